What follows belongs to an exercise in optimizing a design on an open flow for small area; a production flow would make more cautious choices. The RTL was checked by simulation tests, not by an equivalence proof against the original design. The runs stand in the order in which they began. Some may have run side by side, so a run need not build on the results above it, and the first need not be the original design. Not every run is shown, and edits may drop behaviour that the tests do not exercise. No activity file was given, so power comes from the tool's default toggle rates.

[run.sh]
#!/bin/bash
# synth_recipe.tcl (not shown) runs the flow's synth.tcl, then flattens the netlist and writes it again
# the make line also repeats each setting of config.mk as NAME=value (left out here)
make -C /OpenROAD-flow-scripts/flow DESIGN_CONFIG=/design/flow/config.mk WORK_HOME=/design/flow/orfs CLKGATE_MAP_FILE= SYNTH_SCRIPT=/design/flow/synth_recipe.tcl finish
[config.mk]
export PLATFORM = sky130hd
export DESIGN_NAME = br_predict_btb
export DESIGN_NICKNAME = br_predict_btb
export VERILOG_FILES = /design/flow/design.v
export SDC_FILE = /design/flow/constraint.sdc
export NUM_CORES = 4
export LEC_CHECK = 0
export CAP_MARGIN = 20
export CORE_MARGIN = 2
export CORE_UTILIZATION = 40
export SETUP_SLACK_MARGIN = 0.3
export SLEW_MARGIN = 20
[constraint.sdc]
create_clock -name core_clock -period 8.0 [get_ports {CLK}]
set_input_delay 1.6000 -clock core_clock [delete_from_list [all_inputs] [get_ports {CLK}]]
set_output_delay 1.6000 -clock core_clock [all_outputs]
set_load 0.01 [all_outputs]
[design.v]
module br_predict_btb #(
  parameter int IDX_W  = 5,
  parameter int TAG_W  = 8,
  parameter int STAT_W = 12
) (
  input  logic              CLK,
  input  logic              nRST,
  input  logic [31:0]       if_pc,
  output logic              pred_taken,
  output logic [31:0]       pred_target,
  output logic              pred_hit,
  input  logic              upd_valid,
  input  logic [31:0]       upd_pc,
  input  logic              upd_taken,
  input  logic [31:0]       upd_target,
  input  logic              upd_mispredict,
  input  logic              clear,
  output logic [STAT_W-1:0] stat_branches,
  output logic [STAT_W-1:0] stat_mispred
);
  localparam int ENTRIES = 2 ** IDX_W;
  typedef logic [IDX_W-1:0] idx_t;
  typedef logic [TAG_W-1:0] tag_t;
  logic [ENTRIES-1:0] valid_q, valid_d;
  tag_t               tag_q    [ENTRIES];
  tag_t               tag_d    [ENTRIES];
  logic [31:0]        target_q [ENTRIES];
  logic [31:0]        target_d [ENTRIES];
  logic [1:0]         ctr_q    [ENTRIES];
  logic [1:0]         ctr_d    [ENTRIES];
  logic [STAT_W-1:0]  stat_br_q, stat_br_d;
  logic [STAT_W-1:0]  stat_mis_q, stat_mis_d;
  idx_t if_idx, upd_idx;
  tag_t if_tag, upd_tag;
  logic upd_hit;
  logic unused_pc;
  assign if_idx  = if_pc[IDX_W+1:2];
  assign if_tag  = if_pc[IDX_W+TAG_W+1:IDX_W+2];
  assign upd_idx = upd_pc[IDX_W+1:2];
  assign upd_tag = upd_pc[IDX_W+TAG_W+1:IDX_W+2];
  assign unused_pc = ^{if_pc, upd_pc};
  assign pred_hit    = valid_q[if_idx] && (tag_q[if_idx] == if_tag);
  assign pred_taken  = pred_hit && ctr_q[if_idx][1];
  assign pred_target = pred_hit ? target_q[if_idx] : 32'h0;
  assign upd_hit = valid_q[upd_idx] && (tag_q[upd_idx] == upd_tag);
  assign stat_branches = stat_br_q;
  assign stat_mispred  = stat_mis_q;
  always_comb begin
    valid_d    = valid_q;
    for (int i = 0; i < ENTRIES; i++) begin
      tag_d[i]    = tag_q[i];
      target_d[i] = target_q[i];
      ctr_d[i]    = ctr_q[i];
    end
    stat_br_d  = stat_br_q + STAT_W'(upd_valid);
    stat_mis_d = stat_mis_q + STAT_W'(upd_valid & upd_mispredict);
    if (clear) begin
      valid_d = '0;
    end else if (upd_valid) begin
      if (upd_hit) begin
        if (upd_taken) begin
          ctr_d[upd_idx]    = (ctr_q[upd_idx] == 2'b11) ? 2'b11 : ctr_q[upd_idx] + 2'd1;
          target_d[upd_idx] = upd_target;
        end else begin
          ctr_d[upd_idx]    = (ctr_q[upd_idx] == 2'b00) ? 2'b00 : ctr_q[upd_idx] - 2'd1;
        end
      end else if (upd_taken) begin
        valid_d[upd_idx]  = 1'b1;
        tag_d[upd_idx]    = upd_tag;
        target_d[upd_idx] = upd_target;
        ctr_d[upd_idx]    = 2'b10;
      end
    end
  end
  always_ff @(posedge CLK) begin
    if (!nRST) begin
      valid_q    <= '0;
      stat_br_q  <= '0;
      stat_mis_q <= '0;
      for (int i = 0; i < ENTRIES; i++) begin
        tag_q[i]    <= '0;
        target_q[i] <= '0;
        ctr_q[i]    <= 2'b01;
      end
    end else begin
      valid_q    <= valid_d;
      for (int i = 0; i < ENTRIES; i++) begin
        tag_q[i]    <= tag_d[i];
        target_q[i] <= target_d[i];
        ctr_q[i]    <= ctr_d[i];
      end
      stat_br_q  <= stat_br_d;
      stat_mis_q <= stat_mis_d;
    end
  end
endmodule
==> run summary, run 1 <==
| Item | This run |
|---|---|
| Result of the run | finished clean |
| Count of distinct cell types in the synthesized netlist | 85 |
| Startpoint-to-endpoint class of the critical path | input pin to output port |
| Worst Hold Margin | 457 ps |
| Final count of negative-setup-slack endpoints | 0 |
| Synth Flop Type | dfxtp_1 |
| Top cell by count, worst path | buf_4 |
| CTS Root Buffer Type | clkbuf_16 |
| GRT Resource Usage Total | 38.5% |
| Worst Clk Skew | 46.3 ps |
| Worst Hold Endpoint | target_q[18][15]$_SDFFE_PN0P_ |
| Number of violations of the max-capacitance limit | 0 |
| Final hold violation count | 0 |
| Sum of negative setup slack | 0 ps |
| Initial drt markers | 11100 |
| Detailed placement HPWL | 185000 um |
| Clock buffer count from CTS | 157 |
| Worst slack, placed | -311 ps |
| Power per Cell Area | 221 nW/um^2 |
| Aggregate global routing overflow | 0 |
| Share of Yosys cell area claimed by the top area cell type | 43.6% |
| Vertical extent of the die | 405 um |
| FFs w/ async S/R, synth | 0% |
| H-tree depth | 4 |
| Worst path setup slack after routing | 356 ps |
| Type of element capturing the critical path | output port |
| Post-synthesis sequential element count | 1400 |
| Routed WL per cell | 33.1 um |
| Via count of the routed design | 63600 |
| Number of cell instances on the worst register-to-register path | 12 |
| Worst slew margin | 19.0% |
| Proportion of layout cells with a drive suffix above 1 | 10.5% |
| Final estimated routing congestion in global placement | 1.05 |
| Die extent in x | 405 um |
| Number of input and output port buffers inserted | 121 |
| Data arrival at the endpoint of the critical path | 6040 ps |
| Number of placed I/O pins | 160 |
| Timing-limited maximum frequency | 131 MHz |
| Biggest area consumer among synthesized cells | dfxtp_1 |
| Clock transition at the registers of the reported paths | 60 ps |
| Number of clock sinks seen by CTS | 1400 |
| Synthesis-to-finish area growth | 15.2% |
| Number of enable flip-flop cells after synthesis | 0 |
| Flop-to-flop setup slack | 3960 ps |
| Max-slew violation total from the final report | 0 |
| Overall power of the completed layout | 16.3 mW |
| Critical Path Start Type | input pin |
| Cell row count | 147 |
| Post-CTS Setup Inserts | 0 |
| Leakage component of the power | 25.1 nW |
| Nets in the synthesized netlist | 7943 |
| Avg Synthesized Cell Area | 8.20 sq um |
| Number of global-route vias before repair | 57700 |
| Total detailed-routing wirelength | 327000 um |
| Worst EP required | 6400 ps |
| Number of instances in the synthesized netlist | 7831 |
| RSZ-0062 raised after global routing | false |
| Core region area | 160000 sq um |
| First-pass GRT wire length | 451000 um |
| Class of the most critical hold timing path | flip-flop to flip-flop |
| Endpoint of the worst-slack reg-to-reg timing path | tag_q[13][4]$_SDFFE_PN0P_ |
| Maximum single-stage delay on the critical path | 520 ps |
| Number of synthesis warnings | 7 |
| DRC violation count after routing | 0 |
| Count of hold buffers inserted by post-cts repair | 0 |
| Most common cell in the synthesized netlist | nand2_1 |
| Die footprint | 164000 sq um |
| DRT Pass-1 Iters | 7 |
| Number of antenna violations at the first check in global routing | 12 |
| Final cycle utilization of the critical path | 95.6% |
| Critical-path cell with the highest stage delay | clkdlybuf4s50_1 |
| Largest vdd supply drop | 0.275 mV |
| Post-route design area | 74000 sq um |
| Hold_sp | target_q[18][15]$_SDFFE_PN0P_ |
| List of most frequent post-synthesis cells | nand2_1, dfxtp_1, a21boi_0 |
| Initial core utilization | 40.1% |
| Synth top area cells | dfxtp_1, nand2_1, a21boi_0 |
| Detail Route Antenna Nets | 0 |
| Final critical delay including setup and external delays | 7640 ps |
| Maximum count of clock buffers along a single path | 3 |
| Netlist Area Pre-Place | 64200 sq um |
| Worst Hold Depth | 2 |
| Sequential area share after synthesis | 43.6% |
| Critical Path, Cell by Cell | dlygate4sd2_1, buf_4, nand3b_1, nor2_4, a22oi_1, nand4_1, nor4_4, buf_4, nor3_1, or3_1, nor4_2, nand4_1, buf_12, nor3_2, buf_4, clkdlybuf4s50_1 |
| Via density per instance | 6.42 |
| Actual transition at the worst max-transition pin | 1210 ps |
| Placed inst area | 68700 sq um |
| TritonCTS clock tree | built |
| Net count, final | 7805 |
| Worst flop-to-flop path startpoint | tag_q[12][4]$_SDFFE_PN0P_ |
| Pin count of the biggest net entering global routing | 286 |
| CP max FO | 27 |
| Insertion delay to the later sink of the worst-skew pair | 840 ps |
[worst max-delay path by stage]
stage / startpoint / end / slack (ps) / cells past startpoint
6_report: if_pc[4] / pred_target[28] / 360 / 16
5_1_grt: if_pc[4] / pred_target[28] / 310 / 17
4_1_cts: if_pc[6] / pred_target[1] / 450 / 18
3_5_place_dp: if_pc[4] / pred_target[28] / -310 / 17
3_3_place_gp: if_pc[4] / pred_target[28] / -350 / 17
2_1_floorplan: if_pc[2] / pred_target[10] / 1860 / 13
[sequential cells by signal, summed over array words and instances, names as in the netlist]
name,count
tag_q,256
valid_q,32
target_q,1024
stat_mis_q,12
stat_br_q,12
ctr_q,64
[routing by layer]
layer  part of all wire, %  GRT usage [%]
met1                    39           51.3
met4                   7.0           22.5
met2                    41           55.9
met3                    13           10.3
met5                 0.027              0
[power by group]
part / total [mW] / switching, mW / internal (mW) / leakage (nW)
logic: 1.51 / 1.11 / 0.408 / 11.2
clock network: 7.54 / 3.19 / 4.35 / 2.60
registers: 7.28 / 0.129 / 7.15 / 11.3
[final cells by class]
class	instances	area, sq um
well taps	2086	2610
inverters	63	236
clock inverters	50	749
repair buffers	424	4080
clock buffers	227	4560
diodes	3	7.51
fillers	15300	86000
multi-input cells	5647	33700
flip-flops and latches	1400	28000
[worst max-delay path: cells and delay by family]
kind / cells / cell delay (ps)
AO/OA/AOI/OAI: 1 / 170
buffers and inverters: 6 / 1710
AND/OR/NAND/NOR: 9 / 2430
[layout by cell type (no fill, tap or decap), drive strengths merged, types with 28 or more instances in the layout]
cell	netlist	final
o32ai	28	28
nor2	188	188
a22oi	467	467
nor3	61	61
nand4	85	85
a221oi	78	78
a22o	74	74
o221a	32	32
dfxtp	1400	1400
o21ai	64	64
mux2i	292	292
nor4	32	32
a21boi	1026	1026
clkdlybuf4s50	0	94
inv	62	74
nand2	2538	2538
buf	108	325
clkbuf	613	229
o221ai	34	34
and3	51	51
a21oi	68	68
nand3	96	96
and2	43	43
[repair_timing]
action / CTS / global route
setup endpoints to repair: 34 / 15
gates resized for setup: 14 / 8
pin swaps: 3 / 1
[cells by family (layout without fill, tap and decap cells)]
family	after synthesis	after routing	share of synthesized area, %
AO/OA/AOI/OAI	2041	2041	24.2
XOR/XNOR	32	32	0.436
adder cells (fa/ha/maj)	12	12	0.226
buffers and inverters	784	764	4.78
flip-flops	1400	1400	43.6
multiplexers	339	339	5.72
other	0	3	0
AND/OR/NAND/NOR	3223	3223	21.0
[per-stage QoR]
stage,instances,utilization [%]
after floorplan,7831,-
after global placement,9620,42.9
after detailed placement,9620,42.9
after CTS,9897,46.3
after global routing,9898,46.3
final,9900,46.3
==> run 2, diff against run 1 <==
==> design.v (replaced) <==
module br_predict_btb #(
  parameter int IDX_W  = 5,
  parameter int TAG_W  = 8,
  parameter int STAT_W = 12
) (
  input  logic              CLK,
  input  logic              nRST,
  input  logic [31:0]       if_pc,
  output logic              pred_taken,
  output logic [31:0]       pred_target,
  output logic              pred_hit,
  input  logic              upd_valid,
  input  logic [31:0]       upd_pc,
  input  logic              upd_taken,
  input  logic [31:0]       upd_target,
  input  logic              upd_mispredict,
  input  logic              clear,
  output logic [STAT_W-1:0] stat_branches,
  output logic [STAT_W-1:0] stat_mispred
);
  localparam int ENTRIES = 2 ** IDX_W;
  typedef logic [IDX_W-1:0] idx_t;
  typedef logic [TAG_W-1:0] tag_t;
  logic [ENTRIES-1:0] valid_q;
  tag_t               tag_q    [ENTRIES];
  logic [31:0]        target_q [ENTRIES];
  logic [1:0]         ctr_q    [ENTRIES];
  logic [STAT_W-1:0]  stat_br_q;
  logic [STAT_W-1:0]  stat_mis_q;
  idx_t if_idx, upd_idx;
  tag_t if_tag, upd_tag;
  logic unused_pc;
  assign if_idx  = if_pc[IDX_W+1:2];
  assign if_tag  = if_pc[IDX_W+TAG_W+1:IDX_W+2];
  assign upd_idx = upd_pc[IDX_W+1:2];
  assign upd_tag = upd_pc[IDX_W+TAG_W+1:IDX_W+2];
  assign unused_pc = ^{if_pc, upd_pc};
  logic [ENTRIES-1:0] if_sel, upd_sel;
  always_comb begin
    for (int k = 0; k < ENTRIES; k++) begin
      if_sel[k]  = (if_idx == idx_t'(k));
      upd_sel[k] = (upd_idx == idx_t'(k));
    end
  end
  logic        rd_valid;
  tag_t        rd_tag;
  logic        rd_ctr1;
  logic [31:0] rd_target;
  always_comb begin
    rd_valid  = 1'b0;
    rd_tag    = '0;
    rd_ctr1   = 1'b0;
    rd_target = '0;
    for (int k = 0; k < ENTRIES; k++) begin
      rd_valid  = rd_valid  | (if_sel[k] & valid_q[k]);
      rd_tag    = rd_tag    | ({TAG_W{if_sel[k]}} & tag_q[k]);
      rd_ctr1   = rd_ctr1   | (if_sel[k] & ctr_q[k][1]);
      rd_target = rd_target | ({32{if_sel[k]}} & target_q[k]);
    end
  end
  assign pred_hit    = rd_valid & (rd_tag == if_tag);
  assign pred_taken  = pred_hit & rd_ctr1;
  assign pred_target = {32{pred_hit}} & rd_target;
  logic       ur_valid;
  tag_t       ur_tag;
  logic [1:0] ur_ctr;
  always_comb begin
    ur_valid = 1'b0;
    ur_tag   = '0;
    ur_ctr   = '0;
    for (int k = 0; k < ENTRIES; k++) begin
      ur_valid = ur_valid | (upd_sel[k] & valid_q[k]);
      ur_tag   = ur_tag   | ({TAG_W{upd_sel[k]}} & tag_q[k]);
      ur_ctr   = ur_ctr   | ({2{upd_sel[k]}} & ctr_q[k]);
    end
  end
  logic       upd_hit;
  logic       alloc;      
  logic       ctr_we;     
  logic [1:0] ctr_new;
  assign upd_hit = ur_valid & (ur_tag == upd_tag);
  assign alloc   = upd_valid & upd_taken;
  assign ctr_we  = upd_valid & (upd_hit | upd_taken);
  always_comb begin
    if (!upd_hit)       ctr_new = 2'b10;
    else if (upd_taken) ctr_new = (ur_ctr == 2'b11) ? 2'b11 : ur_ctr + 2'd1;
    else                ctr_new = (ur_ctr == 2'b00) ? 2'b00 : ur_ctr - 2'd1;
  end
  assign stat_branches = stat_br_q;
  assign stat_mispred  = stat_mis_q;
  always_ff @(posedge CLK) begin
    if (!nRST) begin
      valid_q    <= '0;
      stat_br_q  <= '0;
      stat_mis_q <= '0;
    end else begin
      if (clear) valid_q <= '0;
      else       valid_q <= valid_q | ({ENTRIES{alloc}} & upd_sel);
      stat_br_q  <= stat_br_q + STAT_W'(upd_valid);
      stat_mis_q <= stat_mis_q + STAT_W'(upd_valid & upd_mispredict);
    end
  end
  logic [ENTRIES-1:0] pay_wr, pay_hold, ctr_wr, ctr_hold;
  always_comb begin
    for (int k = 0; k < ENTRIES; k++) begin
      pay_wr[k]   = alloc & upd_sel[k];
      pay_hold[k] = ~(clear | pay_wr[k]);
      ctr_wr[k]   = ctr_we & upd_sel[k];
      ctr_hold[k] = ~(clear | ctr_wr[k]);
    end
  end
  for (genvar k = 0; k < ENTRIES; k++) begin : g_ent
    br_predict_btb_entry #(.TAG_W(TAG_W)) u_ent (
      .CLK      (CLK),
      .pay_hold (pay_hold[k]),
      .pay_wr   (pay_wr[k]),
      .ctr_hold (ctr_hold[k]),
      .ctr_wr   (ctr_wr[k]),
      .d_tag    (upd_tag),
      .d_target (upd_target),
      .d_ctr    (ctr_new),
      .tag_q    (tag_q[k]),
      .target_q (target_q[k]),
      .ctr_q    (ctr_q[k])
    );
  end
endmodule
module br_predict_btb_entry #(
  parameter int TAG_W = 8
) (
  input  logic             CLK,
  input  logic             pay_hold,
  input  logic             pay_wr,
  input  logic             ctr_hold,
  input  logic             ctr_wr,
  input  logic [TAG_W-1:0] d_tag,
  input  logic [31:0]      d_target,
  input  logic [1:0]       d_ctr,
  output logic [TAG_W-1:0] tag_q,
  output logic [31:0]      target_q,
  output logic [1:0]       ctr_q
);
  always_ff @(posedge CLK) begin
    tag_q    <= ({TAG_W{pay_hold}} & tag_q)    | ({TAG_W{pay_wr}} & d_tag);
    target_q <= ({32{pay_hold}}    & target_q) | ({32{pay_wr}}    & d_target);
    ctr_q    <= ({2{ctr_hold}}     & ctr_q)    | ({2{ctr_wr}}     & d_ctr);
  end
endmodule
==> flow/run.sh (new file) <==
#!/bin/bash
# Standard ORFS layout, with clock tree synthesis told not to add dummy loads and to
# use larger sink clusters, and ports buffered with the smallest buffer.
export CTS_ARGS="-sink_clustering_enable -repair_clock_nets -dont_use_dummy_load -buf_list sky130_fd_sc_hd__clkbuf_16 -sink_clustering_size 30 -sink_clustering_max_diameter 70"
export BUFFER_PORTS_ARGS="-buffer_cell sky130_fd_sc_hd__buf_1"
bash standard.sh > standard.log 2>&1
==> standard.sh (new file) <==
#!/bin/bash
# synth_recipe.tcl (not shown) runs the flow's synth.tcl, then flattens the netlist and writes it again
# the make line also repeats each setting of config.mk as NAME=value (left out here)
make -C /OpenROAD-flow-scripts/flow DESIGN_CONFIG=/design/flow/config.mk WORK_HOME=/design/flow/orfs CLKGATE_MAP_FILE= SYNTH_SCRIPT=/design/flow/synth_recipe.tcl "${@:-finish}"
==> config.mk (replaced) <==
export PLATFORM = sky130hd
export DESIGN_NAME = br_predict_btb
export DESIGN_NICKNAME = br_predict_btb
export VERILOG_FILES = /design/flow/design.v
export SDC_FILE = /design/flow/constraint.sdc
export NUM_CORES = 4
export LEC_CHECK = 0
export CAP_MARGIN = 10
export CORE_MARGIN = 2
export CORE_UTILIZATION = 50
export SETUP_SLACK_MARGIN = 0.2
export SLEW_MARGIN = 10
export SYNTH_HIERARCHICAL = 1
export SYNTH_MINIMUM_KEEP_SIZE = 0
removed: run.sh
==> run 2 against run 1 <==
Effect of this change:
- still clean on timing, DRC and antenna
- final area down 20%
- sequential power down 3.2%
- power down 25%
- via count down 18%
- wire length down 13%
- core utilization up 7.1 points
- register-to-register slack better by 70 ps
- global-route usage up 8.7 points
- final cell count down 34%
- highest routed layer unchanged
==> run summary, run 2 <==
| Item | This run |
|---|---|
| Result of the run | finished clean |
| Avg Synthesized Cell Area | 11.0 sq um |
| Flop-to-flop setup slack | 4030 ps |
| H-tree depth | 3 |
| Count of hold buffers inserted by post-cts repair | 0 |
| Number of enable flip-flop cells after synthesis | 0 |
| Die footprint | 115000 sq um |
| Sum of negative setup slack | 0 ps |
| Top cell by count, worst path | buf_1 |
| Maximum single-stage delay on the critical path | 860 ps |
| Critical Path, Cell by Cell | buf_1, or3b_2, nor2_4, a2111oi_0, nand3_1, or4_1, nand3b_1, a2111oi_4, nand4_4, buf_12, a21oi_1, buf_1 |
| Worst flop-to-flop path startpoint | g_ent[27].u_ent.tag_q[1]$_DFF_P_ |
| Number of clock sinks seen by CTS | 1400 |
| Actual transition at the worst max-transition pin | 1430 ps |
| Final critical delay including setup and external delays | 7720 ps |
| List of most frequent post-synthesis cells | dfxtp_1, a22o_1, a22oi_1 |
| Quantity of gates resized following cts | 0 |
| Core region area | 111000 sq um |
| Sequential area share after synthesis | 50.0% |
| Number of cell instances on the worst register-to-register path | 12 |
| TritonCTS clock tree | built |
| Via density per instance | 7.92 |
| Max reg flops | 1024 |
| Worst EP required | 6400 ps |
| Worst Hold Depth | 1 |
| Most common library cell in the layout ignoring fill and taps | dfxtp_1 |
| Initial core utilization | 50.5% |
| Initial drt markers | 10100 |
| Portion of total power attributed to combinational logic | 7.3% |
| Most flop-heavy register | g_ent.u_ent.target_q |
| Number of violations of the max-capacitance limit | 0 |
| Detailed placement HPWL | 152000 um |
| # fillers | 9906 |
| Most common cell in the synthesized netlist | dfxtp_1 |
| DRT Pass-1 Iters | 9 |
| Pin count of the biggest net entering global routing | 42 |
| Hold_sp | g_ent[1].u_ent.ctr_q[0]$_DFF_P_ |
| Part of the total power dissipated in the clock network | 35.0% |
| Cell row count | 122 |
| Leakage component of the power | 21.9 nW |
| Post-CTS Setup Inserts | 0 |
| Data arrival at the endpoint of the critical path | 6120 ps |
| Worst setup startpoint | if_pc[4] |
| Biggest area consumer among synthesized cells | dfxtp_1 |
| FFs w/ async S/R, synth | 0% |
| Number of antenna violations at the first check in global routing | 16 |
| Synthesis-to-finish area growth | 5.64% |
| Net switching power of the design | 3.19 mW |
| Dominant delay contributor by cell family on the critical path | simple AND/OR/NAND/NOR gates |
| Max-slew violation total from the final report | 0 |
| Count of buffering cells on the critical path with inverters included | 3 |
| Aggregate global routing overflow | 0 |
| Synth top area cells | dfxtp_1, a22o_1, a22oi_1 |
| Startpoint-to-endpoint class of the critical path | input pin to output port |
| Clock transition at the registers of the reported paths | 50 ps |
| Worst Clk Skew | 91.3 ps |
| Timing-limited maximum frequency | 130 MHz |
| Number of input and output port buffers inserted | 121 |
| Internal power | 9.04 mW |
| Type of element capturing the critical path | output port |
| Number of synthesis warnings | 11 |
| CP max FO | 34 |
| Count of distinct cell types in the synthesized netlist | 80 |
| Most used cells in the layout excluding fill and tap cells | dfxtp_1, a22o_1, a22oi_1 |
| Clock buffer count from CTS | 84 |
| Flop pwr share | 57.7% |
| Netlist Area Pre-Place | 56100 sq um |
| Maximum count of clock buffers along a single path | 3 |
| Final cycle utilization of the critical path | 96.5% |
| Largest vdd supply drop | 0.149 mV |
| Post-synthesis sequential element count | 1400 |
| Nets in the synthesized netlist | 5208 |
| Proportion of layout cells with a drive suffix above 1 | 10.2% |
| Synth Flop Type | dfxtp_1 |
| Final count of negative-setup-slack endpoints | 0 |
| Number of instances in the synthesized netlist | 5102 |
| Via count of the routed design | 52000 |
| Total detailed-routing wirelength | 283000 um |
| Detail Route Antenna Nets | 0 |
| Number of placed I/O pins | 160 |
| Share of Yosys cell area claimed by the top area cell type | 50.0% |
| Critical-path cell with the highest stage delay | nor2_4 |
| Number of global-route vias before repair | 47400 |
| RSZ-0062 raised after global routing | false |
| Routed WL per cell | 43.2 um |
| Class of the most critical hold timing path | flip-flop to flip-flop |
| Insertion delay to the later sink of the worst-skew pair | 730 ps |
| Worst Hold Endpoint | g_ent[1].u_ent.ctr_q[0]$_DFF_P_ |
| Worst slew margin | 4.16% |
| Critical Path Start Type | input pin |
| Net count, final | 5160 |
| Top flop regs | g_ent.u_ent.target_q: 1024 flops, g_ent.u_ent.tag_q: 256 flops, g_ent.u_ent.ctr_q: 64 flops |
| GRT Resource Usage Total | 47.3% |
| Worst Hold Margin | 485 ps |
| First-pass GRT wire length | 387000 um |
| Endpoint of the worst-slack reg-to-reg timing path | g_ent[30].u_ent.ctr_q[1]$_DFF_P_ |
| Vertical extent of the die | 339 um |
| Final estimated routing congestion in global placement | 1.06 |
| DRC violation count after routing | 0 |
| Die extent in x | 339 um |
| Switching share of total power | 26.1% |
| Final hold violation count | 0 |
| CTS Root Buffer Type | clkbuf_16 |
| Power per Cell Area | 206 nW/um^2 |
run 2: per-layer routing:
metal	global-route usage [%]	part of all wire [%]
met5	1.04	0.024
met2	65.5	40
met3	16.1	15
met4	29.3	7.7
met1	62.8	37
run 2: worst max-delay path by stage:
stage / cells past startpoint / slack (ps) / to
after floorplan: 12 / 2230 / pred_target[22]
after global placement: 12 / 550 / pred_target[0]
after detailed placement: 12 / 530 / pred_target[0]
after CTS: 12 / 520 / pred_target[0]
after global routing: 12 / 370 / pred_target[0]
final: 12 / 280 / pred_target[0]
run 2: power by group through the flow:
stage	Combinational, mW	Clock, mW	Sequential, mW
after floorplan	0.361	0	7.20
after global placement	0.820	0	7.21
after detailed placement	0.823	0	7.21
after CTS	0.823	4.25	7.05
after global routing	0.863	4.48	7.06
final	0.894	4.28	7.05
run 2: cell type report:
class,instances,area [sq um],share of cell area [%]
flip-flops and latches,1400,28000,47.3
diodes,24,60.1,0.101
clock buffers,84,2100,3.55
well taps,1488,1860,3.14
inverters,6,22.5,0.0380
multi-input cells,3214,24900,42.1
repair buffers,348,2230,3.76
run 2: logic make-up (layout without fill, tap and decap cells):
kind of cell	after synthesis	count (layout)	share of synthesized area, %
other	0	24	0
AND/OR/NAND/NOR	863	863	8.03
flip-flops	1400	1400	50.0
adder cells (fa/ha/maj)	4	4	0.0893
XOR/XNOR	21	21	0.328
AO/OA/AOI/OAI	2289	2289	33.9
multiplexers	37	37	0.754
buffers and inverters	488	438	6.94
run 2: per-stage QoR:
stage	util, %	instances	setup slack [ps]	total power, mW	cell area, sq um
4_1_cts	53.3	6540	522	12.1	59200
3_3_place_gp	51.4	6455	548	8.03	57000
3_5_place_dp	51.4	6456	531	8.03	57100
6_report	53.4	6564	279	12.2	59200
5_1_grt	53.3	6545	373	12.4	59200
2_1_floorplan	-	5102	2230	7.56	56100
run 2: worst reg2reg max path, stage by stage, from the launching register on:
cell      delay, ps
dfxtp_1         430
mux4_2          480
and3_1          170
a211oi_1        250
nand4_1         230
or3_1           400
a22o_1          270
nor4_4          300
buf_4           240
and2_2          420
buf_12          210
a21boi_0        130
a22o_1          290
==> run 3, diff against run 2 <==
--- a/design.v
+++ b/design.v
@@ -35,11 +35,12 @@
   assign upd_idx = upd_pc[IDX_W+1:2];
   assign upd_tag = upd_pc[IDX_W+TAG_W+1:IDX_W+2];
   assign unused_pc = ^{if_pc, upd_pc};
-  logic [ENTRIES-1:0] if_sel, upd_sel;
+  logic [ENTRIES-1:0] if_nsel, upd_nsel, upd_sel;
   always_comb begin
     for (int k = 0; k < ENTRIES; k++) begin
-      if_sel[k]  = (if_idx == idx_t'(k));
-      upd_sel[k] = (upd_idx == idx_t'(k));
+      if_nsel[k]  = (if_idx != idx_t'(k));
+      upd_nsel[k] = (upd_idx != idx_t'(k));
+      upd_sel[k]  = ~upd_nsel[k];
     end
   end
   logic        rd_valid;
@@ -47,15 +48,15 @@
   logic        rd_ctr1;
   logic [31:0] rd_target;
   always_comb begin
-    rd_valid  = 1'b0;
-    rd_tag    = '0;
-    rd_ctr1   = 1'b0;
-    rd_target = '0;
+    rd_valid  = 1'b1;
+    rd_tag    = '1;
+    rd_ctr1   = 1'b1;
+    rd_target = '1;
     for (int k = 0; k < ENTRIES; k++) begin
-      rd_valid  = rd_valid  | (if_sel[k] & valid_q[k]);
-      rd_tag    = rd_tag    | ({TAG_W{if_sel[k]}} & tag_q[k]);
-      rd_ctr1   = rd_ctr1   | (if_sel[k] & ctr_q[k][1]);
-      rd_target = rd_target | ({32{if_sel[k]}} & target_q[k]);
+      rd_valid  = rd_valid  & (if_nsel[k] | valid_q[k]);
+      rd_tag    = rd_tag    & ({TAG_W{if_nsel[k]}} | tag_q[k]);
+      rd_ctr1   = rd_ctr1   & (if_nsel[k] | ctr_q[k][1]);
+      rd_target = rd_target & ({32{if_nsel[k]}} | target_q[k]);
     end
   end
   assign pred_hit    = rd_valid & (rd_tag == if_tag);
@@ -65,13 +66,13 @@
   tag_t       ur_tag;
   logic [1:0] ur_ctr;
   always_comb begin
-    ur_valid = 1'b0;
-    ur_tag   = '0;
-    ur_ctr   = '0;
+    ur_valid = 1'b1;
+    ur_tag   = '1;
+    ur_ctr   = '1;
     for (int k = 0; k < ENTRIES; k++) begin
-      ur_valid = ur_valid | (upd_sel[k] & valid_q[k]);
-      ur_tag   = ur_tag   | ({TAG_W{upd_sel[k]}} & tag_q[k]);
-      ur_ctr   = ur_ctr   | ({2{upd_sel[k]}} & ctr_q[k]);
+      ur_valid = ur_valid & (upd_nsel[k] | valid_q[k]);
+      ur_tag   = ur_tag   & ({TAG_W{upd_nsel[k]}} | tag_q[k]);
+      ur_ctr   = ur_ctr   & ({2{upd_nsel[k]}} | ctr_q[k]);
     end
   end
   logic       upd_hit;
==> flow/run.sh (replaced) <==
#!/bin/bash
# Standard ORFS layout, with clock tree synthesis told not to add dummy loads and to
# use larger sink clusters, and ports buffered with the smallest buffer.
export CTS_ARGS="-sink_clustering_enable -repair_clock_nets -dont_use_dummy_load -buf_list sky130_fd_sc_hd__clkbuf_16 -sink_clustering_size 25 -sink_clustering_max_diameter 90"
export BUFFER_PORTS_ARGS="-buffer_cell sky130_fd_sc_hd__buf_1"
bash standard.sh > standard.log 2>&1
--- a/config.mk
+++ b/config.mk
@@ -5,10 +5,10 @@
 export SDC_FILE = /design/flow/constraint.sdc
 export NUM_CORES = 4
 export LEC_CHECK = 0
-export CAP_MARGIN = 10
+export CAP_MARGIN = 20
 export CORE_MARGIN = 2
 export CORE_UTILIZATION = 50
 export SETUP_SLACK_MARGIN = 0.2
-export SLEW_MARGIN = 10
+export SLEW_MARGIN = 20
 export SYNTH_HIERARCHICAL = 1
 export SYNTH_MINIMUM_KEEP_SIZE = 0
==> run 3 against run 2 <==
Effect of this change:
- global-route usage grew 1.0 points
- largest cell class unchanged
- final cell count shrank 2.4%
- area after synthesis shrank 2.7%
- core utilization shrank 0.63 points
- die area shrank 2.6%
- first-iteration DRC count shrank 2.7%
- setup slack gained 150 ps
- sequential share of layout area grew 1.6 points
- synthesized cell count shrank 1.4%
- still clean
- highest routed layer unchanged
- fmax grew 2.0%
- register-to-register slack lost 230 ps
- non-clock buffer count grew 7
==> run summary, run 3 <==
| Item | This run |
|---|---|
| Final count of negative-setup-slack endpoints | 0 |
| Final estimated routing congestion in global placement | 1.01 |
| Share of Yosys cell area claimed by the top area cell type | 51.3% |
| Clock buffer count from CTS | 67 |
| Critical path destination | pred_target[2] |
| Clock transition at the registers of the reported paths | 90 ps |
| Final hold violation count | 0 |
| Global route hottest layer | met2 |
| # fillers | 9729 |
| Worst Clk Skew | 62.6 ps |
| GRT met2 Usage | 66.5% |
| Die footprint | 112000 sq um |
| Count of buffering cells on the critical path with inverters included | 4 |
| Number of input and output port buffers inserted | 121 |
| Endpoint of the worst-slack reg-to-reg timing path | g_ent[21].u_ent.ctr_q[1]$_DFF_P_ |
| Critical-path cell with the highest stage delay | and2_1 |
| CP max FO | 29 |
| Nets in the synthesized netlist | 5139 |
| Class of the most critical hold timing path | flip-flop to flip-flop |
| Die extent in x | 334 um |
| Worst EP required | 6400 ps |
| Dominant delay contributor by cell family on the critical path | simple AND/OR/NAND/NOR gates |
| TritonCTS clock tree | built |
| Proportion of layout cells with a drive suffix above 1 | 9.11% |
| Data arrival at the endpoint of the critical path | 5970 ps |
| Post-CTS Setup Inserts | 0 |
| DRT Pass-1 Iters | 10 |
| Power per Cell Area | 212 nW/um^2 |
| Net count, final | 5094 |
| Synthesis-to-finish area growth | 4.90% |
| Vertical extent of the die | 334 um |
| FFs w/ async S/R, synth | 0% |
| Number of cell instances on the worst register-to-register path | 12 |
| Synth top area cells | dfxtp_1, a22o_1, o22ai_1 |
| Pin count of the biggest net entering global routing | 42 |
| Overall power of the completed layout | 12.1 mW |
| Final cycle utilization of the critical path | 94.6% |
| List of most frequent post-synthesis cells | dfxtp_1, a22o_1, o22ai_1 |
| Cell row count | 121 |
| Global-route met1 utilization | 64.0% |
| CTS Root Buffer Type | clkbuf_16 |
| Detailed placement HPWL | 151000 um |
| Worst flop-to-flop path startpoint | g_ent[7].u_ent.tag_q[4]$_DFF_P_ |
| Number of violations of the max-capacitance limit | 0 |
| Core region area | 109000 sq um |
| Final critical delay including setup and external delays | 7570 ps |
| Sum of negative setup slack | 0 ps |
| Maximum count of clock buffers along a single path | 3 |
| Number of instances in the synthesized netlist | 5033 |
| Leakage component of the power | 22.1 nW |
| Number of synthesis warnings | 11 |
| Top flop regs | g_ent.u_ent.target_q: 1024 flops, g_ent.u_ent.tag_q: 256 flops, g_ent.u_ent.ctr_q: 64 flops |
| Most used cells in the layout excluding fill and tap cells | dfxtp_1, a22o_1, o22ai_1 |
| Number of antenna violations at the first check in global routing | 7 |
| Post-synthesis sequential element count | 1400 |
| Netlist Area Pre-Place | 54600 sq um |
| Max reg flops | 1024 |
| Insertion delay to the later sink of the worst-skew pair | 700 ps |
| Utilization after layout | 52.7% |
| Largest vdd supply drop | 0.139 mV |
| Number of placed I/O pins | 160 |
| Timing-limited maximum frequency | 132 MHz |
| Flop-to-flop setup slack | 3800 ps |
| Aggregate global routing overflow | 0 |
| Detail Route Antenna Nets | 0 |
| Maximum single-stage delay on the critical path | 770 ps |
| Count of hold buffers inserted by post-cts repair | 0 |
| DRC violation count after routing | 0 |
| Via count of the routed design | 51500 |
| Number of global-route vias before repair | 47000 |
| Startpoint-to-endpoint class of the critical path | input pin to output port |
| Result of the run | finished clean |
| RSZ-0062 raised after global routing | false |
| Most common library cell in the layout ignoring fill and taps | dfxtp_1 |
| Top cell by count, worst path | buf_1 |
| Count of distinct cell types in the synthesized netlist | 72 |
| Most flop-heavy register | g_ent.u_ent.target_q |
| Number of enable flip-flop cells after synthesis | 0 |
| Critical Path, Cell by Cell | buf_1, and2_1, nand2_4, o22ai_1, nor3b_1, and4_1, nand4_1, xor2_1, nand3_4, buf_12, nor4_1, buf_4, buf_1 |
| Routed WL per cell | 43.9 um |
| Worst slew margin | 15.4% |
| Worst Hold Depth | 1 |
| Total detailed-routing wirelength | 281000 um |
| First-pass GRT wire length | 383000 um |
| Avg Synthesized Cell Area | 10.8 sq um |
| Sequential area share after synthesis | 51.3% |
| Initial core utilization | 50.3% |
| Number of cells on the critical path | 13 |
| Type of element capturing the critical path | output port |
| Quantity of gates resized following cts | 0 |
| Biggest area consumer among synthesized cells | dfxtp_1 |
| GRT Resource Usage Total | 48.3% |
| H-tree depth | 3 |
| Number of clock sinks seen by CTS | 1400 |
| Worst setup startpoint | if_pc[3] |
| Max-slew violation total from the final report | 0 |
| Actual transition at the worst max-transition pin | 1260 ps |
| Global-route met3 utilization | 16.5% |
| Initial drt markers | 9871 |
| Synth Flop Type | dfxtp_1 |
| Critical Path Start Type | input pin |
| Via density per instance | 8.05 |
| Most common cell in the synthesized netlist | dfxtp_1 |
==> run 3: cell types whose count changed in the layout (fill, tap and decap cells not counted), sizes merged, moves of 22 or more <==
| cell | before | now |
|---|---|---|
| a21boi | 40 | 3 |
| nand3 | 131 | 81 |
| and3 | 58 | 11 |
| a22oi | 656 | 3 |
| a21oi | 74 | 45 |
| o22ai | 5 | 723 |
| a22o | 1366 | 1344 |
| nand4 | 121 | 27 |
| nor2 | 162 | 254 |
| nor4 | 22 | 137 |
| or3 | 9 | 31 |
| o21a | 33 | 64 |
| nand2 | 182 | 100 |
==> run 3: area by class of cell <==
class                      count  area [sq um]  share of cell area, %
sequential                  1400         28000                   48.9
multi-input combinational   3158         23500                   41.0
timing repair buffer         355          2260                   3.95
tap                         1414          1770                   3.09
clock buffer                  67          1680                   2.93
inverter                       6          22.5                 0.0393
antenna                        4          10.0                 0.0175
==> run 3: cells by family after synthesis <==
family / share of synthesized area, %
xor gates and xnor gates: 0.513
AOI/OAI and AO/OA: 32.7
adders and majority gates: 0.0917
muxes: 0.736
DFF: 51.3
and+or+nand+nor: 7.58
buffers and inverters: 7.01
==> run 3: through the flow <==
stage | setup slack (ps) | hold WS (ps) | cells | instance area [sq um]
6_report | 428 | 487 | 6404 | 57300
5_1_grt | 382 | 504 | 6400 | 57200
4_1_cts | 481 | 493 | 6399 | 57200
3_5_place_dp | 473 | 466 | 6332 | 55500
3_3_place_gp | 546 | 462 | 6331 | 55500
2_1_floorplan | 2230 | 450 | 5033 | 54600
==> run 3: layer usage <==
| layer | routed length [um] | up-vias | share of wire [%] |
|---|---|---|---|
| li1 | - | 19900 | - |
| met1 | 106000 | 25300 | 38 |
| met2 | 111000 | 5036 | 39 |
| met3 | 42900 | 1304 | 15 |
| met4 | 22000 | 6 | 7.8 |
| met5 | 33 | - | 0.012 |
==> run 3: worst reg2reg max path: stages (launching register included) <==
cell and delay, ps:
dfxtp_1 380, and3b_1 200, o21ai_0 190, o2111a_1 240, nand4_1 100, nor4b_1 640, xor2_1 140, nor4_1 350
buf_4 190, or4b_2 810, buf_4 340, o21a_1 230, a22o_1 230
==> run 3: power by group <==
group          switching, mW  internal (mW)  total (mW)  leakage [nW]
logic                  0.917          0.283        1.20          9.99
clock network           2.35           1.51        3.86         0.826
registers             0.0360           7.02        7.05          11.3
==> run 3: worst min-delay path by stage <==
stage / from / to / slack (ps)
6_report: g_ent[23].u_ent.target_q[19]$_DFF_P_ / g_ent[23].u_ent.target_q[19]$_DFF_P_ / 490
5_1_grt: g_ent[23].u_ent.target_q[19]$_DFF_P_ / g_ent[23].u_ent.target_q[19]$_DFF_P_ / 500
3_3_place_gp: g_ent[15].u_ent.target_q[30]$_DFF_P_ / g_ent[15].u_ent.target_q[30]$_DFF_P_ / 460
3_5_place_dp: g_ent[8].u_ent.target_q[30]$_DFF_P_ / g_ent[8].u_ent.target_q[30]$_DFF_P_ / 470
4_1_cts: g_ent[31].u_ent.target_q[30]$_DFF_P_ / g_ent[31].u_ent.target_q[30]$_DFF_P_ / 490
2_1_floorplan: g_ent[0].u_ent.target_q[30]$_DFF_P_ / g_ent[0].u_ent.target_q[30]$_DFF_P_ / 450
==> run 4, diff against run 3 <==
--- a/design.v
+++ b/design.v
@@ -19,6 +19,8 @@
   output logic [STAT_W-1:0] stat_mispred
 );
   localparam int ENTRIES = 2 ** IDX_W;
+  localparam int LO_W    = 12;              
+  localparam int HI_W    = 32 - LO_W;       
   typedef logic [IDX_W-1:0] idx_t;
   typedef logic [TAG_W-1:0] tag_t;
   logic [ENTRIES-1:0] valid_q;
@@ -35,14 +37,12 @@
   assign upd_idx = upd_pc[IDX_W+1:2];
   assign upd_tag = upd_pc[IDX_W+TAG_W+1:IDX_W+2];
   assign unused_pc = ^{if_pc, upd_pc};
-  logic [ENTRIES-1:0] if_nsel, upd_nsel, upd_sel;
-  always_comb begin
-    for (int k = 0; k < ENTRIES; k++) begin
-      if_nsel[k]  = (if_idx != idx_t'(k));
-      upd_nsel[k] = (upd_idx != idx_t'(k));
-      upd_sel[k]  = ~upd_nsel[k];
-    end
-  end
+  logic [ENTRIES-1:0] if_nsel_a, if_nsel_b, if_nsel_c, upd_nsel, upd_sel;
+  br_predict_btb_dec #(.IDX_W(IDX_W)) u_dec_if_a  (.idx(if_idx),  .nsel(if_nsel_a));
+  br_predict_btb_dec #(.IDX_W(IDX_W)) u_dec_if_b  (.idx(if_idx),  .nsel(if_nsel_b));
+  br_predict_btb_dec #(.IDX_W(IDX_W)) u_dec_if_c  (.idx(if_idx),  .nsel(if_nsel_c));
+  br_predict_btb_dec #(.IDX_W(IDX_W)) u_dec_upd   (.idx(upd_idx), .nsel(upd_nsel));
+  assign upd_sel = ~upd_nsel;
   logic        rd_valid;
   tag_t        rd_tag;
   logic        rd_ctr1;
@@ -53,10 +53,12 @@
     rd_ctr1   = 1'b1;
     rd_target = '1;
     for (int k = 0; k < ENTRIES; k++) begin
-      rd_valid  = rd_valid  & (if_nsel[k] | valid_q[k]);
-      rd_tag    = rd_tag    & ({TAG_W{if_nsel[k]}} | tag_q[k]);
-      rd_ctr1   = rd_ctr1   & (if_nsel[k] | ctr_q[k][1]);
-      rd_target = rd_target & ({32{if_nsel[k]}} | target_q[k]);
+      rd_valid        = rd_valid        & (if_nsel_a[k] | valid_q[k]);
+      rd_tag          = rd_tag          & ({TAG_W{if_nsel_a[k]}} | tag_q[k]);
+      rd_ctr1         = rd_ctr1         & (if_nsel_a[k] | ctr_q[k][1]);
+      rd_target[3:0]  = rd_target[3:0]  & ({4{if_nsel_a[k]}}  | target_q[k][3:0]);
+      rd_target[17:4] = rd_target[17:4] & ({14{if_nsel_b[k]}} | target_q[k][17:4]);
+      rd_target[31:18]= rd_target[31:18]& ({14{if_nsel_c[k]}} | target_q[k][31:18]);
     end
   end
   assign pred_hit    = rd_valid & (rd_tag == if_tag);
@@ -77,13 +79,12 @@
   end
   logic       upd_hit;
   logic       alloc;      
-  logic       ctr_we;     
   logic [1:0] ctr_new;
   assign upd_hit = ur_valid & (ur_tag == upd_tag);
   assign alloc   = upd_valid & upd_taken;
-  assign ctr_we  = upd_valid & (upd_hit | upd_taken);
   always_comb begin
-    if (!upd_hit)       ctr_new = 2'b10;
+    if (!upd_valid || (!upd_hit && !upd_taken)) ctr_new = ur_ctr;
+    else if (!upd_hit)  ctr_new = 2'b10;
     else if (upd_taken) ctr_new = (ur_ctr == 2'b11) ? 2'b11 : ur_ctr + 2'd1;
     else                ctr_new = (ur_ctr == 2'b00) ? 2'b00 : ur_ctr - 2'd1;
   end
@@ -101,22 +102,20 @@
       stat_mis_q <= stat_mis_q + STAT_W'(upd_valid & upd_mispredict);
     end
   end
-  logic [ENTRIES-1:0] pay_wr, pay_hold, ctr_wr, ctr_hold;
-  always_comb begin
-    for (int k = 0; k < ENTRIES; k++) begin
-      pay_wr[k]   = alloc & upd_sel[k];
-      pay_hold[k] = ~(clear | pay_wr[k]);
-      ctr_wr[k]   = ctr_we & upd_sel[k];
-      ctr_hold[k] = ~(clear | ctr_wr[k]);
-    end
-  end
   for (genvar k = 0; k < ENTRIES; k++) begin : g_ent
-    br_predict_btb_entry #(.TAG_W(TAG_W)) u_ent (
+    logic lo_hold, lo_wr, hi_hold, hi_wr;
+    br_predict_btb_wen u_wen_lo (.alloc(alloc), .nalloc(~alloc), .sel(upd_sel[k]), .nsel(upd_nsel[k]),
+                                 .hold(lo_hold), .wr(lo_wr));
+    br_predict_btb_wen u_wen_hi (.alloc(alloc), .nalloc(~alloc), .sel(upd_sel[k]), .nsel(upd_nsel[k]),
+                                 .hold(hi_hold), .wr(hi_wr));
+    br_predict_btb_entry #(.TAG_W(TAG_W), .LO_W(LO_W)) u_ent (
       .CLK      (CLK),
-      .pay_hold (pay_hold[k]),
-      .pay_wr   (pay_wr[k]),
-      .ctr_hold (ctr_hold[k]),
-      .ctr_wr   (ctr_wr[k]),
+      .lo_hold  (lo_hold),
+      .lo_wr    (lo_wr),
+      .hi_hold  (hi_hold),
+      .hi_wr    (hi_wr),
+      .ctr_hold (upd_nsel[k]),
+      .ctr_wr   (upd_sel[k]),
       .d_tag    (upd_tag),
       .d_target (upd_target),
       .d_ctr    (ctr_new),
@@ -126,12 +125,36 @@
     );
   end
 endmodule
+module br_predict_btb_dec #(
+  parameter int IDX_W = 5
+) (
+  input  logic [IDX_W-1:0]    idx,
+  output logic [2**IDX_W-1:0] nsel
+);
+  always_comb begin
+    for (int k = 0; k < 2 ** IDX_W; k++) nsel[k] = (idx != IDX_W'(k));
+  end
+endmodule
+module br_predict_btb_wen (
+  input  logic alloc,
+  input  logic nalloc,
+  input  logic sel,
+  input  logic nsel,
+  output logic hold,
+  output logic wr
+);
+  assign wr   = ~(nalloc | nsel);
+  assign hold = ~(alloc & sel);
+endmodule
 module br_predict_btb_entry #(
-  parameter int TAG_W = 8
+  parameter int TAG_W = 8,
+  parameter int LO_W  = 12
 ) (
   input  logic             CLK,
-  input  logic             pay_hold,
-  input  logic             pay_wr,
+  input  logic             lo_hold,
+  input  logic             lo_wr,
+  input  logic             hi_hold,
+  input  logic             hi_wr,
   input  logic             ctr_hold,
   input  logic             ctr_wr,
   input  logic [TAG_W-1:0] d_tag,
@@ -142,8 +165,11 @@
   output logic [1:0]       ctr_q
 );
   always_ff @(posedge CLK) begin
-    tag_q    <= ({TAG_W{pay_hold}} & tag_q)    | ({TAG_W{pay_wr}} & d_tag);
-    target_q <= ({32{pay_hold}}    & target_q) | ({32{pay_wr}}    & d_target);
-    ctr_q    <= ({2{ctr_hold}}     & ctr_q)    | ({2{ctr_wr}}     & d_ctr);
+    tag_q               <= ({TAG_W{lo_hold}} & tag_q) | ({TAG_W{lo_wr}} & d_tag);
+    target_q[LO_W-1:0]  <= ({LO_W{lo_hold}} & target_q[LO_W-1:0]) |
+                           ({LO_W{lo_wr}}   & d_target[LO_W-1:0]);
+    target_q[31:LO_W]   <= ({(32-LO_W){hi_hold}} & target_q[31:LO_W]) |
+                           ({(32-LO_W){hi_wr}}   & d_target[31:LO_W]);
+    ctr_q               <= ({2{ctr_hold}} & ctr_q) | ({2{ctr_wr}} & d_ctr);
   end
 endmodule
==> run 4 against run 3 <==
Effect of this change:
- critical path type unchanged
- clock-buffer cell count stayed put
- final cell count is 0.62% lower
- register-to-register slack better by 40 ps
- clock power hardly changed
- sequential power is 23% higher
- core utilization is 0.36 points higher
==> run summary, run 4 <==
| Item | This run |
|---|---|
| Worst EP required | 6400 ps |
| Worst slew margin | 14.6% |
| TritonCTS clock tree | built |
| Number of antenna violations at the first check in global routing | 7 |
| Number of global-route vias before repair | 44900 |
| Total detailed-routing wirelength | 259000 um |
| Count of hold buffers inserted by post-cts repair | 0 |
| CTS Root Buffer Type | clkbuf_16 |
| Result of the run | finished clean |
| Top flop regs | g_ent.u_ent.target_q: 1024 flops, g_ent.u_ent.tag_q: 256 flops, g_ent.u_ent.ctr_q: 64 flops |
| Post-synthesis sequential element count | 1400 |
| Hold_sp | g_ent[24].u_ent.target_q[31]$_DFF_P_ |
| Count of distinct cell types in the synthesized netlist | 37 |
| Core region area | 105000 sq um |
| Most common cell in the synthesized netlist | dfxtp_1 |
| Critical-path cell with the highest stage delay | nand2_1 |
| Via density per instance | 7.69 |
| Final cycle utilization of the critical path | 96.9% |
| Most flop-heavy register | g_ent.u_ent.target_q |
| Net count, final | 5074 |
| Clock transition at the registers of the reported paths | 100 ps |
| Max-slew violation total from the final report | 0 |
| Number of instances in the synthesized netlist | 4994 |
| Cell row count | 119 |
| Number of clock sinks seen by CTS | 1400 |
| List of most frequent post-synthesis cells | dfxtp_1, a22o_1, o22ai_1 |
| DRC violation count after routing | 0 |
| Detailed placement HPWL | 157000 um |
| Leakage component of the power | 21.5 nW |
| Maximum count of clock buffers along a single path | 3 |
| Max reg flops | 1024 |
| Final hold violation count | 0 |
| Aggregate global routing overflow | 0 |
| Number of enable flip-flop cells after synthesis | 0 |
| Number of placed I/O pins | 160 |
| DRT Pass-1 Iters | 8 |
| Power per Cell Area | 255 nW/um^2 |
| Die extent in x | 329 um |
| Type of element capturing the critical path | output port |
| Initial drt markers | 8870 |
| Share of Yosys cell area claimed by the top area cell type | 53.0% |
| Detail Route Antenna Nets | 0 |
| Number of violations of the max-capacitance limit | 0 |
| Synth Flop Type | dfxtp_1 |
| Worst Clk Skew | 30.0 ps |
| CP max FO | 12 |
| Biggest area consumer among synthesized cells | dfxtp_1 |
| Clock buffer count from CTS | 67 |
| Worst flop-to-flop path startpoint | g_ent[25].u_ent.tag_q[3]$_DFF_P_ |
| Synthesis-to-finish area growth | 5.66% |
| Avg Synthesized Cell Area | 10.6 sq um |
| Class of the most critical hold timing path | flip-flop to flip-flop |
| Startpoint-to-endpoint class of the critical path | input pin to output port |
| Final estimated routing congestion in global placement | 1.02 |
| Maximum single-stage delay on the critical path | 600 ps |
| Critical Path, Cell by Cell | buf_1, nor2_1, nand2_1, buf_4, o22ai_1, nor4_1, nand4_1, xnor2_1, nor4_1, buf_4, nand3_4, buf_4, buf_4, nor3_2, buf_1 |
| Final critical delay including setup and external delays | 7750 ps |
| Die footprint | 108000 sq um |
| RSZ-0062 raised after global routing | false |
| Sum of negative setup slack | 0 ps |
| Routed WL per cell | 40.8 um |
| Most used cells in the layout excluding fill and tap cells | dfxtp_1, a22o_1, o22ai_1 |
| Count of buffering cells on the critical path with inverters included | 6 |
| Worst setup startpoint | if_pc[6] |
| Nets in the synthesized netlist | 5100 |
| Number of synthesis warnings | 12 |
| Number of input and output port buffers inserted | 121 |
| Initial core utilization | 50.3% |
| FFs w/ async S/R, synth | 0% |
| Insertion delay to the later sink of the worst-skew pair | 700 ps |
| Dominant delay contributor by cell family on the critical path | simple AND/OR/NAND/NOR gates |
| First-pass GRT wire length | 356000 um |
| GRT Resource Usage Total | 46.3% |
| Overall power of the completed layout | 14.2 mW |
| Synth top area cells | dfxtp_1, a22o_1, o22ai_1 |
| Utilization after layout | 53.1% |
| Largest vdd supply drop | 0.266 mV |
| Top cell by count, worst path | buf_4 |
| Via count of the routed design | 48900 |
| Most common library cell in the layout ignoring fill and taps | dfxtp_1 |
| Sequential area share after synthesis | 53.0% |
| Actual transition at the worst max-transition pin | 1280 ps |
| Vertical extent of the die | 329 um |
| Data arrival at the endpoint of the critical path | 6150 ps |
| Quantity of gates resized following cts | 0 |
| Post-CTS Setup Inserts | 0 |
| Pin count of the biggest net entering global routing | 58 |
| Proportion of layout cells with a drive suffix above 1 | 8.74% |
| Worst Hold Margin | 493 ps |
| Timing-limited maximum frequency | 129 MHz |
| Final count of negative-setup-slack endpoints | 0 |
| Critical Path Start Type | input pin |
| Netlist Area Pre-Place | 52800 sq um |
| H-tree depth | 3 |
run 4: changes by cell type in the layout (fill, tap and decap cells not counted), sizes merged, moves of 57 or more:
| cell | delta |
|---|---|
| nor4 | -67 |
| nor2 | +129 |
| nand3 | -57 |
| o22ai | +115 |
| o21a | -62 |
| nand2 | +98 |
run 4: metal layers:
metal	vias up	track usage [%]	share of wire, %
li1	19600	-	-
met1	24000	60.2	38
met3	1206	13.7	13
met4	0	29.9	8.3
met5	-	0	0
met2	4137	67.0	41
run 4: layout make-up:
cell class	count	area, sq um
Timing Repair Buffer	314	1930
Multi-Input combinational cell	3150	22300
Inverter	35	131
Antenna cell	7	17.5
Sequential cell	1400	28000
Clock buffer	67	1680
Fill cell	9565	49300
Tap cell	1391	1740
run 4: path summary, 6_finish.rpt:
path	slack, ps	end	cells past startpoint
min reg2reg	490	g_ent[24].u_ent.target_q[31]$_DFF_P_	1
max	250	pred_target[12]	15
min	490	g_ent[24].u_ent.target_q[31]$_DFF_P_	1
max reg2reg	3840	g_ent[24].u_ent.ctr_q[1]$_DFF_P_	10
run 4: worst register-to-register path: cells and delay by family, from the launching register on:
| kind | cells | cell delay (ps) |
|---|---|---|
| compound gates | 2 | 370 |
| xor+xnor | 1 | 250 |
| buf+inv | 1 | 270 |
| flops | 1 | 470 |
| simple gates | 6 | 2670 |
run 4: where the power goes:
| part | internal [mW] | total [mW] | switching [mW] |
|---|---|---|---|
| logic | 0.991 | 1.76 | 0.765 |
| clock network | 1.51 | 3.83 | 2.32 |
| registers | 7.94 | 8.64 | 0.693 |
run 4: kinds of logic (layout without fill, tap and decap cells):
logic type	Yosys count	after routing	share of synthesized area, %
other cells	0	7	0
xor+xnor	32	32	0.530
compound gates	2232	2232	32.8
fa+ha+maj	5	5	0.116
buf+inv	444	416	5.48
simple gates	881	881	8.06
flops	1400	1400	53.0
run 4: per-stage QoR:
step	worst slack, ps	instance area [sq um]	cells
3_3_place_gp	327	54100	6290
5_1_grt	320	55800	6361
6_report	245	55800	6364
3_5_place_dp	316	54100	6290
2_1_floorplan	2710	52800	4994
4_1_cts	313	55800	6357
run 4: per-module statistics from Yosys, one instance, submodules excluded, a selection:
module	cell area [sq um]	copies in the design
br_predict_btb	10600	1
br_predict_btb_wen	7.51	64
==> run 5, diff against run 4 <==
--- a/design.v
+++ b/design.v
@@ -56,9 +56,8 @@
       rd_valid        = rd_valid        & (if_nsel_a[k] | valid_q[k]);
       rd_tag          = rd_tag          & ({TAG_W{if_nsel_a[k]}} | tag_q[k]);
       rd_ctr1         = rd_ctr1         & (if_nsel_a[k] | ctr_q[k][1]);
-      rd_target[3:0]  = rd_target[3:0]  & ({4{if_nsel_a[k]}}  | target_q[k][3:0]);
-      rd_target[17:4] = rd_target[17:4] & ({14{if_nsel_b[k]}} | target_q[k][17:4]);
-      rd_target[31:18]= rd_target[31:18]& ({14{if_nsel_c[k]}} | target_q[k][31:18]);
+      rd_target[15:0] = rd_target[15:0] & ({16{if_nsel_b[k]}} | target_q[k][15:0]);
+      rd_target[31:16]= rd_target[31:16]& ({16{if_nsel_c[k]}} | target_q[k][31:16]);
     end
   end
   assign pred_hit    = rd_valid & (rd_tag == if_tag);
==> run 5 against run 4 <==
Effect of this change:
- sequential power barely moved
- highest routed layer is now met5
- synthesized cell count up 1.4%
- clock-buffer cell count stayed put
- critical path type unchanged
- largest cell class unchanged
- global-route usage is 0.20 points lower
- clock skew is 12 ps higher
- core utilization down 0.080 points
- register-to-register slack better by 80 ps
- non-clock buffer count is 11 lower
==> run summary, run 5 <==
| Item | This run |
|---|---|
| Result of the run | finished clean |
| CTS Root Buffer Type | clkbuf_16 |
| Startpoint-to-endpoint class of the critical path | input pin to output port |
| Critical-path cell with the highest stage delay | nand2_1 |
| Total detailed-routing wirelength | 261000 um |
| Total instance count after detailed placement | 6282 |
| Quantity of gates resized following cts | 0 |
| Sequential area share after synthesis | 52.8% |
| H-tree depth | 3 |
| Type of element capturing the critical path | output port |
| Utilization after layout | 53.0% |
| Detailed placement HPWL | 151000 um |
| Placed inst area | 54100 sq um |
| Detail Route Antenna Nets | 0 |
| Post-layout instance count excluding filler cells | 6358 |
| Worst Clk Skew | 41.8 ps |
| Power per Cell Area | 254 nW/um^2 |
| Number of clock sinks seen by CTS | 1400 |
| Cell row count | 119 |
| Proportion of layout cells with a drive suffix above 1 | 8.71% |
| Data arrival at the endpoint of the critical path | 5800 ps |
| Critical Path Start Type | input pin |
| Synth Flop Type | dfxtp_1 |
| Post-route design area | 55800 sq um |
| Avg Synthesized Cell Area | 10.5 sq um |
| Actual transition at the worst max-transition pin | 1270 ps |
| Number of synthesis warnings | 12 |
| Final count of negative-setup-slack endpoints | 0 |
| Worst path setup slack after routing | 605 ps |
| Hold_sp | g_ent[23].u_ent.target_q[30]$_DFF_P_ |
| Clock transition at the registers of the reported paths | 90 ps |
| Maximum single-stage delay on the critical path | 770 ps |
| Final estimated routing congestion in global placement | 1.03 |
| Number of violations of the max-capacitance limit | 0 |
| Clock buffer count from CTS | 67 |
| Nets in the synthesized netlist | 5169 |
| Overall power of the completed layout | 14.2 mW |
| Aggregate global routing overflow | 0 |
| CP max FO | 17 |
| TritonCTS clock tree | built |
| Number of placed I/O pins | 160 |
| Netlist Area Pre-Place | 53100 sq um |
| Worst slew margin | 15.4% |
| Worst EP required | 6400 ps |
| Number of enable flip-flop cells after synthesis | 0 |
| Via density per instance | 7.65 |
| Endpoint of the worst-slack reg-to-reg timing path | g_ent[4].u_ent.ctr_q[0]$_DFF_P_ |
| Number of antenna violations at the first check in global routing | 14 |
| Initial core utilization | 50.4% |
| Worst Hold Depth | 1 |
| Most common library cell in the layout ignoring fill and taps | dfxtp_1 |
| DRC violation count after routing | 0 |
| Number of instances in the synthesized netlist | 5063 |
| Count of buffering cells on the critical path with inverters included | 3 |
| Most common cell in the synthesized netlist | dfxtp_1 |
| Class of the most critical hold timing path | flip-flop to flip-flop |
| Vertical extent of the die | 330 um |
| Worst Hold Margin | 491 ps |
| Worst flop-to-flop path startpoint | g_ent[9].u_ent.tag_q[0]$_DFF_P_ |
| Max reg flops | 1024 |
| Maximum count of clock buffers along a single path | 3 |
| FFs w/ async S/R, synth | 0% |
| Number of cell instances on the worst register-to-register path | 9 |
| Critical Path, Cell by Cell | buf_1, nor2b_1, nand2_1, o22a_1, o221ai_1, nor3_1, nand4_1, xnor2_1, nor4_2, nand3_4, buf_4, nor3_1, buf_1 |
| RSZ-0062 raised after global routing | false |
| Number of global-route vias before repair | 44100 |
| First-pass GRT wire length | 353000 um |
| Count of hold buffers inserted by post-cts repair | 0 |
| Worst Hold Endpoint | g_ent[23].u_ent.target_q[30]$_DFF_P_ |
| Die footprint | 109000 sq um |
| Dominant delay contributor by cell family on the critical path | simple AND/OR/NAND/NOR gates |
| Worst slack, placed | 836 ps |
| Number of input and output port buffers inserted | 121 |
| Insertion delay to the later sink of the worst-skew pair | 680 ps |
| Most used cells in the layout excluding fill and tap cells | dfxtp_1, a22o_1, o22ai_1 |
| Net count, final | 5068 |
| Synth top area cells | dfxtp_1, a22o_1, o22ai_1 |
| Final cycle utilization of the critical path | 92.4% |
| Synthesis-to-finish area growth | 5.14% |
| Final critical delay including setup and external delays | 7400 ps |
| GRT Resource Usage Total | 46.1% |
| Routed WL per cell | 41.0 um |
| Share of Yosys cell area claimed by the top area cell type | 52.8% |
| Initial drt markers | 7908 |
| Largest vdd supply drop | 0.241 mV |
| Pin count of the biggest net entering global routing | 54 |
| Post-CTS Setup Inserts | 0 |
| Leakage component of the power | 21.5 nW |
| Max-slew violation total from the final report | 0 |
| Biggest area consumer among synthesized cells | dfxtp_1 |
| Via count of the routed design | 48600 |
| Die extent in x | 330 um |
| Sum of negative setup slack | 0 ps |
| Count of distinct cell types in the synthesized netlist | 38 |
| DRT Pass-1 Iters | 7 |
| Timing-limited maximum frequency | 135 MHz |
| Final hold violation count | 0 |
| Most flop-heavy register | g_ent.u_ent.target_q |
| Flop-to-flop setup slack | 3920 ps |
| Post-synthesis sequential element count | 1400 |
| Core region area | 105000 sq um |
| Top flop regs | g_ent.u_ent.target_q: 1024 flops, g_ent.u_ent.tag_q: 256 flops, g_ent.u_ent.ctr_q: 64 flops |
| List of most frequent post-synthesis cells | dfxtp_1, a22o_1, o22ai_1 |
-- run 5: cell count changes in the layout (fill, tap and decap cells not counted), moves of 2 or more --
cell / change
buf_4: -16
nand2_1: -10
nand2_2: +8
nor2_1: +8
nor4_1: -4
buf_8: +3
nor2_2: -2
nor2_4: +2
o22ai_1: +2
-- run 5: metal layers --
metal | GRT usage (%) | vias to the layer above | wire [um]
met5 | 0.478 | - | 342
met1 | 58.1 | 23800 | 97300
met4 | 30.7 | 22 | 21900
li1 | - | 19500 | -
met2 | 67.7 | 4057 | 108000
met3 | 14.6 | 1217 | 33200
-- run 5: power breakdown --
group	internal, mW	total (mW)	switching (mW)
logic	0.992	1.76	0.770
clock network	1.51	3.82	2.31
registers	7.94	8.61	0.668
total	10.4	14.2	3.75
-- run 5: layout make-up --
cell class / instances / area, sq um
antenna: 7 / 17.5
clock buffer: 67 / 1680
fill: 9590 / 49400
inverter: 34 / 128
multi-input combinational: 3156 / 22300
sequential: 1400 / 28000
tap: 1391 / 1740
timing repair buffer: 303 / 1880
-- run 5: worst max path at each step --
stage / from / cells past startpoint / to / slack [ps]
CTS: if_pc[5] / 13 / pred_target[1] / 820
global route: if_pc[5] / 13 / pred_target[1] / 580
finish: if_pc[5] / 13 / pred_target[1] / 600
global placement: if_pc[5] / 13 / pred_target[1] / 840
detailed placement: if_pc[5] / 13 / pred_target[1] / 840
floorplan: if_pc[5] / 12 / pred_target[10] / 2620
-- run 5: worst register-to-register path, delay by kind of cell, from the launching register on --
kind	cells	cell delay, ps
xor gates and xnor gates	1	200
and+or+nand+nor	4	2100
buffers and inverters	1	390
AOI/OAI and AO/OA	3	900
DFF	1	430
-- run 5: Yosys stat by module (local to each module, per instance), excerpt --
module	area, sq um	times used
br_predict_btb	10900	1
br_predict_btb_wen	7.51	64
-- run 5: cells by family (layout without fill, tap and decap cells) --
group / count (synthesis) / in the layout / synth area share (%)
xor+xnor: 32 / 32 / 0.528
buf+inv: 507 / 404 / 5.88
simple gates: 887 / 887 / 8.08
flops: 1400 / 1400 / 52.8
compound gates: 2232 / 2232 / 32.6
fa+ha+maj: 5 / 5 / 0.113
other cells: 0 / 7 / 0
==> run 6, diff against run 5 <==
==> flow/run.sh (replaced) <==
#!/bin/bash
# Standard ORFS layout, with clock tree synthesis told not to add dummy loads and to
# use larger sink clusters, and ports buffered with the smallest buffer.
export CTS_ARGS="-sink_clustering_enable -repair_clock_nets -dont_use_dummy_load -buf_list sky130_fd_sc_hd__clkbuf_16 -sink_clustering_size 27 -sink_clustering_max_diameter 100"
export BUFFER_PORTS_ARGS="-buffer_cell sky130_fd_sc_hd__buf_1"
bash standard.sh > standard.log 2>&1
==> run 6 against run 5 <==
Effect of this change:
- sequential cell count did not move
- still clean
- area after synthesis did not move
- highest routed layer unchanged
- setup slack got worse by 170 ps
- sequential share of layout area rose by 0.20 points
- wire length fell by 0.14%
- first-iteration DRC count fell by 1.4%
- critical path type unchanged
- non-clock buffer count rose by 1
- die area did not move
- combinational power barely moved
- power fell by 1.8%
- via count fell by 0.15%
- core utilization fell by 0.21 points
==> run summary, run 6 <==
| Item | This run |
|---|---|
| Actual transition at the worst max-transition pin | 1360 ps |
| Number of clock sinks seen by CTS | 1400 |
| Flop pwr share | 61.8% |
| Number of synthesis warnings | 12 |
| Portion of total power attributed to combinational logic | 12.6% |
| Share of synthesized area spent on multiplexers | 0% |
| Detail Route Antenna Nets | 0 |
| Post-CTS Setup Inserts | 0 |
| Pin count of the biggest net entering global routing | 54 |
| Startpoint-to-endpoint class of the critical path | input pin to output port |
| Simple-Gate Fraction of Synth Area | 8.08% |
| Adder-Cell Fraction of Synth Area | 0.113% |
| Max reg flops | 1024 |
| Class of the most critical hold timing path | flip-flop to flip-flop |
| Net count, final | 5060 |
| Synth top area cells | dfxtp_1, a22o_1, o22ai_1 |
| Quantity of gates resized following cts | 0 |
| Cell row count | 119 |
| Worst slack, placed | 836 ps |
| Switching share of total power | 26.5% |
| Final hold violation count | 0 |
| Proportion of layout cells with a drive suffix above 1 | 8.52% |
| Avg Synthesized Cell Area | 10.5 sq um |
| Number of violations of the max-capacitance limit | 0 |
| Maximum count of clock buffers along a single path | 3 |
| Aggregate global routing overflow | 0 |
| Insertion delay to the later sink of the worst-skew pair | 760 ps |
| Worst path setup slack after routing | 433 ps |
| FFs w/ async S/R, synth | 0% |
| Clock transition at the registers of the reported paths | 100 ps |
| Final count of negative-setup-slack endpoints | 0 |
| Type of element capturing the critical path | output port |
| Worst Clk Skew | 65.5 ps |
| Netlist Area Pre-Place | 53100 sq um |
| Overall power of the completed layout | 13.9 mW |
| H-tree depth | 2 |
| Largest vdd supply drop | 0.232 mV |
| Count of hold buffers inserted by post-cts repair | 0 |
| Leakage component of the power | 21.4 nW |
| Part of the total power dissipated in the clock network | 25.6% |
| Die extent in x | 330 um |
| Timing-limited maximum frequency | 132 MHz |
| Initial drt markers | 7796 |
| DRC violation count after routing | 0 |
| Final cycle utilization of the critical path | 94.6% |
| Detailed placement HPWL | 151000 um |
| TritonCTS clock tree | built |
| Total detailed-routing wirelength | 260000 um |
| Number of enable flip-flop cells after synthesis | 0 |
| Worst EP required | 6400 ps |
| Power per Cell Area | 251 nW/um^2 |
| Most flop-heavy register | g_ent.u_ent.target_q |
| Share of Yosys cell area claimed by the top area cell type | 52.8% |
| GRT Resource Usage Total | 46.1% |
| Result of the run | finished clean |
| Number of placed I/O pins | 160 |
| Worst flop-to-flop path startpoint | g_ent[28].u_ent.tag_q[6]$_DFF_P_ |
| Data arrival at the endpoint of the critical path | 5970 ps |
| Final estimated routing congestion in global placement | 1.03 |
| Worst setup startpoint | if_pc[6] |
| Net switching power of the design | 3.70 mW |
| Xor and xnor area share after synthesis | 0.528% |
| Routed WL per cell | 41.0 um |
| Vertical extent of the die | 330 um |
| Nets in the synthesized netlist | 5169 |
| Most common library cell in the layout ignoring fill and taps | dfxtp_1 |
| Critical Path Start Type | input pin |
| Compound-cell area share of the yosys netlist | 32.6% |
| Number of input and output port buffers inserted | 121 |
| Die footprint | 109000 sq um |
| Number of instances in the synthesized netlist | 5063 |
| DRT Pass-1 Iters | 9 |
| Synthesis-to-finish area growth | 4.73% |
| Main combinational cell family by area after synthesis | compound AO/OA/AOI/OAI gates |
| Count of distinct cell types in the synthesized netlist | 38 |
| CP max FO | 17 |
| Most common cell in the synthesized netlist | dfxtp_1 |
| Initial core utilization | 50.4% |
| # fillers | 9610 |
| Sequential area share after synthesis | 52.8% |
| Top flop regs | g_ent.u_ent.target_q: 1024 flops, g_ent.u_ent.tag_q: 256 flops, g_ent.u_ent.ctr_q: 64 flops |
| First-pass GRT wire length | 353000 um |
| Number of global-route vias before repair | 44000 |
| Synth Flop Type | dfxtp_1 |
| Number of antenna violations at the first check in global routing | 11 |
| Via density per instance | 7.65 |
| Internal power | 10.2 mW |
| RSZ-0062 raised after global routing | false |
| Final critical delay including setup and external delays | 7570 ps |
| CTS Root Buffer Type | clkbuf_16 |
| Via count of the routed design | 48600 |
| Clock buffer count from CTS | 58 |
| Worst slew margin | 8.66% |
| Max-slew violation total from the final report | 0 |
| Core region area | 105000 sq um |
| Biggest area consumer among synthesized cells | dfxtp_1 |
| Most used cells in the layout excluding fill and tap cells | dfxtp_1, a22o_1, o22ai_1 |
| Post-synthesis sequential element count | 1400 |
| Hold_sp | g_ent[26].u_ent.target_q[10]$_DFF_P_ |
| Sum of negative setup slack | 0 ps |
| List of most frequent post-synthesis cells | dfxtp_1, a22o_1, o22ai_1 |
run 6: cell count changes in the layout (fill, tap and decap cells not counted):
cell       delta
clkbuf_16     -9
buf_8         +1
diode_2       +1
nand2_1       +1
nand2_2       -1
nor4_1        +1
nor4_2        -1
run 6: per-stage QoR:
step / hold slack (ps) / std cells / utilization (%) / cell area, sq um
after global placement: 462 / 6281 / 51.4 / 54100
after detailed placement: 465 / 6282 / 51.4 / 54100
after floorplan: 450 / 5063 / - / 53100
final: 492 / 6351 / 52.8 / 55600
after global routing: 503 / 6343 / 52.8 / 55600
after CTS: 493 / 6340 / 52.8 / 55500
run 6: final cells by class:
class	count	area [sq um]	area share, %
antenna	8	20.0	0.0360
clock buffer	58	1450	2.61
inverter	34	128	0.230
multi-input combinational	3156	22300	40.2
sequential	1400	28000	50.4
tap	1391	1740	3.13
timing repair buffer	304	1900	3.41
run 6: metal layers:
metal  vias up  track usage, %  part of all wire [%]
li1      19500               -                     -
met4         8            30.8                   8.3
met3      1190            14.6                    13
met1     23700            57.8                    37
met5         -               0                 0.030
met2      4111            67.8                    42
run 6: per-module statistics from Yosys, one instance, submodules excluded, excerpt:
| module | flops+latches | area [sq um] | cells |
|---|---|---|---|
| br_predict_btb | 56 | 10900 | 1803 |
| br_predict_btb_wen | 0 | 7.51 | 2 |
run 6: final timing paths:
check	endpoint	slack (ps)	cells after the start
hold / removal	g_ent[26].u_ent.target_q[10]$_DFF_P_	490	1
setup / recovery	pred_target[1]	430	12
setup reg to reg	g_ent[10].u_ent.ctr_q[0]$_DFF_P_	3440	9
hold reg to reg	g_ent[26].u_ent.target_q[10]$_DFF_P_	490	1
run 6: logic make-up after synthesis:
| group | after synthesis |
|---|---|
| AO/OA/AOI/OAI | 2232 |
| AND/OR/NAND/NOR | 887 |
| buffers and inverters | 507 |
| adder cells (fa/ha/maj) | 5 |
| flip-flops | 1400 |
| XOR/XNOR | 32 |
run 6: critical path, stage by stage:
cell     delay (ps)
buf_1           440
nor2b_1         280
nand2_1         850
o22ai_1         170
nor4_1          520
nand4_1         410
xnor2_1         230
nor3_1          380
nand3_4         140
buf_4           300
nor3_1          400
buf_1           210
run 6: power by group through the flow:
| stage | combinational (mW) | clock, mW | sequential (mW) |
|---|---|---|---|
| floorplan | 1.27 | 0 | 8.51 |
| global placement | 1.68 | 0 | 8.71 |
| detailed placement | 1.72 | 0 | 8.71 |
| CTS | 1.72 | 3.55 | 8.56 |
| global route | 1.86 | 3.77 | 8.69 |
| finish | 1.76 | 3.56 | 8.61 |
==> run 7, diff against run 6 <==
==> flow/run.sh (replaced) <==
#!/bin/bash
# Standard ORFS layout, with clock tree synthesis told not to add dummy loads and to
# use larger sink clusters, and ports buffered with the smallest buffer.
export CTS_ARGS="-sink_clustering_enable -repair_clock_nets -dont_use_dummy_load -buf_list sky130_fd_sc_hd__clkbuf_16 -sink_clustering_size 25 -sink_clustering_max_diameter 90"
export BUFFER_PORTS_ARGS="-buffer_cell sky130_fd_sc_hd__buf_1"
bash standard.sh > standard.log 2>&1
--- a/config.mk
+++ b/config.mk
@@ -8,6 +8,7 @@
 export CAP_MARGIN = 20
 export CORE_MARGIN = 2
 export CORE_UTILIZATION = 50
+export GPL_TIMING_DRIVEN = 0
 export SETUP_SLACK_MARGIN = 0.2
 export SLEW_MARGIN = 20
 export SYNTH_HIERARCHICAL = 1
==> run 7 against run 6 <==
Effect of this change:
- critical endpoint is now pred_target[6]
- critical path type unchanged
- largest power group unchanged
- sequential power about the same
- still clean
- fmax down 4.3%
- non-clock buffer count up 310
- hold slack better by 0.87 ps
==> run summary, run 7 <==
| Item | This run |
|---|---|
| Power per Cell Area | 249 nW/um^2 |
| Detail Route Antenna Nets | 0 |
| Actual transition at the worst max-transition pin | 1340 ps |
| FFs w/ async S/R, synth | 0% |
| Number of instances in the synthesized netlist | 5063 |
| Initial drt markers | 9121 |
| Worst slack, placed | -424 ps |
| Part of the total power dissipated in the clock network | 26.9% |
| Timing-limited maximum frequency | 126 MHz |
| Most flop-heavy register | g_ent.u_ent.target_q |
| Detailed placement HPWL | 183000 um |
| Switching share of total power | 27.0% |
| Synth top area cells | dfxtp_1, a22o_1, o22ai_1 |
| Top flop regs | g_ent.u_ent.target_q: 1024 flops, g_ent.u_ent.tag_q: 256 flops, g_ent.u_ent.ctr_q: 64 flops |
| GRT Resource Usage Total | 49.9% |
| Number of input and output port buffers inserted | 121 |
| Startpoint-to-endpoint class of the critical path | input pin to output port |
| CP max FO | 24 |
| Vertical extent of the die | 330 um |
| Clock transition at the registers of the reported paths | 100 ps |
| TritonCTS clock tree | built |
| Pin count of the biggest net entering global routing | 66 |
| Number of global-route vias before repair | 46200 |
| Initial core utilization | 50.4% |
| Insertion delay to the later sink of the worst-skew pair | 720 ps |
| Data arrival at the endpoint of the critical path | 6310 ps |
| Routed WL per cell | 42.1 um |
| Total instance count after detailed placement | 6592 |
| Die extent in x | 330 um |
| Endpoint of the worst-slack reg-to-reg timing path | g_ent[27].u_ent.ctr_q[1]$_DFF_P_ |
| Worst Hold Margin | 493 ps |
| Worst path setup slack after routing | 89.6 ps |
| Placed inst area | 55700 sq um |
| Total detailed-routing wirelength | 281000 um |
| Clock buffer count from CTS | 66 |
| Via count of the routed design | 50700 |
| Die footprint | 109000 sq um |
| Worst Hold Endpoint | g_ent[23].u_ent.target_q[15]$_DFF_P_ |
| Post-synthesis sequential element count | 1400 |
| Number of enable flip-flop cells after synthesis | 0 |
| Biggest area consumer among synthesized cells | dfxtp_1 |
| Maximum count of clock buffers along a single path | 3 |
| DRT Pass-1 Iters | 9 |
| Worst Hold Depth | 1 |
| Final estimated routing congestion in global placement | 1.01 |
| Type of element capturing the critical path | output port |
| Count of distinct cell types in the synthesized netlist | 38 |
| Net switching power of the design | 3.86 mW |
| Number of clock sinks seen by CTS | 1400 |
| Sequential area share after synthesis | 52.8% |
| Worst Clk Skew | 30.7 ps |
| Class of the most critical hold timing path | flip-flop to flip-flop |
| Synth Flop Type | dfxtp_1 |
| Nets in the synthesized netlist | 5169 |
| Number of antenna violations at the first check in global routing | 12 |
| Sum of negative setup slack | 0 ps |
| Max reg flops | 1024 |
| Overall power of the completed layout | 14.3 mW |
| Share of Yosys cell area claimed by the top area cell type | 52.8% |
| Flop-to-flop setup slack | 4120 ps |
| Flop pwr share | 60.3% |
| Post-route design area | 57400 sq um |
| Most used cells in the layout excluding fill and tap cells | dfxtp_1, a22o_1, o22ai_1 |
| Worst flop-to-flop path startpoint | g_ent[4].u_ent.tag_q[2]$_DFF_P_ |
| Leakage component of the power | 22.8 nW |
| Final hold violation count | 0 |
| List of most frequent post-synthesis cells | dfxtp_1, a22o_1, o22ai_1 |
| Max-slew violation total from the final report | 0 |
| Via density per instance | 7.61 |
| Portion of total power attributed to combinational logic | 12.8% |
| Most common library cell in the layout ignoring fill and taps | dfxtp_1 |
| RSZ-0062 raised after global routing | false |
| Aggregate global routing overflow | 0 |
| Post-layout instance count excluding filler cells | 6670 |
| Avg Synthesized Cell Area | 10.5 sq um |
| Most common cell in the synthesized netlist | dfxtp_1 |
| CTS Root Buffer Type | clkbuf_16 |
| Worst EP required | 6400 ps |
| Final count of negative-setup-slack endpoints | 0 |
| H-tree depth | 3 |
| Netlist Area Pre-Place | 53100 sq um |
| Utilization after layout | 54.6% |
| Cell row count | 119 |
| Proportion of layout cells with a drive suffix above 1 | 9.91% |
| Internal power | 10.4 mW |
| Number of placed I/O pins | 160 |
| Count of hold buffers inserted by post-cts repair | 0 |
| Post-CTS Setup Inserts | 0 |
| Final critical delay including setup and external delays | 7910 ps |
| Core region area | 105000 sq um |
| Worst slew margin | 10.9% |
| Hold_sp | g_ent[23].u_ent.target_q[15]$_DFF_P_ |
| Number of synthesis warnings | 12 |
| DRC violation count after routing | 0 |
| First-pass GRT wire length | 378000 um |
| Largest vdd supply drop | 0.280 mV |
| Synthesis-to-finish area growth | 8.17% |
| Result of the run | finished clean |
| Number of cell instances on the worst register-to-register path | 11 |
| Final cycle utilization of the critical path | 98.9% |
| Number of violations of the max-capacitance limit | 0 |
| Net count, final | 5378 |
| Critical Path Start Type | input pin |
[run 7: worst max-delay path by stage]
stage	start	end	slack (ps)	depth (start not counted)
3_3_place_gp	if_pc[4]	pred_target[6]	-1020	13
2_1_floorplan	if_pc[5]	pred_target[10]	2620	12
5_1_grt	if_pc[6]	pred_target[6]	230	15
3_5_place_dp	if_pc[6]	pred_target[6]	-420	14
6_report	if_pc[4]	pred_target[6]	90	13
4_1_cts	if_pc[6]	pred_target[6]	240	13
[run 7: power by group through the flow]
stage | clock [mW] | sequential (mW) | combinational (mW)
floorplan | 0 | 8.51 | 1.27
global placement | 0 | 8.71 | 1.69
detailed placement | 0 | 8.72 | 1.76
CTS | 3.78 | 8.57 | 1.76
global route | 4.01 | 8.70 | 1.91
finish | 3.85 | 8.63 | 1.82
[run 7: routing by layer]
metal  vias up  part of all wire, %  track usage [%]
li1      20100                    -                -
met1     24800                   37             62.1
met2      4544                   40             70.3
met3      1215                   15             21.1
met4        14                  8.1             32.6
met5         -                0.088             1.09
[run 7: layout make-up]
cell class | count | area, sq um
antenna | 9 | 22.5
buffer | 473 | 3040
clock buffer | 66 | 1650
fill | 9620 | 47800
inverter | 34 | 128
multi-input combinational | 3156 | 22000
sequential | 1400 | 28000
tap | 1391 | 1740
timing repair buffer | 141 | 840
[run 7: what timing repair did]
item / in CTS / in global routing
setup endpoints to repair: 34 / 33
pin swaps: 0 / 1
endpoints found under the hold margin: 0 / 0
resized for setup: 12 / 4
gates cloned: 0 / 0
[run 7: kinds of logic (layout without fill, tap and decap cells)]
| group | after synthesis | after routing | share of synthesized area [%] |
|---|---|---|---|
| adders and majority gates | 5 | 5 | 0.113 |
| DFF | 1400 | 1400 | 52.8 |
| AOI/OAI and AO/OA | 2232 | 2232 | 32.6 |
| and+or+nand+nor | 887 | 887 | 8.08 |
| other | 0 | 9 | 0 |
| buffers and inverters | 507 | 714 | 5.88 |
| xor gates and xnor gates | 32 | 32 | 0.528 |
[run 7: modules after synthesis, one instance, submodules excluded, excerpt]
| module | copies in the design | cells inside | flip-flops and latches |
|---|---|---|---|
| br_predict_btb | 1 | 1803 | 56 |
| br_predict_btb_wen | 64 | 2 | 0 |
[run 7: critical path, stage by stage]
cell and delay, ps:
buf_2 520, and3b_1 290, nand2_1 60, clkbuf_1 630, o22ai_1 300, nor4_1 430
nand4_1 420, xnor2_1 250, nor3_1 330, nand3_4 500, buf_6 370, nor3_2 340
buf_1 200
==> run 8, diff against run 7 <==
==> flow/run.sh (replaced) <==
#!/bin/bash
# Standard ORFS layout, with clock tree synthesis told not to add dummy loads and to
# use larger sink clusters, and ports buffered with the smallest buffer.
export CTS_ARGS="-sink_clustering_enable -repair_clock_nets -dont_use_dummy_load -buf_list sky130_fd_sc_hd__clkbuf_16 -sink_clustering_size 27 -sink_clustering_max_diameter 100"
export BUFFER_PORTS_ARGS="-buffer_cell sky130_fd_sc_hd__buf_1"
bash standard.sh > standard.log 2>&1
--- a/config.mk
+++ b/config.mk
@@ -7,8 +7,7 @@
 export LEC_CHECK = 0
 export CAP_MARGIN = 20
 export CORE_MARGIN = 2
-export CORE_UTILIZATION = 50
-export GPL_TIMING_DRIVEN = 0
+export CORE_UTILIZATION = 62
 export SETUP_SLACK_MARGIN = 0.2
 export SLEW_MARGIN = 20
 export SYNTH_HIERARCHICAL = 1
==> run 8 against run 7 <==
Effect of this change:
- still clean
- final cell count shrank 8.4%
- setup slack better by 180 ps
- wire length decreased by 12%
- sequential share of layout area up 1.9 points
- power fell by 3.1%
- critical path depth decreased by 1
- non-clock buffer count fell by 306
==> run summary, run 8 <==
| Item | This run |
|---|---|
| DRC violation count after routing | 0 |
| Number of antenna violations at the first check in global routing | 14 |
| Worst Hold Margin | 492 ps |
| Sum of routed wire segments on met1 | 84300 um |
| Overall power of the completed layout | 13.9 mW |
| FFs w/ async S/R, synth | 0% |
| Initial core utilization | 62.4% |
| Top flop regs | g_ent.u_ent.target_q: 1024 flops, g_ent.u_ent.tag_q: 256 flops, g_ent.u_ent.ctr_q: 64 flops |
| Avg Synthesized Cell Area | 10.5 sq um |
| TritonCTS clock tree | built |
| Count of hold buffers inserted by post-cts repair | 0 |
| Proportion of layout cells with a drive suffix above 1 | 8.15% |
| Clock transition at the registers of the reported paths | 100 ps |
| Utilization after layout | 65.1% |
| Maximum single-stage delay on the critical path | 850 ps |
| Biggest area consumer among synthesized cells | dfxtp_1 |
| GRT Resource Usage Total | 53.9% |
| Aggregate global routing overflow | 0 |
| Worst slack, placed | 792 ps |
| Final count of negative-setup-slack endpoints | 0 |
| CTS Root Buffer Type | clkbuf_16 |
| RSZ-0062 raised after global routing | false |
| Clock buffer count from CTS | 57 |
| Die extent in x | 297 um |
| Final estimated routing congestion in global placement | 1.07 |
| Vertical extent of the die | 297 um |
| Number of violations of the max-capacitance limit | 0 |
| Core region area | 85000 sq um |
| Via density per instance | 8.18 |
| Pin count of the biggest net entering global routing | 42 |
| Maximum count of clock buffers along a single path | 3 |
| Number of input and output port buffers inserted | 121 |
| Die footprint | 88000 sq um |
| Most common library cell in the layout ignoring fill and taps | dfxtp_1 |
| Leakage component of the power | 21.4 nW |
| Synth Flop Type | dfxtp_1 |
| Timing-limited maximum frequency | 129 MHz |
| Final cycle utilization of the critical path | 96.6% |
| Nets in the synthesized netlist | 5169 |
| Top cell by count, worst path | buf_1 |
| Type of element capturing the critical path | output port |
| Number of synthesis warnings | 12 |
| Netlist Area Pre-Place | 53100 sq um |
| Number of instances in the synthesized netlist | 5063 |
| Number of placed I/O pins | 160 |
| Power per Cell Area | 251 nW/um^2 |
| Startpoint-to-endpoint class of the critical path | input pin to output port |
| Count of distinct cell types in the synthesized netlist | 38 |
| Largest vdd supply drop | 0.243 mV |
| Number of clock sinks seen by CTS | 1400 |
| Flop-to-flop setup slack | 4000 ps |
| Max reg flops | 1024 |
| Result of the run | finished clean |
| Routed WL per cell | 40.2 um |
| Synthesis-to-finish area growth | 4.18% |
| Total detailed-routing wirelength | 246000 um |
| Critical Path Start Type | input pin |
| First-pass GRT wire length | 337000 um |
| Initial drt markers | 10100 |
| Critical Path, Cell by Cell | buf_1, and3b_1, nand2_1, o22ai_1, nor4_1, nand4_1, xnor2_1, nor4_2, nand3_2, buf_4, nor3_1, buf_1 |
| Synth top area cells | dfxtp_1, a22o_1, o22ai_1 |
| Net count, final | 5063 |
| Data arrival at the endpoint of the critical path | 6130 ps |
| Top routing layer used | met5 |
| Worst Clk Skew | 51.3 ps |
| Class of the most critical hold timing path | flip-flop to flip-flop |
| Worst path setup slack after routing | 268 ps |
| Via count of the routed design | 49900 |
| Number of global-route vias before repair | 45300 |
| Number of enable flip-flop cells after synthesis | 0 |
| Worst slew margin | 6.40% |
| H-tree depth | 2 |
| Final critical delay including setup and external delays | 7730 ps |
| CP max FO | 17 |
| Max-slew violation total from the final report | 0 |
| DR WL met2 | 95600 um |
| DRT Pass-1 Iters | 12 |
| Actual transition at the worst max-transition pin | 1400 ps |
| Cell row count | 107 |
| Insertion delay to the later sink of the worst-skew pair | 710 ps |
| Critical-path cell with the highest stage delay | buf_1 |
| Final hold violation count | 0 |
| Post-synthesis sequential element count | 1400 |
| Most used cells in the layout excluding fill and tap cells | dfxtp_1, a22o_1, o22ai_1 |
| List of most frequent post-synthesis cells | dfxtp_1, a22o_1, o22ai_1 |
| Quantity of gates resized following cts | 0 |
| Most common cell in the synthesized netlist | dfxtp_1 |
| Most flop-heavy register | g_ent.u_ent.target_q |
| Sequential area share after synthesis | 52.8% |
| Detail Route Antenna Nets | 0 |
| Sum of negative setup slack | 0 ps |
| Detailed placement HPWL | 141000 um |
| Worst EP required | 6400 ps |
| Detailed-routed wire length on met3 | 40800 um |
| Share of Yosys cell area claimed by the top area cell type | 52.8% |
| Post-CTS Setup Inserts | 0 |
[run 8: cell types whose count changed in the layout (fill, tap and decap cells not counted), moves of 4 or more]
| cell | change |
|---|---|
| buf_1 | +29 |
| buf_16 | -4 |
| buf_2 | -210 |
| buf_4 | +171 |
| buf_6 | -139 |
| clkbuf_1 | -135 |
| clkbuf_16 | -9 |
| clkbuf_2 | -18 |
| nand2_1 | -27 |
| nand2_2 | +27 |
| nor2_1 | -64 |
| nor2_2 | +34 |
| nor2_4 | +30 |
[run 8: routing by layer]
metal	vias to the layer above	global-route usage, %
li1	19500	-
met1	23800	66.0
met2	5004	74.2
met3	1627	22.9
met4	19	41.9
met5	-	1.50
[run 8: kinds of logic after synthesis]
group / share of synthesized area, %
AOI/OAI and AO/OA: 32.6
DFF: 52.8
and+or+nand+nor: 8.08
buffers and inverters: 5.88
xor gates and xnor gates: 0.528
adders and majority gates: 0.113
[run 8: path summary, 6_finish.rpt]
kind         cells past startpoint                                 start                              endpoint
max reg2reg                     10      g_ent[11].u_ent.tag_q[0]$_DFF_P_      g_ent[12].u_ent.ctr_q[1]$_DFF_P_
min                              1  g_ent[25].u_ent.target_q[30]$_DFF_P_  g_ent[25].u_ent.target_q[30]$_DFF_P_
max                             12                              if_pc[4]                        pred_target[1]
min reg2reg                      1  g_ent[25].u_ent.target_q[30]$_DFF_P_  g_ent[25].u_ent.target_q[30]$_DFF_P_
[run 8: cell type report]
| type | count | area, sq um |
|---|---|---|
| Sequential cell | 1400 | 28000 |
| Clock buffer | 57 | 1430 |
| Tap cell | 1144 | 1430 |
| Fill cell | 6957 | 29700 |
| Timing Repair Buffer | 308 | 1940 |
| Multi-Input combinational cell | 3156 | 22300 |
| Inverter | 34 | 128 |
| Antenna cell | 9 | 22.5 |
[run 8: through the flow]
step / std cells / cell area, sq um
after global routing: 6100 / 55300
after global placement: 6035 / 53700
after CTS: 6092 / 55200
after floorplan: 5063 / 53100
final: 6108 / 55300
after detailed placement: 6035 / 53700
[run 8: power breakdown]
group / leakage (nW) / switching (mW) / total [mW] / internal, mW
logic: 9.14 / 0.765 / 1.76 / 0.993
registers: 11.5 / 0.670 / 8.62 / 7.95
clock network: 0.702 / 2.20 / 3.48 / 1.28
total: 21.4 / 3.64 / 13.9 / 10.2
[run 8: critical path: cells and delay by family]
kind / cells / cell delay [ps]
AOI/OAI and AO/OA: 1 / 200
xor gates and xnor gates: 1 / 230
buffers and inverters: 3 / 1350
and+or+nand+nor: 7 / 2700
[run 8: Yosys stat by module (local to each module, per instance), a selection]
module              area, sq um  copies in the design
br_predict_btb_wen         7.51                    64
br_predict_btb            10900                     1
==> run 9, diff against run 8 <==
--- a/config.mk
+++ b/config.mk
@@ -7,7 +7,8 @@
 export LEC_CHECK = 0
 export CAP_MARGIN = 20
 export CORE_MARGIN = 2
-export CORE_UTILIZATION = 62
+export CORE_UTILIZATION = 50
+export PLACE_DENSITY = 0.8
 export SETUP_SLACK_MARGIN = 0.2
 export SLEW_MARGIN = 20
 export SYNTH_HIERARCHICAL = 1
==> run 9 against run 8 <==
Effect of this change:
- still clean on timing, DRC and antenna
- register-to-register slack improved by 400 ps
- wire length increased by 0.32%
- hold slack improved by 2.0 ps
- combinational power about the same
- critical path depth increased by 1
- sequential cell count unchanged
- sequential power about the same
- final area increased by 0.61%
- synthesized cell count unchanged
- critical endpoint is now pred_taken
==> run summary, run 9 <==
| Item | This run |
|---|---|
| Worst Hold Endpoint | g_ent[21].u_ent.target_q[10]$_DFF_P_ |
| Clock transition at the registers of the reported paths | 100 ps |
| Result of the run | finished clean |
| Class of the most critical hold timing path | flip-flop to flip-flop |
| Share of Yosys cell area claimed by the top area cell type | 52.8% |
| Via density per instance | 7.94 |
| Number of placed I/O pins | 160 |
| Final cycle utilization of the critical path | 97.9% |
| Die footprint | 109000 sq um |
| Most common library cell in the layout ignoring fill and taps | dfxtp_1 |
| Most flop-heavy register | g_ent.u_ent.target_q |
| Data arrival at the endpoint of the critical path | 6230 ps |
| Largest vdd supply drop | 0.274 mV |
| Number of synthesis warnings | 12 |
| Final hold violation count | 0 |
| Top flop regs | g_ent.u_ent.target_q: 1024 flops, g_ent.u_ent.tag_q: 256 flops, g_ent.u_ent.ctr_q: 64 flops |
| Number of clock sinks seen by CTS | 1400 |
| Net count, final | 5048 |
| Number of global-route vias before repair | 46400 |
| Total detailed-routing wirelength | 247000 um |
| Worst Hold Margin | 494 ps |
| Proportion of layout cells with a drive suffix above 1 | 7.96% |
| Initial core utilization | 50.4% |
| Number of antenna violations at the first check in global routing | 6 |
| Detailed placement HPWL | 142000 um |
| Count of distinct cell types in the synthesized netlist | 38 |
| Number of instances in the synthesized netlist | 5063 |
| Worst Hold Depth | 1 |
| Post-layout instance count excluding filler cells | 6337 |
| CTS Root Buffer Type | clkbuf_16 |
| Clock buffer count from CTS | 58 |
| TritonCTS clock tree | built |
| Dominant delay contributor by cell family on the critical path | simple AND/OR/NAND/NOR gates |
| Power per Cell Area | 250 nW/um^2 |
| Post-CTS Setup Inserts | 0 |
| Sequential area share after synthesis | 52.8% |
| Critical Path, Cell by Cell | buf_1, buf_4, nor3b_2, nand2_1, o22ai_1, nor4_1, nand4_1, xnor2_1, nor3_1, nand3_2, buf_4, nor3_1, buf_1 |
| Core region area | 105000 sq um |
| Pin count of the biggest net entering global routing | 66 |
| Biggest area consumer among synthesized cells | dfxtp_1 |
| Worst slew margin | 9.51% |
| Most common cell in the synthesized netlist | dfxtp_1 |
| Maximum count of clock buffers along a single path | 3 |
| Final critical delay including setup and external delays | 7830 ps |
| Routed WL per cell | 38.9 um |
| Maximum single-stage delay on the critical path | 780 ps |
| DRC violation count after routing | 0 |
| Aggregate global routing overflow | 0 |
| Actual transition at the worst max-transition pin | 1350 ps |
| # fillers | 9247 |
| Post-synthesis sequential element count | 1400 |
| Most used cells in the layout excluding fill and tap cells | dfxtp_1, a22o_1, o22ai_1 |
| Critical-path cell with the highest stage delay | nand2_1 |
| Overall power of the completed layout | 13.9 mW |
| Via count of the routed design | 50300 |
| Count of buffering cells on the critical path with inverters included | 4 |
| Synth Flop Type | dfxtp_1 |
| DRT Pass-1 Iters | 12 |
| Die extent in x | 330 um |
| Max reg flops | 1024 |
| Worst flop-to-flop path startpoint | g_ent[0].u_ent.tag_q[2]$_DFF_P_ |
| Max-slew violation total from the final report | 0 |
| Avg Synthesized Cell Area | 10.5 sq um |
| Synth top area cells | dfxtp_1, a22o_1, o22ai_1 |
| Hold_sp | g_ent[21].u_ent.target_q[10]$_DFF_P_ |
| Flop-to-flop setup slack | 4400 ps |
| H-tree depth | 2 |
| Insertion delay to the later sink of the worst-skew pair | 720 ps |
| Detail Route Antenna Nets | 0 |
| Sum of negative setup slack | 0 ps |
| Worst EP required | 6400 ps |
| Nets in the synthesized netlist | 5169 |
| Type of element capturing the critical path | output port |
| Number of violations of the max-capacitance limit | 0 |
| Utilization after layout | 52.9% |
| Critical Path Start Type | input pin |
| Timing-limited maximum frequency | 128 MHz |
| Worst Clk Skew | 49.6 ps |
| Number of input and output port buffers inserted | 121 |
| Cell row count | 119 |
| FFs w/ async S/R, synth | 0% |
| Final estimated routing congestion in global placement | 1.00 |
| Endpoint of the worst-slack reg-to-reg timing path | g_ent[29].u_ent.ctr_q[1]$_DFF_P_ |
| Netlist Area Pre-Place | 53100 sq um |
| Count of hold buffers inserted by post-cts repair | 0 |
| Total instance count after detailed placement | 6267 |
| Startpoint-to-endpoint class of the critical path | input pin to output port |
| Number of enable flip-flop cells after synthesis | 0 |
| Leakage component of the power | 21.3 nW |
| Final count of negative-setup-slack endpoints | 0 |
| RSZ-0062 raised after global routing | false |
| GRT Resource Usage Total | 43.5% |
| List of most frequent post-synthesis cells | dfxtp_1, a22o_1, o22ai_1 |
| Quantity of gates resized following cts | 0 |
| First-pass GRT wire length | 341000 um |
| Number of cell instances on the worst register-to-register path | 10 |
| Initial drt markers | 10700 |
| Vertical extent of the die | 330 um |
| Synthesis-to-finish area growth | 4.81% |
| CP max FO | 15 |
[run 9: cell count changes in the layout (fill, tap and decap cells not counted), sizes merged]
cell / change
buf: -17
clkbuf: +2
diode: -3
[run 9: cells by family after synthesis]
kind of cell             count (synthesis)  share of synthesized area [%]
buffers and inverters                  507                           5.88
flip-flops                            1400                           52.8
XOR/XNOR                                32                          0.528
AND/OR/NAND/NOR                        887                           8.08
AO/OA/AOI/OAI                         2232                           32.6
adder cells (fa/ha/maj)                  5                          0.113
[run 9: how the worst max path moves through the flow]
| stage | start | endpoint | slack (ps) | cells past startpoint |
|---|---|---|---|---|
| floorplan | if_pc[5] | pred_target[10] | 2620 | 12 |
| global placement | if_pc[3] | pred_taken | 570 | 13 |
| detailed placement | if_pc[2] | pred_taken | 540 | 13 |
| CTS | if_pc[3] | pred_taken | 540 | 13 |
| global route | if_pc[3] | pred_taken | 310 | 13 |
| finish | if_pc[3] | pred_taken | 170 | 13 |
[run 9: routing by layer]
layer / GRT usage (%) / vias to the layer above / share of wire (%)
met5: 0 / - / 0.045
met4: 30.7 / 12 / 9.0
met3: 17.2 / 1530 / 17
met2: 60.3 / 5335 / 39
met1: 54.8 / 24000 / 35
li1: - / 19500 / -
[run 9: per-module statistics from Yosys, one instance, submodules excluded, excerpt]
module / flops+latches / cells
br_predict_btb_wen: 0 / 2
br_predict_btb: 56 / 1803
[run 9: cell type report]
cell class,count,area (sq um),area share [%]
Clock buffer,58,1450,2.61
Inverter,34,128,0.229
Timing Repair Buffer,292,1870,3.37
Antenna cell,6,15.0,0.0270
Sequential cell,1400,28000,50.4
Multi-Input combinational cell,3156,22400,40.3
Tap cell,1391,1740,3.13
[run 9: metrics by stage]
| step | instance area, sq um | setup WS, ps |
|---|---|---|
| final | 55600 | 166 |
| after global routing | 55600 | 310 |
| after CTS | 55500 | 535 |
| after detailed placement | 54000 | 542 |
| after global placement | 54000 | 567 |
| after floorplan | 53100 | 2620 |
[run 9: worst register-to-register path, stage by stage (launching register included)]
cell	delay, ps
dfxtp_1	440
o22ai_1	110
nor4_1	450
nand4_1	260
xnor2_1	180
nor4_1	550
nand4_1	510
nor3_1	410
nor3_2	60
buf_4	250
a22o_1	230
[run 9: power breakdown]
| part | internal, mW | switching (mW) | total (mW) |
|---|---|---|---|
| logic | 0.994 | 0.776 | 1.77 |
| registers | 7.95 | 0.689 | 8.63 |
| clock network | 1.30 | 2.20 | 3.49 |
==> run 10, diff against run 9 <==
--- a/design.v
+++ b/design.v
@@ -38,10 +38,14 @@
   assign upd_tag = upd_pc[IDX_W+TAG_W+1:IDX_W+2];
   assign unused_pc = ^{if_pc, upd_pc};
   logic [ENTRIES-1:0] if_nsel_a, if_nsel_b, if_nsel_c, upd_nsel, upd_sel;
-  br_predict_btb_dec #(.IDX_W(IDX_W)) u_dec_if_a  (.idx(if_idx),  .nsel(if_nsel_a));
-  br_predict_btb_dec #(.IDX_W(IDX_W)) u_dec_if_b  (.idx(if_idx),  .nsel(if_nsel_b));
-  br_predict_btb_dec #(.IDX_W(IDX_W)) u_dec_if_c  (.idx(if_idx),  .nsel(if_nsel_c));
-  br_predict_btb_dec #(.IDX_W(IDX_W)) u_dec_upd   (.idx(upd_idx), .nsel(upd_nsel));
+  logic [3:0] if_lo, upd_lo;
+  logic [7:0] if_hi, upd_hi;
+  br_predict_btb_predec u_pre_if  (.idx(if_idx),  .lo(if_lo),  .hi(if_hi));
+  br_predict_btb_predec u_pre_upd (.idx(upd_idx), .lo(upd_lo), .hi(upd_hi));
+  br_predict_btb_dec u_dec_if_a (.lo(if_lo),  .hi(if_hi),  .nsel(if_nsel_a));
+  br_predict_btb_dec u_dec_if_b (.lo(if_lo),  .hi(if_hi),  .nsel(if_nsel_b));
+  br_predict_btb_dec u_dec_if_c (.lo(if_lo),  .hi(if_hi),  .nsel(if_nsel_c));
+  br_predict_btb_dec u_dec_upd  (.lo(upd_lo), .hi(upd_hi), .nsel(upd_nsel));
   assign upd_sel = ~upd_nsel;
   logic        rd_valid;
   tag_t        rd_tag;
@@ -103,10 +107,8 @@
   end
   for (genvar k = 0; k < ENTRIES; k++) begin : g_ent
     logic lo_hold, lo_wr, hi_hold, hi_wr;
-    br_predict_btb_wen u_wen_lo (.alloc(alloc), .nalloc(~alloc), .sel(upd_sel[k]), .nsel(upd_nsel[k]),
-                                 .hold(lo_hold), .wr(lo_wr));
-    br_predict_btb_wen u_wen_hi (.alloc(alloc), .nalloc(~alloc), .sel(upd_sel[k]), .nsel(upd_nsel[k]),
-                                 .hold(hi_hold), .wr(hi_wr));
+    br_predict_btb_wen u_wen_lo (.alloc(alloc), .sel(upd_sel[k]), .hold(lo_hold), .wr(lo_wr));
+    br_predict_btb_wen u_wen_hi (.alloc(alloc), .sel(upd_sel[k]), .hold(hi_hold), .wr(hi_wr));
     br_predict_btb_entry #(.TAG_W(TAG_W), .LO_W(LO_W)) u_ent (
       .CLK      (CLK),
       .lo_hold  (lo_hold),
@@ -124,26 +126,33 @@
     );
   end
 endmodule
-module br_predict_btb_dec #(
-  parameter int IDX_W = 5
-) (
-  input  logic [IDX_W-1:0]    idx,
-  output logic [2**IDX_W-1:0] nsel
+module br_predict_btb_predec (
+  input  logic [4:0] idx,
+  output logic [3:0] lo,
+  output logic [7:0] hi
 );
   always_comb begin
-    for (int k = 0; k < 2 ** IDX_W; k++) nsel[k] = (idx != IDX_W'(k));
+    for (int j = 0; j < 4; j++) lo[j] = (idx[1:0] == 2'(j));
+    for (int j = 0; j < 8; j++) hi[j] = (idx[4:2] == 3'(j));
+  end
+endmodule
+module br_predict_btb_dec (
+  input  logic [3:0]  lo,
+  input  logic [7:0]  hi,
+  output logic [31:0] nsel
+);
+  always_comb begin
+    for (int k = 0; k < 32; k++) nsel[k] = ~(lo[k % 4] & hi[k / 4]);
   end
 endmodule
 module br_predict_btb_wen (
   input  logic alloc,
-  input  logic nalloc,
   input  logic sel,
-  input  logic nsel,
   output logic hold,
   output logic wr
 );
-  assign wr   = ~(nalloc | nsel);
-  assign hold = ~(alloc & sel);
+  assign wr   = alloc & sel;
+  assign hold = ~wr;
 endmodule
 module br_predict_btb_entry #(
   parameter int TAG_W = 8,
--- a/config.mk
+++ b/config.mk
@@ -8,8 +8,7 @@
 export CAP_MARGIN = 20
 export CORE_MARGIN = 2
 export CORE_UTILIZATION = 50
-export PLACE_DENSITY = 0.8
-export SETUP_SLACK_MARGIN = 0.2
-export SLEW_MARGIN = 20
+export SETUP_SLACK_MARGIN = 0.4
+export SLEW_MARGIN = 8
 export SYNTH_HIERARCHICAL = 1
 export SYNTH_MINIMUM_KEEP_SIZE = 0
==> run 10 against run 9 <==
Effect of this change:
- area after synthesis down 0.57%
- sequential share of layout area up 0.21 points
- sequential cell count unchanged
- non-clock buffer count up 41
- fmax up 5.1%
- largest cell class unchanged
- power up 0.26%
- global-route usage up 2.7 points
==> run summary, run 10 <==
| Item | This run |
|---|---|
| CTS Root Buffer Type | clkbuf_16 |
| Actual transition at the worst max-transition pin | 1290 ps |
| Routed WL per cell | 40.7 um |
| Sequential area share after synthesis | 53.1% |
| Synthesis-to-finish area growth | 4.97% |
| Worst Hold Margin | 493 ps |
| Post-synthesis sequential element count | 1400 |
| Final hold violation count | 0 |
| Vertical extent of the die | 329 um |
| TritonCTS clock tree | built |
| Sum of negative setup slack | 0 ps |
| Number of global-route vias before repair | 45100 |
| H-tree depth | 2 |
| Number of enable flip-flop cells after synthesis | 0 |
| Cell row count | 119 |
| Detailed placement HPWL | 148000 um |
| DRT Pass-1 Iters | 9 |
| Largest vdd supply drop | 0.265 mV |
| Share of Yosys cell area claimed by the top area cell type | 53.1% |
| FFs w/ async S/R, synth | 0% |
| GRT Resource Usage Total | 46.2% |
| Maximum count of clock buffers along a single path | 3 |
| Timing-limited maximum frequency | 134 MHz |
| Initial core utilization | 50.3% |
| Number of input and output port buffers inserted | 121 |
| Net switching power of the design | 3.68 mW |
| Type of element capturing the critical path | output port |
| Nets in the synthesized netlist | 5143 |
| Clock transition at the registers of the reported paths | 110 ps |
| Global-route met3 utilization | 13.3% |
| Part of the total power dissipated in the clock network | 25.7% |
| Synth top area cells | dfxtp_1, a22o_1, o22ai_1 |
| DRC violation count after routing | 0 |
| Worst slack, placed | 697 ps |
| Final count of negative-setup-slack endpoints | 0 |
| Count of hold buffers inserted by post-cts repair | 0 |
| Pin count of the biggest net entering global routing | 76 |
| Final cycle utilization of the critical path | 93.2% |
| Dominant delay contributor by cell family on the critical path | simple AND/OR/NAND/NOR gates |
| Number of clock sinks seen by CTS | 1400 |
| Critical Path Start Type | input pin |
| Result of the run | finished clean |
| Most flop-heavy register | g_ent.u_ent.target_q |
| Data arrival at the endpoint of the critical path | 5850 ps |
| Final critical delay including setup and external delays | 7450 ps |
| Proportion of layout cells with a drive suffix above 1 | 7.63% |
| Number of placed I/O pins | 160 |
| Most common library cell in the layout ignoring fill and taps | dfxtp_1 |
| Avg Synthesized Cell Area | 10.5 sq um |
| Via density per instance | 7.67 |
| Via count of the routed design | 48700 |
| Power per Cell Area | 251 nW/um^2 |
| Flop pwr share | 61.9% |
| Worst Clk Skew | 77.2 ps |
| Critical-path cell with the highest stage delay | nand2_1 |
| Number of violations of the max-capacitance limit | 0 |
| RSZ-0062 raised after global routing | false |
| Core region area | 105000 sq um |
| Detail Route Antenna Nets | 0 |
| Final estimated routing congestion in global placement | 1.04 |
| List of most frequent post-synthesis cells | dfxtp_1, a22o_1, o22ai_1 |
| Aggregate global routing overflow | 0 |
| Clock buffer count from CTS | 59 |
| Count of distinct cell types in the synthesized netlist | 37 |
| CP max FO | 17 |
| Top flop regs | g_ent.u_ent.target_q: 1024 flops, g_ent.u_ent.tag_q: 256 flops, g_ent.u_ent.ctr_q: 64 flops |
| Most common cell in the synthesized netlist | dfxtp_1 |
| Insertion delay to the later sink of the worst-skew pair | 740 ps |
| Worst slew margin | 13.9% |
| Biggest area consumer among synthesized cells | dfxtp_1 |
| Count of buffering cells on the critical path with inverters included | 4 |
| Synth Flop Type | dfxtp_1 |
| Number of instances in the synthesized netlist | 5037 |
| Net count, final | 5060 |
| Worst EP required | 6400 ps |
| Maximum single-stage delay on the critical path | 600 ps |
| First-pass GRT wire length | 355000 um |
| Initial drt markers | 8526 |
| Netlist Area Pre-Place | 52800 sq um |
| Die extent in x | 329 um |
| Critical Path, Cell by Cell | buf_1, and3_2, nand2_1, buf_4, o22ai_1, nor4_1, nand4_1, xnor2_1, nor3_1, nand3_2, buf_4, nor3_1, buf_1 |
| Number of antenna violations at the first check in global routing | 15 |
| Switching share of total power | 26.4% |
| Overall power of the completed layout | 13.9 mW |
| Leakage component of the power | 21.6 nW |
| GRT met2 Usage | 67.7% |
| Die footprint | 108000 sq um |
| Class of the most critical hold timing path | flip-flop to flip-flop |
| Max reg flops | 1024 |
| Internal power | 10.3 mW |
| Post-route design area | 55400 sq um |
| Worst path setup slack after routing | 546 ps |
| Placed inst area | 53800 sq um |
| Global route hottest layer | met2 |
| Number of synthesis warnings | 13 |
| Global-route met1 utilization | 58.7% |
| Most used cells in the layout excluding fill and tap cells | dfxtp_1, a22o_1, o22ai_1 |
| Max-slew violation total from the final report | 0 |
| Total detailed-routing wirelength | 259000 um |
| Startpoint-to-endpoint class of the critical path | input pin to output port |
| Portion of total power attributed to combinational logic | 12.4% |
| # fillers | 9530 |
==> run 10: changes by cell type in the layout (fill, tap and decap cells not counted), sizes merged, moves of 6 or more <==
cell   delta
and2     +62
and3b     -6
buf      +40
nand3     -6
nor2     -70
o22ai     -6
==> run 10: per-module statistics from Yosys (local to each module, per instance), excerpt <==
| module | cells | times used | cell area (sq um) | flops+latches |
|---|---|---|---|---|
| br_predict_btb_wen | 2 | 64 | 10.0 | 0 |
| br_predict_btb_predec | 12 | 2 | 87.6 | 0 |
| br_predict_btb_dec | 36 | 4 | 140 | 0 |
| br_predict_btb | 1797 | 1 | 10700 | 56 |
==> run 10: path summary, 6_finish.rpt <==
kind	slack, ps	cells past startpoint	start	to
worst max-delay path	550	13	if_pc[5]	pred_target[0]
worst min-delay path	490	1	g_ent[0].u_ent.target_q[30]$_DFF_P_	g_ent[0].u_ent.target_q[30]$_DFF_P_
worst min register to register	490	1	g_ent[0].u_ent.target_q[30]$_DFF_P_	g_ent[0].u_ent.target_q[30]$_DFF_P_
worst max register to register	3340	10	g_ent[29].u_ent.tag_q[3]$_DFF_P_	g_ent[12].u_ent.ctr_q[1]$_DFF_P_
==> run 10: cell type report <==
class | instances | area (sq um) | share of cell area, %
multi-input cells | 3126 | 21900 | 39.5
well taps | 1391 | 1740 | 3.14
inverters | 34 | 128 | 0.230
clock buffers | 59 | 1480 | 2.66
diodes | 6 | 15.0 | 0.0271
repair buffers | 333 | 2140 | 3.87
flip-flops and latches | 1400 | 28000 | 50.6
==> run 10: kinds of logic after synthesis <==
family          share of synthesized area, %
compound gates                          32.9
flops                                   53.1
simple gates                            7.62
buf+inv                                 5.80
xor+xnor                               0.514
fa+ha+maj                              0.114
==> run 10: timing repair <==
| item | 4_1_cts | 5_1_grt |
|---|---|---|
| setup endpoints to repair | 0 | 16 |
| resized for setup | 0 | 4 |
| setup buffers | 0 | 0 |
==> run 10: per-layer routing <==
| layer | wire, um | up-vias |
|---|---|---|
| met5 | 138 | - |
| met4 | 21600 | 12 |
| met3 | 33500 | 1225 |
| met2 | 107000 | 4066 |
| met1 | 96000 | 23900 |
| li1 | - | 19500 |
==> run 10: power by group through the flow <==
stage | sequential, mW | combinational [mW] | clock, mW
finish | 8.62 | 1.73 | 3.58
global route | 8.70 | 1.83 | 3.80
CTS | 8.57 | 1.68 | 3.56
detailed placement | 8.72 | 1.68 | 0
global placement | 8.72 | 1.64 | 0
floorplan | 8.51 | 1.25 | 0
==> run 10: per-stage QoR <==
step,instances,util [%]
6_report,6349,52.8
5_1_grt,6343,52.8
4_1_cts,6340,52.7
3_5_place_dp,6281,51.3
3_3_place_gp,6279,51.2
2_1_floorplan,5037,-
==> run 11, diff against run 10 <==
==> design.v: back to that of run 5 <==
==> run 11 against run 10 <==
Effect of this change:
- fmax increased by 0.69%
- critical path depth is 1 lower
- core utilization grew 0.093 points
- register-to-register slack better by 760 ps
- global-route usage is 0.27 points lower
- highest routed layer unchanged
==> run summary, run 11 <==
| Item | This run |
|---|---|
| Quantity of gates resized following cts | 0 |
| Worst path setup slack after routing | 597 ps |
| Worst setup startpoint | if_pc[4] |
| Maximum count of clock buffers along a single path | 3 |
| Core region area | 105000 sq um |
| Sequential area share after synthesis | 52.8% |
| Most flop-heavy register | g_ent.u_ent.target_q |
| Count of distinct cell types in the synthesized netlist | 38 |
| Worst Hold Endpoint | g_ent[30].u_ent.target_q[10]$_DFF_P_ |
| Largest vdd supply drop | 0.259 mV |
| Number of cell instances on the worst register-to-register path | 10 |
| DRC violation count after routing | 0 |
| CTS Root Buffer Type | clkbuf_16 |
| Most used cells in the layout excluding fill and tap cells | dfxtp_1, a22o_1, o22ai_1 |
| Worst Clk Skew | 83.9 ps |
| Worst slack, placed | 833 ps |
| Final count of negative-setup-slack endpoints | 0 |
| Avg Synthesized Cell Area | 10.5 sq um |
| Post-CTS Setup Inserts | 0 |
| Placed inst area | 54100 sq um |
| CP max FO | 17 |
| Netlist Area Pre-Place | 53100 sq um |
| Most common cell in the synthesized netlist | dfxtp_1 |
| GRT Resource Usage Total | 45.9% |
| Power per Cell Area | 251 nW/um^2 |
| Worst slew margin | 14.9% |
| Flop-to-flop setup slack | 4100 ps |
| Aggregate global routing overflow | 0 |
| Clock buffer count from CTS | 59 |
| First-pass GRT wire length | 353000 um |
| Die footprint | 109000 sq um |
| Initial core utilization | 50.4% |
| Via density per instance | 7.70 |
| Number of global-route vias before repair | 44400 |
| Endpoint of the worst-slack reg-to-reg timing path | g_ent[4].u_ent.ctr_q[0]$_DFF_P_ |
| # fillers | 9519 |
| Worst Hold Depth | 1 |
| Type of element capturing the critical path | output port |
| Post-synthesis sequential element count | 1400 |
| Number of violations of the max-capacitance limit | 0 |
| Proportion of layout cells with a drive suffix above 1 | 8.54% |
| Vertical extent of the die | 330 um |
| TritonCTS clock tree | built |
| Insertion delay to the later sink of the worst-skew pair | 760 ps |
| Leakage component of the power | 21.4 nW |
| Most common library cell in the layout ignoring fill and taps | dfxtp_1 |
| Synthesis-to-finish area growth | 4.85% |
| Max-slew violation total from the final report | 0 |
| Number of input and output port buffers inserted | 121 |
| Count of hold buffers inserted by post-cts repair | 0 |
| Result of the run | finished clean |
| Critical Path Start Type | input pin |
| Hold_sp | g_ent[30].u_ent.target_q[10]$_DFF_P_ |
| FFs w/ async S/R, synth | 0% |
| Initial drt markers | 8147 |
| Synth Flop Type | dfxtp_1 |
| Die extent in x | 330 um |
| Post-route design area | 55700 sq um |
| Final cycle utilization of the critical path | 92.5% |
| DRT Pass-1 Iters | 10 |
| Cell row count | 119 |
| Worst EP required | 6400 ps |
| Synth top area cells | dfxtp_1, a22o_1, o22ai_1 |
| Clock transition at the registers of the reported paths | 100 ps |
| Max reg flops | 1024 |
| Share of Yosys cell area claimed by the top area cell type | 52.8% |
| Pin count of the biggest net entering global routing | 54 |
| Number of synthesis warnings | 12 |
| Worst flop-to-flop path startpoint | g_ent[2].u_ent.tag_q[0]$_DFF_P_ |
| Final hold violation count | 0 |
| Detailed placement HPWL | 151000 um |
| Number of antenna violations at the first check in global routing | 12 |
| Top flop regs | g_ent.u_ent.target_q: 1024 flops, g_ent.u_ent.tag_q: 256 flops, g_ent.u_ent.ctr_q: 64 flops |
| Routed WL per cell | 41.0 um |
| List of most frequent post-synthesis cells | dfxtp_1, a22o_1, o22ai_1 |
| Number of enable flip-flop cells after synthesis | 0 |
| Number of instances in the synthesized netlist | 5063 |
| Detail Route Antenna Nets | 0 |
| Actual transition at the worst max-transition pin | 1270 ps |
| Biggest area consumer among synthesized cells | dfxtp_1 |
| Via count of the routed design | 48900 |
| Net count, final | 5062 |
| Total detailed-routing wirelength | 261000 um |
| Class of the most critical hold timing path | flip-flop to flip-flop |
| Sum of negative setup slack | 0 ps |
| Number of placed I/O pins | 160 |
| RSZ-0062 raised after global routing | false |
| Worst Hold Margin | 494 ps |
| Number of clock sinks seen by CTS | 1400 |
| Nets in the synthesized netlist | 5169 |
| Final estimated routing congestion in global placement | 1.03 |
| Startpoint-to-endpoint class of the critical path | input pin to output port |
| H-tree depth | 2 |
| Final critical delay including setup and external delays | 7400 ps |
| Data arrival at the endpoint of the critical path | 5800 ps |
| Timing-limited maximum frequency | 135 MHz |
## run 11: cell count changes in the layout (fill, tap and decap cells not counted), moves of 7 or more
cell     before  now
and2_1       52   26
and2_2       35    0
and3_1        5   12
and3b_1       0   12
buf_4       207  178
nand2_1     166  155
nand2_2      33   40
nor2_1      320  327
nor2_2        1   42
nor2_4        0   22
nor3_1       41   13
nor3_2        1   34
nor3b_2       4   12
## run 11: worst max-delay path, cell delays in order
cell     delay, ps
buf_1          540
nor3b_2        160
nand2_1        800
o22ai_1        190
nor4_1         370
nand4_1        410
xnor2_1        240
nor3_1         370
nand3_4        140
buf_4          290
nor3_1         410
buf_1          200
## run 11: layer usage
metal	routed length [um]	global-route usage, %
met5	162	0
met1	97000	58.1
met2	108000	67.0
met4	22300	32.4
met3	33200	13.3
## run 11: per-module statistics from Yosys, one instance, submodules excluded, a selection
module,area (sq um),times used,cells inside,flops+latches
br_predict_btb_wen,7.51,64,2,0
br_predict_btb,10900,1,1803,56
## run 11: kinds of logic after synthesis
| group | Yosys count | share of synthesized area, % |
|---|---|---|
| AO/OA/AOI/OAI | 2232 | 32.6 |
| flip-flops | 1400 | 52.8 |
| AND/OR/NAND/NOR | 887 | 8.08 |
| buffers and inverters | 507 | 5.88 |
| XOR/XNOR | 32 | 0.528 |
| adder cells (fa/ha/maj) | 5 | 0.113 |
## run 11: final cells by class
| class | count | area (sq um) | share of cell area, % |
|---|---|---|---|
| tap | 1391 | 1740 | 3.13 |
| sequential | 1400 | 28000 | 50.3 |
| antenna | 7 | 17.5 | 0.0315 |
| inverter | 34 | 128 | 0.229 |
| timing repair buffer | 305 | 1940 | 3.49 |
| multi-input combinational | 3156 | 22300 | 40.1 |
| clock buffer | 59 | 1480 | 2.65 |
## run 11: how the worst max path moves through the flow
| stage | endpoint | slack, ps |
|---|---|---|
| 5_1_grt | pred_target[1] | 640 |
| 4_1_cts | pred_target[1] | 840 |
| 3_3_place_gp | pred_target[1] | 840 |
| 2_1_floorplan | pred_target[10] | 2620 |
| 3_5_place_dp | pred_target[1] | 830 |
| 6_report | pred_target[1] | 600 |
## run 11: metrics by stage
stage	util [%]	power (mW)	instances
floorplan	-	9.78	5063
global placement	51.4	10.4	6281
detailed placement	51.4	10.4	6283
CTS	52.8	13.8	6342
global route	52.9	14.3	6345
finish	52.9	14.0	6352
## run 11: report_power, final
part | leakage, nW | internal (mW) | switching [mW]
clock network | 0.727 | 1.32 | 2.27
logic | 9.18 | 0.993 | 0.770
registers | 11.5 | 7.94 | 0.666
==> run 12, diff against run 11 <==
==> design.v: back to that of run 10 <==
--- a/config.mk
+++ b/config.mk
@@ -9,6 +9,6 @@
 export CORE_MARGIN = 2
 export CORE_UTILIZATION = 50
 export SETUP_SLACK_MARGIN = 0.4
-export SLEW_MARGIN = 8
+export SLEW_MARGIN = 0
 export SYNTH_HIERARCHICAL = 1
 export SYNTH_MINIMUM_KEEP_SIZE = 0
==> run 12 against run 11 <==
Effect of this change:
- fmax decreased by 5.5%
- still clean on timing, DRC and antenna
- die area decreased by 0.56%
- largest cell class unchanged
- sequential share of layout area increased by 0.23 points
- highest routed layer unchanged
- global-route usage increased by 0.34 points
- area after synthesis decreased by 0.57%
- critical path depth unchanged
- setup slack got worse by 430 ps
- non-clock buffer count increased by 28
- core utilization decreased by 0.092 points
- power decreased by 0.24%
- sequential power about the same
==> run summary, run 12 <==
| Item | This run |
|---|---|
| Result of the run | finished clean |
| Placed inst area | 53800 sq um |
| Actual transition at the worst max-transition pin | 1260 ps |
| Final estimated routing congestion in global placement | 1.04 |
| Multi-input combinational cell area | 21900 sq um |
| Critical Path, Cell by Cell | buf_1, nor2b_2, nand2_1, o22ai_1, nor4_1, nand4_1, xnor2_1, nor4_1, nand3_2, buf_4, nor3_1, buf_1 |
| GRT Resource Usage Total | 46.2% |
| Class of the most critical hold timing path | flip-flop to flip-flop |
| Core region area | 105000 sq um |
| CP max FO | 17 |
| Die extent in x | 329 um |
| Data arrival at the endpoint of the critical path | 6230 ps |
| Via count of the routed design | 48700 |
| Worst Clk Skew | 38.1 ps |
| First-pass GRT wire length | 356000 um |
| TritonCTS clock tree | built |
| Number of antenna violations at the first check in global routing | 8 |
| Max reg flops | 1024 |
| RSZ-0062 raised after global routing | false |
| Post-layout instance count excluding filler cells | 6350 |
| Insertion delay to the later sink of the worst-skew pair | 730 ps |
| Number of global-route vias before repair | 45000 |
| Critical-path cell with the highest stage delay | nand2_1 |
| Final count of negative-setup-slack endpoints | 0 |
| Quantity of gates resized following cts | 0 |
| Final hold violation count | 0 |
| Biggest area consumer among synthesized cells | dfxtp_1 |
| Total detailed-routing wirelength | 259000 um |
| Count of hold buffers inserted by post-cts repair | 0 |
| Count of distinct cell types in the synthesized netlist | 37 |
| Clock buffer count from CTS | 59 |
| Worst EP required | 6400 ps |
| Number of placed I/O pins | 160 |
| Cell row count | 119 |
| Total instance count after detailed placement | 6281 |
| Power per Cell Area | 251 nW/um^2 |
| Number of clock sinks seen by CTS | 1400 |
| Share of Yosys cell area claimed by the top area cell type | 53.1% |
| Sum of negative setup slack | 0 ps |
| Detailed placement HPWL | 148000 um |
| Synth Flop Type | dfxtp_1 |
| Initial core utilization | 50.3% |
| Most common cell in the synthesized netlist | dfxtp_1 |
| Proportion of layout cells with a drive suffix above 1 | 7.55% |
| Detail Route Antenna Nets | 0 |
| Aggregate global routing overflow | 0 |
| Synthesis-to-finish area growth | 4.97% |
| Nets in the synthesized netlist | 5143 |
| Initial drt markers | 8406 |
| Vertical extent of the die | 329 um |
| # fillers | 9542 |
| Top flop regs | g_ent.u_ent.target_q: 1024 flops, g_ent.u_ent.tag_q: 256 flops, g_ent.u_ent.ctr_q: 64 flops |
| Type of element capturing the critical path | output port |
| Most common library cell in the layout ignoring fill and taps | dfxtp_1 |
| Maximum single-stage delay on the critical path | 790 ps |
| Netlist Area Pre-Place | 52800 sq um |
| CTS Root Buffer Type | clkbuf_16 |
| Number of synthesis warnings | 13 |
| Overall power of the completed layout | 13.9 mW |
| Via density per instance | 7.66 |
| Pin count of the biggest net entering global routing | 76 |
| Sequential area share after synthesis | 53.1% |
| Post-route design area | 55400 sq um |
| Timing-limited maximum frequency | 128 MHz |
| Worst slack, placed | 694 ps |
| Net count, final | 5060 |
| Most flop-heavy register | g_ent.u_ent.target_q |
| Number of input and output port buffers inserted | 121 |
| Utilization after layout | 52.8% |
| Number of instances in the synthesized netlist | 5037 |
| Worst path setup slack after routing | 170 ps |
| Maximum count of clock buffers along a single path | 3 |
| Worst slew margin | 15.9% |
| Worst Hold Margin | 491 ps |
| Post-CTS Setup Inserts | 0 |
| Leakage component of the power | 21.6 nW |
| FFs w/ async S/R, synth | 0% |
| List of most frequent post-synthesis cells | dfxtp_1, a22o_1, o22ai_1 |
| Final critical delay including setup and external delays | 7830 ps |
| Most used cells in the layout excluding fill and tap cells | dfxtp_1, a22o_1, o22ai_1 |
| Final cycle utilization of the critical path | 97.9% |
| Clock transition at the registers of the reported paths | 100 ps |
| Routed WL per cell | 40.7 um |
| Sequential cell area | 28000 sq um |
| Max-slew violation total from the final report | 0 |
| Number of violations of the max-capacitance limit | 0 |
| H-tree depth | 2 |
| Largest vdd supply drop | 0.200 mV |
| DRT Pass-1 Iters | 8 |
| Synth top area cells | dfxtp_1, a22o_1, o22ai_1 |
| Post-synthesis sequential element count | 1400 |
| Avg Synthesized Cell Area | 10.5 sq um |
| Critical Path Start Type | input pin |
| Die footprint | 108000 sq um |
| Startpoint-to-endpoint class of the critical path | input pin to output port |
| Number of enable flip-flop cells after synthesis | 0 |
| DRC violation count after routing | 0 |
[run 12: power breakdown]
part           switching, mW  total [mW]  internal (mW)
Combinational          0.734        1.73          0.991
Clock                   2.26        3.58           1.32
Sequential             0.682        8.63           7.94
Total                   3.67        13.9           10.3
[run 12: kinds of logic (layout without fill, tap and decap cells)]
family | Yosys count | after routing | synth area share [%]
XOR/XNOR | 31 | 31 | 0.514
AO/OA/AOI/OAI | 2235 | 2235 | 32.9
AND/OR/NAND/NOR | 855 | 855 | 7.62
adder cells (fa/ha/maj) | 5 | 5 | 0.114
other | 0 | 7 | 0
flip-flops | 1400 | 1400 | 53.1
buffers and inverters | 511 | 426 | 5.80
[run 12: per-module statistics from Yosys (local to each module, per instance), a selection]
| module | cells | area, sq um |
|---|---|---|
| br_predict_btb | 1797 | 10700 |
| br_predict_btb_predec | 12 | 87.6 |
| br_predict_btb_dec | 36 | 140 |
| br_predict_btb_wen | 2 | 10.0 |
[run 12: worst max-delay path: cells and delay by family]
family	cells	cell delay [ps]
AO/OA/AOI/OAI	1	500
XOR/XNOR	1	100
buffers and inverters	3	830
AND/OR/NAND/NOR	7	3160
[run 12: metal layers]
metal / GRT usage, % / routed length (um)
met1: 58.0 / 95900
met2: 67.8 / 107000
met3: 14.2 / 33500
met4: 31.8 / 22100
met5: 0.217 / 25
[run 12: final timing paths]
path	start	to	slack [ps]	depth (start not counted)
setup / recovery	if_pc[2]	pred_target[0]	170	12
hold / removal	g_ent[5].u_ent.target_q[10]$_DFF_P_	g_ent[5].u_ent.target_q[10]$_DFF_P_	490	1
setup reg to reg	g_ent[29].u_ent.tag_q[3]$_DFF_P_	g_ent[24].u_ent.ctr_q[1]$_DFF_P_	3490	10
hold reg to reg	g_ent[5].u_ent.target_q[10]$_DFF_P_	g_ent[5].u_ent.target_q[10]$_DFF_P_	490	1
[run 12: cell type report]
type / instances / share of cell area [%]
Antenna cell: 7 / 0.0316
Clock buffer: 59 / 2.66
Inverter: 34 / 0.230
Multi-Input combinational cell: 3126 / 39.5
Sequential cell: 1400 / 50.6
Tap cell: 1391 / 3.14
Timing Repair Buffer: 333 / 3.89
==> run 13, diff against run 12 <==
==> flow/run.sh (replaced) <==
#!/bin/bash
# Standard ORFS layout, with clock tree synthesis told not to add dummy loads and to
# use larger sink clusters, ports buffered with the smallest buffer, and timing-driven
# global placement told not to keep its intermediate resizer changes.
export CTS_ARGS="-sink_clustering_enable -repair_clock_nets -dont_use_dummy_load -buf_list sky130_fd_sc_hd__clkbuf_16 -sink_clustering_size 27 -sink_clustering_max_diameter 100"
export BUFFER_PORTS_ARGS="-buffer_cell sky130_fd_sc_hd__buf_1"
export GPL_KEEP_OVERFLOW=0
bash standard.sh > standard.log 2>&1
--- a/config.mk
+++ b/config.mk
@@ -9,6 +9,6 @@
 export CORE_MARGIN = 2
 export CORE_UTILIZATION = 50
 export SETUP_SLACK_MARGIN = 0.4
-export SLEW_MARGIN = 0
+export SLEW_MARGIN = 8
 export SYNTH_HIERARCHICAL = 1
 export SYNTH_MINIMUM_KEEP_SIZE = 0
==> run 13 against run 12 <==
Effect of this change:
- final area increased by 1.7%
- area after synthesis stayed put
- register-to-register slack improved by 370 ps
- clock power is 1% lower
- via count is 0.37% higher
- first-iteration DRC count is 8.5% higher
- fmax grew 2.8%
- combinational power hardly changed
==> run summary, run 13 <==
| Item | This run |
|---|---|
| Result of the run | finished clean |
| DRT Pass-1 Iters | 7 |
| DRC violation count after routing | 0 |
| Number of global-route vias before repair | 44100 |
| Clock buffer count from CTS | 58 |
| Post-layout instance count excluding filler cells | 6253 |
| Class of the most critical hold timing path | flip-flop to flip-flop |
| Startpoint-to-endpoint class of the critical path | input pin to output port |
| Final count of negative-setup-slack endpoints | 0 |
| Top flop regs | g_ent.u_ent.target_q: 1024 flops, g_ent.u_ent.tag_q: 256 flops, g_ent.u_ent.ctr_q: 64 flops |
| Cell row count | 119 |
| Nets in the synthesized netlist | 5143 |
| FFs w/ async S/R, synth | 0% |
| Largest vdd supply drop | 0.211 mV |
| Clock transition at the registers of the reported paths | 110 ps |
| Number of antenna violations at the first check in global routing | 16 |
| RSZ-0062 raised after global routing | false |
| Count of buffering cells on the critical path with inverters included | 3 |
| Total detailed-routing wirelength | 258000 um |
| Global-route met1 utilization | 58.2% |
| Hold_sp | g_ent[26].u_ent.target_q[30]$_DFF_P_ |
| Most flop-heavy register | g_ent.u_ent.target_q |
| Critical Path Start Type | input pin |
| Global-route met3 utilization | 14.9% |
| Simple-Gate Fraction of Synth Area | 7.62% |
| Proportion of layout cells with a drive suffix above 1 | 7.73% |
| Worst path setup slack after routing | 382 ps |
| Compound-cell area share of the yosys netlist | 32.9% |
| Number of cell instances on the worst register-to-register path | 11 |
| Netlist Area Pre-Place | 52800 sq um |
| Pin count of the biggest net entering global routing | 75 |
| GRT met2 Usage | 65.8% |
| Share of synthesized area spent on multiplexers | 0% |
| First-pass GRT wire length | 351000 um |
| Flop-to-flop setup slack | 3860 ps |
| Aggregate global routing overflow | 0 |
| Critical path destination | pred_target[8] |
| Synth top area cells | dfxtp_1, a22o_1, o22ai_1 |
| Most used cells in the layout excluding fill and tap cells | dfxtp_1, a22o_1, o22ai_1 |
| Maximum single-stage delay on the critical path | 790 ps |
| Number of synthesis warnings | 13 |
| Timing-limited maximum frequency | 131 MHz |
| Number of input and output port buffers inserted | 121 |
| Final critical delay including setup and external delays | 7620 ps |
| Via density per instance | 7.81 |
| Number of instances in the synthesized netlist | 5037 |
| Most common library cell in the layout ignoring fill and taps | dfxtp_1 |
| Endpoint of the worst-slack reg-to-reg timing path | g_ent[20].u_ent.ctr_q[1]$_DFF_P_ |
| Data arrival at the endpoint of the critical path | 6020 ps |
| Die extent in x | 329 um |
| Net count, final | 4960 |
| Global route hottest layer | met2 |
| GRT Resource Usage Total | 45.8% |
| Insertion delay to the later sink of the worst-skew pair | 770 ps |
| Initial drt markers | 9122 |
| Number of enable flip-flop cells after synthesis | 0 |
| Number of placed I/O pins | 160 |
| Main combinational cell family by area after synthesis | compound AO/OA/AOI/OAI gates |
| Most common cell in the synthesized netlist | dfxtp_1 |
| Final estimated routing congestion in global placement | 0.988 |
| Synthesis-to-finish area growth | 6.71% |
| Maximum count of clock buffers along a single path | 3 |
| Initial core utilization | 50.3% |
| Routed WL per cell | 41.3 um |
| Worst setup startpoint | if_pc[5] |
| Detail Route Antenna Nets | 0 |
| Adder-Cell Fraction of Synth Area | 0.114% |
| CP max FO | 18 |
| Worst Clk Skew | 88.0 ps |
| Worst flop-to-flop path startpoint | g_ent[29].u_ent.tag_q[3]$_DFF_P_ |
| Biggest area consumer among synthesized cells | dfxtp_1 |
| H-tree depth | 2 |
| Final hold violation count | 0 |
| Share of Yosys cell area claimed by the top area cell type | 53.1% |
| Max reg flops | 1024 |
| Total instance count after detailed placement | 6175 |
| CTS Root Buffer Type | clkbuf_16 |
| Worst slack, placed | -33.3 ps |
| TritonCTS clock tree | built |
| Worst slew margin | 12.4% |
| Number of clock sinks seen by CTS | 1400 |
| Vertical extent of the die | 329 um |
| Number of cells on the critical path | 12 |
| # fillers | 9389 |
| Type of element capturing the critical path | output port |
| Leakage component of the power | 21.9 nW |
| Dominant delay contributor by cell family on the critical path | simple AND/OR/NAND/NOR gates |
| Worst EP required | 6400 ps |
| List of most frequent post-synthesis cells | dfxtp_1, a22o_1, o22ai_1 |
| Sequential area share after synthesis | 53.1% |
| Synth Flop Type | dfxtp_1 |
| Count of distinct cell types in the synthesized netlist | 37 |
| Die footprint | 108000 sq um |
| Critical Path, Cell by Cell | buf_1, and3b_2, nand2_1, o221ai_1, nor3_1, nand4_1, xnor2_1, nor4_2, nand3_4, buf_12, nor3_1, buf_1 |
| Xor and xnor area share after synthesis | 0.514% |
| Core region area | 105000 sq um |
| Critical-path cell with the highest stage delay | nand2_1 |
| Avg Synthesized Cell Area | 10.5 sq um |
| Detailed placement HPWL | 152000 um |
| Actual transition at the worst max-transition pin | 1310 ps |
| Final cycle utilization of the critical path | 95.2% |
| Power per Cell Area | 247 nW/um^2 |
| Via count of the routed design | 48800 |
| Max-slew violation total from the final report | 0 |
| Post-synthesis sequential element count | 1400 |
| Number of violations of the max-capacitance limit | 0 |
==> run 13: area by class of cell <==
type	count	area (sq um)	area share [%]
clock buffer	58	1450	2.58
sequential	1400	28000	49.8
antenna	10	25.0	0.0444
timing repair buffer	234	2890	5.12
multi-input combinational	3126	22100	39.2
tap	1391	1740	3.09
inverter	34	128	0.227
==> run 13: worst min path at each step <==
stage	end	slack, ps	cells after the start
4_1_cts	g_ent[6].u_ent.ctr_q[0]$_DFF_P_	490	1
3_3_place_gp	g_ent[1].u_ent.target_q[30]$_DFF_P_	460	1
6_report	g_ent[26].u_ent.target_q[30]$_DFF_P_	490	1
3_5_place_dp	g_ent[8].u_ent.target_q[30]$_DFF_P_	460	1
2_1_floorplan	g_ent[0].u_ent.target_q[30]$_DFF_P_	450	1
5_1_grt	g_ent[25].u_ent.target_q[7]$_DFF_P_	500	1
==> run 13: per-stage QoR <==
stage                     instance area (sq um)  TNS [ps]  util, %  hold slack [ps]  power, mW
after global placement                    52100   -305290     49.6              462       10.3
after CTS                                 56100         0     53.4              493       13.8
final                                     56300         0     53.7              492       13.9
after detailed placement                  54500      -127     52.0              465       10.4
after floorplan                           52800         0        -              450       9.76
after global routing                      56300         0     53.6              502       14.3
==> run 13: timing repair <==
item                                    in CTS  in global routing
setup buffers                                0                  2
resized for setup                           23                  9
hold buffers                                 0                  0
pin swaps                                    1                  0
endpoints found under the setup margin      33                 33
==> run 13: per-layer routing <==
metal	part of all wire (%)	wire length [um]	up-vias
li1	-	-	19300
met1	37	94600	23900
met2	41	106000	4385
met3	14	35000	1291
met4	8.6	22200	18
met5	0.081	210	-
==> run 13: logic make-up after synthesis <==
| family | Yosys count |
|---|---|
| xor gates and xnor gates | 31 |
| AOI/OAI and AO/OA | 2235 |
| DFF | 1400 |
| buffers and inverters | 511 |
| and+or+nand+nor | 855 |
| adders and majority gates | 5 |
==> run 13: power by group <==
group	total, mW	switching, mW	internal (mW)
sequential	8.61	0.662	7.94
combinational	1.75	0.744	1.01
clock	3.54	2.24	1.30
total	13.9	3.65	10.3
==> run 13: worst reg2reg max path, delay by kind of cell, from the launching register on <==
family	cells	cell delay, ps
AO/OA/AOI/OAI	2	340
AND/OR/NAND/NOR	6	2670
flip-flops	1	430
XOR/XNOR	1	240
buffers and inverters	2	330
==> run 13: modules after synthesis (local to each module, per instance), a selection <==
module                 copies in the design  cells inside
br_predict_btb_predec                     2            12
br_predict_btb_dec                        4            36
br_predict_btb_wen                       64             2
br_predict_btb                            1          1797
==> run 14, diff against run 13 <==
==> flow/run.sh (replaced) <==
#!/bin/bash
# Standard ORFS layout, with clock tree synthesis told not to add dummy loads and to
# use larger sink clusters, and ports buffered with the smallest buffer.
export CTS_ARGS="-sink_clustering_enable -repair_clock_nets -dont_use_dummy_load -buf_list sky130_fd_sc_hd__clkbuf_8 -sink_clustering_size 14 -sink_clustering_max_diameter 70"
export BUFFER_PORTS_ARGS="-buffer_cell sky130_fd_sc_hd__buf_1"
bash standard.sh > standard.log 2>&1
==> run 14 against run 13 <==
Effect of this change:
- first-iteration DRC count shrank 7.9%
- still clean on timing, DRC and antenna
- clock-buffer cell count increased by 54
- area after synthesis is the same
- clock skew decreased by 30 ps
- sequential share of layout area up 0.76 points
- sequential power about the same
- non-clock buffer count up 99
- critical endpoint is now pred_target[0]
==> run summary, run 14 <==
| Item | This run |
|---|---|
| Final count of negative-setup-slack endpoints | 0 |
| Clock buffer count from CTS | 112 |
| TritonCTS clock tree | built |
| Detailed placement HPWL | 148000 um |
| Final cycle utilization of the critical path | 95.6% |
| Worst flop-to-flop path startpoint | g_ent[29].u_ent.tag_q[3]$_DFF_P_ |
| Number of instances in the synthesized netlist | 5037 |
| Detail Route Antenna Nets | 0 |
| H-tree depth | 3 |
| Worst Hold Margin | 490 ps |
| Initial core utilization | 50.3% |
| Actual transition at the worst max-transition pin | 1280 ps |
| Biggest area consumer among synthesized cells | dfxtp_1 |
| List of most frequent post-synthesis cells | dfxtp_1, a22o_1, o22ai_1 |
| CP max FO | 17 |
| Cell row count | 119 |
| Number of placed I/O pins | 160 |
| Most used cells in the layout excluding fill and tap cells | dfxtp_1, a22o_1, o22ai_1 |
| DRT Pass-1 Iters | 9 |
| Critical-path cell with the highest stage delay | nand2_1 |
| Top flop regs | g_ent.u_ent.target_q: 1024 flops, g_ent.u_ent.tag_q: 256 flops, g_ent.u_ent.ctr_q: 64 flops |
| Power per Cell Area | 251 nW/um^2 |
| Utilization after layout | 52.9% |
| Class of the most critical hold timing path | flip-flop to flip-flop |
| Max-slew violation total from the final report | 0 |
| Post-route design area | 55500 sq um |
| Die footprint | 108000 sq um |
| CTS Root Buffer Type | clkbuf_8 |
| GRT Resource Usage Total | 46.4% |
| Via density per instance | 7.68 |
| Number of clock sinks seen by CTS | 1400 |
| Initial drt markers | 8405 |
| Most flop-heavy register | g_ent.u_ent.target_q |
| DRC violation count after routing | 0 |
| Share of Yosys cell area claimed by the top area cell type | 53.1% |
| Number of enable flip-flop cells after synthesis | 0 |
| Insertion delay to the later sink of the worst-skew pair | 840 ps |
| Sequential area share after synthesis | 53.1% |
| Timing-limited maximum frequency | 131 MHz |
| Largest vdd supply drop | 0.166 mV |
| Final estimated routing congestion in global placement | 1.04 |
| Nets in the synthesized netlist | 5143 |
| Vertical extent of the die | 329 um |
| Most common cell in the synthesized netlist | dfxtp_1 |
| Via count of the routed design | 49200 |
| Worst EP required | 6400 ps |
| Result of the run | finished clean |
| Hold_sp | g_ent[15].u_ent.target_q[10]$_DFF_P_ |
| Core region area | 105000 sq um |
| Aggregate global routing overflow | 0 |
| RSZ-0062 raised after global routing | false |
| Critical Path Start Type | input pin |
| Clock transition at the registers of the reported paths | 90 ps |
| Total detailed-routing wirelength | 260000 um |
| Total instance count after detailed placement | 6281 |
| Number of violations of the max-capacitance limit | 0 |
| Number of input and output port buffers inserted | 121 |
| Sequential cell area | 28000 sq um |
| Worst slew margin | 14.2% |
| Number of global-route vias before repair | 45600 |
| Quantity of gates resized following cts | 0 |
| Avg Synthesized Cell Area | 10.5 sq um |
| Routed WL per cell | 40.6 um |
| Top routing layer used | met5 |
| Sum of negative setup slack | 0 ps |
| Worst setup startpoint | if_pc[5] |
| # fillers | 9556 |
| Final hold violation count | 0 |
| Sum of routed wire segments on met1 | 95700 um |
| Post-layout instance count excluding filler cells | 6406 |
| Final critical delay including setup and external delays | 7650 ps |
| Number of synthesis warnings | 13 |
| Critical Path, Cell by Cell | buf_1, and3_2, nand2_1, buf_4, o22ai_1, nor4_1, nand4_1, xnor2_1, nor3_1, nand3_2, buf_4, nor3_1, buf_1 |
| FFs w/ async S/R, synth | 0% |
| Synth top area cells | dfxtp_1, a22o_1, o22ai_1 |
| Type of element capturing the critical path | output port |
| Post-CTS Setup Inserts | 0 |
| Overall power of the completed layout | 13.9 mW |
| Startpoint-to-endpoint class of the critical path | input pin to output port |
| Worst path setup slack after routing | 350 ps |
| Placed inst area | 53800 sq um |
| Synthesis-to-finish area growth | 5.12% |
| Number of antenna violations at the first check in global routing | 13 |
| Netlist Area Pre-Place | 52800 sq um |
| Worst Clk Skew | 57.9 ps |
| Count of distinct cell types in the synthesized netlist | 37 |
| Multi-input combinational cell area | 21900 sq um |
| Count of hold buffers inserted by post-cts repair | 0 |
| Detailed-routed wire length on met3 | 34200 um |
| Die extent in x | 329 um |
| Pin count of the biggest net entering global routing | 76 |
| Maximum single-stage delay on the critical path | 630 ps |
| Proportion of layout cells with a drive suffix above 1 | 8.59% |
| Net count, final | 5113 |
| Worst slack, placed | 697 ps |
| Post-synthesis sequential element count | 1400 |
| Most common library cell in the layout ignoring fill and taps | dfxtp_1 |
| First-pass GRT wire length | 357000 um |
| Max reg flops | 1024 |
| Leakage component of the power | 21.6 nW |
| Synth Flop Type | dfxtp_1 |
| Maximum count of clock buffers along a single path | 3 |
| DR WL met2 | 108000 um |
| Data arrival at the endpoint of the critical path | 6050 ps |
==> run 14: cell families after synthesis <==
group                    after synthesis  synth area share (%)
adder cells (fa/ha/maj)                5                 0.114
buffers and inverters                511                  5.80
AO/OA/AOI/OAI                       2235                  32.9
AND/OR/NAND/NOR                      855                  7.62
flip-flops                          1400                  53.1
XOR/XNOR                              31                 0.514
==> run 14: per-module statistics from Yosys, one instance, submodules excluded, excerpt <==
module	area (sq um)	times used
br_predict_btb	10700	1
br_predict_btb_dec	140	4
br_predict_btb_predec	87.6	2
br_predict_btb_wen	10.0	64
==> run 14: routing by layer <==
layer / vias up / global-route usage [%]
met1: 24000 / 58.6
met2: 4341 / 68.0
met3: 1305 / 14.0
li1: 19600 / -
met4: 9 / 32.0
met5: - / 0.565
==> run 14: critical path: cells and delay by family <==
family                 cells  cell delay, ps
AO/OA/AOI/OAI              1             110
XOR/XNOR                   1             250
buffers and inverters      4            1150
AND/OR/NAND/NOR            7            2910
==> run 14: worst paths after layout <==
kind                                          endpoint  slack, ps  cells past startpoint
setup / recovery                        pred_target[0]        350                     13
hold / removal    g_ent[15].u_ent.target_q[10]$_DFF_P_        490                      1
hold reg to reg   g_ent[15].u_ent.target_q[10]$_DFF_P_        490                      1
setup reg to reg      g_ent[27].u_ent.ctr_q[1]$_DFF_P_       3390                     10
==> run 14: cell type report <==
cell class	count	area share, %
multi-input cells	3126	39.4
repair buffers	333	3.88
clock buffers	112	2.78
diodes	10	0.0451
flip-flops and latches	1400	50.5
well taps	1391	3.14
inverters	34	0.230
==> run 14: power breakdown <==
part	internal (mW)	total, mW	switching (mW)
Clock	1.24	3.58	2.33
Sequential	7.94	8.62	0.679
Combinational	0.991	1.73	0.738
Total	10.2	13.9	3.75
==> run 15, diff against run 14 <==
--- a/design.v
+++ b/design.v
@@ -106,7 +106,8 @@
     end
   end
   for (genvar k = 0; k < ENTRIES; k++) begin : g_ent
-    logic lo_hold, lo_wr, hi_hold, hi_wr;
+    logic lo_hold, lo_wr, hi_hold, hi_wr, ctr_hold, ctr_wr;
+    br_predict_btb_cwen u_cwen (.sel(upd_sel[k]), .hold(ctr_hold), .wr(ctr_wr));
     br_predict_btb_wen u_wen_lo (.alloc(alloc), .sel(upd_sel[k]), .hold(lo_hold), .wr(lo_wr));
     br_predict_btb_wen u_wen_hi (.alloc(alloc), .sel(upd_sel[k]), .hold(hi_hold), .wr(hi_wr));
     br_predict_btb_entry #(.TAG_W(TAG_W), .LO_W(LO_W)) u_ent (
@@ -115,8 +116,8 @@
       .lo_wr    (lo_wr),
       .hi_hold  (hi_hold),
       .hi_wr    (hi_wr),
-      .ctr_hold (upd_nsel[k]),
-      .ctr_wr   (upd_sel[k]),
+      .ctr_hold (ctr_hold),
+      .ctr_wr   (ctr_wr),
       .d_tag    (upd_tag),
       .d_target (upd_target),
       .d_ctr    (ctr_new),
@@ -154,6 +155,14 @@
   assign wr   = alloc & sel;
   assign hold = ~wr;
 endmodule
+module br_predict_btb_cwen (
+  input  logic sel,
+  output logic hold,
+  output logic wr
+);
+  assign wr   = sel;
+  assign hold = ~sel;
+endmodule
 module br_predict_btb_entry #(
   parameter int TAG_W = 8,
   parameter int LO_W  = 12
==> flow/run.sh (replaced) <==
#!/bin/bash
# Standard ORFS layout, with clock tree synthesis told not to add dummy loads and to
# use larger sink clusters, and ports buffered with the smallest buffer.
export CTS_ARGS="-sink_clustering_enable -repair_clock_nets -dont_use_dummy_load -buf_list sky130_fd_sc_hd__clkbuf_16 -sink_clustering_size 27 -sink_clustering_max_diameter 100"
export BUFFER_PORTS_ARGS="-buffer_cell sky130_fd_sc_hd__buf_1"
bash standard.sh > standard.log 2>&1
==> run 15 against run 14 <==
Effect of this change:
- clock skew hardly changed
- sequential cell count stayed put
- global-route usage is 0.28 points lower
- wire length is 0.20% higher
- sequential share of layout area is 0.23 points higher
- power hardly changed
- setup slack better by 99 ps
- still clean on timing, DRC and antenna
- final cell count is 0.98% lower
- critical path type unchanged
- clock power hardly changed
- final area is 0.45% lower
- via count is 0.71% lower
==> run summary, run 15 <==
| Item | This run |
|---|---|
| Power per Cell Area | 252 nW/um^2 |
| Netlist Area Pre-Place | 53100 sq um |
| Biggest area consumer among synthesized cells | dfxtp_1 |
| Placed inst area | 53700 sq um |
| Number of enable flip-flop cells after synthesis | 0 |
| Avg Synthesized Cell Area | 10.4 sq um |
| Post-route design area | 55200 sq um |
| Worst EP required | 6400 ps |
| Number of input and output port buffers inserted | 121 |
| Die footprint | 109000 sq um |
| Post-CTS Setup Inserts | 0 |
| Count of distinct cell types in the synthesized netlist | 38 |
| Nets in the synthesized netlist | 5207 |
| Net count, final | 5055 |
| Most used cells in the layout excluding fill and tap cells | dfxtp_1, a22o_1, o22ai_1 |
| Final cycle utilization of the critical path | 94.4% |
| Number of instances in the synthesized netlist | 5101 |
| Multi-input combinational cell area | 21900 sq um |
| Most flop-heavy register | g_ent.u_ent.target_q |
| Sum of negative setup slack | 0 ps |
| Aggregate global routing overflow | 0 |
| First-pass GRT wire length | 354000 um |
| Initial core utilization | 50.4% |
| List of most frequent post-synthesis cells | dfxtp_1, a22o_1, o22ai_1 |
| Worst slack, placed | 559 ps |
| Final critical delay including setup and external delays | 7550 ps |
| Number of synthesis warnings | 13 |
| Initial drt markers | 9057 |
| Post-synthesis sequential element count | 1400 |
| CTS Root Buffer Type | clkbuf_16 |
| Actual transition at the worst max-transition pin | 1280 ps |
| TritonCTS clock tree | built |
| Insertion delay to the later sink of the worst-skew pair | 730 ps |
| Number of global-route vias before repair | 44600 |
| Leakage component of the power | 21.4 nW |
| DRT Pass-1 Iters | 19 |
| Maximum count of clock buffers along a single path | 3 |
| Number of violations of the max-capacitance limit | 0 |
| Xor and xnor area share after synthesis | 0.511% |
| Worst Clk Skew | 57.5 ps |
| Via count of the routed design | 48800 |
| Critical Path Start Type | input pin |
| Share of synthesized area spent on multiplexers | 0% |
| Final hold violation count | 0 |
| Type of element capturing the critical path | output port |
| Synth Flop Type | dfxtp_1 |
| Detailed placement HPWL | 147000 um |
| CP max FO | 15 |
| Worst path setup slack after routing | 449 ps |
| Detail Route Antenna Nets | 0 |
| Max-slew violation total from the final report | 0 |
| Synthesis-to-finish area growth | 3.93% |
| Simple-Gate Fraction of Synth Area | 7.56% |
| Number of antenna violations at the first check in global routing | 16 |
| RSZ-0062 raised after global routing | false |
| H-tree depth | 2 |
| Total detailed-routing wirelength | 260000 um |
| Cell row count | 119 |
| Result of the run | finished clean |
| Top flop regs | g_ent.u_ent.target_q: 1024 flops, g_ent.u_ent.tag_q: 256 flops, g_ent.u_ent.ctr_q: 64 flops |
| Clock transition at the registers of the reported paths | 100 ps |
| GRT Resource Usage Total | 46.1% |
| Overall power of the completed layout | 13.9 mW |
| Max reg flops | 1024 |
| Startpoint-to-endpoint class of the critical path | input pin to output port |
| Sequential area share after synthesis | 52.7% |
| Class of the most critical hold timing path | flip-flop to flip-flop |
| Most common cell in the synthesized netlist | dfxtp_1 |
| Vertical extent of the die | 330 um |
| DRC violation count after routing | 0 |
| Final estimated routing congestion in global placement | 1.01 |
| Via density per instance | 7.70 |
| Synth top area cells | dfxtp_1, a22o_1, o22ai_1 |
| Largest vdd supply drop | 0.171 mV |
| Number of placed I/O pins | 160 |
| Adder-Cell Fraction of Synth Area | 0.113% |
| Main combinational cell family by area after synthesis | compound AO/OA/AOI/OAI gates |
| Share of Yosys cell area claimed by the top area cell type | 52.7% |
| FFs w/ async S/R, synth | 0% |
| Final count of negative-setup-slack endpoints | 0 |
| Most common library cell in the layout ignoring fill and taps | dfxtp_1 |
| Clock buffer count from CTS | 59 |
| Proportion of layout cells with a drive suffix above 1 | 7.07% |
| Die extent in x | 330 um |
| Number of clock sinks seen by CTS | 1400 |
| Routed WL per cell | 41.1 um |
| # fillers | 9588 |
| Pin count of the biggest net entering global routing | 77 |
| Worst slew margin | 14.7% |
| Timing-limited maximum frequency | 132 MHz |
| Compound-cell area share of the yosys netlist | 32.6% |
| Core region area | 105000 sq um |
| Sequential cell area | 28000 sq um |
| Data arrival at the endpoint of the critical path | 5950 ps |
-- run 15: what timing repair did --
item / in CTS / in global routing
gates resized for setup: 0 / 3
endpoints found under the hold margin: 0 / 0
endpoints found under the setup margin: 0 / 22
hold buffers: 0 / 0
-- run 15: cells by family after synthesis --
kind of cell / Yosys count
xor+xnor: 31
compound gates: 2235
simple gates: 855
buf+inv: 575
fa+ha+maj: 5
flops: 1400
-- run 15: cell type report --
| class | instances | share of cell area, % |
|---|---|---|
| inverter | 66 | 0.448 |
| sequential | 1400 | 50.7 |
| clock buffer | 59 | 2.67 |
| antenna | 5 | 0.0227 |
| tap | 1391 | 3.15 |
| timing repair buffer | 296 | 3.32 |
| multi-input combinational | 3126 | 39.6 |
-- run 15: final timing paths --
check	startpoint	to	slack, ps	depth (start not counted)
worst max register to register	g_ent[11].u_ent.tag_q[6]$_DFF_P_	g_ent[1].u_ent.ctr_q[1]$_DFF_P_	3900	10
worst max-delay path	if_pc[6]	pred_taken	450	12
worst min register to register	g_ent[18].u_ent.target_q[10]$_DFF_P_	g_ent[18].u_ent.target_q[10]$_DFF_P_	490	1
worst min-delay path	g_ent[18].u_ent.target_q[10]$_DFF_P_	g_ent[18].u_ent.target_q[10]$_DFF_P_	490	1
-- run 15: layer usage --
layer	global-route usage (%)	vias up	share of wire (%)
met2	66.4	4261	41
met4	31.2	18	8.4
met3	15.4	1297	14
met5	0.696	-	0.083
met1	58.5	23800	37
li1	-	19400	-
-- run 15: stage by stage --
| step | std cells | utilization, % | hold WS, ps |
|---|---|---|---|
| 6_report | 6343 | 52.4 | 493 |
| 5_1_grt | 6338 | 52.4 | 503 |
| 4_1_cts | 6335 | 52.3 | 493 |
| 3_5_place_dp | 6276 | 50.9 | 464 |
| 3_3_place_gp | 6276 | 50.9 | 462 |
| 2_1_floorplan | 5101 | - | 450 |
-- run 15: critical path, cell delays in order --
cell and delay (ps):
buf_1 170, nor3_2 890, nand2_2 700, o22ai_1 350, nor4_1 100, nand4_1 210, xnor2_1 90, nor4_1 620
nand3_2 220, buf_4 300, nor3_1 460, buf_1 210
-- run 15: where the power goes --
group	internal [mW]	switching (mW)	total, mW
sequential	7.94	0.683	8.63
combinational	0.988	0.741	1.73
clock	1.32	2.25	3.57
total	10.3	3.68	13.9
-- run 15: Yosys stat by module, one instance, submodules excluded, a selection --
module / flops+latches / times used
br_predict_btb_cwen: 0 / 32
br_predict_btb_wen: 0 / 64
br_predict_btb_dec: 0 / 4
br_predict_btb: 56 / 1
br_predict_btb_predec: 0 / 2
==> run 16, diff against run 15 <==
--- a/design.v
+++ b/design.v
@@ -37,12 +37,13 @@
   assign upd_idx = upd_pc[IDX_W+1:2];
   assign upd_tag = upd_pc[IDX_W+TAG_W+1:IDX_W+2];
   assign unused_pc = ^{if_pc, upd_pc};
-  logic [ENTRIES-1:0] if_nsel_a, if_nsel_b, if_nsel_c, upd_nsel, upd_sel;
+  logic [ENTRIES-1:0] if_nsel_a, if_nsel_d, if_nsel_b, if_nsel_c, upd_nsel, upd_sel;
   logic [3:0] if_lo, upd_lo;
   logic [7:0] if_hi, upd_hi;
   br_predict_btb_predec u_pre_if  (.idx(if_idx),  .lo(if_lo),  .hi(if_hi));
   br_predict_btb_predec u_pre_upd (.idx(upd_idx), .lo(upd_lo), .hi(upd_hi));
   br_predict_btb_dec u_dec_if_a (.lo(if_lo),  .hi(if_hi),  .nsel(if_nsel_a));
+  br_predict_btb_dec u_dec_if_d (.lo(if_lo),  .hi(if_hi),  .nsel(if_nsel_d));
   br_predict_btb_dec u_dec_if_b (.lo(if_lo),  .hi(if_hi),  .nsel(if_nsel_b));
   br_predict_btb_dec u_dec_if_c (.lo(if_lo),  .hi(if_hi),  .nsel(if_nsel_c));
   br_predict_btb_dec u_dec_upd  (.lo(upd_lo), .hi(upd_hi), .nsel(upd_nsel));
@@ -58,8 +59,9 @@
     rd_target = '1;
     for (int k = 0; k < ENTRIES; k++) begin
       rd_valid        = rd_valid        & (if_nsel_a[k] | valid_q[k]);
-      rd_tag          = rd_tag          & ({TAG_W{if_nsel_a[k]}} | tag_q[k]);
-      rd_ctr1         = rd_ctr1         & (if_nsel_a[k] | ctr_q[k][1]);
+      rd_tag[3:0]     = rd_tag[3:0]     & ({4{if_nsel_a[k]}} | tag_q[k][3:0]);
+      rd_tag[7:4]     = rd_tag[7:4]     & ({4{if_nsel_d[k]}} | tag_q[k][7:4]);
+      rd_ctr1         = rd_ctr1         & (if_nsel_d[k] | ctr_q[k][1]);
       rd_target[15:0] = rd_target[15:0] & ({16{if_nsel_b[k]}} | target_q[k][15:0]);
       rd_target[31:16]= rd_target[31:16]& ({16{if_nsel_c[k]}} | target_q[k][31:16]);
     end
==> run 16 against run 15 <==
Effect of this change:
- still clean
- hold slack hardly changed
- combinational power hardly changed
- clock-buffer cell count stayed put
- largest cell class unchanged
- largest power group unchanged
==> run summary, run 16 <==
| Item | This run |
|---|---|
| Result of the run | finished clean |
| Net count, final | 5103 |
| Via density per instance | 7.65 |
| Die footprint | 109000 sq um |
| Post-layout instance count excluding filler cells | 6392 |
| Sequential cell area | 28000 sq um |
| Number of synthesis warnings | 13 |
| Timing-limited maximum frequency | 134 MHz |
| Worst Clk Skew | 55.8 ps |
| Critical Path, Cell by Cell | buf_1, nor3b_2, nand2_1, o221ai_1, nor3_1, nand4_1, xnor2_1, nor4_1, buf_4, nand3_2, buf_12, nor3_1, buf_1 |
| Number of cells on the critical path | 13 |
| Critical Path Start Type | input pin |
| Nets in the synthesized netlist | 5215 |
| DRT Pass-1 Iters | 19 |
| Number of placed I/O pins | 160 |
| Multi-input combinational cell area | 22000 sq um |
| # fillers | 9668 |
| Worst EP required | 6400 ps |
| Actual transition at the worst max-transition pin | 1260 ps |
| Worst Hold Endpoint | g_ent[31].u_ent.target_q[10]$_DFF_P_ |
| Worst slew margin | 15.8% |
| Most flop-heavy register | g_ent.u_ent.target_q |
| Synth Flop Type | dfxtp_1 |
| Number of instances in the synthesized netlist | 5109 |
| Initial core utilization | 50.4% |
| Data arrival at the endpoint of the critical path | 5850 ps |
| Sequential area share after synthesis | 52.7% |
| Type of element capturing the critical path | output port |
| Endpoint of the worst-slack reg-to-reg timing path | g_ent[28].u_ent.ctr_q[0]$_DFF_P_ |
| Final count of negative-setup-slack endpoints | 0 |
| Cell row count | 119 |
| Via count of the routed design | 48900 |
| Post-synthesis sequential element count | 1400 |
| FFs w/ async S/R, synth | 0% |
| Largest vdd supply drop | 0.198 mV |
| First-pass GRT wire length | 359000 um |
| Number of clock sinks seen by CTS | 1400 |
| Worst path setup slack after routing | 549 ps |
| Dominant delay contributor by cell family on the critical path | simple AND/OR/NAND/NOR gates |
| Post-CTS Setup Inserts | 0 |
| Insertion delay to the later sink of the worst-skew pair | 770 ps |
| DRC violation count after routing | 0 |
| Final estimated routing congestion in global placement | 1.04 |
| Maximum count of clock buffers along a single path | 3 |
| Clock buffer count from CTS | 59 |
| Count of buffering cells on the critical path with inverters included | 4 |
| Power per Cell Area | 252 nW/um^2 |
| Initial drt markers | 8062 |
| Sum of negative setup slack | 0 ps |
| Pin count of the biggest net entering global routing | 80 |
| Synthesis-to-finish area growth | 4.28% |
| Routed WL per cell | 41.3 um |
| Max-slew violation total from the final report | 0 |
| Utilization after layout | 52.6% |
| Detailed placement HPWL | 155000 um |
| Total detailed-routing wirelength | 264000 um |
| Detail Route Antenna Nets | 0 |
| Worst Hold Depth | 1 |
| Biggest area consumer among synthesized cells | dfxtp_1 |
| Count of hold buffers inserted by post-cts repair | 0 |
| Number of antenna violations at the first check in global routing | 7 |
| Netlist Area Pre-Place | 53200 sq um |
| Max reg flops | 1024 |
| Final cycle utilization of the critical path | 93.1% |
| Number of enable flip-flop cells after synthesis | 0 |
| Most common library cell in the layout ignoring fill and taps | dfxtp_1 |
| Final critical delay including setup and external delays | 7450 ps |
| Most used cells in the layout excluding fill and tap cells | dfxtp_1, a22o_1, o22ai_1 |
| Number of input and output port buffers inserted | 121 |
| Worst flop-to-flop path startpoint | g_ent[3].u_ent.tag_q[4]$_DFF_P_ |
| Total instance count after detailed placement | 6326 |
| GRT Resource Usage Total | 46.8% |
| Startpoint-to-endpoint class of the critical path | input pin to output port |
| Aggregate global routing overflow | 0 |
| RSZ-0062 raised after global routing | false |
| CP max FO | 33 |
| Quantity of gates resized following cts | 0 |
| Class of the most critical hold timing path | flip-flop to flip-flop |
| Leakage component of the power | 21.5 nW |
| Number of global-route vias before repair | 44700 |
| Number of violations of the max-capacitance limit | 0 |
| Proportion of layout cells with a drive suffix above 1 | 7.31% |
| Vertical extent of the die | 330 um |
| Count of distinct cell types in the synthesized netlist | 35 |
| Maximum single-stage delay on the critical path | 900 ps |
| Most common cell in the synthesized netlist | dfxtp_1 |
| Flop-to-flop setup slack | 3480 ps |
| CTS Root Buffer Type | clkbuf_16 |
| Core region area | 105000 sq um |
| Synth top area cells | dfxtp_1, a22o_1, o22ai_1 |
| Hold_sp | g_ent[31].u_ent.target_q[10]$_DFF_P_ |
| Die extent in x | 330 um |
| Top flop regs | g_ent.u_ent.target_q: 1024 flops, g_ent.u_ent.tag_q: 256 flops, g_ent.u_ent.ctr_q: 64 flops |
| Final hold violation count | 0 |
| H-tree depth | 2 |
| Critical-path cell with the highest stage delay | nor3b_2 |
| Worst slack, placed | 949 ps |
| List of most frequent post-synthesis cells | dfxtp_1, a22o_1, o22ai_1 |
| Number of cell instances on the worst register-to-register path | 9 |
| Avg Synthesized Cell Area | 10.4 sq um |
| Clock transition at the registers of the reported paths | 100 ps |
| Share of Yosys cell area claimed by the top area cell type | 52.7% |
| TritonCTS clock tree | built |
## run 16: cell types whose count changed in the layout (fill, tap and decap cells not counted), sizes merged, moves of 2 or more
cell    before  now
and3         7   10
buf        280  284
clkbuf      75   84
nand2      199  228
nand3       19   23
nor2       321  323
o221ai       8    6
o22a         7    5
o22ai      834  838
or4          3    1
xnor2       27   29
## run 16: logic make-up (layout without fill, tap and decap cells)
group | count (synthesis) | in the layout | synth area share [%]
AO/OA/AOI/OAI | 2232 | 2232 | 32.6
XOR/XNOR | 32 | 32 | 0.527
adder cells (fa/ha/maj) | 5 | 5 | 0.115
buffers and inverters | 548 | 434 | 6.26
flip-flops | 1400 | 1400 | 52.7
other | 0 | 6 | 0
AND/OR/NAND/NOR | 892 | 892 | 7.82
## run 16: layout make-up
| class | count | share of cell area, % |
|---|---|---|
| tap | 1391 | 3.14 |
| clock buffer | 59 | 2.66 |
| sequential | 1400 | 50.6 |
| antenna | 6 | 0.0271 |
| inverter | 66 | 0.447 |
| multi-input combinational | 3161 | 39.7 |
| timing repair buffer | 309 | 3.51 |
## run 16: worst register-to-register path, cell delays in order, from the launching register on
cell	delay, ps
dfxtp_1	460
o22ai_1	140
nor4_1	870
nand4_1	260
xnor2_1	190
nor4_1	800
nand4_1	560
o221ai_2	580
buf_4	420
a22o_1	190
## run 16: worst max path at each step
| stage | from | endpoint | slack [ps] |
|---|---|---|---|
| 6_report | if_pc[6] | pred_target[0] | 550 |
| 5_1_grt | if_pc[6] | pred_target[19] | 630 |
| 4_1_cts | if_pc[6] | pred_target[0] | 930 |
| 3_5_place_dp | if_pc[6] | pred_target[0] | 950 |
| 3_3_place_gp | if_pc[6] | pred_target[9] | 900 |
| 2_1_floorplan | if_pc[4] | pred_target[10] | 2140 |
## run 16: per-module statistics from Yosys (local to each module, per instance), excerpt
module	cells	times used	flops+latches	area, sq um
br_predict_btb_dec	36	5	0	140
br_predict_btb	1769	1	56	10500
br_predict_btb_cwen	2	32	0	11.3
br_predict_btb_wen	2	64	0	10.0
br_predict_btb_predec	12	2	0	87.6
## run 16: power by group
group | internal [mW] | total (mW) | switching (mW) | leakage, nW
Sequential | 7.94 | 8.66 | 0.715 | 11.5
Clock | 1.32 | 3.59 | 2.27 | 0.727
Combinational | 0.989 | 1.74 | 0.754 | 9.23
## run 16: metal layers
layer | track usage, % | up-vias | wire length [um]
li1 | - | 19600 | -
met1 | 60.0 | 24100 | 99800
met2 | 68.7 | 4047 | 110000
met3 | 12.9 | 1185 | 32800
met4 | 31.3 | 4 | 21700
met5 | 0.609 | - | 76
## run 16: through the flow
step	hold slack, ps	power (mW)	cell area, sq um
6_report	493	14.0	55400
5_1_grt	500	14.4	55400
4_1_cts	492	13.9	55400
3_5_place_dp	466	10.4	53900
3_3_place_gp	462	10.4	53900
2_1_floorplan	450	9.77	53200
==> run 17, diff against run 16 <==
--- a/design.v
+++ b/design.v
@@ -37,15 +37,16 @@
   assign upd_idx = upd_pc[IDX_W+1:2];
   assign upd_tag = upd_pc[IDX_W+TAG_W+1:IDX_W+2];
   assign unused_pc = ^{if_pc, upd_pc};
-  logic [ENTRIES-1:0] if_nsel_a, if_nsel_d, if_nsel_b, if_nsel_c, upd_nsel, upd_sel;
+  logic [ENTRIES-1:0] if_nsel_a, if_nsel_b, if_nsel_c, if_nsel_d, if_nsel_e, upd_nsel, upd_sel;
   logic [3:0] if_lo, upd_lo;
   logic [7:0] if_hi, upd_hi;
   br_predict_btb_predec u_pre_if  (.idx(if_idx),  .lo(if_lo),  .hi(if_hi));
   br_predict_btb_predec u_pre_upd (.idx(upd_idx), .lo(upd_lo), .hi(upd_hi));
   br_predict_btb_dec u_dec_if_a (.lo(if_lo),  .hi(if_hi),  .nsel(if_nsel_a));
-  br_predict_btb_dec u_dec_if_d (.lo(if_lo),  .hi(if_hi),  .nsel(if_nsel_d));
   br_predict_btb_dec u_dec_if_b (.lo(if_lo),  .hi(if_hi),  .nsel(if_nsel_b));
   br_predict_btb_dec u_dec_if_c (.lo(if_lo),  .hi(if_hi),  .nsel(if_nsel_c));
+  br_predict_btb_dec u_dec_if_d (.lo(if_lo),  .hi(if_hi),  .nsel(if_nsel_d));
+  br_predict_btb_dec u_dec_if_e (.lo(if_lo),  .hi(if_hi),  .nsel(if_nsel_e));
   br_predict_btb_dec u_dec_upd  (.lo(upd_lo), .hi(upd_hi), .nsel(upd_nsel));
   assign upd_sel = ~upd_nsel;
   logic        rd_valid;
@@ -59,11 +60,12 @@
     rd_target = '1;
     for (int k = 0; k < ENTRIES; k++) begin
       rd_valid        = rd_valid        & (if_nsel_a[k] | valid_q[k]);
-      rd_tag[3:0]     = rd_tag[3:0]     & ({4{if_nsel_a[k]}} | tag_q[k][3:0]);
-      rd_tag[7:4]     = rd_tag[7:4]     & ({4{if_nsel_d[k]}} | tag_q[k][7:4]);
-      rd_ctr1         = rd_ctr1         & (if_nsel_d[k] | ctr_q[k][1]);
-      rd_target[15:0] = rd_target[15:0] & ({16{if_nsel_b[k]}} | target_q[k][15:0]);
-      rd_target[31:16]= rd_target[31:16]& ({16{if_nsel_c[k]}} | target_q[k][31:16]);
+      rd_tag          = rd_tag          & ({TAG_W{if_nsel_a[k]}} | tag_q[k]);
+      rd_ctr1         = rd_ctr1         & (if_nsel_a[k] | ctr_q[k][1]);
+      rd_target[7:0]  = rd_target[7:0]  & ({8{if_nsel_b[k]}} | target_q[k][7:0]);
+      rd_target[15:8] = rd_target[15:8] & ({8{if_nsel_c[k]}} | target_q[k][15:8]);
+      rd_target[23:16]= rd_target[23:16]& ({8{if_nsel_d[k]}} | target_q[k][23:16]);
+      rd_target[31:24]= rd_target[31:24]& ({8{if_nsel_e[k]}} | target_q[k][31:24]);
     end
   end
   assign pred_hit    = rd_valid & (rd_tag == if_tag);
==> run 17 against run 16 <==
Effect of this change:
- largest power group unchanged
- register-to-register slack better by 480 ps
- still clean
- wire length decreased by 1.1%
- hold slack lost 0.87 ps
- first-iteration DRC count shrank 0.31%
==> run summary, run 17 <==
| Item | This run |
|---|---|
| Pin count of the biggest net entering global routing | 89 |
| Sequential area share after synthesis | 52.4% |
| Detail Route Antenna Nets | 0 |
| Startpoint-to-endpoint class of the critical path | input pin to output port |
| Clock buffer count from CTS | 58 |
| Placed inst area | 53700 sq um |
| Final count of negative-setup-slack endpoints | 0 |
| Leakage component of the power | 21.3 nW |
| Avg Synthesized Cell Area | 10.3 sq um |
| Critical Path Start Type | input pin |
| Die extent in x | 331 um |
| Netlist Area Pre-Place | 53500 sq um |
| Insertion delay to the later sink of the worst-skew pair | 750 ps |
| Internal power | 10.2 mW |
| Synth top area cells | dfxtp_1, a22o_1, o22ai_1 |
| CP max FO | 20 |
| Share of Yosys cell area claimed by the top area cell type | 52.4% |
| Class of the most critical hold timing path | flip-flop to flip-flop |
| Routed WL per cell | 40.9 um |
| Utilization after layout | 52.3% |
| Synthesis-to-finish area growth | 3.34% |
| Net count, final | 5091 |
| Max reg flops | 1024 |
| Number of violations of the max-capacitance limit | 0 |
| Worst slew margin | 7.04% |
| Most used cells in the layout excluding fill and tap cells | dfxtp_1, a22o_1, o22ai_1 |
| Actual transition at the worst max-transition pin | 1390 ps |
| Worst Hold Margin | 492 ps |
| Clock transition at the registers of the reported paths | 100 ps |
| Total detailed-routing wirelength | 261000 um |
| First-pass GRT wire length | 357000 um |
| Number of placed I/O pins | 160 |
| Worst EP required | 6400 ps |
| FFs w/ async S/R, synth | 0% |
| Number of clock sinks seen by CTS | 1400 |
| Via density per instance | 7.65 |
| Quantity of gates resized following cts | 0 |
| Die footprint | 110000 sq um |
| Power per Cell Area | 253 nW/um^2 |
| H-tree depth | 2 |
| Post-synthesis sequential element count | 1400 |
| Switching share of total power | 26.8% |
| CTS Root Buffer Type | clkbuf_16 |
| Number of enable flip-flop cells after synthesis | 0 |
| Number of input and output port buffers inserted | 121 |
| Core region area | 106000 sq um |
| Data arrival at the endpoint of the critical path | 5860 ps |
| Largest vdd supply drop | 0.186 mV |
| Worst path setup slack after routing | 545 ps |
| Via count of the routed design | 48800 |
| # fillers | 9669 |
| Maximum count of clock buffers along a single path | 3 |
| Final estimated routing congestion in global placement | 1.01 |
| Final cycle utilization of the critical path | 93.2% |
| Synth Flop Type | dfxtp_1 |
| Count of distinct cell types in the synthesized netlist | 41 |
| Max-slew violation total from the final report | 0 |
| Critical Path, Cell by Cell | buf_1, and3b_2, nand2_1, o221ai_1, nor3_1, nand4_1, xnor2_1, nor4_1, nand3_2, buf_4, nor3_1, buf_1 |
| Worst slack, placed | 845 ps |
| Final critical delay including setup and external delays | 7460 ps |
| Net switching power of the design | 3.75 mW |
| DRC violation count after routing | 0 |
| Most flop-heavy register | g_ent.u_ent.target_q |
| DRT Pass-1 Iters | 9 |
| Number of antenna violations at the first check in global routing | 15 |
| Initial drt markers | 8037 |
| Initial core utilization | 50.6% |
| List of most frequent post-synthesis cells | dfxtp_1, a22o_1, o22ai_1 |
| TritonCTS clock tree | built |
| Aggregate global routing overflow | 0 |
| Proportion of layout cells with a drive suffix above 1 | 6.06% |
| Count of hold buffers inserted by post-cts repair | 0 |
| Most common cell in the synthesized netlist | dfxtp_1 |
| Portion of total power attributed to combinational logic | 12.7% |
| Part of the total power dissipated in the clock network | 25.6% |
| Worst Clk Skew | 71.8 ps |
| Most common library cell in the layout ignoring fill and taps | dfxtp_1 |
| Number of instances in the synthesized netlist | 5172 |
| Vertical extent of the die | 331 um |
| Post-CTS Setup Inserts | 0 |
| Flop pwr share | 61.7% |
| Post-route design area | 55300 sq um |
| Final hold violation count | 0 |
| GRT Resource Usage Total | 46.2% |
| Result of the run | finished clean |
| Biggest area consumer among synthesized cells | dfxtp_1 |
| Top flop regs | g_ent.u_ent.target_q: 1024 flops, g_ent.u_ent.tag_q: 256 flops, g_ent.u_ent.ctr_q: 64 flops |
| Timing-limited maximum frequency | 134 MHz |
| Maximum single-stage delay on the critical path | 730 ps |
| Number of synthesis warnings | 13 |
| Number of global-route vias before repair | 44600 |
| RSZ-0062 raised after global routing | false |
| Nets in the synthesized netlist | 5278 |
| Type of element capturing the critical path | output port |
| Sum of negative setup slack | 0 ps |
| Cell row count | 119 |
| Detailed placement HPWL | 155000 um |
| Critical-path cell with the highest stage delay | nor4_1 |
-- run 17: kinds of logic after synthesis --
group	synth area share (%)
and+or+nand+nor	8.00
AOI/OAI and AO/OA	32.5
adders and majority gates	0.112
xor gates and xnor gates	0.491
buffers and inverters	6.50
DFF	52.4
-- run 17: Yosys stat by module (local to each module, per instance), a selection --
module,flip-flops and latches,cells,area [sq um]
br_predict_btb,56,1796,10700
br_predict_btb_cwen,0,2,11.3
br_predict_btb_wen,0,2,10.0
br_predict_btb_dec,0,36,140
br_predict_btb_predec,0,12,87.6
-- run 17: final cells by class --
type / instances / area, sq um / area share [%]
diodes: 4 / 10.0 / 0.0181
well taps: 1391 / 1740 / 3.15
clock buffers: 58 / 1450 / 2.63
flip-flops and latches: 1400 / 28000 / 50.7
multi-input cells: 3187 / 22100 / 40.1
repair buffers: 268 / 1620 / 2.94
inverters: 70 / 263 / 0.476
-- run 17: power by group through the flow --
| stage | combinational [mW] | clock [mW] | sequential, mW |
|---|---|---|---|
| floorplan | 1.27 | 0 | 8.51 |
| global placement | 1.69 | 0 | 8.73 |
| detailed placement | 1.73 | 0 | 8.73 |
| CTS | 1.73 | 3.55 | 8.58 |
| global route | 1.87 | 3.77 | 8.70 |
| finish | 1.77 | 3.57 | 8.63 |
-- run 17: through the flow --
stage	power [mW]	instances
2_1_floorplan	9.78	5172
3_3_place_gp	10.4	6314
3_5_place_dp	10.5	6314
4_1_cts	13.9	6372
5_1_grt	14.3	6374
6_report	14.0	6378
-- run 17: path summary, 6_finish.rpt --
| check | slack, ps | startpoint | depth (start not counted) | to |
|---|---|---|---|---|
| worst min-delay path | 490 | g_ent[22].u_ent.target_q[10]$_DFF_P_ | 1 | g_ent[22].u_ent.target_q[10]$_DFF_P_ |
| worst max-delay path | 540 | if_pc[6] | 12 | pred_target[21] |
| worst max register to register | 3960 | g_ent[9].u_ent.tag_q[6]$_DFF_P_ | 10 | g_ent[30].u_ent.ctr_q[1]$_DFF_P_ |
| worst min register to register | 490 | g_ent[22].u_ent.target_q[10]$_DFF_P_ | 1 | g_ent[22].u_ent.target_q[10]$_DFF_P_ |
-- run 17: routing by layer --
metal / part of all wire [%] / vias to the layer above / wire length, um / global-route usage [%]
met5: 0.063 / - / 164 / 0.348
li1: - / 19600 / - / -
met4: 8.5 / 18 / 22100 / 32.2
met3: 13 / 1192 / 33600 / 13.5
met1: 37 / 23900 / 97300 / 58.9
met2: 41 / 4082 / 108000 / 67.1
-- run 17: worst max-delay path: cells and delay by family --
kind / cells / cell delay [ps]
XOR/XNOR: 1 / 160
AND/OR/NAND/NOR: 7 / 2730
buffers and inverters: 3 / 820
AO/OA/AOI/OAI: 1 / 480

==> re-timing with driven ports <==
In the flow no input, the clock included, has a driving cell. The finished layouts below were timed again as built, in two steps. Step 1, drivers: a clkbuf_16 drives CLK and a buf_2 each remaining input, both assumed. Step 2 times the ports against the registers' clock, not the clock port: input delays grow and output delays shrink by t, the midpoint of the rising clock arrivals with the driver on. Slacks: ideal / step 1 / step 2; pairs: ideal / step 1.
run	t (ns)	slack for setup (ns)	worst data-port slew with drivers (ns)
run 1	0.904	0.356 / 0.332 / 0.332	0.15
run 2	0.774	0.279 / 0.252 / 0.252	0.08
run 3	0.742	0.428 / 0.406 / 0.406	0.06
run 4	0.754	0.245 / 0.148 / 0.148	0.17
run 5	0.740	0.605 / 0.482 / 0.482	0.20
run 6	0.799	0.433 / 0.311 / 0.311	0.18
run 7	0.772	0.090 / 0.064 / 0.064	0.19
run 8	0.766	0.268 / 0.227 / 0.227	0.19
run 9	0.756	0.166 / 0.138 / 0.138	0.16
run 10	0.785	0.546 / 0.421 / 0.421	0.17
run 11	0.797	0.597 / 0.467 / 0.467	0.20
run 12	0.794	0.170 / 0.028 / 0.028	0.16
run 13	0.801	0.382 / 0.267 / 0.267	0.13
run 14	0.887	0.350 / 0.192 / 0.192	0.17
run 15	0.790	0.449 / 0.347 / 0.347	0.18
run 16	0.804	0.549 / 0.489 / 0.489	0.15
run 17	0.793	0.545 / 0.379 / 0.379	0.18
After both steps setup and hold are still met in every run listed. The setup slack of run 17, which loses most, moves by -0.166 ns with the drivers and by -0.166 ns with both steps.
